Source: an optimization exercise on an open RTL-to-GDS flow (aim: small area, a short achievable clock period and few clock cycles per item). Production flows keep margins and buffers that such runs may drop.
Function was checked by simulation only, so behaviour that the tests miss may differ from the original.
Order is by start time. A run may have started before the one above it ended, and the first run may already hold edits.
The series may have gaps, and a smaller design here may also do less where the tests do not look.

$ cat flow/config.mk
export PLATFORM = sky130hd
export DESIGN_NAME = sha1_message_digest
export DESIGN_NICKNAME = sha1_message_digest
export VERILOG_FILES = /design/flow/design.v
export SDC_FILE = /design/flow/constraint.sdc
export NUM_CORES = 4
export LEC_CHECK = 0
export CAP_MARGIN = 20
export CORE_MARGIN = 2
export CORE_UTILIZATION = 40
export SLEW_MARGIN = 20
$ cat flow/constraint.sdc
create_clock -name core_clock -period 8.0 [get_ports {aclk}]
set_input_delay 1.6000 -clock core_clock [delete_from_list [all_inputs] [get_ports {aclk}]]
set_output_delay 1.6000 -clock core_clock [all_outputs]
set_load 0.01 [all_outputs]
$ cat flow/design.v
`timescale 1ns / 1ps
module sha1_message_digest (
    input  logic                            aclk,
    input  logic                            aresetn,
    input  logic                            s_tvalid,
    output logic                            s_tready,
    input  logic [7:0]          s_tdata,    
    input  logic                            s_tlast,
    output logic                            m_tvalid,
    input  logic                            m_tready,
    output logic [31:0]         m_tdata,    
    output logic [2:0]          m_tuser,    
    output logic                            m_tlast
);
    localparam int BYTE_W  = 8;
    localparam int WORD_W  = 32;
    localparam int INDEX_W = 3;
    localparam int SLOT_W  = 4;
    localparam int POS_W   = 6;
    localparam int ROUND_W = 7;
    localparam int BCNT_W  = 61;
    localparam logic [WORD_W-1:0] H_INIT_0 = 32'h67452301;
    localparam logic [WORD_W-1:0] H_INIT_1 = 32'hEFCDAB89;
    localparam logic [WORD_W-1:0] H_INIT_2 = 32'h98BADCFE;
    localparam logic [WORD_W-1:0] H_INIT_3 = 32'h10325476;
    localparam logic [WORD_W-1:0] H_INIT_4 = 32'hC3D2E1F0;
    localparam logic [WORD_W-1:0] K_ROUND_0 = 32'h5A827999;
    localparam logic [WORD_W-1:0] K_ROUND_1 = 32'h6ED9EBA1;
    localparam logic [WORD_W-1:0] K_ROUND_2 = 32'h8F1BBCDC;
    localparam logic [WORD_W-1:0] K_ROUND_3 = 32'hCA62C1D6;
    localparam logic [ROUND_W-1:0] ROUND_LAST    = 7'd79;
    localparam logic [ROUND_W-1:0] ROUND_SCHED   = 7'd16;
    localparam logic [ROUND_W-1:0] ROUND_PHASE_1 = 7'd20;
    localparam logic [ROUND_W-1:0] ROUND_PHASE_2 = 7'd40;
    localparam logic [ROUND_W-1:0] ROUND_PHASE_3 = 7'd60;
    localparam logic [BYTE_W-1:0]  PAD_MARK  = 8'h80;
    localparam logic [POS_W-1:0]   LEN_POS   = 6'd56;
    localparam logic [POS_W-1:0]   POS_LAST  = 6'd63;
    localparam logic [INDEX_W-1:0] WORD_LAST = 3'd4;
    typedef enum logic [2:0] {
        ST_IDLE,
        ST_PAD_MARK,
        ST_PAD_ZERO,
        ST_PAD_LEN,
        ST_LOAD,
        ST_ROUND,
        ST_FINAL,
        ST_OUT
    } state_t;
    function automatic logic [WORD_W-1:0] h_init(input int i);
        case (i)
            0: h_init = H_INIT_0;
            1: h_init = H_INIT_1;
            2: h_init = H_INIT_2;
            3: h_init = H_INIT_3;
            default: h_init = H_INIT_4;
        endcase
    endfunction
    state_t              state_reg, state_next;
    state_t              ret_reg, ret_next;
    logic [POS_W-1:0]    pos_reg, pos_next;
    logic [BCNT_W-1:0]   bcnt_reg, bcnt_next;
    logic [ROUND_W-1:0]  round_reg, round_next;
    logic [WORD_W-1:0]   acc_reg, acc_next;
    logic [WORD_W-1:0]   hash_reg [0:4];
    logic [WORD_W-1:0]   hash_next [0:4];
    logic [WORD_W-1:0]   wk_reg [0:4];
    logic [WORD_W-1:0]   wk_next [0:4];
    logic                m_valid_reg, m_valid_next;
    logic [WORD_W-1:0]   m_word_reg, m_word_next;
    logic [INDEX_W-1:0]  m_idx_reg, m_idx_next;
    logic [WORD_W-1:0]   buf_a [0:15];
    logic [WORD_W-1:0]   buf_b [0:15];
    logic [WORD_W-1:0]   rd_a0_reg, rd_a1_reg, rd_b0_reg, rd_b1_reg;
    logic [SLOT_W-1:0]   ra0, ra1, rb0, rb1;
    logic                mem_we;
    logic [SLOT_W-1:0]   mem_waddr;
    logic [WORD_W-1:0]   mem_wdata;
    logic                put_en;
    logic [BYTE_W-1:0]   put_byte;
    logic [63:0]         bit_len;
    logic [WORD_W-1:0]   sched_w, round_w, round_f, round_k, round_t;
    logic [SLOT_W-1:0]   next_slot;
    assign s_tready = (state_reg == ST_IDLE);
    assign m_tvalid = m_valid_reg;
    assign m_tdata  = m_word_reg;
    assign m_tuser  = m_idx_reg;
    assign m_tlast  = (m_idx_reg == WORD_LAST);
    assign bit_len  = {bcnt_reg, 3'b000};
    always_ff @(posedge aclk) begin
        if (!aresetn) begin
            state_reg   <= ST_IDLE;
            ret_reg     <= ST_IDLE;
            pos_reg     <= '0;
            bcnt_reg    <= '0;
            round_reg   <= '0;
            m_valid_reg <= 1'b0;
            m_idx_reg   <= '0;
            for (int i = 0; i < 5; i++) begin
                hash_reg[i] <= h_init(i);
            end
        end else begin
            state_reg   <= state_next;
            ret_reg     <= ret_next;
            pos_reg     <= pos_next;
            bcnt_reg    <= bcnt_next;
            round_reg   <= round_next;
            m_valid_reg <= m_valid_next;
            m_idx_reg   <= m_idx_next;
            for (int i = 0; i < 5; i++) begin
                hash_reg[i] <= hash_next[i];
            end
        end
    end
    always_ff @(posedge aclk) begin
        acc_reg    <= acc_next;
        m_word_reg <= m_word_next;
        for (int i = 0; i < 5; i++) begin
            wk_reg[i] <= wk_next[i];
        end
    end
    always_ff @(posedge aclk) begin
        if (mem_we) begin
            buf_a[mem_waddr] <= mem_wdata;
            buf_b[mem_waddr] <= mem_wdata;
        end
        rd_a0_reg <= buf_a[ra0];
        rd_a1_reg <= buf_a[ra1];
        rd_b0_reg <= buf_b[rb0];
        rd_b1_reg <= buf_b[rb1];
    end
    always_comb begin
        sched_w = rd_b1_reg ^ rd_b0_reg ^ rd_a1_reg ^ rd_a0_reg;
        round_w = (round_reg < ROUND_SCHED) ? rd_a0_reg : {sched_w[30:0], sched_w[31]};
        if (round_reg < ROUND_PHASE_1) begin
            round_f = (wk_reg[1] & wk_reg[2]) | (~wk_reg[1] & wk_reg[3]);
            round_k = K_ROUND_0;
        end else if (round_reg < ROUND_PHASE_2) begin
            round_f = wk_reg[1] ^ wk_reg[2] ^ wk_reg[3];
            round_k = K_ROUND_1;
        end else if (round_reg < ROUND_PHASE_3) begin
            round_f = (wk_reg[1] & wk_reg[2]) | (wk_reg[1] & wk_reg[3])
                    | (wk_reg[2] & wk_reg[3]);
            round_k = K_ROUND_2;
        end else begin
            round_f = wk_reg[1] ^ wk_reg[2] ^ wk_reg[3];
            round_k = K_ROUND_3;
        end
        round_t = {wk_reg[0][26:0], wk_reg[0][31:27]} + round_f + wk_reg[4]
                + round_w + round_k;
    end
    always_comb begin
        state_next   = state_reg;
        ret_next     = ret_reg;
        pos_next     = pos_reg;
        bcnt_next    = bcnt_reg;
        round_next   = round_reg;
        acc_next     = acc_reg;
        m_valid_next = m_valid_reg;
        m_word_next  = m_word_reg;
        m_idx_next   = m_idx_reg;
        for (int i = 0; i < 5; i++) begin
            hash_next[i] = hash_reg[i];
            wk_next[i]   = wk_reg[i];
        end
        put_en    = 1'b0;
        put_byte  = '0;
        mem_we    = 1'b0;
        mem_waddr = pos_reg[5:2];
        mem_wdata = {acc_reg[23:0], put_byte};
        next_slot = (state_reg == ST_ROUND) ? (round_reg[3:0] + 4'd1) : '0;
        ra0       = next_slot;
        ra1       = next_slot + 4'd2;
        rb0       = next_slot + 4'd8;
        rb1       = next_slot + 4'd13;
        case (state_reg)
            ST_IDLE: begin
                if (s_tvalid) begin
                    put_en     = 1'b1;
                    put_byte   = s_tdata;
                    bcnt_next  = bcnt_reg + 61'd1;
                    state_next = s_tlast ? ST_PAD_MARK : ST_IDLE;
                    ret_next   = s_tlast ? ST_PAD_MARK : ST_IDLE;
                end
            end
            ST_PAD_MARK: begin
                put_en     = 1'b1;
                put_byte   = PAD_MARK;
                state_next = ST_PAD_ZERO;
                ret_next   = ST_PAD_ZERO;
            end
            ST_PAD_ZERO: begin
                if (pos_reg == LEN_POS) begin
                    state_next = ST_PAD_LEN;
                end else begin
                    put_en   = 1'b1;
                    put_byte = '0;
                    ret_next = ST_PAD_ZERO;
                end
            end
            ST_PAD_LEN: begin
                put_en   = 1'b1;
                put_byte = bit_len[{3'd7 - pos_reg[2:0], 3'b000} +: 8];
                ret_next = ST_OUT;
            end
            ST_LOAD: begin
                for (int i = 0; i < 5; i++) begin
                    wk_next[i] = hash_reg[i];
                end
                round_next = '0;
                state_next = ST_ROUND;
            end
            ST_ROUND: begin
                wk_next[4] = wk_reg[3];
                wk_next[3] = wk_reg[2];
                wk_next[2] = {wk_reg[1][1:0], wk_reg[1][31:2]};
                wk_next[1] = wk_reg[0];
                wk_next[0] = round_t;
                if (round_reg >= ROUND_SCHED) begin
                    mem_we    = 1'b1;
                    mem_waddr = round_reg[3:0];
                    mem_wdata = round_w;
                end
                if (round_reg == ROUND_LAST) begin
                    round_next = '0;
                    state_next = ST_FINAL;
                end else begin
                    round_next = round_reg + 7'd1;
                end
            end
            ST_FINAL: begin
                for (int i = 0; i < 5; i++) begin
                    hash_next[i] = hash_reg[i] + wk_reg[i];
                end
                state_next = ret_reg;
                if (ret_reg == ST_OUT) begin
                    m_valid_next = 1'b1;
                    m_word_next  = hash_reg[0] + wk_reg[0];
                    m_idx_next   = '0;
                end
            end
            ST_OUT: begin
                if (m_tready) begin
                    if (m_idx_reg == WORD_LAST) begin
                        m_valid_next = 1'b0;
                        m_idx_next   = '0;
                        pos_next     = '0;
                        bcnt_next    = '0;
                        state_next   = ST_IDLE;
                        ret_next     = ST_IDLE;
                        for (int i = 0; i < 5; i++) begin
                            hash_next[i] = h_init(i);
                        end
                    end else begin
                        m_idx_next  = m_idx_reg + 3'd1;
                        m_word_next = hash_reg[m_idx_reg + 3'd1];
                    end
                end
            end
            default: begin
                state_next = ST_IDLE;
            end
        endcase
        if (put_en) begin
            acc_next  = {acc_reg[23:0], put_byte};
            pos_next  = pos_reg + 6'd1;
            mem_wdata = {acc_reg[23:0], put_byte};
            mem_waddr = pos_reg[5:2];
            mem_we    = (pos_reg[1:0] == 2'b11);
            if (pos_reg == POS_LAST) begin
                state_next = ST_LOAD;
            end
        end
    end
endmodule
$ cat flow/run.sh
#!/bin/bash
# synth_recipe.tcl (not shown) runs the flow's synth.tcl, then flattens the netlist and writes it again
# the make line also repeats each setting of config.mk as NAME=value (left out here)
make -C /OpenROAD-flow-scripts/flow DESIGN_CONFIG=/design/flow/config.mk WORK_HOME=/design/flow/orfs CLKGATE_MAP_FILE= SYNTH_SCRIPT=/design/flow/synth_recipe.tcl finish
==> impl_results.md, run 1 <==
* Status: timing/DRC/antenna clean
* Worst r2r path cells at 21
* Total Routed Length at 214000 um
* Final Skew at approximately 0.034 ns
* Initial antenna violation count at 1
* Number of flip-flops in the largest register at slightly above 500
* N_diodes at 0
* Row cnt at 148
* CP max FO at 20
* Yosys top cell by area: edfxtp_1
* Clock Sinks at about 1.1k
* Fillers at 15.4k
* Routed Antenna Nets at 0
* Final setup TNS at 0 ns
* Starting Density at 40.1%
* Die area at 0.166 mm^2
* Synthesized flop and latch total at about 1.1k
* Met2 wire length at around 99000 um
* Final period util at 86.2%
* DR vias/cell at 5.95
* Detailed Place HPWL at 140000 um
* Slew @ Worst Pin at 1.19 ns
* Num CTS Buffers at 130
* Uppermost layer routed: met4
* Final setup fails at 0
* DR pass1 iterations at 7
* Die Width at between 400 and 500 um
* Core ar. at 0.162 mm^2
* Met3 routed WL at 17800 um
* Vert. Die Dim at 407 um
* Worst setup SP type: flop
* Synthesized instance count at approximately 6.7k
* Final nets at around 7k
* CTS tree: done
* Final Critical Period at roughly 7 ns
* Initial DRC Count at 5924
* Critical Path Sink Type: flop
* Post-CTS sizing at 0
* Rel. slew slack at 19.9%
* Number of port buffers at 50
* WHS Path Cells at 0
* DR vias at 52.8k
* Synth Flop Type: edfxtp_1
* Number of synthesized flops with an enable pin at 728
* Final Hold Fails at 0
* First-pass GRT wire length at roughly 320000 um
* Overflow after GRT at 0
* Worst-Skew Late Latency at 0.81 ns
* Top cells by area, synth: edfxtp_1, dfxtp_1, nand2_1, mux4_2, ha_1
* Ports at 51
* Maximum clock path buffer count at 3
* Area grow syn2layout at 10.9%
* Min-delay worst type: reg -> reg
* YS warnings at 5
* Max Clk Rate at 145 MHz
* # H-tree levels at 4
* GPL Wtd Cong at 0.938
* Synth Cell Area at approximately 0.065 mm^2
* Avg Synthesized Cell Area at around 9.7 um^2
* Seq/Total Area, Yosys at 45.0%
* R2r setup slk at 1.10 ns
* Clk slew on worst S/H paths at 0.06 ns
* FF-to-FF Start: round_reg[3]
* DRC viols at 0
* CTS Root Cell: clkbuf_16
* Pin count of the biggest net entering global routing at around 220
* Worst Hold End: acc_reg[14]
* Mapped Nets at 7110
* Async S/R FF share, synth at 0%
* Average wire per standard cell at 24.1 um
* M1 wire length at around 88000 um
* Max_cap viols at 0
* Crit path arrival time at 7.40 ns
* Hold Buf Count CTS at 0
* CP required at between 8 and 9 ns
* Vias in the first global route at 50.2k
* Synth top area share at roughly 34%
* Setup repair after global routing missed its margin: no
* Reg2reg end: wk_reg[0][31]
* GRT Util Overall at 25.2%
* Slew Limit Fails at 0
* Critical path class: reg -> reg
* Yosys cell types at 86
* Ratio of cells with drive above 1 in the final layout at 8.17%
* Post-CTS Setup Inserts at 0
* HP Start: acc_reg[6]
layout make-up:
cell class | count | area, um^2 | share of cell area (%)
clock buffer | 180 | 3650 | 5.05
tap | 2175 | 2720 | 3.77
timing repair buffer | 129 | 1210 | 1.68
sequential | 1100 | 29300 | 40.6
clock inverter | 59 | 714 | 0.989
multi-input combinational | 4956 | 33600 | 46.5
inverter | 270 | 1040 | 1.44
how the worst max path moves through the flow:
stage | slack (ns) | endpoint | start
after floorplan | 1.49 | buf_b[11][0] | state_reg[2]
after global placement | 0.96 | wk_reg[0][31] | round_reg[6]
after detailed placement | 1.13 | wk_reg[0][31] | round_reg[3]
after CTS | 1.11 | wk_reg[0][31] | round_reg[3]
after global routing | 0.57 | wk_reg[0][31] | round_reg[3]
final | 1.10 | wk_reg[0][31] | round_reg[3]
cell usage after synthesis, drive strengths merged, types with 17 or more instances:
library cell  instances
o21bai               24
a31oi               145
nand3               319
xnor2               207
a22o                 18
mux2i                86
a21o                 88
o221ai               23
buf                  85
nand4                27
nor4                 17
nor3                 40
or3                  35
inv                 269
nand2              1679
xor2                 99
dfxtp               372
fa                  125
edfxtp              728
a311oi              167
mux4                173
o21a                 25
a21oi               323
nor2b                24
ha                  233
o21ai               232
o22ai                50
a211oi               21
clkbuf              328
o211ai               25
a22oi                60
nor2                343
and3                156
nand2b               32
cell families after synthesis:
| family | after synthesis | share of synthesized area [%] |
|---|---|---|
| and+or+nand+nor | 2721 | 17.9 |
| buffers and inverters | 683 | 4.05 |
| adders and majority gates | 358 | 8.32 |
| muxes | 264 | 7.39 |
| DFF | 1100 | 45.0 |
| AOI/OAI and AO/OA | 1307 | 13.2 |
| xor gates and xnor gates | 306 | 4.12 |
cell usage in the layout (no fill, tap or decap), types with 39 or more instances in the layout:
master / count
fa_1: 125
clkbuf_16: 132
a311oi_1: 167
a22oi_1: 60
nand2_1: 1671
edfxtp_1: 728
xnor2_1: 205
mux4_2: 173
o21ai_0: 223
nor3_1: 39
inv_1: 264
and3_1: 155
a31oi_1: 145
xor2_1: 98
clkdlybuf4s50_1: 49
mux2i_1: 86
o22ai_1: 50
a21oi_1: 307
nand3_1: 318
a21o_1: 88
nor2_1: 317
ha_1: 231
buf_4: 68
dfxtp_1: 372
metal layers:
metal  global-route usage (%)  up-vias
met4                     11.0        0
met3                     3.88      464
met1                     33.8    26000
met2                     40.6     2446
met5                        0        -
li1                         -    23900
through the flow:
step / hold slack, ns / worst slack (ns) / area, um^2 / cells / utilization, %
after floorplan: 0.427 / 1.49 / 65100 / 6739 / -
after global placement: 0.443 / 0.962 / 67700 / 8625 / 41.7
after detailed placement: 0.436 / 1.13 / 67800 / 8627 / 41.8
after CTS: 0.421 / 1.11 / 72100 / 8866 / 44.5
after global routing: 0.430 / 0.569 / 72200 / 8869 / 44.5
final: 0.422 / 1.10 / 72200 / 8869 / 44.5
worst max-delay path, cell delays in order, from the launching register on:
cell	delay (ns)
dfxtp_1	0.40
and2_0	0.31
o21bai_1	0.27
a211oi_4	0.93
o221ai_1	0.32
fa_1	0.55
fa_1	0.54
fa_1	0.41
inv_1	0.08
ha_1	0.17
inv_1	0.06
fa_1	0.40
nor2b_1	0.15
o31a_1	0.19
o21ai_0	0.11
a31oi_1	0.53
a21oi_1	0.22
a31oi_1	0.35
a221oi_1	0.19
a21oi_1	0.20
xnor2_1	0.13
o21ai_0	0.08
Testbench counts, summed over its fixed seeds: cycles 126,416, bytes 44,818.
Power of run 1 is not shown: the default activity estimate is doubtful for this run.
==> inputs of run 2 (changes only) <==
==> flow/design.v (replaced) <==
`timescale 1ns / 1ps
module sha1_message_digest (
    input  logic                            aclk,
    input  logic                            aresetn,
    input  logic                            s_tvalid,
    output logic                            s_tready,
    input  logic [7:0]          s_tdata,    
    input  logic                            s_tlast,
    output logic                            m_tvalid,
    input  logic                            m_tready,
    output logic [31:0]         m_tdata,    
    output logic [2:0]          m_tuser,    
    output logic                            m_tlast
);
    localparam logic [31:0] H_INIT_0 = 32'h67452301;
    localparam logic [31:0] H_INIT_1 = 32'hEFCDAB89;
    localparam logic [31:0] H_INIT_2 = 32'h98BADCFE;
    localparam logic [31:0] H_INIT_3 = 32'h10325476;
    localparam logic [31:0] H_INIT_4 = 32'hC3D2E1F0;
    localparam logic [31:0] K_ROUND_0 = 32'h5A827999;
    localparam logic [31:0] K_ROUND_1 = 32'h6ED9EBA1;
    localparam logic [31:0] K_ROUND_2 = 32'h8F1BBCDC;
    localparam logic [31:0] K_ROUND_3 = 32'hCA62C1D6;
    logic [31:0]  h0, h1, h2, h3, h4;       
    logic [31:0]  va, vb, vc, vd, ve;       
    logic [511:0] w;                        
    logic [31:0]  pre;                      
    logic         pv;                       
    logic [2:0]   fsel;                     
    logic         f5;                       
    logic [6:0]   n;                        
    logic [5:0]   pos;                      
    logic         wrdy;                     
    logic         pad, padmark, markhi, lastblk;
    logic [60:0]  bcnt;                     
    logic         rdy;
    logic         mval;
    logic [2:0]   midx;
    assign s_tready = rdy;
    assign m_tvalid = mval;
    assign m_tuser  = midx;
    assign m_tlast  = (midx == 3'd4);
    always_comb begin
        case (midx)
            3'd0:    m_tdata = h0;
            3'd1:    m_tdata = h1;
            3'd2:    m_tdata = h2;
            3'd3:    m_tdata = h3;
            default: m_tdata = h4;
        endcase
    end
    logic        ffire, lastf5;
    logic [31:0] rnd_rot, rnd_f, rnd_t;
    assign ffire  = pv & fsel[2];
    assign lastf5 = pv & f5 & lastblk;
    always_comb begin
        rnd_rot = fsel[2] ? 32'd0 : {va[26:0], va[31:27]};
        case (fsel)
            3'd0:    rnd_f = (vb & vc) | (~vb & vd);
            3'd1:    rnd_f = vb ^ vc ^ vd;
            3'd2:    rnd_f = (vb & vc) | (vb & vd) | (vc & vd);
            3'd3:    rnd_f = vb ^ vc ^ vd;
            default: rnd_f = 32'd0;
        endcase
        rnd_t = rnd_rot + rnd_f + pre;
    end
    logic        n_lo, n_sched, n_fin;
    logic        pre_en, cons, spush;
    logic [2:0]  phase;
    logic [31:0] kc, px, py, wsched, pre_sum;
    assign n_lo    = (n <= 7'd15);
    assign n_sched = (n >= 7'd16) && (n <= 7'd79);
    assign n_fin   = (n >= 7'd80);
    assign cons    = n_lo & wrdy;
    assign pre_en  = cons | n_sched | (n_fin & ~((n == 7'd80) & mval));
    assign spush   = (n >= 7'd16) && (n <= 7'd78);
    always_comb begin
        wsched = w[95:64] ^ w[255:224] ^ w[447:416] ^ w[511:480];
        wsched = {wsched[30:0], wsched[31]};
        if (n < 7'd20)      begin phase = 3'd0; kc = K_ROUND_0; end
        else if (n < 7'd40) begin phase = 3'd1; kc = K_ROUND_1; end
        else if (n < 7'd60) begin phase = 3'd2; kc = K_ROUND_2; end
        else if (n < 7'd80) begin phase = 3'd3; kc = K_ROUND_3; end
        else                begin phase = 3'd4; kc = 32'd0;     end
        if (lastf5)    px = H_INIT_4;
        else if (pv)   px = vd;
        else           px = ve;
        if (n_lo)         py = w[31:0];
        else if (n_sched) py = wsched;
        else if (ffire)   py = h3;
        else              py = h4;
        pre_sum = px + py + kc;
    end
    logic        can_in, acc, padpush, bpush, wpush, wshift, is_lenlo;
    logic [7:0]  bv;
    logic [31:0] wv;
    logic [5:0]  pos_n;
    logic [6:0]  n_n;
    logic        wrdy_n, pad_n;
    assign can_in  = ((n >= 7'd79) & ~wrdy) | (n_lo & (~wrdy | (n != 7'd15)));
    assign acc     = s_tvalid & rdy;
    assign padpush = pad & can_in;
    assign bpush   = acc | (padpush & (pos[1:0] != 2'd0));
    assign wpush   = padpush & (pos[1:0] == 2'd0);
    assign wshift  = (bpush & (pos[1:0] == 2'd0)) | wpush | spush;
    assign bv      = pad ? (padmark ? 8'h80 : 8'h00) : s_tdata;
    assign is_lenlo = ~padmark & ~markhi & (pos == 6'd60);
    always_comb begin
        if (padmark)                             wv = 32'h80000000;
        else if (~markhi && pos == 6'd56)        wv = bcnt[60:29];
        else if (~markhi && pos == 6'd60)        wv = {bcnt[28:0], 3'b000};
        else                                     wv = 32'd0;
    end
    always_comb begin
        pos_n = pos;
        if (bpush)      pos_n = pos + 6'd1;
        else if (wpush) pos_n = {pos[5:2] + 4'd1, 2'b00};
        if ((bpush & (pos[1:0] == 2'd3)) | wpush) wrdy_n = 1'b1;
        else if (cons)                            wrdy_n = 1'b0;
        else                                      wrdy_n = wrdy;
        if (pre_en) n_n = (n == 7'd84) ? 7'd0 : n + 7'd1;
        else        n_n = n;
        if (acc & s_tlast)             pad_n = 1'b1;
        else if (wpush & is_lenlo)     pad_n = 1'b0;
        else                           pad_n = pad;
    end
    always_ff @(posedge aclk) begin
        if (!aresetn) begin
            n       <= '0;
            pv      <= 1'b0;
            pos     <= '0;
            wrdy    <= 1'b0;
            pad     <= 1'b0;
            padmark <= 1'b0;
            markhi  <= 1'b0;
            lastblk <= 1'b0;
            bcnt    <= '0;
            rdy     <= 1'b1;
            mval    <= 1'b0;
            midx    <= '0;
        end else begin
            n    <= n_n;
            pv   <= pre_en;
            pos  <= pos_n;
            wrdy <= wrdy_n;
            pad  <= pad_n;
            rdy  <= ~pad_n & (((n_n >= 7'd79) & ~wrdy_n)
                              | ((n_n <= 7'd15) & (~wrdy_n | (n_n != 7'd15))));
            if (acc & s_tlast) padmark <= 1'b1;
            else if (padpush)  padmark <= 1'b0;
            if (padpush) begin
                if (pos_n == 6'd0)                    markhi <= 1'b0;
                else if (padmark && pos >= 6'd56)     markhi <= 1'b1;
            end
            if (wpush & is_lenlo) begin
                bcnt    <= '0;
                lastblk <= 1'b1;
            end else if (acc) begin
                bcnt    <= bcnt + 61'd1;
            end
            if (lastf5) begin
                lastblk <= 1'b0;
                mval    <= 1'b1;
                midx    <= '0;
            end else if (mval & m_tready) begin
                if (midx == 3'd4) begin
                    mval <= 1'b0;
                    midx <= '0;
                end else begin
                    midx <= midx + 3'd1;
                end
            end
        end
    end
    always_ff @(posedge aclk) begin
        if (!aresetn || lastf5) begin
            va <= H_INIT_0;
            vb <= H_INIT_1;
            vc <= H_INIT_2;
            vd <= H_INIT_3;
            ve <= H_INIT_4;
        end else if (pv) begin
            va <= rnd_t;
            vb <= va;
            vc <= fsel[2] ? vb : {vb[1:0], vb[31:2]};
            vd <= vc;
            ve <= vd;
        end
    end
    always_ff @(posedge aclk) begin
        if (!aresetn || (mval && m_tready && midx == 3'd4)) begin
            h0 <= H_INIT_0;
            h1 <= H_INIT_1;
            h2 <= H_INIT_2;
            h3 <= H_INIT_3;
            h4 <= H_INIT_4;
        end else if (ffire) begin
            h0 <= rnd_t;
            h1 <= h0;
            h2 <= h1;
            h3 <= h2;
            h4 <= h3;
        end
    end
    always_ff @(posedge aclk) begin
        if (pre_en) begin
            pre  <= pre_sum;
            fsel <= phase;
            f5   <= (n == 7'd84);
        end
        if (wshift) begin
            w[511:32] <= w[479:0];
        end
        if (bpush) begin
            w[31:0] <= {w[23:0], bv};
        end else if (wpush) begin
            w[31:0] <= wv;
        end else if (spush) begin
            w[31:0] <= wsched;
        end
    end
endmodule
==> run 2 against run 1 <==
Against the previous run:
- clock skew is 0.0047 ns higher
- worst setup slack better by 1.2 ns
- routed wire length is 52% lower
- synthesized cell count is 45% lower
- first-iteration DRC count is 57% lower
- register-to-register slack better by 1.2 ns
- sequential share of layout area is 11 points higher
- global-route usage is 6.2 points lower
- critical path depth is 4 lower
==> impl_results.md, run 2 <==
* Status: timing/DRC/antenna clean
* Die Width at 328 um (-19%)
* Worst-Skew Late Latency at 0.69 ns (-0.12 ns)
* Min-delay worst type: reg -> reg
* Setup repair after global routing missed its margin: no
* Vert. Die Dim at 328 um (-19%)
* Vias in the first global route at 25.5k (-49%)
* Slew Limit Fails at 0 (unchanged)
* Hold Buf Count CTS at 0 (unchanged)
* Mapped Nets at 3864 (-46%)
* Area grow syn2layout at 12.4%
* Detailed Place HPWL at 69800 um (-50%)
* Commonest cells post-synth: edfxtp_1, nand2_1, dfxtp_1, nor2_1, mux2i_1
* DR pass1 iterations at 6 (-1)
* Crit path arrival time at 6.16 ns (-1.24 ns)
* GPL Wtd Cong at 0.908 (-3.1%)
* # H-tree levels at 3 (-1)
* CP required at 8.42 ns (-0.08 ns)
* Dpl cells at 4955 (-43%)
* Average wire per standard cell at 20.1 um (-17%)
* Post-CTS sizing at 0 (unchanged)
* Final setup TNS at 0 ns (unchanged)
* Max_cap viols at 0 (unchanged)
* Synthesized flop and latch total at 953 (-13%)
* GRT Util Overall at 19.0% (-6.2 points)
* Routed Antenna Nets at 0 (unchanged)
* Synth Cell Area at 0.0420 mm^2 (-35%)
* Initial antenna violation count at 2 (+1)
* Max Clk Rate at 174 MHz (+20%)
* CTS Root Cell: clkbuf_16
* Overflow after GRT at 0 (unchanged)
* Slew @ Worst Pin at 1.07 ns (-0.123 ns)
* Async S/R FF share, synth at 0% (unchanged)
* CTS tree: done
* Row cnt at 118 (-20%)
* Post-CTS Setup Inserts at 0 (unchanged)
* Number of synthesized flops with an enable pin at 548 (-25%)
* DR vias at 27.4k (-48%)
* Largest register by flop count: w
* YS warnings at 1 (-4)
* Maximum clock path buffer count at 3 (unchanged)
* Final nets at 3856 (-45%)
* Ratio of cells with drive above 1 in the final layout at 6.87% (-1.3 points)
* First-pass GRT wire length at 157000 um (-51%)
* Final Skew at 0.0391 ns (+0.00473 ns)
* Seq/Total Area, Yosys at 58.5% (+13 points)
* Core ar. at 0.104 mm^2 (-36%)
* Non-Filler Instances at 5137 (-42%)
* Starting Density at 40.5% (+0.34 points)
* Pin count of the biggest net entering global routing at 197 (-10%)
* Uppermost layer routed: met5
* Most frequent cells in the layout: edfxtp_1, nand2_1, dfxtp_1
* Clk slew on worst S/H paths at 0.07 ns (about the same)
* Top cells by area, synth: edfxtp_1, dfxtp_1, mux2i_1, nand2_1, fa_1
* Final setup fails at 0 (unchanged)
* Met3 routed WL at 5980 um (-66%)
* Critical Path Sink Type: flop
* Met2 wire length at 44300 um (-55%)
* Fillers at 9494 (-38%)
* Register area at 0.0246 mm^2 (-16%)
* Total Routed Length at 103000 um (-52%)
* Die area at 0.108 mm^2 (-35%)
* Synthesized instance count at 3683 (-45%)
* Clock Sinks at 953 (-13%)
* DRC viols at 0 (unchanged)
* Num CTS Buffers at 98 (-25%)
* Number of flip-flops in the largest register at 512 (unchanged)
* DR vias/cell at 5.34 (-10%)
* Worst setup SP type: flop
* Synth top area share at 39.2% (+5.6 points)
* Rel. slew slack at 28.9% (+9.0 points)
* Number of port buffers at 50 (unchanged)
* M1 wire length at 49400 um (-44%)
* N_diodes at 0 (unchanged)
* Final Hold Fails at 0 (unchanged)
* Area occupied by multi-input gates at 0.0163 mm^2 (-51%)
* Critical path class: reg -> reg
* CP max FO at 72 (+260%)
* Yosys cell types at 75 (-13%)
* Final Critical Period at 5.74 ns (-1.16 ns)
* Yosys top cell by area: edfxtp_1
* Initial DRC Count at 2569 (-57%)
* Synth Flop Type: edfxtp_1
* Dominant cell by count in the synthesized netlist: edfxtp_1
* Ports at 51 (unchanged)
* Final period util at 71.7% (-14 points)
* Commonest non-fill, non-tap cell in the layout: edfxtp_1
* Avg Synthesized Cell Area at 11.4 um^2 (+18%)
run 2: cell count changes after synthesis, moves of 65 or more:
cell	before	now
ha_1	233	77
a21oi_1	323	207
mux2i_1	86	222
and3_1	156	28
o21ai_0	228	132
nand3_1	318	119
mux4_2	173	0
clkbuf_1	328	165
xnor2_1	207	142
nand2_1	1679	492
a311oi_1	167	1
inv_1	266	120
edfxtp_1	728	548
a31oi_1	145	41
run 2: final cells by class:
class                   instances  share of cell area, %
clock buffers                 126                   5.61
clock inverters                56                   1.44
inverters                     121                  0.961
multi-input cells            2409                   34.5
flip-flops and latches        953                   52.0
well taps                    1380                   3.66
repair buffers                 92                   1.80
run 2: through the flow:
| step | setup slack (ns) | cell area, um^2 | utilization, % | hold WS [ns] |
|---|---|---|---|---|
| 2_1_floorplan | -2.02 | 42000 | - | 0.400 |
| 5_1_grt | 1.89 | 47200 | 45.5 | 0.415 |
| 4_1_cts | 2.29 | 47200 | 45.5 | 0.403 |
| 6_report | 2.26 | 47200 | 45.5 | 0.399 |
| 3_3_place_gp | 2.38 | 43900 | 42.3 | 0.400 |
| 3_5_place_dp | 2.28 | 43900 | 42.3 | 0.405 |
run 2: worst paths after layout:
check / to / cells after the start / from / slack (ns)
setup reg to reg: pre[28] / 17 / pv / 2.26
setup / recovery: pre[28] / 17 / pv / 2.26
hold reg to reg: w[446] / 0 / w[414] / 0.40
hold / removal: w[446] / 0 / w[414] / 0.40
run 2: per-layer routing:
layer,global-route usage [%],vias up
met5,0,-
met4,6.97,2
met2,27.7,719
li1,-,13000
met1,28.3,13500
met3,3.12,164
run 2: cell families after synthesis:
kind of cell    count (synthesis)  share of synthesized area (%)
simple gates                 1136                           12.0
fa+ha+maj                     168                           6.63
mux                           248                           5.99
compound gates                654                           9.80
xor+xnor                      203                           4.23
buf+inv                       321                           2.92
flops                         953                           58.5
run 2: critical path, stage by stage, from the launching register on:
cell and delay [ns]:
dfxtp_4 0.74, nand2_4 0.61, buf_4 0.49, mux2i_1 0.36, mux2i_1 0.13, mux2i_1 0.24, fa_1 0.44, inv_1 0.07
ha_1 0.31, and3_1 0.19, a221oi_1 0.27, nor2b_1 0.08, a311o_1 0.38, a31oi_1 0.32, a21boi_1 0.20, a211o_1 0.29
a21oi_1 0.17, xnor2_1 0.09
Testbench counts for the RTL of run 2, summed over its fixed seeds: cycles 104,260, bytes 44,818.
Power of run 2 is not shown: the default activity estimate is doubtful for this run.
==> inputs of run 3 (changes only) <==
==> flow/design.v (replaced) <==
`timescale 1ns / 1ps
module sha1_message_digest (
    input  logic                            aclk,
    input  logic                            aresetn,
    input  logic                            s_tvalid,
    output logic                            s_tready,
    input  logic [7:0]          s_tdata,    
    input  logic                            s_tlast,
    output logic                            m_tvalid,
    input  logic                            m_tready,
    output logic [31:0]         m_tdata,    
    output logic [2:0]          m_tuser,    
    output logic                            m_tlast
);
    localparam logic [31:0] H_INIT_0 = 32'h67452301;
    localparam logic [31:0] H_INIT_1 = 32'hEFCDAB89;
    localparam logic [31:0] H_INIT_2 = 32'h98BADCFE;
    localparam logic [31:0] H_INIT_3 = 32'h10325476;
    localparam logic [31:0] H_INIT_4 = 32'hC3D2E1F0;
    localparam logic [31:0] K_ROUND_0 = 32'h5A827999;
    localparam logic [31:0] K_ROUND_1 = 32'h6ED9EBA1;
    localparam logic [31:0] K_ROUND_2 = 32'h8F1BBCDC;
    localparam logic [31:0] K_ROUND_3 = 32'hCA62C1D6;
    function automatic logic [31:0] h_init_rev(input logic [2:0] i);
        case (i)
            3'd0:    h_init_rev = H_INIT_4;
            3'd1:    h_init_rev = H_INIT_3;
            3'd2:    h_init_rev = H_INIT_2;
            3'd3:    h_init_rev = H_INIT_1;
            default: h_init_rev = H_INIT_0;
        endcase
    endfunction
    logic [31:0]  h0, h1, h2, h3, h4;       
    logic [31:0]  va, vb, vc, vd, ve;       
    logic [511:0] w;                        
    logic [31:0]  pre;                      
    logic         pv;                       
    logic         pf;                       
    logic [2:0]   psub;                     
    logic [6:0]   n;                        
    logic         m_lo, m_sch, m_fin, m_push, m_in, m_15, m_80, m_84;   
    logic [1:0]   kph;                      
    logic [5:0]   pos;                      
    logic         wrdy;                     
    logic         pad, padmark, markhi, lastblk, first, fake;
    logic [60:0]  bcnt;                     
    logic         rdy;
    logic         mval;
    logic [2:0]   midx;
    assign s_tready = rdy;
    assign m_tvalid = mval;
    assign m_tuser  = midx;
    assign m_tlast  = (midx == 3'd4);
    always_comb begin
        case (midx)
            3'd0:    m_tdata = h0;
            3'd1:    m_tdata = h1;
            3'd2:    m_tdata = h2;
            3'd3:    m_tdata = h3;
            default: m_tdata = h4;
        endcase
    end
    logic        ffire, f5fire, lastf5;
    logic [31:0] rnd_rot, rnd_f, rnd_t, va_in;
    assign ffire  = pv & pf;
    assign f5fire = ffire & (psub == 3'd4);
    assign lastf5 = f5fire & lastblk;
    always_comb begin
        rnd_rot = pf ? 32'd0 : {va[26:0], va[31:27]};
        if (pf)                 rnd_f = 32'd0;
        else if (psub == 3'd0)  rnd_f = (vb & vc) | (~vb & vd);
        else if (psub == 3'd2)  rnd_f = (vb & vc) | (vb & vd) | (vc & vd);
        else                    rnd_f = vb ^ vc ^ vd;
        rnd_t = rnd_rot + rnd_f + pre;
        va_in = (pf & lastblk) ? h_init_rev(psub) : rnd_t;
    end
    logic        pre_en, cons;
    logic [31:0] kc, px, py, wsched, pre_sum;
    assign cons   = m_lo & wrdy;
    assign pre_en = cons | m_sch | (m_fin & ~(m_80 & mval));
    always_comb begin
        wsched = w[95:64] ^ w[255:224] ^ w[447:416] ^ w[511:480];
        wsched = {wsched[30:0], wsched[31]};
        if (m_fin)             kc = 32'd0;
        else if (kph == 2'd0)  kc = K_ROUND_0;
        else if (kph == 2'd1)  kc = K_ROUND_1;
        else if (kph == 2'd2)  kc = K_ROUND_2;
        else                   kc = K_ROUND_3;
        px = pv ? vd : ve;
        if (m_lo)         py = w[31:0];
        else if (m_sch)   py = wsched;
        else if (first)   py = h_init_rev(n[2:0]);
        else if (ffire)   py = h3;
        else              py = h4;
        pre_sum = px + py + kc;
    end
    logic [6:0] n_inc, n_n;
    logic       d_lo, d_sch, d_fin, d_push, d_in, d_15, d_80, d_84;
    logic [1:0] d_kph;
    always_comb begin
        n_inc = m_84 ? 7'd0 : n + 7'd1;
        n_n   = pre_en ? n_inc : n;
        d_lo   = (n_n <= 7'd15);
        d_sch  = (n_n >= 7'd16) && (n_n <= 7'd79);
        d_fin  = (n_n >= 7'd80);
        d_push = (n_n >= 7'd16) && (n_n <= 7'd78);
        d_in   = (n_n >= 7'd79);
        d_15   = (n_n == 7'd15);
        d_80   = (n_n == 7'd80);
        d_84   = (n_n == 7'd84);
        if (n_n < 7'd20)      d_kph = 2'd0;
        else if (n_n < 7'd40) d_kph = 2'd1;
        else if (n_n < 7'd60) d_kph = 2'd2;
        else                  d_kph = 2'd3;
    end
    logic        can_in, acc, padpush, bpush, wpush, spush, wshift, is_lenlo;
    logic [7:0]  bv;
    logic [31:0] wv;
    logic [5:0]  pos_n;
    logic        wrdy_n, pad_n;
    assign can_in  = (m_in & ~wrdy) | (m_lo & ~(wrdy & m_15));
    assign acc     = s_tvalid & rdy;
    assign padpush = pad & can_in;
    assign bpush   = acc | (padpush & (pos[1:0] != 2'd0));
    assign wpush   = padpush & (pos[1:0] == 2'd0);
    assign spush   = m_push;
    assign wshift  = (bpush & (pos[1:0] == 2'd0)) | wpush | spush;
    assign bv      = pad ? (padmark ? 8'h80 : 8'h00) : s_tdata;
    assign is_lenlo = ~padmark & ~markhi & (pos == 6'd60);
    always_comb begin
        if (padmark)                             wv = 32'h80000000;
        else if (~markhi && pos == 6'd56)        wv = bcnt[60:29];
        else if (~markhi && pos == 6'd60)        wv = {bcnt[28:0], 3'b000};
        else                                     wv = 32'd0;
    end
    always_comb begin
        pos_n = pos;
        if (bpush)      pos_n = pos + 6'd1;
        else if (wpush) pos_n = {pos[5:2] + 4'd1, 2'b00};
        if ((bpush & (pos[1:0] == 2'd3)) | wpush) wrdy_n = 1'b1;
        else if (cons)                            wrdy_n = 1'b0;
        else                                      wrdy_n = wrdy;
        if (acc & s_tlast)             pad_n = 1'b1;
        else if (wpush & is_lenlo)     pad_n = 1'b0;
        else                           pad_n = pad;
    end
    always_ff @(posedge aclk) begin
        if (!aresetn) begin
            n       <= 7'd80;
            m_lo    <= 1'b0;
            m_sch   <= 1'b0;
            m_fin   <= 1'b1;
            m_push  <= 1'b0;
            m_in    <= 1'b1;
            m_15    <= 1'b0;
            m_80    <= 1'b1;
            m_84    <= 1'b0;
            kph     <= 2'd0;
            pv      <= 1'b0;
            pos     <= '0;
            wrdy    <= 1'b0;
            pad     <= 1'b0;
            padmark <= 1'b0;
            markhi  <= 1'b0;
            lastblk <= 1'b1;
            first   <= 1'b1;
            fake    <= 1'b1;
            bcnt    <= '0;
            rdy     <= 1'b1;
            mval    <= 1'b0;
            midx    <= '0;
        end else begin
            n      <= n_n;
            m_lo   <= d_lo;
            m_sch  <= d_sch;
            m_fin  <= d_fin;
            m_push <= d_push;
            m_in   <= d_in;
            m_15   <= d_15;
            m_80   <= d_80;
            m_84   <= d_84;
            kph    <= d_kph;
            pv     <= pre_en;
            pos    <= pos_n;
            wrdy   <= wrdy_n;
            pad    <= pad_n;
            rdy    <= ~pad_n & ((d_in & ~wrdy_n) | (d_lo & ~(wrdy_n & d_15)));
            if (acc & s_tlast) padmark <= 1'b1;
            else if (padpush)  padmark <= 1'b0;
            if (padpush) begin
                if (pos_n == 6'd0)                    markhi <= 1'b0;
                else if (padmark && pos >= 6'd56)     markhi <= 1'b1;
            end
            if (wpush & is_lenlo) begin
                bcnt    <= '0;
                lastblk <= 1'b1;
            end else if (acc) begin
                bcnt    <= bcnt + 61'd1;
            end
            if (f5fire) begin
                first   <= lastblk;
            end
            if (lastf5) begin
                lastblk <= 1'b0;
                fake    <= 1'b0;
                mval    <= ~fake;
                midx    <= '0;
            end else if (mval & m_tready) begin
                if (midx == 3'd4) begin
                    mval <= 1'b0;
                    midx <= '0;
                end else begin
                    midx <= midx + 3'd1;
                end
            end
        end
    end
    always_ff @(posedge aclk) begin
        if (pv) begin
            va <= va_in;
            vb <= va;
            vc <= pf ? vb : {vb[1:0], vb[31:2]};
            vd <= vc;
            ve <= vd;
        end
        if (ffire) begin
            h0 <= rnd_t;
            h1 <= h0;
            h2 <= h1;
            h3 <= h2;
            h4 <= h3;
        end
    end
    always_ff @(posedge aclk) begin
        if (pre_en) begin
            pre  <= pre_sum;
            pf   <= m_fin;
            psub <= m_fin ? n[2:0] : {1'b0, kph};
        end
        if (wshift) begin
            w[511:32] <= w[479:0];
        end
        if (bpush) begin
            w[31:0] <= {w[23:0], bv};
        end else if (wpush) begin
            w[31:0] <= wv;
        end else if (spush) begin
            w[31:0] <= wsched;
        end
    end
endmodule
--- a/flow/config.mk
+++ b/flow/config.mk
@@ -5,7 +5,9 @@
 export SDC_FILE = /design/flow/constraint.sdc
 export NUM_CORES = 4
 export LEC_CHECK = 0
+export ABC_CLOCK_PERIOD_IN_PS = 3500
 export CAP_MARGIN = 20
 export CORE_MARGIN = 2
 export CORE_UTILIZATION = 40
+export SETUP_SLACK_MARGIN = 4.0
 export SLEW_MARGIN = 20
==> run 3 against run 2 <==
Against the previous run:
- sequential share of layout area rose by 0.58 points
- core utilization rose by 4.7 points
- via count fell by 6.6%
- worst hold slack got worse by 0.0081 ns
- die area fell by 0.18%
- design area rose by 10%
- fmax rose by 27%
- count of clock-buffer cells in the layout rose by 12
- flip-flop and latch count rose by 12
- synthesized cell count fell by 19%
- critical endpoint is now va[31]
- clock skew rose by 0.014 ns
- global-route usage rose by 1.5 points
- largest cell class unchanged
==> impl_results.md, run 3 <==
* Status: timing/DRC/antenna clean
* Initial antenna violation count at 6 (+4)
* CTS tree: done
* Area grow syn2layout at 24.2%
* Fillers at 8651 (-8.9%)
* CP required at 8.43 ns (about the same)
* Register area at 0.0274 mm^2 (+12%)
* DR pass1 iterations at 7 (+1)
* Synthesized flop and latch total at 965 (+1.3%)
* Final nets at 3471 (-10%)
* Synth Cell Area at 0.0419 mm^2 (-0.18%)
* Hold Buf Count CTS at 0 (unchanged)
* Pin count of the biggest net entering global routing at 210 (+6.6%)
* Place WS at 2.57 ns (+0.291 ns)
* Reg2reg end: va[31]
* Clk slew on worst S/H paths at 0.07 ns (about the same)
* Synth top area share at 57.6% (+18 points)
* Dominant cell by count in the synthesized netlist: edfxtp_1
* Vias in the first global route at 24.9k (-2.5%)
* Worst path slowest cell: or3_4
* Utilization after layout at 50.2% (+4.7 points)
* Setup repair after global routing missed its margin: yes
* Starting Density at 40.4% (-0.074 points)
* Final setup fails at 0 (unchanged)
* HP Start: w[116]
* Worst Hold End: w[148]
* Worst r2r path cells at 16 (-1)
* DR vias/cell at 5.43 (+1.7%)
* First-pass GRT wire length at 164000 um (+4.5%)
* Mapped Nets at 3209 (-17%)
* Crit path arrival time at 4.95 ns (-1.21 ns)
* Ratio of cells with drive above 1 in the final layout at 25.8% (+19 points)
* Yosys cell types at 85 (+13%)
* Vert. Die Dim at 328 um (about the same)
* Num CTS Buffers at 101 (+3.1%)
* Final period util at 56.5% (-15 points)
* Critical path's top delay family: compound AO/OA/AOI/OAI gates
* Largest register by flop count: w
* CTS Root Cell: clkbuf_16
* Rel. slew slack at 25.0% (-3.9 points)
* Commonest non-fill, non-tap cell in the layout: edfxtp_1
* Area occupied by multi-input gates at 0.0163 mm^2 (about the same)
* Min-delay worst type: reg -> reg
* Async S/R FF share, synth at 0% (unchanged)
* WHS Path Cells at 0 (unchanged)
* Clock Sinks at 965 (+1.3%)
* Total Routed Length at 113000 um (+9.2%)
* Most frequent cells in the layout: edfxtp_1, nor2_1, nand2_1
* Core ar. at 0.104 mm^2 (unchanged)
* Detailed Place HPWL at 72200 um (+3.4%)
* Slew @ Worst Pin at 1.12 ns (+0.0580 ns)
* Routed Antenna Nets at 0 (unchanged)
* R2r setup slk at 3.48 ns (+1.22 ns)
* Synth Flop Type: edfxtp_1
* Buffers and inverters on the worst path at 2 (unchanged)
* Row cnt at 118 (unchanged)
* DR vias at 25.6k (-6.6%)
* Worst setup SP type: flop
* Avg Synthesized Cell Area at 14.0 um^2 (+23%)
* Max_cap viols at 0 (unchanged)
* GRT Util Overall at 20.5% (+1.5 points)
* Number of synthesized flops with an enable pin at 804 (+47%)
* CP cell instances: or3_4, buf_16, nor3_4, a211oi_4, fa_1, ha_2, fa_2, a21oi_2, nor2_2, o31a_1, o21ai_4, buf_12, o211ai_1, a31oi_2, xnor2_2, a21bo_2
* FF-to-FF Start: psub[2]
* Final WS setup at 3.48 ns (+1.22 ns)
* Commonest cells post-synth: edfxtp_1, nor2_1, nand2_1, dfxtp_1, xnor2_1
* Average wire per standard cell at 23.9 um (+19%)
* Max Clk Rate at 221 MHz (+27%)
* Yosys top cell by area: edfxtp_1
* Number of flip-flops in the largest register at 512 (unchanged)
* Ports at 51 (unchanged)
* # H-tree levels at 3 (unchanged)
* DRC viols at 0 (unchanged)
* Number of port buffers at 50 (unchanged)
* Die Width at 328 um (about the same)
* Synthesized instance count at 2986 (-19%)
* Slew Limit Fails at 0 (unchanged)
* Top cells by area, synth: edfxtp_1, dfxtp_1, fa_1, ha_1, xnor2_1
* Critical Path Sink Type: flop
* YS warnings at 1 (unchanged)
* Worst-Skew Late Latency at 0.70 ns (about the same)
* CP max FO at 6 (-92%)
* Final Hold Fails at 0 (unchanged)
* Maximum clock path buffer count at 3 (unchanged)
* Final Critical Period at 4.52 ns (-1.22 ns)
* Overflow after GRT at 0 (unchanged)
* Die area at 0.107 mm^2 (-0.18%)
* Critical path class: reg -> reg
* Final Skew at 0.0526 ns (+0.0136 ns)
* Seq/Total Area, Yosys at 65.3% (+6.8 points)
* Initial DRC Count at 2508 (-2.4%)
* GPL Wtd Cong at 0.901 (-0.87%)
* Max stage delay on crit path at 0.55 ns (-0.19 ns)
## run 3: area by class of cell
cell class                 count  area share (%)
inverter                      91           0.716
multi-input combinational   1821            31.3
tap                         1380            3.31
timing repair inverter         3          0.0504
timing repair buffer         265            5.63
sequential                   965            52.6
clock buffer                 138            5.25
clock inverter                53            1.10
antenna                        2         0.00961
## run 3: per-layer routing
layer / vias to the layer above / share of wire, % / wire (um) / track usage, %
li1: 11500 / - / - / -
met1: 13000 / 45 / 51000 / 29.7
met2: 872 / 45 / 50500 / 30.9
met3: 187 / 6.4 / 7250 / 3.38
met4: 0 / 3.6 / 4100 / 7.74
met5: - / 0 / 0 / 0
## run 3: worst register-to-register path, cell delays in order, from the launching register on
cell and delay, ns:
edfxtp_1 0.50, or3_4 0.55, buf_16 0.22, nor3_4 0.25, a211oi_4 0.07, fa_1 0.45, ha_2 0.23, fa_2 0.38
a21oi_2 0.19, nor2_2 0.07, o31a_1 0.29, o21ai_4 0.16, buf_12 0.15, o211ai_1 0.12, a31oi_2 0.29, xnor2_2 0.13
a21bo_2 0.22
## run 3: repair_timing
action,CTS,global route
setup buffers,115,45
endpoints found under the hold margin,0,0
endpoints found under the setup margin,118,313
cloned,19,4
resized for setup,564,153
pin swaps,119,97
## run 3: how the worst max path moves through the flow
stage	startpoint	end	slack, ns	cells after the start
after floorplan	s_tvalid	w[100]	-1.47	3
after global placement	n[2]	pre[30]	2.38	16
after detailed placement	pv	pre[30]	2.57	16
after CTS	midx[1]	m_tdata[12]	3.52	11
after global routing	n[0]	pre[21]	3.41	21
final	psub[2]	va[31]	3.48	16
## run 3: metrics by stage
stage | hold slack (ns) | std cells | instance area [um^2] | setup TNS, ns
after floorplan | 0.400 | 2986 | 42100 | -706.77
after global placement | 0.400 | 4342 | 44200 | 0
after detailed placement | 0.405 | 4342 | 44200 | 0
after CTS | 0.397 | 4667 | 50900 | 0
after global routing | 0.417 | 4716 | 52100 | 0
final | 0.391 | 4718 | 52100 | 0
## run 3: logic make-up after synthesis
family | Yosys count | synth area share, %
fa+ha+maj | 210 | 7.97
buf+inv | 201 | 1.87
xor+xnor | 213 | 4.48
compound gates | 537 | 8.31
mux | 154 | 3.97
simple gates | 706 | 8.15
flops | 965 | 65.3
Testbench counts for the RTL of run 3, summed over its fixed seeds: cycles 104,266, bytes 44,818.
Power of run 3 is not shown: the default activity estimate is doubtful for this run.
==> inputs of run 4 (changes only) <==
--- a/flow/config.mk
+++ b/flow/config.mk
@@ -5,9 +5,9 @@
 export SDC_FILE = /design/flow/constraint.sdc
 export NUM_CORES = 4
 export LEC_CHECK = 0
-export ABC_CLOCK_PERIOD_IN_PS = 3500
+export ABC_CLOCK_PERIOD_IN_PS = 2500
 export CAP_MARGIN = 20
 export CORE_MARGIN = 2
 export CORE_UTILIZATION = 40
-export SETUP_SLACK_MARGIN = 4.0
+export SETUP_SLACK_MARGIN = 5.0
 export SLEW_MARGIN = 20
==> run 4 against run 3 <==
Against the previous run:
- synthesized cell count stayed put
- worst setup slack better by 0.070 ns
- global-route usage is 0.70 points higher
- non-clock buffer count is 37 higher
- fmax is 1.6% higher
- routed wire length is 3.1% higher
- synthesized area stayed put
- die area stayed put
- count of clock-buffer cells in the layout is 5 lower
- critical endpoint is now m_tdata[21]
- via count is 2.2% higher
- core utilization is 0.93 points higher
==> impl_results.md, run 4 <==
* DR pass1 iterations at 6 (-1)
* Seq/Total Area, Yosys at 65.3% (unchanged)
* Number of flip-flops in the largest register at 512 (unchanged)
* GRT Util Overall at 21.2% (+0.70 points)
* Area occupied by multi-input gates at 0.0169 mm^2 (+3.3%)
* Final Critical Period at 4.45 ns (-0.0696 ns)
* CP max FO at 7 (+1)
* Largest register by flop count: w
* Max Clk Rate at 225 MHz (+1.6%)
* Starting Density at 40.4% (unchanged)
* Row cnt at 118 (unchanged)
* Maximum clock path buffer count at 3 (unchanged)
* CTS tree: done
* DR vias at 26.2k (+2.2%)
* Commonest cells post-synth: edfxtp_1, nor2_1, nand2_1, dfxtp_1, xnor2_1
* Die Width at 328 um (unchanged)
* Clock Sinks at 965 (unchanged)
* Total Routed Length at 116000 um (+3.1%)
* DR vias/cell at 5.50 (+1.3%)
* Status: timing/DRC/antenna clean
* YS warnings at 1 (unchanged)
* Area grow syn2layout at 26.5%
* Average wire per standard cell at 24.4 um (+2.2%)
* Ratio of cells with drive above 1 in the final layout at 29.3% (+3.5 points)
* Most frequent cells in the layout: edfxtp_1, nor2_1, nand2_1
* Final period util at 55.6% (-0.87 points)
* Worst-Skew Late Latency at 0.69 ns (about the same)
* Setup repair after global routing missed its margin: yes
* Final nets at 3515 (+1.3%)
* Final Hold Fails at 0 (unchanged)
* DRC viols at 0 (unchanged)
* Min-delay worst type: reg -> reg
* Num CTS Buffers at 100 (-0.99%)
* Register area at 0.0274 mm^2 (about the same)
* Synth top area share at 57.6% (unchanged)
* Critical path class: reg -> out
* Place WS at 2.42 ns (-0.156 ns)
* GPL Wtd Cong at 0.913 (+1.4%)
* Initial DRC Count at 2512 (+0.16%)
* Fillers at 8488 (-1.9%)
* Synthesized instance count at 2986 (unchanged)
* # H-tree levels at 3 (unchanged)
* Number of port buffers at 50 (unchanged)
* Routed Antenna Nets at 0 (unchanged)
* Number of synthesized flops with an enable pin at 804 (unchanged)
* Ports at 51 (unchanged)
* Worst setup SP type: flop
* Commonest non-fill, non-tap cell in the layout: edfxtp_1
* First-pass GRT wire length at 170000 um (+4.0%)
* Critical Path Sink Type: primary output
* Hold Buf Count CTS at 0 (unchanged)
* Detailed Place HPWL at 73800 um (+2.2%)
* Synth Flop Type: edfxtp_1
* Final WS setup at 3.55 ns (+0.0696 ns)
* Overflow after GRT at 0 (unchanged)
* Yosys cell types at 85 (unchanged)
* Die area at 0.107 mm^2 (unchanged)
* Synth Cell Area at 0.0419 mm^2 (unchanged)
* Vias in the first global route at 26.2k (+5.2%)
* Avg Synthesized Cell Area at 14.0 um^2 (unchanged)
* Slew @ Worst Pin at 1.21 ns (+0.0825 ns)
* Crit path arrival time at 2.85 ns (-2.10 ns)
* Post-DP Area at 0.0447 mm^2 (+1.1%)
* Core ar. at 0.104 mm^2 (unchanged)
* Yosys top cell by area: edfxtp_1
* CTS Root Cell: clkbuf_16
* Synthesized flop and latch total at 965 (unchanged)
* Dominant cell by count in the synthesized netlist: edfxtp_1
* Slew Limit Fails at 0 (unchanged)
* Max_cap viols at 0 (unchanged)
* Vert. Die Dim at 328 um (unchanged)
* Mapped Nets at 3209 (unchanged)
* Fin area at 0.0531 mm^2 (+1.9%)
* Utilization after layout at 51.1% (+0.93 points)
* Final setup fails at 0 (unchanged)
* Rel. slew slack at 18.7% (-6.3 points)
* Final Skew at 0.0320 ns (-0.0206 ns)
* Async S/R FF share, synth at 0% (unchanged)
* Final setup TNS at 0 ns (unchanged)
* CP required at 6.40 ns (-2.03 ns)
* Pin count of the biggest net entering global routing at 212 (+0.95%)
* Initial antenna violation count at 7 (+1)
* Clk slew on worst S/H paths at 0.06 ns (about the same)
* Top cells by area, synth: edfxtp_1, dfxtp_1, fa_1, ha_1, xnor2_1
## run 4: cell counts after synthesis
Identical to the previous run, type by type.
## run 4: area by class of cell
type	count	area share (%)
flip-flops and latches	965	51.7
inverters	91	0.719
clock buffers	133	5.20
diodes	2	0.00943
repair buffers	302	6.13
clock inverters	55	1.14
repair inverters	5	0.0990
well taps	1380	3.25
multi-input cells	1827	31.8
## run 4: cells by family after synthesis
kind of cell,after synthesis,share of synthesized area (%)
XOR/XNOR,213,4.48
AO/OA/AOI/OAI,537,8.31
multiplexers,154,3.97
adder cells (fa/ha/maj),210,7.97
buffers and inverters,201,1.87
flip-flops,965,65.3
AND/OR/NAND/NOR,706,8.15
## run 4: final timing paths
| path | cells past startpoint | startpoint | slack, ns | endpoint |
|---|---|---|---|---|
| setup / recovery | 10 | midx[1] | 3.55 | m_tdata[21] |
| hold / removal | 0 | w[141] | 0.40 | w[173] |
| setup reg to reg | 17 | psub[0] | 3.57 | h0[29] |
| hold reg to reg | 0 | w[141] | 0.40 | w[173] |
## run 4: timing repair
item / CTS / global route
setup buffers: 160 / 51
endpoints found under the hold margin: 0 / 0
setup endpoints to repair: 724 / 445
pin swaps: 114 / 115
gates cloned: 22 / 2
gates resized for setup: 619 / 151
## run 4: per-stage QoR
stage,std cells,hold slack (ns)
after global placement,4333,0.401
after CTS,4703,0.411
after global routing,4758,0.420
after floorplan,2986,0.400
after detailed placement,4333,0.405
final,4760,0.405
## run 4: worst max-delay path, cell delays in order, from the launching register on
cell and delay (ns):
dfxtp_4 0.39, inv_4 0.05, ha_2 0.17, nor2b_4 0.13, buf_12 0.14, or4_4 0.54, buf_6 0.15, buf_6 0.11
buf_12 0.12, a31oi_4 0.23, buf_6 0.14
## run 4: layer usage
| layer | vias up | global-route usage [%] | share of wire [%] | wire length (um) |
|---|---|---|---|---|
| met4 | 2 | 8.94 | 4.2 | 4830 |
| li1 | 11600 | - | - | - |
| met1 | 13400 | 29.7 | 44 | 50700 |
| met3 | 213 | 2.95 | 5.9 | 6900 |
| met2 | 962 | 33.1 | 46 | 53800 |
| met5 | - | 0 | 0.013 | 15 |
Power of run 4 is not shown: the default activity estimate is doubtful for this run.
==> inputs of run 5 (changes only) <==
--- a/flow/design.v
+++ b/flow/design.v
@@ -30,13 +30,22 @@
             default: h_init_rev = H_INIT_0;
         endcase
     endfunction
+    function automatic logic [31:0] add3(input logic [31:0] x, input logic [31:0] y,
+                                         input logic [31:0] z);
+        logic [31:0] s, c;
+        s = x ^ y ^ z;
+        c = (x & y) | (x & z) | (y & z);
+        add3 = s + {c[30:0], 1'b0};
+    endfunction
     logic [31:0]  h0, h1, h2, h3, h4;       
     logic [31:0]  va, vb, vc, vd, ve;       
+    logic [31:0]  fr;                       
     logic [511:0] w;                        
     logic [31:0]  pre;                      
     logic         pv;                       
     logic         pf;                       
-    logic [2:0]   psub;                     
+    logic [2:0]   pfi;                      
+    logic [3:0]   pnt;                      
     logic [6:0]   n;                        
     logic         m_lo, m_sch, m_fin, m_push, m_in, m_15, m_80, m_84;   
     logic [1:0]   kph;                      
@@ -44,6 +53,9 @@
     logic         wrdy;                     
     logic         pad, padmark, markhi, lastblk, first, fake;
     logic [60:0]  bcnt;                     
+    logic [5:0]   bc_lo;                    
+    logic [54:0]  bc_hi;                    
+    logic [4:0]   bc_cy;                    
     logic         rdy;
     logic         mval;
     logic [2:0]   midx;
@@ -61,18 +73,18 @@
         endcase
     end
     logic        ffire, f5fire, lastf5;
-    logic [31:0] rnd_rot, rnd_f, rnd_t, va_in;
+    logic [31:0] rnd_t, va_in, vc_in, f_next;
     assign ffire  = pv & pf;
-    assign f5fire = ffire & (psub == 3'd4);
+    assign f5fire = ffire & (pfi == 3'd4);
     assign lastf5 = f5fire & lastblk;
     always_comb begin
-        rnd_rot = pf ? 32'd0 : {va[26:0], va[31:27]};
-        if (pf)                 rnd_f = 32'd0;
-        else if (psub == 3'd0)  rnd_f = (vb & vc) | (~vb & vd);
-        else if (psub == 3'd2)  rnd_f = (vb & vc) | (vb & vd) | (vc & vd);
-        else                    rnd_f = vb ^ vc ^ vd;
-        rnd_t = rnd_rot + rnd_f + pre;
-        va_in = (pf & lastblk) ? h_init_rev(psub) : rnd_t;
+        rnd_t = add3({va[26:0], va[31:27]}, fr, pre);
+        if (pf) va_in = lastblk ? h_init_rev(pfi) : pre;
+        else    va_in = rnd_t;
+        vc_in = pf ? vb : {vb[1:0], vb[31:2]};
+        f_next = ({32{pnt[1]}} & ((va & vc_in) | (~va & vc)))
+               | ({32{pnt[2]}} & (va ^ vc_in ^ vc))
+               | ({32{pnt[3]}} & ((va & vc_in) | (va & vc) | (vc_in & vc)));
     end
     logic        pre_en, cons;
     logic [31:0] kc, px, py, wsched, pre_sum;
@@ -90,9 +102,8 @@
         if (m_lo)         py = w[31:0];
         else if (m_sch)   py = wsched;
         else if (first)   py = h_init_rev(n[2:0]);
-        else if (ffire)   py = h3;
         else              py = h4;
-        pre_sum = px + py + kc;
+        pre_sum = add3(px, py, kc);
     end
     logic [6:0] n_inc, n_n;
     logic       d_lo, d_sch, d_fin, d_push, d_in, d_15, d_80, d_84;
@@ -126,6 +137,7 @@
     assign spush   = m_push;
     assign wshift  = (bpush & (pos[1:0] == 2'd0)) | wpush | spush;
     assign bv      = pad ? (padmark ? 8'h80 : 8'h00) : s_tdata;
+    assign bcnt    = {bc_hi, bc_lo};
     assign is_lenlo = ~padmark & ~markhi & (pos == 6'd60);
     always_comb begin
         if (padmark)                             wv = 32'h80000000;
@@ -165,7 +177,9 @@
             lastblk <= 1'b1;
             first   <= 1'b1;
             fake    <= 1'b1;
-            bcnt    <= '0;
+            bc_lo   <= '0;
+            bc_hi   <= '0;
+            bc_cy   <= '0;
             rdy     <= 1'b1;
             mval    <= 1'b0;
             midx    <= '0;
@@ -192,10 +206,17 @@
                 else if (padmark && pos >= 6'd56)     markhi <= 1'b1;
             end
             if (wpush & is_lenlo) begin
-                bcnt    <= '0;
+                bc_lo   <= '0;
+                bc_hi   <= '0;
+                bc_cy   <= '0;
                 lastblk <= 1'b1;
-            end else if (acc) begin
-                bcnt    <= bcnt + 61'd1;
+            end else begin
+                if (acc) bc_lo <= bc_lo + 6'd1;
+                bc_cy[0] <= acc & (bc_lo == 6'd63);
+                for (int k = 0; k < 5; k++) begin
+                    if (bc_cy[k]) bc_hi[k*11 +: 11] <= bc_hi[k*11 +: 11] + 11'd1;
+                    if (k < 4) bc_cy[k+1] <= bc_cy[k] & (bc_hi[k*11 +: 11] == 11'h7FF);
+                end
             end
             if (f5fire) begin
                 first   <= lastblk;
@@ -219,12 +240,13 @@
         if (pv) begin
             va <= va_in;
             vb <= va;
-            vc <= pf ? vb : {vb[1:0], vb[31:2]};
+            vc <= vc_in;
             vd <= vc;
             ve <= vd;
-        end
-        if (ffire) begin
-            h0 <= rnd_t;
+            fr <= f_next;
+        end
+        if ((pre_en & m_fin) | f5fire) begin
+            h0 <= pre;
             h1 <= h0;
             h2 <= h1;
             h3 <= h2;
@@ -233,9 +255,10 @@
     end
     always_ff @(posedge aclk) begin
         if (pre_en) begin
-            pre  <= pre_sum;
-            pf   <= m_fin;
-            psub <= m_fin ? n[2:0] : {1'b0, kph};
+            pre <= pre_sum;
+            pf  <= m_fin;
+            pfi <= n[2:0];
+            pnt <= {d_kph == 2'd2, d_kph[0], d_kph == 2'd0, 1'b0} & {4{~d_fin}};
         end
         if (wshift) begin
             w[511:32] <= w[479:0];
--- a/flow/config.mk
+++ b/flow/config.mk
@@ -5,9 +5,9 @@
 export SDC_FILE = /design/flow/constraint.sdc
 export NUM_CORES = 4
 export LEC_CHECK = 0
-export ABC_CLOCK_PERIOD_IN_PS = 2500
+export ABC_CLOCK_PERIOD_IN_PS = 3500
 export CAP_MARGIN = 20
 export CORE_MARGIN = 2
 export CORE_UTILIZATION = 40
-export SETUP_SLACK_MARGIN = 5.0
+export SETUP_SLACK_MARGIN = 4.0
 export SLEW_MARGIN = 20
==> run 5 against run 4 <==
Against the previous run:
- routed wire length decreased by 10%
- flip-flop and latch count is 40 higher
- fmax rose by 12%
- count of clock-buffer cells in the layout grew 1
- synthesized cell count shrank 0.84%
- sequential share of layout area increased by 6.2 points
- synthesized area rose by 2.6%
- clock skew increased by 0.0092 ns
- worst hold slack worse by 0.010 ns
- largest cell class unchanged
==> impl_results.md, run 5 <==
* Clk slew on worst S/H paths at 0.06 ns (about the same)
* Pin count of the biggest net entering global routing at 196 (-7.5%)
* Synth Flop Type: edfxtp_1
* DRC viols at 0 (unchanged)
* Post-DP Area at 0.0453 mm^2 (+1.4%)
* YS warnings at 1 (unchanged)
* Starting Density at 40.3% (-0.15 points)
* Final period util at 49.8% (-5.7 points)
* Simple-Gate Fraction of Synth Area at 6.64% (-1.5 points)
* Initial antenna violation count at 5 (-2)
* GPL Wtd Cong at 0.881 (-3.5%)
* Dominant cell by count in the synthesized netlist: edfxtp_1
* Final setup TNS at 0 ns (unchanged)
* FF-to-FF Start: n[0]
* Synthesized flop and latch total at 1005 (+4.1%)
* Seq/Total Area, Yosys at 67.0% (+1.8 points)
* Final setup fails at 0 (unchanged)
* Vias in the first global route at 23.6k (-10%)
* Most frequent cells in the layout: edfxtp_1, nor2_1, nand2_1, inv_1, dfxtp_1
* GRT Util Overall at 18.7% (-2.5 points)
* Synthesized instance count at 2961 (-0.84%)
* Critical path class: reg -> reg
* Slew @ Worst Pin at 1.16 ns (-0.0523 ns)
* CP Launch Point: n[0]
* Adder-Cell Fraction of Synth Area at 7.00% (-0.96 points)
* Min-delay worst type: reg -> reg
* Maximum clock path buffer count at 3 (unchanged)
* Yosys top cell by area: edfxtp_1
* Number of port buffers at 50 (unchanged)
* XOR/XNOR Fraction of Synth Area at 3.95% (-0.53 points)
* Async S/R FF share, synth at 0% (unchanged)
* Number of flip-flops in the largest register at 512 (unchanged)
* # H-tree levels at 3 (unchanged)
* First-pass GRT wire length at 155000 um (-8.9%)
* Synth Cell Area at 0.0430 mm^2 (+2.6%)
* Utilization after layout at 46.7% (-4.4 points)
* Total Routed Length at 104000 um (-10%)
* Final Skew at 0.0412 ns (+0.00920 ns)
* Largest register by flop count: w
* Critical Path Sink Type: flop
* N_diodes at 0 (-2)
* Clock Sinks at 1005 (+4.1%)
* Yosys cell types at 104 (+22%)
* Mapped Nets at 3157 (-1.6%)
* Commonest non-fill, non-tap cell in the layout: edfxtp_1
* Routed Antenna Nets at 0 (unchanged)
* Number of synthesized flops with an enable pin at 871 (+8.3%)
* Crit path arrival time at 4.42 ns (+1.57 ns)
* Row cnt at 120 (+1.7%)
* CTS Root Cell: clkbuf_16
* Num CTS Buffers at 103 (+3.0%)
* Top cells by area, synth: edfxtp_1, dfxtp_1, fa_1, ha_1, xnor2_1
* Worst setup SP type: flop
* Max_cap viols at 0 (unchanged)
* Mux contribution to synthesized area at 3.03% (-0.94 points)
* DR vias/cell at 5.45 (-0.97%)
* Die Width at 332 um (+1.3%)
* HP Start: w[189]
* DR vias at 24.8k (-5.1%)
* Final Hold Fails at 0 (unchanged)
* Final Critical Period at 3.99 ns (-0.459 ns)
* CP required at 8.43 ns (+2.03 ns)
* Max Clk Rate at 251 MHz (+12%)
* Fillers at 9267 (+9.2%)
* Area grow syn2layout at 16.0%
* Largest family of logic cells by synthesized area: compound AO/OA/AOI/OAI gates
* Ports at 51 (unchanged)
* Average wire per standard cell at 22.9 um (-6.2%)
* Commonest cells post-synth: edfxtp_1, nor2_1, inv_1, nand2_1, dfxtp_1
* Overflow after GRT at 0 (unchanged)
* Die area at 0.110 mm^2 (+2.6%)
* Setup repair after global routing missed its margin: yes
* CP max FO at 9 (+2)
* Fin area at 0.0499 mm^2 (-5.9%)
* CTS tree: done
* Synth top area share at 60.8% (+3.2 points)
* DR pass1 iterations at 6 (unchanged)
* Vert. Die Dim at 332 um (+1.3%)
* Status: timing/DRC/antenna clean
* Rel. slew slack at 22.5% (+3.9 points)
* Core ar. at 0.107 mm^2 (+3.0%)
* Avg Synthesized Cell Area at 14.5 um^2 (+3.5%)
* Compound-gate portion of the synthesized area at 9.97% (+1.7 points)
* Ratio of cells with drive above 1 in the final layout at 17.0% (-12 points)
* Worst-Skew Late Latency at 0.70 ns (about the same)
* Final nets at 3263 (-7.2%)
* Hold Buf Count CTS at 0 (unchanged)
* Initial DRC Count at 2953 (+18%)
* Dpl cells at 4338 (+0.12%)
* Slew Limit Fails at 0 (unchanged)
* Non-Filler Instances at 4560 (-4.2%)
* Detailed Place HPWL at 69500 um (-5.8%)
run 5: metal layers:
metal / GRT usage (%) / vias up / wire [um]
met5: 0 / - / 0
met4: 5.16 / 0 / 2770
met3: 3.42 / 160 / 7090
met2: 27.9 / 833 / 46700
met1: 27.9 / 12500 / 47900
li1: - / 11300 / -
run 5: path summary, 6_finish.rpt:
kind,end,slack (ns),cells past startpoint
max,pre[25],4.01,17
min,w[221],0.39,0
max reg2reg,pre[25],4.01,17
min reg2reg,w[221],0.39,0
run 5: repair_timing:
item                                    in CTS  in global routing
endpoints found under the hold margin        0                  0
resized for setup                          207                112
pin swaps                                   13                 32
setup buffers                               13                  7
endpoints found under the setup margin      57                 43
cloned                                       6                  1
run 5: critical path, stage by stage (launching register included):
cell and delay, ns:
dfxtp_4 0.40, inv_2 0.07, ha_2 0.20, nor2_2 0.14, o21ai_4 0.10, o21ai_0 0.09, o21ai_0 0.09, mux2_2 0.28
fa_1 0.55, inv_1 0.08, fa_2 0.42, nor2b_4 0.15, o21bai_4 0.08, a211oi_4 0.34, o41ai_2 0.10, o31a_1 0.36
o21bai_1 0.18, xor2_1 0.08
run 5: final cells by class:
cell class / count / area [um^2] / area share, %
flip-flops and latches: 1005 / 28900 / 57.8
multi-input cells: 1696 / 14100 / 28.2
clock buffers: 134 / 2820 / 5.64
well taps: 1403 / 1760 / 3.52
repair buffers: 108 / 1100 / 2.20
clock inverters: 61 / 751 / 1.50
inverters: 153 / 579 / 1.16
run 5: logic make-up after synthesis:
| group | Yosys count |
|---|---|
| mux | 121 |
| flops | 1005 |
| compound gates | 602 |
| buf+inv | 261 |
| xor+xnor | 194 |
| fa+ha+maj | 184 |
| simple gates | 594 |
run 5: per-stage QoR:
stage               hold WS, ns  worst slack [ns]
CTS                       0.387              3.95
global route              0.409              3.85
detailed placement        0.405              3.15
global placement          0.400              3.21
finish                    0.394              4.01
floorplan                 0.400              2.66
Testbench counts for the RTL of run 5, summed over its fixed seeds: cycles 104,266, bytes 44,818.
Power of run 5 is not shown: the default activity estimate is doubtful for this run.
==> inputs of run 6 (changes only) <==
--- a/flow/design.v
+++ b/flow/design.v
@@ -59,19 +59,13 @@
     logic         rdy;
     logic         mval;
     logic [2:0]   midx;
+    logic [4:0]   osel;                     
     assign s_tready = rdy;
     assign m_tvalid = mval;
     assign m_tuser  = midx;
-    assign m_tlast  = (midx == 3'd4);
-    always_comb begin
-        case (midx)
-            3'd0:    m_tdata = h0;
-            3'd1:    m_tdata = h1;
-            3'd2:    m_tdata = h2;
-            3'd3:    m_tdata = h3;
-            default: m_tdata = h4;
-        endcase
-    end
+    assign m_tlast  = osel[4];
+    assign m_tdata  = ({32{osel[0]}} & h0) | ({32{osel[1]}} & h1) | ({32{osel[2]}} & h2)
+                    | ({32{osel[3]}} & h3) | ({32{osel[4]}} & h4);
     logic        ffire, f5fire, lastf5;
     logic [31:0] rnd_t, va_in, vc_in, f_next;
     assign ffire  = pv & pf;
@@ -99,10 +93,8 @@
         else if (kph == 2'd2)  kc = K_ROUND_2;
         else                   kc = K_ROUND_3;
         px = pv ? vd : ve;
-        if (m_lo)         py = w[31:0];
-        else if (m_sch)   py = wsched;
-        else if (first)   py = h_init_rev(n[2:0]);
-        else              py = h4;
+        py = ({32{m_lo}} & w[31:0]) | ({32{m_sch}} & wsched)
+           | ({32{m_fin & first}} & h_init_rev(n[2:0])) | ({32{m_fin & ~first}} & h4);
         pre_sum = add3(px, py, kc);
     end
     logic [6:0] n_inc, n_n;
@@ -135,7 +127,7 @@
     assign bpush   = acc | (padpush & (pos[1:0] != 2'd0));
     assign wpush   = padpush & (pos[1:0] == 2'd0);
     assign spush   = m_push;
-    assign wshift  = (bpush & (pos[1:0] == 2'd0)) | wpush | spush;
+    assign wshift  = (cons & ~m_15) | spush;
     assign bv      = pad ? (padmark ? 8'h80 : 8'h00) : s_tdata;
     assign bcnt    = {bc_hi, bc_lo};
     assign is_lenlo = ~padmark & ~markhi & (pos == 6'd60);
@@ -183,6 +175,7 @@
             rdy     <= 1'b1;
             mval    <= 1'b0;
             midx    <= '0;
+            osel    <= 5'd1;
         end else begin
             n      <= n_n;
             m_lo   <= d_lo;
@@ -226,13 +219,15 @@
                 fake    <= 1'b0;
                 mval    <= ~fake;
                 midx    <= '0;
+                osel    <= 5'd1;
             end else if (mval & m_tready) begin
-                if (midx == 3'd4) begin
+                if (osel[4]) begin
                     mval <= 1'b0;
                     midx <= '0;
                 end else begin
                     midx <= midx + 3'd1;
                 end
+                osel <= {osel[3:0], osel[4]};
             end
         end
     end
--- a/flow/config.mk
+++ b/flow/config.mk
@@ -5,9 +5,9 @@
 export SDC_FILE = /design/flow/constraint.sdc
 export NUM_CORES = 4
 export LEC_CHECK = 0
-export ABC_CLOCK_PERIOD_IN_PS = 3500
+export ABC_CLOCK_PERIOD_IN_PS = 3000
 export CAP_MARGIN = 20
 export CORE_MARGIN = 2
 export CORE_UTILIZATION = 40
-export SETUP_SLACK_MARGIN = 4.0
+export SETUP_SLACK_MARGIN = 4.5
 export SLEW_MARGIN = 20
==> run 6 against run 5 <==
Against the previous run:
- register-to-register slack about the same
- final cell count down 1.6%
- core utilization increased by 0.25 points
- count of clock-buffer cells in the layout rose by 13
- highest routed layer is now met5
==> impl_results.md, run 6 <==
* Status: timing/DRC/antenna clean
* Setup repair after global routing missed its margin: yes
* Seq/Total Area, Yosys at 68.6% (+1.6 points)
* XOR/XNOR Fraction of Synth Area at 4.17% (+0.23 points)
* Ports at 51 (unchanged)
* Yosys cell types at 80 (-23%)
* Yosys top cell by area: edfxtp_1
* Crit path arrival time at 4.51 ns (+0.09 ns)
* Compound-gate portion of the synthesized area at 8.91% (-1.1 points)
* Final Skew at 0.0336 ns (-0.00759 ns)
* Area occupied by multi-input gates at 0.0131 mm^2 (-6.9%)
* Final setup fails at 0 (unchanged)
* Top cells by area, synth: edfxtp_1, dfxtp_1, fa_1, ha_1, xnor2_1
* Maximum clock path buffer count at 3 (unchanged)
* Die Width at 329 um (-0.99%)
* Critical path's top delay family: compound AO/OA/AOI/OAI gates
* YS warnings at 1 (unchanged)
* Number of flip-flops in the largest register at 512 (unchanged)
* Largest register by flop count: w
* Synth top area share at 62.0% (+1.2 points)
* Rel. slew slack at 27.8% (+5.3 points)
* Average wire per standard cell at 22.8 um (-0.66%)
* Die area at 0.108 mm^2 (-2.0%)
* GPL Wtd Cong at 0.927 (+5.2%)
* DR vias at 24.6k (-0.84%)
* DR vias/cell at 5.49 (+0.75%)
* Area grow syn2layout at 16.9%
* Worst path slowest cell: fa_1
* Synthesized instance count at 2847 (-3.9%)
* Number of port buffers at 50 (unchanged)
* Commonest non-fill, non-tap cell in the layout: edfxtp_1
* Total Routed Length at 102000 um (-2.2%)
* CP cell instances: inv_2, ha_4, nor3_4, nor3_4, buf_12, a221o_1, a21oi_2, fa_1, inv_2, ha_4, a21o_1, a221oi_4, o21ai_4, nand4_1, a21oi_2, a221o_1, nor4_1
* DR pass1 iterations at 8 (+2)
* CTS Root Cell: clkbuf_16
* Ratio of cells with drive above 1 in the final layout at 16.6% (-0.41 points)
* Detailed Place HPWL at 67700 um (-2.6%)
* Max_cap viols at 0 (unchanged)
* # H-tree levels at 3 (unchanged)
* Async S/R FF share, synth at 0% (unchanged)
* Starting Density at 40.2% (-0.076 points)
* CTS tree: done
* Final Critical Period at 4.00 ns (+0.0143 ns)
* Min-delay worst type: reg -> reg
* Clk slew on worst S/H paths at 0.07 ns (about the same)
* Row cnt at 119 (-0.83%)
* Synth Cell Area at 0.0422 mm^2 (-2.0%)
* Overflow after GRT at 0 (unchanged)
* Clock Sinks at 1010 (+0.50%)
* N_diodes at 0 (unchanged)
* Num CTS Buffers at 104 (+0.97%)
* Commonest cells post-synth: edfxtp_1, nand2_1, nor2_1, dfxtp_1, inv_1
* Simple-Gate Fraction of Synth Area at 6.27% (-0.37 points)
* Slew @ Worst Pin at 1.08 ns (-0.0765 ns)
* Final period util at 50.0% (+0.18 points)
* Register area at 0.0290 mm^2 (+0.37%)
* Max stage delay on crit path at 0.44 ns (-0.11 ns)
* Critical Path Sink Type: flop
* Slew Limit Fails at 0 (unchanged)
* Dominant cell by count in the synthesized netlist: edfxtp_1
* Mux contribution to synthesized area at 2.75% (-0.28 points)
* Vert. Die Dim at 329 um (-0.99%)
* First-pass GRT wire length at 153000 um (-1.3%)
* Final hold slack at 0.407 ns (+0.0129 ns)
* CP required at 8.50 ns (+0.07 ns)
* GRT Util Overall at 18.7% (+0.064 points)
* Synth Flop Type: edfxtp_1
* Final nets at 3201 (-1.9%)
* Worst-Skew Late Latency at 0.69 ns (about the same)
* Final setup TNS at 0 ns (unchanged)
* Core ar. at 0.105 mm^2 (-1.8%)
* Avg Synthesized Cell Area at 14.8 um^2 (+1.9%)
* Pin count of the biggest net entering global routing at 211 (+7.7%)
* Synthesized flop and latch total at 1010 (+0.50%)
* Number of synthesized flops with an enable pin at 871 (unchanged)
* Dpl cells at 4223 (-2.7%)
* CP max FO at 5 (-4)
* Utilization after layout at 47.0% (+0.25 points)
* Critical path class: reg -> reg
* Most frequent cells in the layout: edfxtp_1, nand2_1, nor2_1
* DRC viols at 0 (unchanged)
* Max Clk Rate at 250 MHz (-0.36%)
* Worst setup SP type: flop
* Non-Filler Instances at 4488 (-1.6%)
* Initial antenna violation count at 6 (+1)
* Routed Antenna Nets at 0 (unchanged)
* Buffers and inverters on the worst path at 3 (+1)
* Vias in the first global route at 24.4k (+3.5%)
* Largest family of logic cells by synthesized area: compound AO/OA/AOI/OAI gates
* Initial DRC Count at 2688 (-9.0%)
* Final Hold Fails at 0 (unchanged)
* Fillers at 8989 (-3.0%)
* Mapped Nets at 3039 (-3.7%)
* Adder-Cell Fraction of Synth Area at 7.03% (+0.024 points)
[run 6: metrics by stage]
stage | instance area [um^2] | setup slack (ns)
final | 49300 | 4.00
after global routing | 49300 | 3.88
after CTS | 49000 | 4.10
after detailed placement | 44400 | 2.57
after global placement | 44400 | 2.75
after floorplan | 42200 | -0.264
[run 6: area by class of cell]
| type | count | share of cell area (%) |
|---|---|---|
| Tap cell | 1391 | 3.53 |
| Inverter | 142 | 1.09 |
| Timing Repair Buffer | 156 | 2.91 |
| Clock inverter | 47 | 1.12 |
| Multi-Input combinational cell | 1595 | 26.5 |
| Clock buffer | 147 | 6.01 |
| Sequential cell | 1010 | 58.8 |
[run 6: path summary, 6_finish.rpt]
check / from / end / slack, ns / cells after the start
max: n[1] / pre[31] / 4.00 / 17
min: w[35] / w[67] / 0.41 / 0
max reg2reg: n[1] / pre[31] / 4.00 / 17
min reg2reg: w[35] / w[67] / 0.41 / 0
[run 6: cell families after synthesis]
kind of cell	count (synthesis)
AOI/OAI and AO/OA	536
xor gates and xnor gates	201
adders and majority gates	180
buffers and inverters	243
DFF	1010
muxes	107
and+or+nand+nor	570
[run 6: what timing repair did]
action | 4_1_cts | 5_1_grt
resized for setup | 305 | 44
pin swaps | 100 | 48
setup buffers | 58 | 10
gates cloned | 2 | 1
hold buffers | 0 | 0
endpoints found under the setup margin | 282 | 342
[run 6: metal layers]
metal	vias to the layer above	routed length [um]	global-route usage [%]
li1	11100	-	-
met1	12500	45600	26.5
met2	892	46200	28.8
met3	179	6600	3.31
met4	2	3740	7.31
met5	-	10	0
Testbench counts for the RTL of run 6, summed over its fixed seeds: cycles 104,266, bytes 44,818.
Power of run 6 is not shown: the default activity estimate is doubtful for this run.
==> inputs of run 7 (changes only) <==
--- a/flow/design.v
+++ b/flow/design.v
@@ -42,6 +42,7 @@
     logic [31:0]  fr;                       
     logic [511:0] w;                        
     logic [31:0]  pre;                      
+    logic [31:0]  wnx;                      
     logic         pv;                       
     logic         pf;                       
     logic [2:0]   pfi;                      
@@ -51,6 +52,7 @@
     logic [1:0]   kph;                      
     logic [5:0]   pos;                      
     logic         wrdy;                     
+    logic         early;                    
     logic         pad, padmark, markhi, lastblk, first, fake;
     logic [60:0]  bcnt;                     
     logic [5:0]   bc_lo;                    
@@ -80,20 +82,20 @@
                | ({32{pnt[2]}} & (va ^ vc_in ^ vc))
                | ({32{pnt[3]}} & ((va & vc_in) | (va & vc) | (vc_in & vc)));
     end
-    logic        pre_en, cons;
+    logic        pre_en, cons, esh;
     logic [31:0] kc, px, py, wsched, pre_sum;
-    assign cons   = m_lo & wrdy;
+    assign cons   = m_lo & (wrdy | early);
+    assign esh    = m_fin & wrdy & ~early;
     assign pre_en = cons | m_sch | (m_fin & ~(m_80 & mval));
     always_comb begin
-        wsched = w[95:64] ^ w[255:224] ^ w[447:416] ^ w[511:480];
-        wsched = {wsched[30:0], wsched[31]};
+        wsched = wnx;
         if (m_fin)             kc = 32'd0;
         else if (kph == 2'd0)  kc = K_ROUND_0;
         else if (kph == 2'd1)  kc = K_ROUND_1;
         else if (kph == 2'd2)  kc = K_ROUND_2;
         else                   kc = K_ROUND_3;
         px = pv ? vd : ve;
-        py = ({32{m_lo}} & w[31:0]) | ({32{m_sch}} & wsched)
+        py = ({32{m_lo & ~early}} & w[31:0]) | ({32{m_lo & early}} & w[63:32]) | ({32{m_sch}} & wsched)
            | ({32{m_fin & first}} & h_init_rev(n[2:0])) | ({32{m_fin & ~first}} & h4);
         pre_sum = add3(px, py, kc);
     end
@@ -120,14 +122,14 @@
     logic [7:0]  bv;
     logic [31:0] wv;
     logic [5:0]  pos_n;
-    logic        wrdy_n, pad_n;
-    assign can_in  = (m_in & ~wrdy) | (m_lo & ~(wrdy & m_15));
+    logic        wrdy_n, pad_n, early_n, free_n;
+    assign can_in  = (m_in | m_lo) & (~wrdy | esh | (m_lo & ~early & ~m_15));
     assign acc     = s_tvalid & rdy;
     assign padpush = pad & can_in;
     assign bpush   = acc | (padpush & (pos[1:0] != 2'd0));
     assign wpush   = padpush & (pos[1:0] == 2'd0);
     assign spush   = m_push;
-    assign wshift  = (cons & ~m_15) | spush;
+    assign wshift  = (cons & ~early & ~m_15) | spush | esh;
     assign bv      = pad ? (padmark ? 8'h80 : 8'h00) : s_tdata;
     assign bcnt    = {bc_hi, bc_lo};
     assign is_lenlo = ~padmark & ~markhi & (pos == 6'd60);
@@ -142,8 +144,12 @@
         if (bpush)      pos_n = pos + 6'd1;
         else if (wpush) pos_n = {pos[5:2] + 4'd1, 2'b00};
         if ((bpush & (pos[1:0] == 2'd3)) | wpush) wrdy_n = 1'b1;
-        else if (cons)                            wrdy_n = 1'b0;
+        else if ((cons & ~early) | esh)           wrdy_n = 1'b0;
         else                                      wrdy_n = wrdy;
+        if (esh)                       early_n = 1'b1;
+        else if (cons)                 early_n = 1'b0;
+        else                           early_n = early;
+        free_n = ~wrdy_n | (d_fin & ~early_n) | (d_lo & ~early_n & ~d_15);
         if (acc & s_tlast)             pad_n = 1'b1;
         else if (wpush & is_lenlo)     pad_n = 1'b0;
         else                           pad_n = pad;
@@ -163,6 +169,7 @@
             pv      <= 1'b0;
             pos     <= '0;
             wrdy    <= 1'b0;
+            early   <= 1'b0;
             pad     <= 1'b0;
             padmark <= 1'b0;
             markhi  <= 1'b0;
@@ -190,8 +197,9 @@
             pv     <= pre_en;
             pos    <= pos_n;
             wrdy   <= wrdy_n;
+            early  <= early_n;
             pad    <= pad_n;
-            rdy    <= ~pad_n & ((d_in & ~wrdy_n) | (d_lo & ~(wrdy_n & d_15)));
+            rdy    <= ~pad_n & (d_in | d_lo) & free_n;
             if (acc & s_tlast) padmark <= 1'b1;
             else if (padpush)  padmark <= 1'b0;
             if (padpush) begin
@@ -248,7 +256,16 @@
             h4 <= h3;
         end
     end
+    logic [511:0] w_d;
+    logic [31:0]  wnx_d;
+    always_comb begin
+        w_d = w;
+        if (wshift) w_d[511:32] = w[479:0];
+        wnx_d = w_d[95:64] ^ w_d[255:224] ^ w_d[447:416] ^ w_d[511:480];
+        wnx_d = {wnx_d[30:0], wnx_d[31]};
+    end
     always_ff @(posedge aclk) begin
+        wnx <= wnx_d;
         if (pre_en) begin
             pre <= pre_sum;
             pf  <= m_fin;
==> run 7 against run 6 <==
Against the previous run:
- first-iteration DRC count decreased by 0.86%
- still clean
- via count increased by 2.7%
- sequential share of layout area down 3.3 points
- count of clock-buffer cells in the layout increased by 7
- clock skew increased by 0.020 ns
- routed wire length rose by 3.8%
- flip-flop and latch count is 33 higher
- core utilization up 0.73 points
- die area grew 2.7%
- highest routed layer is now met4
- register-to-register slack got worse by 0.11 ns
==> impl_results.md, run 7 <==
* Status: timing/DRC/antenna clean
* Maximum clock path buffer count at 3 (unchanged)
* Slew @ Worst Pin at 1.06 ns (-0.0198 ns)
* Top cells by area, synth: edfxtp_1, dfxtp_1, mux2_2, fa_1, ha_1
* Async S/R FF share, synth at 0% (unchanged)
* Final setup fails at 0 (unchanged)
* Area grow syn2layout at 18.0%
* Crit path arrival time at 4.52 ns (about the same)
* Met3 Use GR at 3.52% (+0.21 points)
* Dominant cell by count in the synthesized netlist: edfxtp_1
* Synth top area share at 51.5% (-11 points)
* Number of port buffers at 50 (unchanged)
* Number of synthesized flops with an enable pin at 743 (-15%)
* Average wire per standard cell at 22.7 um (-0.10%)
* DR vias at 25.3k (+2.7%)
* Ratio of cells with drive above 1 in the final layout at 21.6% (+5.0 points)
* Yosys cell types at 92 (+15%)
* Setup repair after global routing missed its margin: yes
* Seq/Total Area, Yosys at 65.4% (-3.3 points)
* Worst-Skew Late Latency at 0.70 ns (about the same)
* Compound-gate portion of the synthesized area at 8.67% (-0.24 points)
* Ports at 51 (unchanged)
* Reg2reg end: pre[26]
* Commonest cells post-synth: edfxtp_1, dfxtp_1, mux2_2, nor2_1, nand2_1
* Synth Cell Area at 0.0433 mm^2 (+2.7%)
* DR vias/cell at 5.43 (-1.1%)
* Final Critical Period at 4.11 ns (+0.108 ns)
* Row cnt at 120 (+0.84%)
* Die area at 0.111 mm^2 (+2.7%)
* Synth Flop Type: edfxtp_1
* Detailed Place HPWL at 67500 um (-0.33%)
* Max_cap viols at 0 (unchanged)
* Mux contribution to synthesized area at 5.96% (+3.2 points)
* Synthesized flop and latch total at 1043 (+3.3%)
* Area occupied by multi-input gates at 0.0148 mm^2 (+13%)
* DRC viols at 0 (unchanged)
* CTS Root Cell: clkbuf_16
* Pin count of the biggest net entering global routing at 178 (-16%)
* Met1 usage at 26.5% (-0.038 points)
* Yosys top cell by area: edfxtp_1
* Adder-Cell Fraction of Synth Area at 6.81% (-0.21 points)
* Clock Sinks at 1043 (+3.3%)
* First-pass GRT wire length at 156000 um (+2.0%)
* Largest register by flop count: w
* Die Width at 333 um (+1.3%)
* Mapped Nets at 3162 (+4.0%)
* Simple-Gate Fraction of Synth Area at 6.19% (-0.086 points)
* Final setup TNS at 0 ns (unchanged)
* Commonest non-fill, non-tap cell in the layout: edfxtp_1
* HP Start: w[319]
* Rel. slew slack at 29.4% (+1.6 points)
* Clk slew on worst S/H paths at 0.06 ns (about the same)
* Fillers at 9295 (+3.4%)
* CP required at 8.41 ns (-0.09 ns)
* Initial antenna violation count at 5 (-1)
* Avg Synthesized Cell Area at 14.6 um^2 (-1.5%)
* Min-delay worst type: reg -> reg
* Num CTS Buffers at 108 (+3.8%)
* Starting Density at 40.4% (+0.24 points)
* Initial DRC Count at 2665 (-0.86%)
* Final Hold Fails at 0 (unchanged)
* Final nets at 3356 (+4.8%)
* Final Skew at 0.0534 ns (+0.0198 ns)
* Busiest grt layer: met2
* Critical path class: reg -> reg
* Number of flip-flops in the largest register at 512 (unchanged)
* WHS Path Cells at 0 (unchanged)
* XOR/XNOR Fraction of Synth Area at 4.62% (+0.45 points)
* # H-tree levels at 3 (unchanged)
* DR pass1 iterations at 7 (-1)
* CP max FO at 6 (+1)
* GR met2 Demand/Resource at 28.6% (-0.17 points)
* GRT Util Overall at 18.5% (-0.19 points)
* Utilization after layout at 47.7% (+0.73 points)
* Vert. Die Dim at 333 um (+1.3%)
* Worst setup SP type: flop
* R2r setup slk at 3.89 ns (-0.11 ns)
* Worst r2r path cells at 18 (+1)
* FF-to-FF Start: n[1]
* Hold Buf Count CTS at 0 (unchanged)
* Largest family of logic cells by synthesized area: compound AO/OA/AOI/OAI gates
* Final period util at 51.4% (+1.4 points)
* Most frequent cells in the layout: edfxtp_1, dfxtp_1, mux2_2
* Max Clk Rate at 243 MHz (-2.6%)
* GPL Wtd Cong at 0.869 (-6.3%)
* CTS tree: done
* Slew Limit Fails at 0 (unchanged)
* Core ar. at 0.107 mm^2 (+2.1%)
* Routed Antenna Nets at 0 (unchanged)
* Synthesized instance count at 2970 (+4.3%)
* Register area at 0.0284 mm^2 (-2.1%)
* Worst Hold End: w[351]
* Total Routed Length at 106000 um (+3.8%)
* Critical Path Sink Type: flop
* YS warnings at 1 (unchanged)
* Overflow after GRT at 0 (unchanged)
* Vias in the first global route at 24.5k (+0.41%)
run 7: cell types whose count changed in the layout (fill, tap and decap cells not counted), sizes merged, moves of 17 or more:
cell,delta
a21oi,-31
a221o,-17
a22oi,+26
buf,+35
dfxtp,+161
edfxtp,-128
mux2,+125
nand2,-18
nor2,+21
o21ai,-48
xnor2,-69
xor3,+32
run 7: timing repair:
item	4_1_cts	5_1_grt
resized for setup	261	85
setup buffers	50	57
pin swaps	99	53
setup endpoints to repair	560	166
cloned	6	6
run 7: worst max-delay path by stage:
stage | slack (ns) | cells past startpoint | from | endpoint
6_report | 3.89 | 18 | n[1] | pre[26]
5_1_grt | 3.73 | 18 | n[1] | pre[28]
4_1_cts | 3.85 | 16 | n[0] | pre[28]
3_5_place_dp | 2.71 | 16 | m_fin | pre[29]
3_3_place_gp | 2.87 | 16 | m_fin | pre[29]
2_1_floorplan | 1.40 | 6 | m_lo | w[100]
run 7: per-layer routing:
metal | wire, um | up-vias | part of all wire, %
met3 | 7170 | 179 | 6.8
met1 | 47500 | 12800 | 45
met5 | 0 | - | 0
met4 | 3470 | 0 | 3.3
met2 | 47900 | 836 | 45
li1 | - | 11500 | -
run 7: cells by family (layout without fill, tap and decap cells):
| family | after synthesis | in the layout |
|---|---|---|
| flip-flops | 1043 | 1043 |
| AND/OR/NAND/NOR | 574 | 575 |
| AO/OA/AOI/OAI | 504 | 504 |
| buffers and inverters | 265 | 552 |
| multiplexers | 233 | 233 |
| adder cells (fa/ha/maj) | 179 | 179 |
| XOR/XNOR | 172 | 172 |
| other | 0 | 1 |
run 7: metrics by stage:
stage	cell area, um^2	hold WS (ns)	worst slack (ns)	instances
2_1_floorplan	43500	0.400	1.40	2970
3_3_place_gp	45600	0.400	2.87	4338
3_5_place_dp	45600	0.405	2.71	4338
4_1_cts	50200	0.372	3.85	4598
5_1_grt	51100	0.376	3.73	4661
6_report	51100	0.371	3.89	4662
run 7: critical path, stage by stage (launching register included):
cell      delay [ns]
dfxtp_4         0.41
inv_4           0.06
ha_4            0.17
nor3_4          0.21
o311ai_4        0.12
buf_6           0.15
buf_6           0.13
and3_4          0.15
fa_1            0.51
inv_2           0.05
ha_4            0.23
and4_4          0.18
a221oi_2        0.27
a21boi_2        0.10
a311oi_4        0.30
o221ai_4        0.18
a221oi_4        0.38
nor2_2          0.09
xor2_1          0.16
run 7: final cells by class:
cell class / instances / area share, %
inverters: 150 / 1.13
well taps: 1403 / 3.43
repair buffers: 198 / 3.89
clock buffers: 154 / 5.86
multi-input cells: 1663 / 29.0
diodes: 1 / 0.00490
clock inverters: 50 / 1.22
flip-flops and latches: 1043 / 55.5
Testbench counts for the RTL of run 7, summed over its fixed seeds: cycles 102,660, bytes 44,818.
Power of run 7 is not shown: the default activity estimate is doubtful for this run.
==> inputs of run 8 (changes only) <==
--- a/flow/design.v
+++ b/flow/design.v
@@ -50,6 +50,9 @@
     logic [6:0]   n;                        
     logic         m_lo, m_sch, m_fin, m_push, m_in, m_15, m_80, m_84;   
     logic [1:0]   kph;                      
+    logic [3:0]   ks;                       
+    logic         ps_w15, ps_w14, ps_wnx, ps_h4;    
+    logic [4:0]   ps_i;                     
     logic [5:0]   pos;                      
     logic         wrdy;                     
     logic         early;                    
@@ -89,14 +92,13 @@
     assign pre_en = cons | m_sch | (m_fin & ~(m_80 & mval));
     always_comb begin
         wsched = wnx;
-        if (m_fin)             kc = 32'd0;
-        else if (kph == 2'd0)  kc = K_ROUND_0;
-        else if (kph == 2'd1)  kc = K_ROUND_1;
-        else if (kph == 2'd2)  kc = K_ROUND_2;
-        else                   kc = K_ROUND_3;
+        kc = ({32{ks[0]}} & K_ROUND_0) | ({32{ks[1]}} & K_ROUND_1)
+           | ({32{ks[2]}} & K_ROUND_2) | ({32{ks[3]}} & K_ROUND_3);
         px = pv ? vd : ve;
-        py = ({32{m_lo & ~early}} & w[31:0]) | ({32{m_lo & early}} & w[63:32]) | ({32{m_sch}} & wsched)
-           | ({32{m_fin & first}} & h_init_rev(n[2:0])) | ({32{m_fin & ~first}} & h4);
+        py = ({32{ps_w15}} & w[31:0]) | ({32{ps_w14}} & w[63:32]) | ({32{ps_wnx}} & wsched)
+           | ({32{ps_h4}} & h4)
+           | ({32{ps_i[0]}} & H_INIT_4) | ({32{ps_i[1]}} & H_INIT_3) | ({32{ps_i[2]}} & H_INIT_2)
+           | ({32{ps_i[3]}} & H_INIT_1) | ({32{ps_i[4]}} & H_INIT_0);
         pre_sum = add3(px, py, kc);
     end
     logic [6:0] n_inc, n_n;
@@ -122,7 +124,7 @@
     logic [7:0]  bv;
     logic [31:0] wv;
     logic [5:0]  pos_n;
-    logic        wrdy_n, pad_n, early_n, free_n;
+    logic        wrdy_n, pad_n, early_n, free_n, first_n;
     assign can_in  = (m_in | m_lo) & (~wrdy | esh | (m_lo & ~early & ~m_15));
     assign acc     = s_tvalid & rdy;
     assign padpush = pad & can_in;
@@ -146,6 +148,7 @@
         if ((bpush & (pos[1:0] == 2'd3)) | wpush) wrdy_n = 1'b1;
         else if ((cons & ~early) | esh)           wrdy_n = 1'b0;
         else                                      wrdy_n = wrdy;
+        first_n = f5fire ? lastblk : first;
         if (esh)                       early_n = 1'b1;
         else if (cons)                 early_n = 1'b0;
         else                           early_n = early;
@@ -166,6 +169,12 @@
             m_80    <= 1'b1;
             m_84    <= 1'b0;
             kph     <= 2'd0;
+            ks      <= 4'd0;
+            ps_w15  <= 1'b0;
+            ps_w14  <= 1'b0;
+            ps_wnx  <= 1'b0;
+            ps_h4   <= 1'b0;
+            ps_i    <= 5'd1;
             pv      <= 1'b0;
             pos     <= '0;
             wrdy    <= 1'b0;
@@ -194,6 +203,13 @@
             m_80   <= d_80;
             m_84   <= d_84;
             kph    <= d_kph;
+            ks     <= {d_kph == 2'd3, d_kph == 2'd2, d_kph == 2'd1, d_kph == 2'd0} & {4{~d_fin}};
+            ps_w15 <= d_lo & ~early_n;
+            ps_w14 <= d_lo & early_n;
+            ps_wnx <= d_sch;
+            ps_h4  <= d_fin & ~first_n;
+            ps_i   <= {n_n == 7'd84, n_n == 7'd83, n_n == 7'd82, n_n == 7'd81, n_n == 7'd80}
+                      & {5{first_n}};
             pv     <= pre_en;
             pos    <= pos_n;
             wrdy   <= wrdy_n;
@@ -219,9 +235,7 @@
                     if (k < 4) bc_cy[k+1] <= bc_cy[k] & (bc_hi[k*11 +: 11] == 11'h7FF);
                 end
             end
-            if (f5fire) begin
-                first   <= lastblk;
-            end
+            first  <= first_n;
             if (lastf5) begin
                 lastblk <= 1'b0;
                 fake    <= 1'b0;
==> run 8 against run 7 <==
Against the previous run:
- final cell count shrank 0.56%
- still clean
- flip-flop and latch count grew 10
- register-to-register slack gained 0.17 ns
- synthesized area shrank 0.75%
- critical endpoint is now pre[16]
- worst hold slack gained 0.041 ns
- critical path type unchanged
- sequential share of layout area grew 0.19 points
==> impl_results.md, run 8 <==
* Commonest cells post-synth: edfxtp_1, dfxtp_1, nor2_1, mux2_2, nand2_1
* Status: timing/DRC/antenna clean
* Core ar. at 0.107 mm^2 (-0.28%)
* Mux contribution to synthesized area at 5.94% (-0.022 points)
* DR pass1 iterations at 7 (unchanged)
* Ports at 51 (unchanged)
* Most used cell, CP: buf_4
* Starting Density at 40.2% (-0.19 points)
* Num CTS Buffers at 107 (-0.93%)
* Top cells by area, synth: edfxtp_1, dfxtp_1, mux2_2, fa_1, ha_1
* Final setup fails at 0 (unchanged)
* CP required at 8.41 ns (about the same)
* Maximum clock path buffer count at 3 (unchanged)
* Place WS at 2.94 ns (+0.230 ns)
* First-pass GRT wire length at 161000 um (+3.2%)
* Synth Flop Type: edfxtp_1
* Initial DRC Count at 2914 (+9.3%)
* Area grow syn2layout at 19.2%
* Adder-Cell Fraction of Synth Area at 6.57% (-0.25 points)
* Die Width at 332 um (-0.37%)
* Synth Cell Area at 0.0430 mm^2 (-0.75%)
* CP cell instances: buf_12, a22oi_2, nand2_2, a221oi_4, fa_1, inv_2, ha_4, a21o_1, a21o_1, o211ai_2, buf_4, buf_4, buf_4, a31oi_1, a211o_1, and2_4, o21ai_1, nand2b_1, xor2_2
* Final WS setup at 4.06 ns (+0.167 ns)
* Final Critical Period at 3.94 ns (-0.167 ns)
* Final nets at 3319 (-1.1%)
* XOR/XNOR Fraction of Synth Area at 4.80% (+0.18 points)
* Critical Path Sink Type: flop
* Crit path arrival time at 4.35 ns (-0.17 ns)
* YS warnings at 1 (unchanged)
* Max stage delay on crit path at 0.48 ns (-0.03 ns)
* Die area at 0.110 mm^2 (-0.74%)
* Fillers at 9065 (-2.5%)
* Critical path class: reg -> reg
* Final Hold Fails at 0 (unchanged)
* # H-tree levels at 3 (unchanged)
* Most frequent cells in the layout: edfxtp_1, dfxtp_1, mux2_2
* Overflow after GRT at 0 (unchanged)
* Commonest non-fill, non-tap cell in the layout: edfxtp_1
* Total Routed Length at 108000 um (+1.5%)
* GRT Util Overall at 19.2% (+0.63 points)
* Critical path's top delay family: compound AO/OA/AOI/OAI gates
* Max_cap viols at 0 (unchanged)
* CP max FO at 13 (+7)
* Area occupied by multi-input gates at 0.0147 mm^2 (-0.61%)
* DR vias at 25.5k (+0.59%)
* Worst path slowest cell: fa_1
* Largest family of logic cells by synthesized area: compound AO/OA/AOI/OAI gates
* Number of port buffers at 50 (unchanged)
* Slew Limit Fails at 0 (unchanged)
* Buffers and inverters on the worst path at 5 (+1)
* Setup repair after global routing missed its margin: yes
* Final setup TNS at 0 ns (unchanged)
* Initial antenna violation count at 3 (-2)
* Worst setup SP type: flop
* Hold Buf Count CTS at 0 (unchanged)
* DR vias/cell at 5.49 (+1.2%)
* Largest register by flop count: w
* Simple-Gate Fraction of Synth Area at 5.77% (-0.42 points)
* Clk slew on worst S/H paths at 0.06 ns (about the same)
* Mapped Nets at 3100 (-2.0%)
* Number of synthesized flops with an enable pin at 743 (unchanged)
* Compound-gate portion of the synthesized area at 8.51% (-0.16 points)
* Register area at 0.0285 mm^2 (+0.62%)
* CTS Root Cell: clkbuf_16
* Pin count of the biggest net entering global routing at 157 (-12%)
* CTS tree: done
* Synthesized flop and latch total at 1053 (+0.96%)
* Final period util at 49.3% (-2.1 points)
* Max Clk Rate at 254 MHz (+4.2%)
* Yosys top cell by area: edfxtp_1
* Seq/Total Area, Yosys at 66.3% (+0.96 points)
* Vias in the first global route at 25.4k (+3.7%)
* Rel. slew slack at 36.5% (+7.1 points)
* Number of flip-flops in the largest register at 512 (unchanged)
* Synthesized instance count at 2919 (-1.7%)
* Ratio of cells with drive above 1 in the final layout at 23.2% (+1.6 points)
* Vert. Die Dim at 332 um (-0.37%)
* Average wire per standard cell at 23.2 um (+2.0%)
* Clock Sinks at 1053 (+0.96%)
* Dominant cell by count in the synthesized netlist: edfxtp_1
* Worst-Skew Late Latency at 0.69 ns (about the same)
* Final Skew at 0.0369 ns (-0.0165 ns)
* Async S/R FF share, synth at 0% (unchanged)
* Synth top area share at 51.9% (+0.39 points)
* Detailed Place HPWL at 69500 um (+3.1%)
* Yosys cell types at 82 (-11%)
* Avg Synthesized Cell Area at 14.7 um^2 (+0.98%)
* Routed Antenna Nets at 0 (unchanged)
* Row cnt at 120 (unchanged)
* Utilization after layout at 47.9% (+0.26 points)
* Slew @ Worst Pin at 0.952 ns (-0.106 ns)
* Min-delay worst type: reg -> reg
* DRC viols at 0 (unchanged)
* GPL Wtd Cong at 0.895 (+3.0%)
run 8: cell count changes after synthesis, moves of 12 or more:
cell and delta:
a21oi_1 +23, xnor2_1 +12, a221oi_1 +16, inv_1 -19
nand3_1 +13, a22o_1 -21, nor2_1 +16, o21ai_0 -21
nor3_1 -18
run 8: worst reg2reg max path, stage by stage (launching register included):
cell and delay, ns:
dfxtp_4 0.35, buf_12 0.14, a22oi_2 0.19, nand2_2 0.10, a221oi_4 0.25, fa_1 0.48
inv_2 0.08, ha_4 0.20, a21o_1 0.16, a21o_1 0.22, o211ai_2 0.26, buf_4 0.16
buf_4 0.09, buf_4 0.10, a31oi_1 0.08, a211o_1 0.27, and2_4 0.15, o21ai_1 0.11
nand2b_1 0.10, xor2_2 0.18
run 8: what timing repair did:
action	in CTS	in global routing
resized for setup	264	62
cloned	6	1
setup endpoints to repair	170	149
pin swaps	111	87
setup buffers	91	33
run 8: path summary, 6_finish.rpt:
kind	cells after the start	slack (ns)	end	start
max reg2reg	19	4.06	pre[16]	ps_wnx
min	0	0.41	w[391]	w[359]
min reg2reg	0	0.41	w[391]	w[359]
max	19	4.06	pre[16]	ps_wnx
run 8: cell families (layout without fill, tap and decap cells):
logic type,after synthesis,count (layout)
and+or+nand+nor,553,553
adders and majority gates,169,169
muxes,230,230
xor gates and xnor gates,181,181
AOI/OAI and AO/OA,497,498
other,0,1
DFF,1053,1053
buffers and inverters,236,548
run 8: cell type report:
cell class | count | share of cell area [%]
Antenna cell | 1 | 0.00488
Clock buffer | 138 | 5.63
Clock inverter | 65 | 1.54
Inverter | 133 | 0.989
Multi-Input combinational cell | 1631 | 28.7
Sequential cell | 1053 | 55.7
Tap cell | 1403 | 3.42
Timing Repair Buffer | 212 | 4.02
run 8: stage by stage:
step | instances | hold WS (ns) | cell area, um^2
4_1_cts | 4600 | 0.412 | 50700
2_1_floorplan | 2919 | 0.400 | 43300
3_3_place_gp | 4300 | 0.401 | 45400
6_report | 4636 | 0.412 | 51300
5_1_grt | 4635 | 0.419 | 51300
3_5_place_dp | 4300 | 0.405 | 45400
run 8: layer usage:
metal / part of all wire, % / GRT usage, %
met1: 44 / 27.4
met2: 45 / 29.8
met3: 7.1 / 3.00
met4: 3.5 / 6.69
met5: 0 / 0
Testbench counts for the RTL of run 8, summed over its fixed seeds: cycles 102,660, bytes 44,818.
Power of run 8 is not shown: the default activity estimate is doubtful for this run.
==> inputs of run 9 (changes only) <==
--- a/flow/design.v
+++ b/flow/design.v
@@ -69,8 +69,7 @@
     assign m_tvalid = mval;
     assign m_tuser  = midx;
     assign m_tlast  = osel[4];
-    assign m_tdata  = ({32{osel[0]}} & h0) | ({32{osel[1]}} & h1) | ({32{osel[2]}} & h2)
-                    | ({32{osel[3]}} & h3) | ({32{osel[4]}} & h4);
+    assign m_tdata  = h0;
     logic        ffire, f5fire, lastf5;
     logic [31:0] rnd_t, va_in, vc_in, f_next;
     assign ffire  = pv & pf;
@@ -268,6 +267,9 @@
             h2 <= h1;
             h3 <= h2;
             h4 <= h3;
+        end else if (mval & m_tready & ~osel[4]) begin
+            h0 <= ({32{osel[0]}} & h1) | ({32{osel[1]}} & h2) | ({32{osel[2]}} & h3)
+                | ({32{osel[3]}} & h4);
         end
     end
     logic [511:0] w_d;
==> run 9 against run 8 <==
Against the previous run:
- synthesized area increased by 0.89%
- register-to-register slack improved by 0.13 ns
- final cell count increased by 0.24%
- worst hold slack got worse by 0.0067 ns
- first-iteration DRC count decreased by 22%
- die area increased by 0.88%
- worst setup slack improved by 0.13 ns
- non-clock buffer count decreased by 59
- design area decreased by 1.4%
- largest cell class unchanged
- flip-flop and latch count unchanged
- sequential share of layout area increased by 0.80 points
- critical path depth decreased by 3
- highest routed layer is now met5
==> impl_results.md, run 9 <==
* Overflow after GRT at 0 (unchanged)
* Uppermost layer routed: met5
* Routed Antenna Nets at 0 (unchanged)
* GPL Wtd Cong at 0.877 (-2.0%)
* Worst setup SP type: flop
* Status: timing/DRC/antenna clean
* Final nets at 3332 (+0.39%)
* Commonest non-fill, non-tap cell in the layout: edfxtp_1
* Yosys top cell by area: edfxtp_1
* Final Critical Period at 3.82 ns (-0.126 ns)
* Synthesized flop and latch total at 1053 (unchanged)
* Largest register by flop count: w
* Vert. Die Dim at 333 um (+0.44%)
* Worst r2r path cells at 16 (-3)
* Final setup fails at 0 (unchanged)
* Ratio of cells with drive above 1 in the final layout at 18.7% (-4.5 points)
* Area occupied by multi-input gates at 0.0146 mm^2 (-0.60%)
* Fillers at 9360 (+3.3%)
* Rel. slew slack at 28.1% (-8.4 points)
* Max_cap viols at 0 (unchanged)
* Clk slew on worst S/H paths at 0.06 ns (about the same)
* Commonest cells post-synth: edfxtp_1, dfxtp_1, nor2_1, mux2_2, nand2_1
* DRC viols at 0 (unchanged)
* CTS tree: done
* Number of flip-flops in the largest register at 512 (unchanged)
* Die Width at 333 um (+0.44%)
* Reg2reg end: pre[31]
* Row cnt at 120 (unchanged)
* Die area at 0.111 mm^2 (+0.88%)
* Fin area at 0.0505 mm^2 (-1.4%)
* Mapped Nets at 3182 (+2.6%)
* Met2 wire length at 46800 um (-4.0%)
* Number of synthesized flops with an enable pin at 743 (unchanged)
* Initial antenna violation count at 1 (-2)
* DR vias at 25.2k (-0.96%)
* Post-DP Area at 0.0456 mm^2 (+0.34%)
* Detailed Place HPWL at 69700 um (+0.23%)
* Clock Sinks at 1053 (unchanged)
* Core ar. at 0.107 mm^2 (+0.42%)
* Top cells by area, synth: edfxtp_1, dfxtp_1, mux2_2, fa_1, ha_1
* First-pass GRT wire length at 156000 um (-3.0%)
* Met3 routed WL at 6630 um (-13%)
* Vias in the first global route at 24.5k (-3.6%)
* Slew @ Worst Pin at 1.08 ns (+0.126 ns)
* N_diodes at 0 (-1)
* Worst-Skew Late Latency at 0.70 ns (about the same)
* Seq/Total Area, Yosys at 65.7% (-0.59 points)
* Yosys cell types at 78 (-4.9%)
* Min-delay worst type: reg -> reg
* Final Skew at 0.0304 ns (-0.00651 ns)
* DR pass1 iterations at 6 (-1)
* Area grow syn2layout at 16.4%
* Final period util at 47.7% (-1.6 points)
* Ports at 51 (unchanged)
* Initial DRC Count at 2279 (-22%)
* Dpl cells at 4369 (+1.6%)
* Non-Filler Instances at 4647 (+0.24%)
* M1 wire length at 48100 um (+1.5%)
* Dominant cell by count in the synthesized netlist: edfxtp_1
* Num CTS Buffers at 107 (unchanged)
* Critical Path Sink Type: flop
* Register area at 0.0285 mm^2 (about the same)
* Crit path arrival time at 4.26 ns (-0.09 ns)
* Total Routed Length at 105000 um (-2.4%)
* Final setup TNS at 0 ns (unchanged)
* Max Clk Rate at 262 MHz (+3.3%)
* Slew Limit Fails at 0 (unchanged)
* CP Launch Point: ps_wnx
* Starting Density at 40.4% (+0.19 points)
* Avg Synthesized Cell Area at 14.5 um^2 (-1.9%)
* Setup repair after global routing missed its margin: yes
* HP Start: w[82]
* Synth top area share at 51.4% (-0.46 points)
* YS warnings at 1 (unchanged)
* Critical path class: reg -> reg
* R2r setup slk at 4.18 ns (+0.13 ns)
* Average wire per standard cell at 22.6 um (-2.7%)
* GRT Util Overall at 18.6% (-0.57 points)
* Synthesized instance count at 3001 (+2.8%)
* Hold Buf Count CTS at 0 (unchanged)
* Synth Cell Area at 0.0434 mm^2 (+0.89%)
* Synth Flop Type: edfxtp_1
* Number of port buffers at 50 (unchanged)
* Worst Hold End: w[114]
* Most frequent cells in the layout: edfxtp_1, dfxtp_1, nor2_1
* Final Hold Fails at 0 (unchanged)
* Async S/R FF share, synth at 0% (unchanged)
* Utilization after layout at 47.1% (-0.89 points)
* CTS Root Cell: clkbuf_16
* CP required at 8.44 ns (+0.03 ns)
* Pin count of the biggest net entering global routing at 192 (+22%)
* WHS Path Cells at 0 (unchanged)
* CP max FO at 5 (-8)
* # H-tree levels at 3 (unchanged)
* FF-to-FF Start: ps_wnx
* DR vias/cell at 5.43 (-1.2%)
* Maximum clock path buffer count at 3 (unchanged)
## run 9: layout make-up
class	count	area share [%]
clock inverters	45	0.993
well taps	1403	3.47
multi-input cells	1703	29.0
clock buffers	157	6.16
inverters	133	1.02
repair buffers	153	2.91
flip-flops and latches	1053	56.5
## run 9: timing repair
action	CTS	global route
setup buffers	31	42
pin swaps	30	39
gates cloned	3	0
endpoints found under the setup margin	225	35
gates resized for setup	89	60
## run 9: through the flow
stage | setup WS, ns | hold WS [ns]
2_1_floorplan | 1.41 | 0.400
3_3_place_gp | 3.19 | 0.400
3_5_place_dp | 3.33 | 0.405
4_1_cts | 4.18 | 0.406
5_1_grt | 4.06 | 0.411
6_report | 4.18 | 0.405
## run 9: worst max-delay path by stage
stage | end | slack (ns) | cells past startpoint
detailed placement | pre[31] | 3.33 | 12
global placement | pre[31] | 3.19 | 15
floorplan | w[100] | 1.41 | 6
CTS | pre[31] | 4.18 | 16
finish | pre[31] | 4.18 | 16
global route | pre[31] | 4.06 | 16
## run 9: cells by family after synthesis
logic type | synth area share [%]
compound gates | 8.57
fa+ha+maj | 6.49
simple gates | 6.33
xor+xnor | 4.68
buf+inv | 2.23
mux | 5.98
flops | 65.7
## run 9: critical path, stage by stage (launching register included)
cell and delay [ns]:
dfxtp_4 0.44, buf_12 0.14, a22oi_2 0.05, nand2_1 0.10
a221oi_2 0.04, fa_1 0.51, inv_2 0.05, ha_4 0.15
fa_2 0.35, a21o_1 0.21, a221oi_4 0.32, o21ai_2 0.13
a221o_2 0.41, a21oi_4 0.16, o31a_1 0.26, a31oi_2 0.13
xnor2_1 0.13
## run 9: layer usage
| metal | global-route usage, % | vias up |
|---|---|---|
| met5 | 0 | - |
| met4 | 5.68 | 2 |
| met3 | 3.55 | 185 |
| met2 | 28.4 | 748 |
| met1 | 26.9 | 12800 |
| li1 | - | 11500 |
Testbench counts for the RTL of run 9, summed over its fixed seeds: cycles 102,660, bytes 44,818.
Power of run 9 is not shown: the default activity estimate is doubtful for this run.
==> inputs of run 10 (changes only) <==
--- a/flow/design.v
+++ b/flow/design.v
@@ -41,6 +41,11 @@
     logic [31:0]  va, vb, vc, vd, ve;       
     logic [31:0]  fr;                       
     logic [511:0] w;                        
+    logic [31:0]  q;                        
+    logic         qv;                       
+    logic         qf;                       
+    logic [2:0]   qfi;                      
+    logic [3:0]   qnt;                      
     logic [31:0]  pre;                      
     logic [31:0]  wnx;                      
     logic         pv;                       
@@ -85,7 +90,7 @@
                | ({32{pnt[3]}} & ((va & vc_in) | (va & vc) | (vc_in & vc)));
     end
     logic        pre_en, cons, esh;
-    logic [31:0] kc, px, py, wsched, pre_sum;
+    logic [31:0] kc, px, py, wsched, pre_sum, q_sum;
     assign cons   = m_lo & (wrdy | early);
     assign esh    = m_fin & wrdy & ~early;
     assign pre_en = cons | m_sch | (m_fin & ~(m_80 & mval));
@@ -98,7 +103,8 @@
            | ({32{ps_h4}} & h4)
            | ({32{ps_i[0]}} & H_INIT_4) | ({32{ps_i[1]}} & H_INIT_3) | ({32{ps_i[2]}} & H_INIT_2)
            | ({32{ps_i[3]}} & H_INIT_1) | ({32{ps_i[4]}} & H_INIT_0);
-        pre_sum = add3(px, py, kc);
+        q_sum   = py + kc;
+        pre_sum = px + q;
     end
     logic [6:0] n_inc, n_n;
     logic       d_lo, d_sch, d_fin, d_push, d_in, d_15, d_80, d_84;
@@ -174,6 +180,7 @@
             ps_wnx  <= 1'b0;
             ps_h4   <= 1'b0;
             ps_i    <= 5'd1;
+            qv      <= 1'b0;
             pv      <= 1'b0;
             pos     <= '0;
             wrdy    <= 1'b0;
@@ -209,7 +216,8 @@
             ps_h4  <= d_fin & ~first_n;
             ps_i   <= {n_n == 7'd84, n_n == 7'd83, n_n == 7'd82, n_n == 7'd81, n_n == 7'd80}
                       & {5{first_n}};
-            pv     <= pre_en;
+            qv     <= pre_en;
+            pv     <= qv;
             pos    <= pos_n;
             wrdy   <= wrdy_n;
             early  <= early_n;
@@ -261,7 +269,7 @@
             ve <= vd;
             fr <= f_next;
         end
-        if ((pre_en & m_fin) | f5fire) begin
+        if ((m_fin & ~(m_80 & mval)) | ffire) begin
             h0 <= pre;
             h1 <= h0;
             h2 <= h1;
@@ -282,11 +290,17 @@
     end
     always_ff @(posedge aclk) begin
         wnx <= wnx_d;
+        q   <= q_sum;
+        pre <= pre_sum;
         if (pre_en) begin
-            pre <= pre_sum;
-            pf  <= m_fin;
-            pfi <= n[2:0];
-            pnt <= {d_kph == 2'd2, d_kph[0], d_kph == 2'd0, 1'b0} & {4{~d_fin}};
+            qf  <= m_fin;
+            qfi <= n[2:0];
+            qnt <= {d_kph == 2'd2, d_kph[0], d_kph == 2'd0, 1'b0} & {4{~d_fin}};
+        end
+        if (qv) begin
+            pf  <= qf;
+            pfi <= qfi;
+            pnt <= qnt;
         end
         if (wshift) begin
             w[511:32] <= w[479:0];
==> run 10 against run 9 <==
Against the previous run:
- still clean on timing, DRC and antenna
- core utilization shrank 0.83 points
- die area is 4.2% higher
- final cell count is 7.2% higher
- design area rose by 2.8%
- routed wire length increased by 5.6%
- critical endpoint is now va[27]
==> impl_results.md, run 10 <==
* Status: timing/DRC/antenna clean
* Seq/Total Area, Yosys at 64.2% (-1.5 points)
* Pin count of the biggest net entering global routing at 192 (unchanged)
* Synth Flop Type: edfxtp_1
* Max_cap viols at 0 (unchanged)
* Avg Synthesized Cell Area at 13.8 um^2 (-4.7%)
* Commonest cells post-synth: edfxtp_1, dfxtp_1, nor2_1, mux2_2, nand2_1
* Ports at 51 (unchanged)
* Crit path arrival time at 3.97 ns (-0.29 ns)
* Final nets at 3564 (+7.0%)
* Final setup TNS at 0 ns (unchanged)
* XOR/XNOR Fraction of Synth Area at 4.60% (-0.076 points)
* Die Width at 340 um (+2.1%)
* Routed Antenna Nets at 0 (unchanged)
* Core ar. at 0.112 mm^2 (+4.7%)
* Die area at 0.116 mm^2 (+4.2%)
* Fillers at 10.1k (+7.5%)
* Max Clk Rate at 281 MHz (+7.1%)
* Top cells by area, synth: edfxtp_1, dfxtp_1, mux2_2, fa_1, ha_1
* Num CTS Buffers at 112 (+4.7%)
* Row cnt at 123 (+2.5%)
* Critical path class: reg -> reg
* CTS Root Cell: clkbuf_16
* Max stage delay on crit path at 0.53 ns (+0.02 ns)
* Number of flip-flops in the largest register at 512 (unchanged)
* CP cell instances: fa_1, ha_2, inv_2, fa_2, nor2b_2, o21ai_2, a2111oi_4, buf_4, o311ai_4, o211a_4, o31ai_4, xnor2_1, o21ai_1
* Min-delay worst type: reg -> reg
* Final Critical Period at 3.56 ns (-0.254 ns)
* Vert. Die Dim at 340 um (+2.1%)
* # H-tree levels at 3 (unchanged)
* Total Routed Length at 111000 um (+5.6%)
* Dominant cell by count in the synthesized netlist: edfxtp_1
* Simple-Gate Fraction of Synth Area at 7.38% (+1.1 points)
* GPL Wtd Cong at 0.876 (-0.13%)
* Mux contribution to synthesized area at 5.73% (-0.25 points)
* Adder-Cell Fraction of Synth Area at 5.77% (-0.72 points)
* Final Hold Fails at 0 (unchanged)
* Clock Sinks at 1093 (+3.8%)
* Fin area at 0.0519 mm^2 (+2.8%)
* Final setup fails at 0 (unchanged)
* Async S/R FF share, synth at 0% (unchanged)
* Yosys top cell by area: edfxtp_1
* Worst setup SP type: flop
* First-pass GRT wire length at 164000 um (+4.8%)
* Vias in the first global route at 25.7k (+5.1%)
* Post-DP Area at 0.0477 mm^2 (+4.6%)
* Dpl cells at 4741 (+8.5%)
* DR pass1 iterations at 6 (unchanged)
* Utilization after layout at 46.2% (-0.83 points)
* Ratio of cells with drive above 1 in the final layout at 15.9% (-2.8 points)
* CP max FO at 3 (-2)
* CP required at 8.40 ns (-0.04 ns)
* Compound-gate portion of the synthesized area at 10.2% (+1.7 points)
* DRC viols at 0 (unchanged)
* Number of synthesized flops with an enable pin at 718 (-3.4%)
* Final period util at 44.5% (-3.2 points)
* GRT Util Overall at 18.7% (+0.048 points)
* Initial antenna violation count at 6 (+5)
* Synthesized instance count at 3282 (+9.4%)
* Overflow after GRT at 0 (unchanged)
* Largest family of logic cells by synthesized area: compound AO/OA/AOI/OAI gates
* Starting Density at 40.3% (-0.14 points)
* Slew Limit Fails at 0 (unchanged)
* Critical Path Sink Type: flop
* Synth Cell Area at 0.0452 mm^2 (+4.3%)
* CTS tree: done
* Number of port buffers at 50 (unchanged)
* Mapped Nets at 3464 (+8.9%)
* Clk slew on worst S/H paths at 0.06 ns (about the same)
* Most frequent cells in the layout: edfxtp_1, dfxtp_1, nor2_1
* Maximum clock path buffer count at 3 (unchanged)
* Setup repair after global routing missed its margin: yes
* Worst path slowest cell: fa_1
* YS warnings at 1 (unchanged)
* Slew @ Worst Pin at 1.17 ns (+0.0894 ns)
* Worst-Skew Late Latency at 0.74 ns (+0.04 ns)
* Synthesized flop and latch total at 1093 (+3.8%)
* Register area at 0.0291 mm^2 (+1.9%)
* Yosys cell types at 88 (+13%)
* DR vias at 27.1k (+7.4%)
* Area occupied by multi-input gates at 0.0157 mm^2 (+7.7%)
* Area grow syn2layout at 14.8%
* Initial DRC Count at 2589 (+14%)
* Average wire per standard cell at 22.2 um (-1.6%)
* Largest register by flop count: w
* Rel. slew slack at 22.2% (-6.0 points)
* Detailed Place HPWL at 75600 um (+8.4%)
* Non-Filler Instances at 4983 (+7.2%)
* Commonest non-fill, non-tap cell in the layout: edfxtp_1
* DR vias/cell at 5.43 (+0.13%)
* Synth top area share at 47.7% (-3.8 points)
* Final Skew at 0.0777 ns (+0.0473 ns)
[run 10: cell types whose count changed after synthesis, sizes merged, moves of 25 or more]
cell | previous run | this run
a21oi | 115 | 140
nor2 | 232 | 258
ha | 73 | 103
dfxtp | 310 | 375
fa | 95 | 66
edfxtp | 743 | 718
o21ai | 50 | 99
[run 10: per-stage QoR]
stage | hold WS (ns) | worst slack (ns)
final | 0.353 | 4.44
after global routing | 0.361 | 4.31
after CTS | 0.342 | 4.42
after detailed placement | 0.405 | 4.02
after global placement | 0.400 | 4.05
after floorplan | 0.400 | 1.39
[run 10: worst paths after layout]
kind | start | to | slack [ns] | depth (start not counted)
max | va[28] | va[27] | 4.44 | 13
min | w[189] | w[221] | 0.35 | 0
max reg2reg | va[28] | va[27] | 4.44 | 13
min reg2reg | w[189] | w[221] | 0.35 | 0
[run 10: layout make-up]
class                           count  share of cell area [%]
Clock inverter                     57                    1.19
Multi-Input combinational cell   1960                    30.3
Timing Repair Buffer              106                    2.05
Clock buffer                      157                    6.00
Tap cell                         1500                    3.61
Inverter                          109                   0.802
Sequential cell                  1093                    56.0
Antenna cell                        1                 0.00482
[run 10: timing repair]
action	CTS	global route
gates cloned	0	2
hold buffers	0	0
setup buffers	8	17
gates resized for setup	26	41
setup endpoints to repair	44	36
pin swaps	10	6
[run 10: worst max-delay path: cells and delay by family (launching register included)]
| kind | cells | cell delay (ns) |
|---|---|---|
| simple gates | 1 | 0.15 |
| fa+ha+maj | 3 | 1.10 |
| xor+xnor | 1 | 0.16 |
| flops | 1 | 0.42 |
| compound gates | 6 | 1.20 |
| buf+inv | 2 | 0.23 |
[run 10: logic make-up after synthesis]
logic type | Yosys count
AND/OR/NAND/NOR | 706
buffers and inverters | 229
flip-flops | 1093
multiplexers | 232
XOR/XNOR | 183
adder cells (fa/ha/maj) | 169
AO/OA/AOI/OAI | 670
[run 10: metal layers]
metal	vias to the layer above	share of wire (%)	GRT usage, %
met4	2	3.1	6.42
met1	13400	46	26.9
met2	926	44	28.1
met3	182	7.1	3.69
li1	12500	-	-
met5	-	0.013	0
Testbench counts for the RTL of run 10, summed over its fixed seeds: cycles 102,666, bytes 44,818.
Power of run 10 is not shown: the default activity estimate is doubtful for this run.
==> inputs of run 11 (changes only) <==
--- a/flow/config.mk
+++ b/flow/config.mk
@@ -8,6 +8,9 @@
 export ABC_CLOCK_PERIOD_IN_PS = 3000
 export CAP_MARGIN = 20
 export CORE_MARGIN = 2
-export CORE_UTILIZATION = 40
+export CORE_UTILIZATION = 55
+export CTS_BUF_LIST = sky130_fd_sc_hd__clkbuf_8
+export CTS_CLUSTER_DIAMETER = 50
+export CTS_CLUSTER_SIZE = 12
 export SETUP_SLACK_MARGIN = 4.5
 export SLEW_MARGIN = 20
==> run 11 against run 10 <==
Against the previous run:
- still clean on timing, DRC and antenna
- count of clock-buffer cells in the layout decreased by 32
- worst setup slack got worse by 0.025 ns
- critical path depth decreased by 5
- first-iteration DRC count decreased by 11%
==> impl_results.md, run 11 <==
* DR vias at 27.5k (+1.7%)
* Final Hold Fails at 0 (unchanged)
* CTS tree: done
* Slew Limit Fails at 0 (unchanged)
* Starting Density at 55.4% (+15 points)
* Max Clk Rate at 279 MHz (-0.70%)
* Ratio of cells with drive above 1 in the final layout at 15.9% (about the same)
* CP max FO at 4 (+1)
* Vias in the first global route at 27.3k (+5.9%)
* Initial antenna violation count at 3 (-3)
* Commonest non-fill, non-tap cell in the layout: edfxtp_1
* Core ar. at 0.0817 mm^2 (-27%)
* Top cells by area, synth: edfxtp_1, dfxtp_1, mux2_2, fa_1, ha_1
* Reg2reg end: va[31]
* Setup repair after global routing missed its margin: yes
* DR vias/cell at 6.02 (+11%)
* Worst setup SP type: flop
* Synth Cell Area at 0.0452 mm^2 (unchanged)
* Vert. Die Dim at 291 um (-15%)
* Final hold slack at 0.414 ns (+0.0605 ns)
* Row cnt at 105 (-15%)
* Worst r2r path cells at 8 (-5)
* Die area at 0.0846 mm^2 (-27%)
* Crit path arrival time at 4.08 ns (+0.11 ns)
* Final setup TNS at 0 ns (unchanged)
* Average wire per standard cell at 24.7 um (+11%)
* Synth top area share at 47.7% (unchanged)
* Seq/Total Area, Yosys at 64.2% (unchanged)
* Avg Synthesized Cell Area at 13.8 um^2 (unchanged)
* Critical Path Sink Type: flop
* Mapped Nets at 3464 (unchanged)
* Die Width at 291 um (-15%)
* Synthesized flop and latch total at 1093 (unchanged)
* Routed Antenna Nets at 0 (unchanged)
* Ports at 51 (unchanged)
* CTS Root Cell: clkbuf_8
* Num CTS Buffers at 118 (+5.4%)
* Number of port buffers at 50 (unchanged)
* Mux contribution to synthesized area at 5.73% (unchanged)
* Async S/R FF share, synth at 0% (unchanged)
* Initial DRC Count at 2299 (-11%)
* Worst-Skew Late Latency at 0.78 ns (+0.04 ns)
* Total Routed Length at 113000 um (+1.9%)
* Commonest cells post-synth: edfxtp_1, dfxtp_1, nor2_1, mux2_2, nand2_1
* Worst Hold End: w[163]
* Final setup fails at 0 (unchanged)
* Maximum clock path buffer count at 3 (unchanged)
* Yosys cell types at 88 (unchanged)
* WHS Path Cells at 0 (unchanged)
* Detailed Place HPWL at 78100 um (+3.3%)
* FF-to-FF Start: va[18]
* Max_cap viols at 0 (unchanged)
* First-pass GRT wire length at 170000 um (+3.7%)
* Overflow after GRT at 0 (unchanged)
* Status: timing/DRC/antenna clean
* Final period util at 44.9% (+0.31 points)
* Final Critical Period at 3.59 ns (+0.0250 ns)
* Largest register by flop count: w
* YS warnings at 1 (unchanged)
* # H-tree levels at 3 (unchanged)
* HP Start: w[131]
* Number of synthesized flops with an enable pin at 718 (unchanged)
* Synthesized instance count at 3282 (unchanged)
* Yosys top cell by area: edfxtp_1
* DRC viols at 0 (unchanged)
* Dominant cell by count in the synthesized netlist: edfxtp_1
* Number of flip-flops in the largest register at 512 (unchanged)
* Final Skew at 0.0408 ns (-0.0369 ns)
* Most frequent cells in the layout: edfxtp_1, dfxtp_1, nor2_1
* R2r setup slk at 4.41 ns (-0.02 ns)
* Pin count of the biggest net entering global routing at 158 (-18%)
* DR pass1 iterations at 6 (unchanged)
* Synth Flop Type: edfxtp_1
* Clk slew on worst S/H paths at 0.08 ns (+0.02 ns)
* GPL Wtd Cong at 0.904 (+3.2%)
* Utilization after layout at 61.3% (+15 points)
* Area grow syn2layout at 10.7%
* Rel. slew slack at 18.2% (-4.0 points)
* XOR/XNOR Fraction of Synth Area at 4.60% (unchanged)
* Slew @ Worst Pin at 1.22 ns (+0.0562 ns)
* Largest family of logic cells by synthesized area: compound AO/OA/AOI/OAI gates
* Min-delay worst type: reg -> reg
* Critical path class: reg -> reg
* Simple-Gate Fraction of Synth Area at 7.38% (unchanged)
* CP required at 8.50 ns (+0.10 ns)
* Final nets at 3576 (+0.34%)
* Compound-gate portion of the synthesized area at 10.2% (unchanged)
* GRT Util Overall at 26.5% (+7.8 points)
* Adder-Cell Fraction of Synth Area at 5.77% (unchanged)
* Clock Sinks at 1093 (unchanged)
## run 11: final cells by class
cell class	instances	area, um^2
clock inverter	99	723
sequential	1093	29100
tap	1070	1340
inverter	109	417
antenna	1	2.50
fill	6338	31600
clock buffer	125	1720
multi-input combinational	1960	15800
timing repair buffer	110	1040
timing repair inverter	2	10.0
## run 11: worst max-delay path by stage
stage	startpoint	endpoint	slack, ns	depth (start not counted)
after global routing	va[18]	va[31]	4.32	8
after detailed placement	aresetn	ps_i[4]	3.94	3
after global placement	aresetn	ps_i[4]	3.92	3
after floorplan	m_lo	w[100]	1.39	6
after CTS	va[28]	va[27]	4.50	13
final	va[18]	va[31]	4.41	8
## run 11: what timing repair did
| item | CTS | global route |
|---|---|---|
| endpoints found under the setup margin | 31 | 365 |
| pin swaps | 8 | 22 |
| hold buffers | 0 | 0 |
| cloned | 0 | 2 |
| setup buffers | 10 | 18 |
| resized for setup | 20 | 47 |
## run 11: through the flow
| stage | area, um^2 | std cells | setup slack (ns) |
|---|---|---|---|
| after global routing | 50100 | 4569 | 4.32 |
| after CTS | 49800 | 4548 | 4.50 |
| after floorplan | 45600 | 3282 | 1.39 |
| final | 50100 | 4569 | 4.41 |
| after global placement | 47100 | 4314 | 3.92 |
| after detailed placement | 47100 | 4314 | 3.94 |
## run 11: cells by family (layout without fill, tap and decap cells)
kind of cell	Yosys count	after routing
DFF	1093	1093
and+or+nand+nor	706	706
AOI/OAI and AO/OA	670	670
muxes	232	232
buffers and inverters	229	445
xor gates and xnor gates	183	183
adders and majority gates	169	169
other	0	1
## run 11: worst max-delay path: stages (launching register included)
cell      delay [ns]
edfxtp_1        0.53
fa_1            0.52
ha_1            0.37
a21oi_1         0.29
nand2b_1        0.14
o32ai_1         1.00
o31ai_4         0.18
nor3_2          0.25
a211oi_2        0.06
## run 11: routing by layer
metal  up-vias  GRT usage, %  wire length (um)
li1      12500             -                 -
met1     13800          36.2             48200
met2       974          42.8             53700
met3       219          4.24              6470
met4         4          10.1              4520
met5         -             0                23
Power of run 11 is not shown: the default activity estimate is doubtful for this run.
==> inputs of run 12 (changes only) <==
--- a/flow/config.mk
+++ b/flow/config.mk
@@ -8,9 +8,9 @@
 export ABC_CLOCK_PERIOD_IN_PS = 3000
 export CAP_MARGIN = 20
 export CORE_MARGIN = 2
-export CORE_UTILIZATION = 55
+export CORE_UTILIZATION = 62
 export CTS_BUF_LIST = sky130_fd_sc_hd__clkbuf_8
 export CTS_CLUSTER_DIAMETER = 50
-export CTS_CLUSTER_SIZE = 12
-export SETUP_SLACK_MARGIN = 4.5
+export CTS_CLUSTER_SIZE = 14
+export SETUP_SLACK_MARGIN = 4.7
 export SLEW_MARGIN = 20
==> run 12 against run 11 <==
Against the previous run:
- global-route usage rose by 2.7 points
- register-to-register slack gained 0.10 ns
- synthesized area did not move
- flip-flop and latch count unchanged
- via count rose by 1.5%
- fmax rose by 3.0%
- still clean on timing, DRC and antenna
- count of clock-buffer cells in the layout shrank 11
- largest cell class unchanged
==> impl_results.md, run 12 <==
* CTS Root Cell: clkbuf_8
* Most frequent cells in the layout: edfxtp_1, dfxtp_1, nor2_1
* Top cells by area, synth: edfxtp_1, dfxtp_1, mux2_2, fa_1, ha_1
* Num CTS Buffers at 110 (-6.8%)
* Yosys cell types at 88 (unchanged)
* Die Width at 274 um (-5.7%)
* Crit path arrival time at 3.95 ns (-0.13 ns)
* Initial antenna violation count at 1 (-2)
* Ratio of cells with drive above 1 in the final layout at 17.9% (+2.0 points)
* Synth Cell Area at 0.0452 mm^2 (unchanged)
* Final setup TNS at 0 ns (unchanged)
* Commonest non-fill, non-tap cell in the layout: edfxtp_1
* Async S/R FF share, synth at 0% (unchanged)
* Final nets at 3589 (+0.36%)
* Final Skew at 0.0391 ns (-0.00179 ns)
* Synthesized instance count at 3282 (unchanged)
* Slew Limit Fails at 0 (unchanged)
* CTS tree: done
* Maximum clock path buffer count at 3 (unchanged)
* Number of synthesized flops with an enable pin at 718 (unchanged)
* Detailed Place HPWL at 75200 um (-3.6%)
* Status: timing/DRC/antenna clean
* Commonest cells post-synth: edfxtp_1, dfxtp_1, nor2_1, mux2_2, nand2_1
* Slew @ Worst Pin at 1.07 ns (-0.150 ns)
* Core ar. at 0.0726 mm^2 (-11%)
* Row cnt at 99 (-5.7%)
* Area grow syn2layout at 11.7%
* Final Hold Fails at 0 (unchanged)
* Pin count of the biggest net entering global routing at 160 (+1.3%)
* Overflow after GRT at 0 (unchanged)
* Total Routed Length at 112000 um (-1.2%)
* First-pass GRT wire length at 165000 um (-2.7%)
* Min-delay worst type: reg -> reg
* Average wire per standard cell at 25.0 um (+1.2%)
* DRC viols at 0 (unchanged)
* Final period util at 43.6% (-1.3 points)
* Largest register by flop count: w
* Final Critical Period at 3.48 ns (-0.104 ns)
* Initial DRC Count at 2963 (+29%)
* YS warnings at 1 (unchanged)
* Rel. slew slack at 28.0% (+9.8 points)
* Vias in the first global route at 27.3k (+0.20%)
* Synth top area share at 47.7% (unchanged)
* DR pass1 iterations at 6 (unchanged)
* Max Clk Rate at 287 MHz (+3.0%)
* Number of port buffers at 50 (unchanged)
* Ports at 51 (unchanged)
* GRT Util Overall at 29.2% (+2.7 points)
* CP required at 8.46 ns (-0.04 ns)
* Critical Path Sink Type: flop
* Fin area at 0.0505 mm^2 (+0.84%)
* Hold Buf Count CTS at 0 (unchanged)
* Synthesized flop and latch total at 1093 (unchanged)
* Mapped Nets at 3464 (unchanged)
* Synth Flop Type: edfxtp_1
* Post-DP Area at 0.0470 mm^2 (-0.29%)
* Yosys top cell by area: edfxtp_1
* Number of flip-flops in the largest register at 512 (unchanged)
* Routed Antenna Nets at 0 (unchanged)
* Avg Synthesized Cell Area at 13.8 um^2 (unchanged)
* Final setup fails at 0 (unchanged)
* Critical path class: reg -> reg
* DR vias at 27.9k (+1.5%)
* Setup repair after global routing missed its margin: yes
* Worst setup SP type: flop
* GPL Wtd Cong at 0.938 (+3.8%)
* Worst-Skew Late Latency at 0.75 ns (-0.03 ns)
* Seq/Total Area, Yosys at 64.2% (unchanged)
* DR vias/cell at 6.26 (+3.9%)
* Dominant cell by count in the synthesized netlist: edfxtp_1
* CP max FO at 3 (-1)
* Die area at 0.0752 mm^2 (-11%)
* # H-tree levels at 3 (unchanged)
* Vert. Die Dim at 274 um (-5.7%)
* Max_cap viols at 0 (unchanged)
* Starting Density at 62.3% (+7.0 points)
* Clk slew on worst S/H paths at 0.10 ns (+0.02 ns)
* Clock Sinks at 1093 (unchanged)
-- run 12: logic make-up (layout without fill, tap and decap cells) --
kind of cell | after synthesis | in the layout | share of synthesized area (%)
AND/OR/NAND/NOR | 706 | 706 | 7.38
other | 0 | 2 | 0
adder cells (fa/ha/maj) | 169 | 169 | 5.77
XOR/XNOR | 183 | 183 | 4.60
multiplexers | 232 | 232 | 5.73
buffers and inverters | 229 | 448 | 2.03
AO/OA/AOI/OAI | 670 | 670 | 10.2
flip-flops | 1093 | 1093 | 64.2
-- run 12: worst paths after layout --
check	from	end	slack, ns	cells past startpoint
worst min register to register	w[255]	w[287]	0.40	0
worst min-delay path	w[255]	w[287]	0.40	0
worst max register to register	va[28]	va[27]	4.52	13
worst max-delay path	va[28]	va[27]	4.52	13
-- run 12: timing repair --
action / 4_1_cts / 5_1_grt
setup buffers: 25 / 19
pin swaps: 24 / 44
endpoints found under the hold margin: 0 / 0
resized for setup: 110 / 80
cloned: 3 / 6
setup endpoints to repair: 398 / 399
-- run 12: routing by layer --
| metal | GRT usage [%] | wire length, um |
|---|---|---|
| met3 | 3.95 | 7300 |
| met1 | 41.1 | 47000 |
| met5 | 0 | 0 |
| met2 | 46.9 | 52200 |
| met4 | 10.9 | 5060 |
-- run 12: worst max-delay path, cell delays in order, from the launching register on --
cell and delay, ns:
edfxtp_1 0.45, fa_2 0.61, ha_4 0.14, inv_2 0.04
fa_2 0.35, nor2b_2 0.13, o21ai_2 0.09, a2111oi_4 0.29
buf_4 0.19, o311ai_4 0.09, o211a_4 0.30, o31ai_4 0.31
xnor2_1 0.16, o21ai_1 0.08
-- run 12: through the flow --
stage	hold slack, ns	setup slack (ns)	std cells	utilization (%)
2_1_floorplan	0.400	1.39	3282	-
3_3_place_gp	0.400	4.08	4201	64.8
3_5_place_dp	0.405	3.96	4201	64.8
4_1_cts	0.408	4.50	4435	68.7
5_1_grt	0.405	4.41	4461	69.6
6_report	0.405	4.52	4462	69.6
-- run 12: layout make-up --
class                      count  area (um^2)
fill                        5054        22100
timing repair inverter         2         10.0
inverter                     109          417
timing repair buffer         131         1360
multi-input combinational   1960        16000
clock inverter                92          816
sequential                  1093        29100
clock buffer                 114         1570
antenna                        2         5.00
tap                          959         1200
Power of run 12 is not shown: the default activity estimate is doubtful for this run.
==> inputs of run 13 (changes only) <==
==> flow/config.mk (replaced) <==
export PLATFORM = sky130hd
export DESIGN_NAME = sha1_message_digest
export DESIGN_NICKNAME = sha1_message_digest
export VERILOG_FILES = /design/flow/design.v
export SDC_FILE = /design/flow/constraint.sdc
export NUM_CORES = 4
export LEC_CHECK = 0
export ABC_AREA = 1
export CAP_MARGIN = 20
export CORE_MARGIN = 2
export CORE_UTILIZATION = 55
export CTS_BUF_LIST = sky130_fd_sc_hd__clkbuf_8
export CTS_CLUSTER_DIAMETER = 50
export CTS_CLUSTER_SIZE = 12
export SETUP_SLACK_MARGIN = 4.5
export SLEW_MARGIN = 20
==> run 13 against run 12 <==
Against the previous run:
- register-to-register slack improved by 0.09 ns
- core utilization fell by 9.0 points
- die area rose by 16%
- synthesized area rose by 2.9%
- critical path depth fell by 1
- flip-flop and latch count did not move
- routed wire length rose by 3.6%
- fmax rose by 2.6%
- design area rose by 0.42%
- first-iteration DRC count fell by 9.1%
- synthesized cell count rose by 28%
- non-clock buffer count fell by 52
==> impl_results.md, run 13 <==
* Status: timing/DRC/antenna clean
* Area grow syn2layout at 8.99%
* Commonest non-fill, non-tap cell in the layout: nand2_1
* GPL Wtd Cong at 0.973 (+3.7%)
* Number of flip-flops in the largest register at 512 (unchanged)
* Final setup TNS at 0 ns (unchanged)
* Final setup fails at 0 (unchanged)
* Slew Limit Fails at 0 (unchanged)
* Ports at 51 (unchanged)
* Mapped Nets at 4381 (+26%)
* Vert. Die Dim at 295 um (+7.6%)
* Vias in the first global route at 28.8k (+5.6%)
* Synth top area share at 46.3% (-1.3 points)
* Synthesized instance count at 4199 (+28%)
* Hold Buf Count CTS at 0 (unchanged)
* Synth Flop Type: edfxtp_1
* Async S/R FF share, synth at 0% (unchanged)
* Worst-Skew Late Latency at 0.80 ns (+0.05 ns)
* Number of port buffers at 50 (unchanged)
* Starting Density at 55.6% (-6.7 points)
* FF-to-FF Start: ps_w15
* Worst setup SP type: flop
* Fillers at 6992 (+38%)
* Average wire per standard cell at 21.0 um (-16%)
* Row cnt at 106 (+7.1%)
* Commonest cells post-synth: nand2_1, edfxtp_1, inv_1, dfxtp_1, nor2_1
* Final Critical Period at 3.40 ns (-0.0875 ns)
* CP required at 8.64 ns (+0.18 ns)
* Crit path arrival time at 4.04 ns (+0.09 ns)
* Yosys top cell by area: edfxtp_1
* GRT Util Overall at 26.8% (-2.4 points)
* Largest register by flop count: w
* CP Launch Point: ps_w15
* Total Routed Length at 116000 um (+3.6%)
* Avg Synthesized Cell Area at 11.1 um^2 (-20%)
* Critical path class: reg -> reg
* Worst path slowest cell: a221oi_1
* # H-tree levels at 3 (unchanged)
* Routed Antenna Nets at 0 (unchanged)
* Most used cell, CP: nand2_1
* First-pass GRT wire length at 175000 um (+5.6%)
* Max stage delay on crit path at 0.45 ns (-0.16 ns)
* Final Skew at 0.0499 ns (+0.0108 ns)
* Clk slew on worst S/H paths at 0.08 ns (-0.02 ns)
* DR vias at 30.4k (+9.0%)
* Max_cap viols at 0 (unchanged)
* Final period util at 42.5% (-1.1 points)
* Seq/Total Area, Yosys at 62.4% (-1.8 points)
* HP Start: w[285]
* DR pass1 iterations at 6 (unchanged)
* Number of synthesized flops with an enable pin at 718 (unchanged)
* Initial DRC Count at 2692 (-9.1%)
* Overflow after GRT at 0 (unchanged)
* Num CTS Buffers at 116 (+5.5%)
* Min-delay worst type: reg -> reg
* CP cell instances: buf_4, a22o_1, a221oi_1, nand2_1, ha_1, nand2_1, nor2_1, nand4_1, o21ai_0, nand4_1, nand2_1, xor2_1
* CP max FO at 23 (+20)
* Rel. slew slack at 27.5% (-0.48 points)
* Die area at 0.0870 mm^2 (+16%)
* Core ar. at 0.0837 mm^2 (+15%)
* Clock Sinks at 1093 (unchanged)
* Synth Cell Area at 0.0465 mm^2 (+2.9%)
* R2r setup slk at 4.60 ns (+0.09 ns)
* CTS Root Cell: clkbuf_8
* Critical Path Sink Type: flop
* Pin count of the biggest net entering global routing at 192 (+20%)
* Setup repair after global routing missed its margin: yes
* Most frequent cells in the layout: nand2_1, edfxtp_1, inv_1
* Slew @ Worst Pin at 1.09 ns (+0.0144 ns)
* Yosys cell types at 54 (-39%)
* DR vias/cell at 5.52 (-12%)
* Detailed Place HPWL at 82300 um (+9.4%)
* CTS tree: done
* Dominant cell by count in the synthesized netlist: nand2_1
* Final nets at 4456 (+24%)
* Initial antenna violation count at 2 (+1)
* Final Hold Fails at 0 (unchanged)
* DRC viols at 0 (unchanged)
* Ratio of cells with drive above 1 in the final layout at 8.27% (-9.6 points)
* Max Clk Rate at 294 MHz (+2.6%)
* YS warnings at 1 (unchanged)
* Top cells by area, synth: edfxtp_1, dfxtp_1, nand2_1, inv_1, fa_1
* Die Width at 295 um (+7.6%)
* Maximum clock path buffer count at 3 (unchanged)
* Synthesized flop and latch total at 1093 (unchanged)
[run 13: worst max-delay path, delay by kind of cell (launching register included)]
family                   cells  cell delay, ns
buffers and inverters        1            0.23
XOR/XNOR                     1            0.31
AO/OA/AOI/OAI                3            1.11
flip-flops                   1            0.32
adder cells (fa/ha/maj)      1            0.43
AND/OR/NAND/NOR              6            0.85
[run 13: path summary, 6_finish.rpt]
path,to,cells after the start
max reg2reg,q[26],12
max,q[26],12
min,w[317],0
min reg2reg,w[317],0
[run 13: repair_timing]
action | in CTS | in global routing
resized for setup | 7 | 8
setup buffers | 1 | 0
pin swaps | 0 | 0
setup endpoints to repair | 43 | 23
[run 13: cells by family (layout without fill, tap and decap cells)]
kind of cell	count (synthesis)	count (layout)	share of synthesized area, %
AND/OR/NAND/NOR	1335	1335	11.8
flip-flops	1093	1093	62.4
AO/OA/AOI/OAI	807	807	11.0
buffers and inverters	572	748	4.86
XOR/XNOR	190	190	3.58
adder cells (fa/ha/maj)	169	169	5.61
multiplexers	33	33	0.793
other	0	5	0
[run 13: routing by layer]
layer	wire (um)	global-route usage, %	share of wire [%]
met3	6960	3.63	6.0
met4	4670	10.5	4.0
met2	50500	40.2	44
met1	53400	39.7	46
met5	0	0	0
[run 13: area by class of cell]
cell class / instances / area (um^2) / share of cell area, %
Antenna cell: 5 / 12.5 / 0.0247
Multi-Input combinational cell: 2534 / 15300 / 30.2
Clock inverter: 100 / 787 / 1.55
Sequential cell: 1093 / 29100 / 57.3
Tap cell: 1134 / 1420 / 2.80
Inverter: 450 / 1690 / 3.33
Timing Repair Buffer: 79 / 771 / 1.52
Clock buffer: 119 / 1640 / 3.23
[run 13: per-stage QoR]
step | setup WS (ns) | utilization, % | cell area (um^2) | hold slack, ns | instances
after floorplan | 4.39 | - | 46600 | 0.400 | 4199
after detailed placement | 3.15 | 57.6 | 48200 | 0.405 | 5289
after CTS | 4.50 | 60.6 | 50700 | 0.409 | 5509
after global placement | 3.19 | 57.6 | 48200 | 0.400 | 5289
after global routing | 4.40 | 60.6 | 50700 | 0.427 | 5512
final | 4.60 | 60.6 | 50700 | 0.411 | 5514
Power of run 13 is not shown: the default activity estimate is doubtful for this run.
==> inputs of run 14 (changes only) <==
--- a/flow/design.v
+++ b/flow/design.v
@@ -65,7 +65,10 @@
     logic [60:0]  bcnt;                     
     logic [5:0]   bc_lo;                    
     logic [54:0]  bc_hi;                    
-    logic [4:0]   bc_cy;                    
+    logic [5:0]   bc_rot;                   
+    logic         bc_c;                     
+    logic         bc_hz;                    
+    logic         bc_b0;                    
     logic         rdy;
     logic         mval;
     logic [2:0]   midx;
@@ -138,7 +141,8 @@
     assign spush   = m_push;
     assign wshift  = (cons & ~early & ~m_15) | spush | esh;
     assign bv      = pad ? (padmark ? 8'h80 : 8'h00) : s_tdata;
-    assign bcnt    = {bc_hi, bc_lo};
+    assign bc_b0   = bc_hi[0] & ~bc_hz;
+    assign bcnt    = {bc_hi & {55{~bc_hz}}, bc_lo};
     assign is_lenlo = ~padmark & ~markhi & (pos == 6'd60);
     always_comb begin
         if (padmark)                             wv = 32'h80000000;
@@ -192,8 +196,8 @@
             first   <= 1'b1;
             fake    <= 1'b1;
             bc_lo   <= '0;
-            bc_hi   <= '0;
-            bc_cy   <= '0;
+            bc_rot  <= '0;
+            bc_hz   <= 1'b1;
             rdy     <= 1'b1;
             mval    <= 1'b0;
             midx    <= '0;
@@ -231,15 +235,17 @@
             end
             if (wpush & is_lenlo) begin
                 bc_lo   <= '0;
-                bc_hi   <= '0;
-                bc_cy   <= '0;
+                bc_hz   <= 1'b1;
                 lastblk <= 1'b1;
             end else begin
                 if (acc) bc_lo <= bc_lo + 6'd1;
-                bc_cy[0] <= acc & (bc_lo == 6'd63);
-                for (int k = 0; k < 5; k++) begin
-                    if (bc_cy[k]) bc_hi[k*11 +: 11] <= bc_hi[k*11 +: 11] + 11'd1;
-                    if (k < 4) bc_cy[k+1] <= bc_cy[k] & (bc_hi[k*11 +: 11] == 11'h7FF);
+                if (acc & (bc_lo == 6'd63)) begin
+                    bc_rot <= 6'd55;
+                    bc_c   <= 1'b1;
+                end else if (bc_rot != 6'd0) begin
+                    bc_rot <= bc_rot - 6'd1;
+                    bc_c   <= bc_b0 & bc_c;
+                    if (bc_rot == 6'd1) bc_hz <= 1'b0;
                 end
             end
             first  <= first_n;
@@ -261,6 +267,11 @@
         end
     end
     always_ff @(posedge aclk) begin
+        if (bc_rot != 6'd0) begin
+            bc_hi <= {bc_b0 ^ bc_c, bc_hi[54:1]};
+        end
+    end
+    always_ff @(posedge aclk) begin
         if (pv) begin
             va <= va_in;
             vb <= va;
==> flow/config.mk (replaced) <==
export PLATFORM = sky130hd
export DESIGN_NAME = sha1_message_digest
export DESIGN_NICKNAME = sha1_message_digest
export VERILOG_FILES = /design/flow/design.v
export SDC_FILE = /design/flow/constraint.sdc
export NUM_CORES = 4
export LEC_CHECK = 0
export ABC_CLOCK_PERIOD_IN_PS = 3000
export CAP_MARGIN = 20
export CORE_MARGIN = 2
export CORE_UTILIZATION = 62
export CTS_BUF_LIST = sky130_fd_sc_hd__clkbuf_8
export CTS_CLUSTER_DIAMETER = 50
export CTS_CLUSTER_SIZE = 14
export SETUP_SLACK_MARGIN = 4.7
export SLEW_MARGIN = 20
==> run 14 against run 13 <==
Against the previous run:
- fmax decreased by 0.21%
- flip-flop and latch count increased by 3
- critical endpoint is now va[31]
- clock skew decreased by 0.013 ns
==> impl_results.md, run 14 <==
* Status: timing/DRC/antenna clean
* Min-delay worst type: reg -> reg
* Fin area at 0.0492 mm^2 (-3.1%)
* Commonest non-fill, non-tap cell in the layout: edfxtp_1
* Reg2reg end: va[31]
* Number of synthesized flops with an enable pin at 774 (+7.8%)
* WHS Path Cells at 0 (unchanged)
* Seq/Total Area, Yosys at 66.9% (+4.5 points)
* Ratio of cells with drive above 1 in the final layout at 18.3% (+10 points)
* Mapped Nets at 3198 (-27%)
* DRC viols at 0 (unchanged)
* Average wire per standard cell at 24.8 um (+18%)
* Overflow after GRT at 0 (unchanged)
* Avg Synthesized Cell Area at 14.7 um^2 (+33%)
* Core ar. at 0.0711 mm^2 (-15%)
* Maximum clock path buffer count at 3 (unchanged)
* Initial DRC Count at 2570 (-4.5%)
* CP required at 8.49 ns (-0.15 ns)
* Final setup fails at 0 (unchanged)
* HP Start: w[319]
* # H-tree levels at 3 (unchanged)
* DR vias at 25.9k (-15%)
* Final Critical Period at 3.40 ns (+0.00726 ns)
* First-pass GRT wire length at 157000 um (-10%)
* Setup repair after global routing missed its margin: yes
* Most frequent cells in the layout: edfxtp_1, dfxtp_1, mux2_2
* Top cells by area, synth: edfxtp_1, dfxtp_1, mux2_2, fa_1, ha_1
* Area occupied by multi-input gates at 0.0146 mm^2 (-4.5%)
* Detailed Place HPWL at 70000 um (-15%)
* Worst r2r path cells at 11 (-1)
* Clk slew on worst S/H paths at 0.09 ns (about the same)
* Yosys top cell by area: edfxtp_1
* Critical path class: reg -> reg
* Routed Antenna Nets at 0 (unchanged)
* Register area at 0.0297 mm^2 (+2.2%)
* DR pass1 iterations at 6 (unchanged)
* Slew @ Worst Pin at 0.931 ns (-0.157 ns)
* Worst path slowest cell: fa_1
* Area grow syn2layout at 10.8%
* CTS Root Cell: clkbuf_8
* CP max FO at 4 (-83%)
* CP cell instances: fa_1, ha_4, a21o_1, a221o_1, a21o_1, a2111o_1, o221ai_4, o31ai_4, a22oi_2, nor4b_4, nor3_1
* Fillers at 4881 (-30%)
* FF-to-FF Start: va[9]
* Final setup TNS at 0 ns (unchanged)
* Max stage delay on crit path at 0.59 ns (+0.14 ns)
* Die area at 0.0737 mm^2 (-15%)
* Crit path arrival time at 3.89 ns (-0.15 ns)
* Yosys cell types at 85 (+57%)
* Num CTS Buffers at 102 (-12%)
* Post-DP Area at 0.0462 mm^2 (-4.2%)
* Most used cell, CP: a21o_1
* Number of port buffers at 50 (unchanged)
* Ports at 51 (unchanged)
* YS warnings at 1 (unchanged)
* Clock Sinks at 1096 (+0.27%)
* Row cnt at 98 (-7.5%)
* Number of flip-flops in the largest register at 512 (unchanged)
* Dpl cells at 3937 (-26%)
* GPL Wtd Cong at 0.958 (-1.6%)
* CTS tree: done
* GRT Util Overall at 28.1% (+1.3 points)
* Synthesized flop and latch total at 1096 (+0.27%)
* Worst Hold End: w[351]
* R2r setup slk at 4.60 ns (about the same)
* Synth Flop Type: edfxtp_1
* Non-Filler Instances at 4177 (-24%)
* Largest register by flop count: w
* Final Hold Fails at 0 (unchanged)
* Pin count of the biggest net entering global routing at 213 (+11%)
* Final period util at 42.6% (+0.091 points)
* Vias in the first global route at 25.9k (-10%)
* Rel. slew slack at 37.9% (+10 points)
* Async S/R FF share, synth at 0% (unchanged)
* Total Routed Length at 104000 um (-10%)
* Vert. Die Dim at 272 um (-7.9%)
* Synthesized instance count at 3018 (-28%)
* Die Width at 272 um (-7.9%)
* Final nets at 3318 (-26%)
* Synth top area share at 52.4% (+6.1 points)
* DR vias/cell at 6.20 (+12%)
* Worst setup SP type: flop
* Max Clk Rate at 294 MHz (-0.21%)
* Initial antenna violation count at 3 (+1)
* Dominant cell by count in the synthesized netlist: edfxtp_1
* Max_cap viols at 0 (unchanged)
* Synth Cell Area at 0.0444 mm^2 (-4.7%)
* Final Skew at 0.0365 ns (-0.0134 ns)
* Worst-Skew Late Latency at 0.75 ns (-0.05 ns)
* Slew Limit Fails at 0 (unchanged)
* Critical Path Sink Type: flop
* Starting Density at 62.4% (+6.8 points)
* Commonest cells post-synth: edfxtp_1, dfxtp_1, mux2_2, nor2_1, a22oi_1
## run 14: changes by cell type after synthesis, moves of 77 or more
| cell | delta |
|---|---|
| nand3_1 | -77 |
| o21ai_2 | -90 |
| o21ai_0 | -113 |
| nand2_1 | -658 |
| nor2_1 | -119 |
| mux2_2 | +188 |
| inv_1 | -352 |
| a21oi_1 | -77 |
| a22oi_1 | +144 |
## run 14: how the worst max path moves through the flow
stage          slack [ns]      from        end  cells past startpoint
2_1_floorplan        1.20      m_lo     w[100]                      7
3_5_place_dp         3.76  s_tvalid  bc_rot[4]                      8
3_3_place_gp         3.78   aresetn        rdy                      6
4_1_cts              4.56    va[28]     va[29]                     13
5_1_grt              4.48    va[28]     va[29]                     13
6_report             4.60     va[9]     va[31]                     11
## run 14: final cells by class
class                      instances  area share [%]
tap                              950            2.42
multi-input combinational       1726            29.8
antenna                            2          0.0102
timing repair inverter             1          0.0102
inverter                          89           0.702
clock inverter                    79            1.18
sequential                      1096            60.4
clock buffer                     112            3.13
timing repair buffer             122            2.34
## run 14: timing repair
item	CTS	global route
gates resized for setup	94	50
cloned	4	0
pin swaps	23	26
hold buffers	0	0
setup buffers	28	14
endpoints found under the setup margin	170	96
## run 14: layer usage
layer,track usage (%),routed length [um]
met2,44.3,48600
met3,4.13,6150
met5,0,32
met1,39.3,44000
met4,12.7,4920
## run 14: through the flow
step	utilization, %	hold slack [ns]	setup WS [ns]
3_3_place_gp	65.0	0.400	3.78
4_1_cts	68.7	0.406	4.56
5_1_grt	69.2	0.423	4.48
3_5_place_dp	65.0	0.405	3.76
2_1_floorplan	-	0.400	1.20
6_report	69.2	0.411	4.60
## run 14: critical path, delay by kind of cell (launching register included)
kind                     cells  cell delay, ns
AO/OA/AOI/OAI                7            1.61
adder cells (fa/ha/maj)      2            0.81
flip-flops                   1            0.45
AND/OR/NAND/NOR              2            0.29
## run 14: cell families after synthesis
kind of cell,share of synthesized area (%)
buffers and inverters,1.76
AO/OA/AOI/OAI,10.1
XOR/XNOR,4.10
AND/OR/NAND/NOR,5.60
flip-flops,66.9
multiplexers,5.76
adder cells (fa/ha/maj),5.83
Testbench counts for the RTL of run 14, summed over its fixed seeds: cycles 102,666, bytes 44,818.
Power of run 14 is not shown: the default activity estimate is doubtful for this run.
==> inputs of run 15 (changes only) <==
==> flow/config.mk (replaced) <==
export PLATFORM = sky130hd
export DESIGN_NAME = sha1_message_digest
export DESIGN_NICKNAME = sha1_message_digest
export VERILOG_FILES = /design/flow/design.v
export SDC_FILE = /design/flow/constraint.sdc
export NUM_CORES = 4
export LEC_CHECK = 0
export ABC_AREA = 1
export CAP_MARGIN = 20
export CORE_MARGIN = 2
export CORE_UTILIZATION = 60
export CTS_BUF_LIST = sky130_fd_sc_hd__clkbuf_8
export CTS_CLUSTER_DIAMETER = 50
export CTS_CLUSTER_SIZE = 12
export SETUP_SLACK_MARGIN = 4.7
export SLEW_MARGIN = 20
==> run 15 against run 14 <==
Against the previous run:
- synthesized area grew 3.3%
- final cell count grew 23%
- clock skew grew 0.0037 ns
- first-iteration DRC count grew 42%
==> impl_results.md, run 15 <==
* Initial antenna violation count at 6 (+3)
* Die area at 0.0786 mm^2 (+6.6%)
* Critical path's top delay family: flip-flops
* Synthesized instance count at 3991 (+32%)
* FF-to-FF Start: va[28]
* Pin count of the biggest net entering global routing at 220 (+3.3%)
* Worst Hold End: w[193]
* Buffers and inverters on the worst path at 1 (+1)
* Setup repair after global routing missed its margin: yes
* Row cnt at 101 (+3.1%)
* Final period util at 40.6% (-2.0 points)
* First-pass GRT wire length at 174000 um (+11%)
* Maximum clock path buffer count at 3 (unchanged)
* DR vias at 30.3k (+17%)
* DR pass1 iterations at 6 (unchanged)
* Number of flip-flops in the largest register at 512 (unchanged)
* Final Skew at 0.0402 ns (+0.00370 ns)
* Routed Antenna Nets at 0 (unchanged)
* Worst path slowest cell: edfxtp_1
* DR vias/cell at 5.88 (-5.2%)
* Num CTS Buffers at 112 (+9.8%)
* Worst setup SP type: flop
* CP max FO at 2 (-2)
* Average wire per standard cell at 22.3 um (-10%)
* Synth top area share at 50.7% (-1.7 points)
* Most frequent cells in the layout: edfxtp_1, nand2_1, inv_1
* Final nets at 4253 (+28%)
* Die Width at 280 um (+3.3%)
* CTS tree: done
* GPL Wtd Cong at 0.945 (-1.3%)
* Avg Synthesized Cell Area at 11.5 um^2 (-22%)
* Final Hold Fails at 0 (unchanged)
* Min-delay worst type: reg -> reg
* Core ar. at 0.0758 mm^2 (+6.6%)
* Crit path arrival time at 1.65 ns (-2.24 ns)
* Commonest cells post-synth: edfxtp_1, nand2_1, inv_1, dfxtp_1, nor2_1
* Overflow after GRT at 0 (unchanged)
* Largest register by flop count: w
* Met3 Use GR at 5.85% (+1.7 points)
* Slew Limit Fails at 0 (unchanged)
* Reg2reg end: va[13]
* Max stage delay on crit path at 0.53 ns (-0.06 ns)
* Rel. slew slack at 27.2% (-11 points)
* Clk slew on worst S/H paths at 0.09 ns (about the same)
* Vert. Die Dim at 280 um (+3.3%)
* Starting Density at 60.5% (-1.9 points)
* Total Routed Length at 115000 um (+11%)
* Met1 usage at 44.8% (+5.5 points)
* Top cells by area, synth: edfxtp_1, dfxtp_1, nand2_1, inv_1, fa_1
* Yosys top cell by area: edfxtp_1
* Clock Sinks at 1096 (unchanged)
* CTS Root Cell: clkbuf_8
* Seq/Total Area, Yosys at 64.8% (-2.1 points)
* Fillers at 5750 (+18%)
* WHS Path Cells at 0 (unchanged)
* GRT Util Overall at 29.3% (+1.2 points)
* Number of synthesized flops with an enable pin at 774 (unchanged)
* HP Start: w[161]
* Max_cap viols at 0 (unchanged)
* Ports at 51 (unchanged)
* Async S/R FF share, synth at 0% (unchanged)
* Final setup TNS at 0 ns (unchanged)
* CP required at 6.40 ns (-2.09 ns)
* Register area at 0.0297 mm^2 (about the same)
* Busiest grt layer: met1
* Ratio of cells with drive above 1 in the final layout at 8.18% (-10 points)
* Vias in the first global route at 29.0k (+12%)
* # H-tree levels at 3 (unchanged)
* Number of port buffers at 50 (unchanged)
* Area grow syn2layout at 9.47%
* Area occupied by multi-input gates at 0.0147 mm^2 (about the same)
* Critical Path Sink Type: primary output
* Yosys cell types at 55 (-35%)
* Worst r2r path cells at 12 (+1)
* Synth Flop Type: edfxtp_1
* Mapped Nets at 4171 (+30%)
* Synthesized flop and latch total at 1096 (unchanged)
* Worst-Skew Late Latency at 0.77 ns (+0.02 ns)
* Final Critical Period at 3.25 ns (-0.158 ns)
* GR met2 Demand/Resource at 43.0% (-1.4 points)
* Max Clk Rate at 308 MHz (+4.9%)
* Synth Cell Area at 0.0458 mm^2 (+3.3%)
* Commonest non-fill, non-tap cell in the layout: edfxtp_1
* Initial DRC Count at 3648 (+42%)
* Critical path class: reg -> out
* Slew @ Worst Pin at 1.09 ns (+0.154 ns)
* Detailed Place HPWL at 81000 um (+16%)
* Dominant cell by count in the synthesized netlist: edfxtp_1
* Final setup fails at 0 (unchanged)
* R2r setup slk at 4.87 ns (+0.27 ns)
* DRC viols at 0 (unchanged)
* YS warnings at 1 (unchanged)
* CP cell instances: dlygate4sd2_1
* Status: timing/DRC/antenna clean
[run 15: cell type report]
class / instances / share of cell area [%]
diodes: 3 / 0.0150
inverters: 414 / 3.13
flip-flops and latches: 1096 / 59.2
well taps: 978 / 2.44
clock inverters: 92 / 1.09
multi-input cells: 2364 / 29.2
repair buffers: 85 / 1.67
clock buffers: 120 / 3.29
[run 15: per-layer routing]
layer / part of all wire [%] / wire length [um]
met1: 45 / 51200
met2: 44 / 50000
met3: 9.2 / 10600
met4: 2.5 / 2830
met5: 0.011 / 13
[run 15: cells by family (layout without fill, tap and decap cells)]
group,count (synthesis),in the layout,share of synthesized area [%]
AND/OR/NAND/NOR,1205,1205,10.6
buffers and inverters,531,711,4.53
multiplexers,31,31,0.761
AO/OA/AOI/OAI,797,797,10.5
XOR/XNOR,164,164,3.13
other,0,3,0
adder cells (fa/ha/maj),167,167,5.64
flip-flops,1096,1096,64.8
[run 15: repair_timing]
| action | in CTS | in global routing |
|---|---|---|
| resized for setup | 59 | 35 |
| hold buffers | 0 | 0 |
| pin swaps | 1 | 2 |
| setup buffers | 5 | 5 |
| cloned | 1 | 0 |
| endpoints found under the setup margin | 227 | 77 |
[run 15: how the worst max path moves through the flow]
stage	startpoint	endpoint	slack, ns	cells past startpoint
floorplan	pv	pre[22]	4.42	14
global placement	s_tvalid	markhi	3.19	10
detailed placement	s_tvalid	markhi	3.25	10
CTS	va[27]	va[21]	4.71	15
global route	m_lo	wnx[10]	4.67	7
finish	h0[10]	m_tdata[10]	4.75	1
[run 15: stage by stage]
step	area (um^2)	util (%)	instances	setup slack (ns)	hold WS (ns)
after global placement	47700	62.9	4926	3.19	0.401
after global routing	50200	66.2	5152	4.67	0.416
after detailed placement	47700	62.9	4926	3.25	0.405
final	50200	66.2	5152	4.75	0.402
after CTS	50000	65.9	5144	4.71	0.407
after floorplan	46300	-	3991	4.42	0.400
Power of run 15 is not shown: the default activity estimate is doubtful for this run.
==> inputs of run 16 (changes only) <==
--- a/flow/config.mk
+++ b/flow/config.mk
@@ -6,11 +6,11 @@
 export NUM_CORES = 4
 export LEC_CHECK = 0
 export ABC_AREA = 1
-export CAP_MARGIN = 20
+export CAP_MARGIN = 10
 export CORE_MARGIN = 2
 export CORE_UTILIZATION = 60
 export CTS_BUF_LIST = sky130_fd_sc_hd__clkbuf_8
 export CTS_CLUSTER_DIAMETER = 50
-export CTS_CLUSTER_SIZE = 12
+export CTS_CLUSTER_SIZE = 16
 export SETUP_SLACK_MARGIN = 4.7
-export SLEW_MARGIN = 20
+export SLEW_MARGIN = 10
==> run 16 against run 15 <==
Against the previous run:
- worst hold slack improved by 0.0025 ns
- routed wire length about the same
- non-clock buffer count increased by 1
- fmax decreased by 1.4%
- clock skew increased by 0.016 ns
- core utilization increased by 0.23 points
- design area increased by 0.34%
- synthesized area unchanged
- synthesized cell count unchanged
- critical path depth unchanged
- flip-flop and latch count unchanged
- worst setup slack got worse by 0.045 ns
==> impl_results.md, run 16 <==
* Status: timing/DRC/antenna clean
* Dominant cell by count in the synthesized netlist: edfxtp_1
* Max_cap viols at 0 (unchanged)
* Largest register by flop count: w
* Top cells by area, synth: edfxtp_1, dfxtp_1, nand2_1, inv_1, fa_1
* Worst path slowest cell: edfxtp_1
* Synth Flop Type: edfxtp_1
* Clock Sinks at 1096 (unchanged)
* Synthesized instance count at 3991 (unchanged)
* Slew @ Worst Pin at 1.23 ns (+0.144 ns)
* Final Skew at 0.0560 ns (+0.0158 ns)
* Commonest non-fill, non-tap cell in the layout: edfxtp_1
* Final setup fails at 0 (unchanged)
* Ports at 51 (unchanged)
* GRT Util Overall at 29.3% (about the same)
* Number of flip-flops in the largest register at 512 (unchanged)
* Core ar. at 0.0758 mm^2 (unchanged)
* GPL Wtd Cong at 0.945 (unchanged)
* Mapped Nets at 4171 (unchanged)
* Max stage delay on crit path at 0.56 ns (+0.03 ns)
* Buffers and inverters on the worst path at 1 (unchanged)
* Worst setup SP type: flop
* Number of port buffers at 50 (unchanged)
* Die Width at 280 um (unchanged)
* Vert. Die Dim at 280 um (unchanged)
* Area grow syn2layout at 9.85%
* Avg Synthesized Cell Area at 11.5 um^2 (unchanged)
* Starting Density at 60.5% (unchanged)
* Slew Limit Fails at 0 (unchanged)
* Vias in the first global route at 28.9k (-0.38%)
* FF-to-FF Start: ps_i[3]
* Final nets at 4245 (-0.19%)
* Final Critical Period at 3.29 ns (+0.0448 ns)
* Initial DRC Count at 3740 (+2.5%)
* Num CTS Buffers at 103 (-8.0%)
* Number of synthesized flops with an enable pin at 774 (unchanged)
* CP Launch Point: h0[16]
* Seq/Total Area, Yosys at 64.8% (unchanged)
* Maximum clock path buffer count at 3 (unchanged)
* Crit path arrival time at 1.69 ns (+0.04 ns)
* Worst-Skew Late Latency at 0.78 ns (about the same)
* Async S/R FF share, synth at 0% (unchanged)
* CP required at 6.40 ns (about the same)
* Clk slew on worst S/H paths at 0.10 ns (about the same)
* Rel. slew slack at 18.0% (-9.2 points)
* Critical path's top delay family: flip-flops
* Commonest cells post-synth: edfxtp_1, nand2_1, inv_1, dfxtp_1, nor2_1
* CTS Root Cell: clkbuf_8
* Final Hold Fails at 0 (unchanged)
* DR vias/cell at 5.93 (+0.81%)
* CP cell instances: dlygate4sd2_1
* Yosys cell types at 55 (unchanged)
* Detailed Place HPWL at 81000 um (unchanged)
* Routed Antenna Nets at 0 (unchanged)
* Synth top area share at 50.7% (unchanged)
* Min-delay worst type: reg -> reg
* CTS tree: done
* Synth Cell Area at 0.0458 mm^2 (unchanged)
* Final setup TNS at 0 ns (unchanged)
* Hold Buf Count CTS at 0 (unchanged)
* CP max FO at 2 (unchanged)
* Pin count of the biggest net entering global routing at 220 (unchanged)
* Most frequent cells in the layout: edfxtp_1, nand2_1, inv_1
* Die area at 0.0786 mm^2 (unchanged)
* Final period util at 41.1% (+0.56 points)
* DRC viols at 0 (unchanged)
* First-pass GRT wire length at 174000 um (about the same)
* Average wire per standard cell at 22.3 um (+0.33%)
* Max Clk Rate at 304 MHz (-1.4%)
* Critical Path Sink Type: primary output
* DR pass1 iterations at 8 (+2)
* HP Start: w[353]
* DR vias at 30.4k (+0.48%)
* Ratio of cells with drive above 1 in the final layout at 8.91% (+0.73 points)
* Setup repair after global routing missed its margin: yes
* Overflow after GRT at 0 (unchanged)
* Synthesized flop and latch total at 1096 (unchanged)
* Critical path class: reg -> out
* Yosys top cell by area: edfxtp_1
* YS warnings at 1 (unchanged)
* Total Routed Length at 115000 um (about the same)
* Row cnt at 101 (unchanged)
* # H-tree levels at 3 (unchanged)
* Fillers at 5721 (-0.50%)
* Initial antenna violation count at 6 (unchanged)
==> run 16: cell counts after synthesis <==
No cell type changed its count.
==> run 16: what timing repair did <==
item	CTS	global route
gates resized for setup	57	31
setup buffers	5	6
endpoints found under the hold margin	0	0
pin swaps	1	1
setup endpoints to repair	227	75
cloned	1	0
==> run 16: metal layers <==
layer	share of wire, %	wire length (um)	GRT usage, %	vias to the layer above
li1	-	-	-	14000
met2	44	50000	43.2	1319
met4	2.9	3370	8.35	0
met3	9.2	10500	4.72	196
met1	44	50800	45.2	14900
met5	0	0	0	-
==> run 16: path summary, 6_finish.rpt <==
path | end | slack, ns | cells past startpoint
worst max-delay path | m_tdata[16] | 4.71 | 1
worst min-delay path | w[385] | 0.40 | 0
worst min register to register | w[385] | 0.40 | 0
worst max register to register | q[27] | 4.84 | 12
==> run 16: cell families after synthesis <==
logic type      after synthesis  synth area share, %
flops                      1096                 64.8
fa+ha+maj                   167                 5.64
buf+inv                     531                 4.53
mux                          31                0.761
simple gates               1205                 10.6
xor+xnor                    164                 3.13
compound gates              797                 10.5
==> run 16: cell type report <==
class                   instances  area [um^2]  share of cell area (%)
flip-flops and latches       1096        29700                    59.0
multi-input cells            2364        14600                    29.0
inverters                     414         1570                    3.12
clock buffers                 105         1450                    2.87
well taps                     978         1220                    2.43
clock inverters                89          942                    1.87
repair buffers                 86          850                    1.69
diodes                          3         7.51                  0.0149
==> run 16: metrics by stage <==
step / cells / hold slack, ns / utilization, % / instance area [um^2] / setup WS, ns
after global placement: 4926 / 0.401 / 62.9 / 47700 / 3.19
after floorplan: 3991 / 0.400 / - / 46300 / 4.42
final: 5135 / 0.405 / 66.4 / 50400 / 4.71
after global routing: 5134 / 0.411 / 66.4 / 50400 / 4.65
after detailed placement: 4926 / 0.405 / 62.9 / 47700 / 3.25
after CTS: 5126 / 0.406 / 66.2 / 50200 / 4.70
==> run 16: worst reg2reg max path: stages, from the launching register on <==
cell and delay [ns]:
dfxtp_1 0.40, nor2_1 0.53, nand2_1 0.28, a221oi_1 0.33
nand2_1 0.10, ha_1 0.41, nand2_1 0.13, nor2_1 0.16
inv_1 0.08, nor2_1 0.16, nand4_1 0.13, nand3_1 0.12
xor2_1 0.22
Power of run 16 is not shown: the default activity estimate is doubtful for this run.
==> inputs of run 17 (changes only) <==
--- a/flow/design.v
+++ b/flow/design.v
@@ -67,6 +67,7 @@
     logic [54:0]  bc_hi;                    
     logic [5:0]   bc_rot;                   
     logic         bc_c;                     
+    logic         bc_wrap;                  
     logic         bc_hz;                    
     logic         bc_b0;                    
     logic         rdy;
@@ -197,6 +198,7 @@
             fake    <= 1'b1;
             bc_lo   <= '0;
             bc_rot  <= '0;
+            bc_wrap <= 1'b0;
             bc_hz   <= 1'b1;
             rdy     <= 1'b1;
             mval    <= 1'b0;
@@ -239,7 +241,8 @@
                 lastblk <= 1'b1;
             end else begin
                 if (acc) bc_lo <= bc_lo + 6'd1;
-                if (acc & (bc_lo == 6'd63)) begin
+                bc_wrap <= acc & (bc_lo == 6'd63);
+                if (bc_wrap) begin
                     bc_rot <= 6'd55;
                     bc_c   <= 1'b1;
                 end else if (bc_rot != 6'd0) begin
--- a/flow/config.mk
+++ b/flow/config.mk
@@ -6,11 +6,11 @@
 export NUM_CORES = 4
 export LEC_CHECK = 0
 export ABC_AREA = 1
-export CAP_MARGIN = 10
+export CAP_MARGIN = 20
 export CORE_MARGIN = 2
 export CORE_UTILIZATION = 60
 export CTS_BUF_LIST = sky130_fd_sc_hd__clkbuf_8
 export CTS_CLUSTER_DIAMETER = 50
-export CTS_CLUSTER_SIZE = 16
-export SETUP_SLACK_MARGIN = 4.7
-export SLEW_MARGIN = 10
+export CTS_CLUSTER_SIZE = 12
+export SETUP_SLACK_MARGIN = 5.0
+export SLEW_MARGIN = 20
==> run 17 against run 16 <==
Against the previous run:
- synthesized cell count increased by 1.2%
- critical path type unchanged
- still clean on timing, DRC and antenna
- largest cell class unchanged
- count of clock-buffer cells in the layout up 13
- routed wire length up 2.7%
==> impl_results.md, run 17 <==
* Final period util at 38.1% (-3.1 points)
* Avg Synthesized Cell Area at 11.4 um^2 (-0.95%)
* Number of port buffers at 50 (unchanged)
* Core ar. at 0.0758 mm^2 (unchanged)
* DRC viols at 0 (unchanged)
* Final Skew at 0.0653 ns (+0.00930 ns)
* Routed Antenna Nets at 0 (unchanged)
* Vias in the first global route at 29.7k (+2.8%)
* Number of synthesized flops with an enable pin at 774 (unchanged)
* Total Routed Length at 118000 um (+2.7%)
* Initial antenna violation count at 1 (-5)
* Top cells by area, synth: edfxtp_1, dfxtp_1, nand2_1, inv_1, fa_1
* CTS tree: done
* Die area at 0.0788 mm^2 (+0.21%)
* Rel. slew slack at 37.3% (+19 points)
* GPL Wtd Cong at 0.956 (+1.1%)
* FF-to-FF Start: va[28]
* YS warnings at 1 (unchanged)
* DR vias at 30.7k (+0.74%)
* WHS Path Cells at 0 (unchanged)
* Async S/R FF share, synth at 0% (unchanged)
* Max Clk Rate at 328 MHz (+8.1%)
* Slew @ Worst Pin at 0.940 ns (-0.289 ns)
* Number of flip-flops in the largest register at 512 (unchanged)
* Synth Flop Type: edfxtp_1
* Vert. Die Dim at 281 um (+0.11%)
* Worst-Skew Late Latency at 0.79 ns (about the same)
* R2r setup slk at 4.97 ns (+0.13 ns)
* Average wire per standard cell at 22.5 um (+0.58%)
* Final setup TNS at 0 ns (unchanged)
* Final Critical Period at 3.05 ns (-0.246 ns)
* Clk slew on worst S/H paths at 0.09 ns (about the same)
* Synthesized flop and latch total at 1097 (+0.091%)
* Worst path slowest cell: edfxtp_1
* Worst Hold End: w[165]
* Reg2reg end: va[29]
* Starting Density at 60.6% (+0.13 points)
* Mapped Nets at 4218 (+1.1%)
* Detailed Place HPWL at 81400 um (+0.47%)
* CP required at 6.40 ns (about the same)
* CP cell instances: buf_2
* Critical path's top delay family: flip-flops
* Hold Buf Count CTS at 0 (unchanged)
* Ports at 51 (unchanged)
* Critical path class: reg -> out
* First-pass GRT wire length at 176000 um (+1.4%)
* Num CTS Buffers at 113 (+9.7%)
* Seq/Total Area, Yosys at 64.7% (-0.096 points)
* Min-delay worst type: reg -> reg
* Clock Sinks at 1097 (+0.091%)
* DR vias/cell at 5.85 (-1.3%)
* Max_cap viols at 0 (unchanged)
* Synth top area share at 50.6% (-0.11 points)
* DR pass1 iterations at 6 (-2)
* Slew Limit Fails at 0 (unchanged)
* Maximum clock path buffer count at 3 (unchanged)
* Crit path arrival time at 1.45 ns (-0.24 ns)
* Setup repair after global routing missed its margin: yes
* CP max FO at 2 (unchanged)
* Ratio of cells with drive above 1 in the final layout at 11.4% (+2.5 points)
* Commonest cells post-synth: nand2_1, edfxtp_1, inv_1, dfxtp_1, o21ai_0
* Commonest non-fill, non-tap cell in the layout: edfxtp_1
* # H-tree levels at 3 (unchanged)
* Final Hold Fails at 0 (unchanged)
* Dominant cell by count in the synthesized netlist: nand2_1
* Worst setup SP type: flop
* Yosys cell types at 54 (-1.8%)
* Buffers and inverters on the worst path at 1 (unchanged)
* CTS Root Cell: clkbuf_8
* Yosys top cell by area: edfxtp_1
* Initial DRC Count at 3441 (-8.0%)
* Synthesized instance count at 4038 (+1.2%)
* HP Start: w[133]
* Synth Cell Area at 0.0459 mm^2 (+0.22%)
* Area grow syn2layout at 10.8%
* Area occupied by multi-input gates at 0.0149 mm^2 (+2.0%)
* Final setup fails at 0 (unchanged)
* Max stage delay on crit path at 0.49 ns (-0.07 ns)
* Row cnt at 101 (unchanged)
* Overflow after GRT at 0 (unchanged)
* Die Width at 281 um (+0.11%)
* Register area at 0.0297 mm^2 (+0.16%)
* Pin count of the biggest net entering global routing at 187 (-15%)
* Most frequent cells in the layout: edfxtp_1, nand2_1, inv_1
* Status: timing/DRC/antenna clean
* Final nets at 4348 (+2.4%)
* Critical Path Sink Type: primary output
* Fillers at 5625 (-1.7%)
* Worst r2r path cells at 14 (+2)
* Largest register by flop count: w
* GRT Util Overall at 29.6% (+0.27 points)
==> run 17: area by class of cell <==
class / instances / share of cell area (%)
Sequential cell: 1097 / 58.5
Tap cell: 978 / 2.40
Antenna cell: 1 / 0.00492
Timing Repair Buffer: 137 / 2.43
Inverter: 407 / 3.03
Timing Repair inverter: 1 / 0.0148
Clock buffer: 118 / 3.19
Clock inverter: 93 / 1.16
Multi-Input combinational cell: 2411 / 29.3
==> run 17: logic make-up (layout without fill, tap and decap cells) <==
family / count (synthesis) / count (layout) / synth area share (%)
XOR/XNOR: 170 / 170 / 3.24
flip-flops: 1097 / 1097 / 64.7
AND/OR/NAND/NOR: 1221 / 1221 / 10.8
adder cells (fa/ha/maj): 167 / 167 / 5.63
multiplexers: 31 / 31 / 0.760
AO/OA/AOI/OAI: 822 / 822 / 10.4
other: 0 / 1 / 0
buffers and inverters: 530 / 756 / 4.50
==> run 17: routing by layer <==
layer  global-route usage (%)  vias up  part of all wire, %
li1                         -    14200                    -
met1                     41.6    14900                   42
met2                     46.3     1330                   46
met3                     4.90      246                  7.5
met4                     12.1        0                  4.5
met5                        0        -                    0
==> run 17: stage by stage <==
step           area [um^2]  setup WS [ns]  util, %  hold WS (ns)  std cells
3_5_place_dp         47700           3.48     62.9         0.405       4968
4_1_cts              50200           4.89     66.2         0.402       5204
3_3_place_gp         47700           3.63     62.9         0.400       4968
5_1_grt              50900           4.86     67.1         0.419       5243
2_1_floorplan        46300           4.39        -         0.400       4038
6_report             50900           4.95     67.1         0.414       5243
==> run 17: how the worst max path moves through the flow <==
| stage | from | to | slack [ns] | cells past startpoint |
|---|---|---|---|---|
| 2_1_floorplan | pv | pre[30] | 4.39 | 13 |
| 3_3_place_gp | s_tvalid | markhi | 3.63 | 10 |
| 3_5_place_dp | aresetn | osel[4] | 3.48 | 5 |
| 4_1_cts | h0[19] | m_tdata[19] | 4.89 | 1 |
| 5_1_grt | ps_i[2] | q[23] | 4.86 | 14 |
| 6_report | h0[22] | m_tdata[22] | 4.95 | 1 |
==> run 17: repair_timing <==
item,4_1_cts,5_1_grt
endpoints found under the setup margin,352,114
pin swaps,7,12
cloned,3,2
resized for setup,207,99
setup buffers,22,36
Testbench counts for the RTL of run 17, summed over its fixed seeds: cycles 102,666, bytes 44,818.
Power of run 17 is not shown: the default activity estimate is doubtful for this run.
==> inputs of run 18 (changes only) <==
--- a/flow/config.mk
+++ b/flow/config.mk
@@ -8,9 +8,9 @@
 export ABC_AREA = 1
 export CAP_MARGIN = 20
 export CORE_MARGIN = 2
-export CORE_UTILIZATION = 60
+export CORE_UTILIZATION = 70
 export CTS_BUF_LIST = sky130_fd_sc_hd__clkbuf_8
-export CTS_CLUSTER_DIAMETER = 50
+export CTS_CLUSTER_DIAMETER = 40
 export CTS_CLUSTER_SIZE = 12
 export SETUP_SLACK_MARGIN = 5.0
 export SLEW_MARGIN = 20
==> run 18 against run 17 <==
Against the previous run:
- global-route usage up 8.3 points
- worst hold slack worse by 0.0088 ns
- non-clock buffer count up 12
- critical path type unchanged
- clock skew down 0.0069 ns
- worst setup slack worse by 0.044 ns
- sequential share of layout area down 0.72 points
- highest routed layer is now met5
- final cell count down 1.5%
- synthesized cell count unchanged
==> impl_results.md, run 18 <==
* Status: timing/DRC/antenna clean
* Min-delay worst type: reg -> reg
* Top cells by area, synth: edfxtp_1, dfxtp_1, nand2_1, inv_1, fa_1
* Final setup fails at 0 (unchanged)
* Maximum clock path buffer count at 3 (unchanged)
* Die area at 0.0677 mm^2 (-14%)
* Seq/Total Area, Yosys at 64.7% (unchanged)
* Detailed Place HPWL at 83800 um (+3.0%)
* Final Critical Period at 3.09 ns (+0.0445 ns)
* Commonest non-fill, non-tap cell in the layout: edfxtp_1
* Synthesized instance count at 4038 (unchanged)
* Initial antenna violation count at 2 (+1)
* Pin count of the biggest net entering global routing at 119 (-36%)
* DRC viols at 0 (unchanged)
* Critical Path Sink Type: primary output
* Dominant cell by count in the synthesized netlist: nand2_1
* Initial DRC Count at 4718 (+37%)
* Clock Sinks at 1097 (unchanged)
* Average wire per standard cell at 25.0 um (+11%)
* Max stage delay on crit path at 0.51 ns (+0.02 ns)
* CP required at 6.40 ns (about the same)
* Vias in the first global route at 31.9k (+7.3%)
* Worst r2r path cells at 9 (-5)
* Number of synthesized flops with an enable pin at 774 (unchanged)
* Routed Antenna Nets at 0 (unchanged)
* Ports at 51 (unchanged)
* Die Width at 260 um (-7.3%)
* Mapped Nets at 4218 (unchanged)
* Final Skew at 0.0584 ns (-0.00694 ns)
* Critical path's top delay family: flip-flops
* CP Launch Point: h0[19]
* Slew Limit Fails at 0 (unchanged)
* Worst Hold End: w[291]
* FF-to-FF Start: pre[23]
* Async S/R FF share, synth at 0% (unchanged)
* R2r setup slk at 4.97 ns (about the same)
* Synth top area share at 50.6% (unchanged)
* Number of flip-flops in the largest register at 512 (unchanged)
* Yosys cell types at 54 (unchanged)
* Row cnt at 93 (-7.9%)
* YS warnings at 1 (unchanged)
* Buffers and inverters on the worst path at 1 (unchanged)
* GPL Wtd Cong at 0.974 (+1.8%)
* Yosys top cell by area: edfxtp_1
* Num CTS Buffers at 132 (+17%)
* Final nets at 4379 (+0.71%)
* Critical path class: reg -> out
* Total Routed Length at 129000 um (+9.6%)
* Rel. slew slack at 39.9% (+2.5 points)
* DR vias at 32.7k (+6.7%)
* Final Hold Fails at 0 (unchanged)
* Starting Density at 71.0% (+10 points)
* Clk slew on worst S/H paths at 0.08 ns (about the same)
* First-pass GRT wire length at 189000 um (+7.6%)
* Max Clk Rate at 324 MHz (-1.4%)
* HP Start: w[259]
* DR pass1 iterations at 8 (+2)
* WHS Path Cells at 0 (unchanged)
* Commonest cells post-synth: nand2_1, edfxtp_1, inv_1, dfxtp_1, o21ai_0
* Total number of cells along the worst setup path at 1 (unchanged)
* CP cell instances: buf_2
* Worst path slowest cell: edfxtp_1
* CTS Root Cell: clkbuf_8
* Worst-Skew Late Latency at 0.81 ns (+0.02 ns)
* Max_cap viols at 0 (unchanged)
* Crit path arrival time at 1.49 ns (+0.04 ns)
* Hold Buf Count CTS at 0 (unchanged)
* Synth Cell Area at 0.0459 mm^2 (unchanged)
* Setup repair after global routing missed its margin: yes
* GRT Util Overall at 37.9% (+8.3 points)
* Largest register by flop count: w
* Final setup TNS at 0 ns (unchanged)
* CTS tree: done
* Final period util at 38.6% (+0.56 points)
* Reg2reg end: va[25]
* Core ar. at 0.0647 mm^2 (-15%)
* Most frequent cells in the layout: edfxtp_1, nand2_1, inv_1
* Ratio of cells with drive above 1 in the final layout at 12.4% (+1.0 points)
* # H-tree levels at 4 (+1)
* Synth Flop Type: edfxtp_1
* Slew @ Worst Pin at 0.899 ns (-0.0413 ns)
* Overflow after GRT at 0 (unchanged)
* Synthesized flop and latch total at 1097 (unchanged)
* Avg Synthesized Cell Area at 11.4 um^2 (unchanged)
* Vert. Die Dim at 260 um (-7.3%)
* Worst setup SP type: flop
* Area grow syn2layout at 12.1%
* DR vias/cell at 6.34 (+8.3%)
* Number of port buffers at 50 (unchanged)
* CP max FO at 2 (unchanged)
run 18: per-stage QoR:
stage | instances | worst slack (ns) | cell area, um^2 | hold WS (ns) | util [%]
finish | 5165 | 4.91 | 51500 | 0.406 | 79.6
CTS | 5118 | 4.86 | 50800 | 0.405 | 78.5
floorplan | 4038 | 4.39 | 46300 | 0.400 | -
detailed placement | 4845 | 3.68 | 47500 | 0.405 | 73.5
global route | 5163 | 4.85 | 51500 | 0.420 | 79.6
global placement | 4845 | 3.65 | 47500 | 0.400 | 73.5
run 18: how the worst max path moves through the flow:
stage	slack [ns]	to
2_1_floorplan	4.39	pre[30]
3_3_place_gp	3.65	markhi
3_5_place_dp	3.68	markhi
4_1_cts	4.86	m_tdata[19]
5_1_grt	4.85	va[31]
6_report	4.91	m_tdata[19]
run 18: cells by family after synthesis:
| group | Yosys count | synth area share (%) |
|---|---|---|
| DFF | 1097 | 64.7 |
| xor gates and xnor gates | 170 | 3.24 |
| adders and majority gates | 167 | 5.63 |
| muxes | 31 | 0.760 |
| buffers and inverters | 530 | 4.50 |
| and+or+nand+nor | 1221 | 10.8 |
| AOI/OAI and AO/OA | 822 | 10.4 |
run 18: routing by layer:
metal  routed length, um  part of all wire (%)  track usage [%]  vias to the layer above
met5                  13                 0.010                0                        -
met4                8580                   6.6             20.6                        2
met3               14400                    11             9.47                      496
met2               59600                    46             60.2                     2295
met1               46400                    36             48.2                    15600
li1                    -                     -                -                    14300
run 18: repair_timing:
action | 4_1_cts | 5_1_grt
setup endpoints to repair | 352 | 130
setup buffers | 28 | 41
pin swaps | 10 | 26
resized for setup | 218 | 92
gates cloned | 3 | 2
run 18: area by class of cell:
type                       count  area, um^2
multi-input combinational   2412       15000
tap                          855        1070
fill                        3584       13200
inverter                     407        1540
clock buffer                 137        1890
antenna                        3        7.51
clock inverter               105         917
sequential                  1097       29700
timing repair buffer         149        1370
Power of run 18 is not shown: the default activity estimate is doubtful for this run.
==> inputs of run 19 (changes only) <==
--- a/flow/config.mk
+++ b/flow/config.mk
@@ -6,11 +6,12 @@
 export NUM_CORES = 4
 export LEC_CHECK = 0
 export ABC_AREA = 1
+export ABC_CLOCK_PERIOD_IN_PS = 2500
 export CAP_MARGIN = 20
 export CORE_MARGIN = 2
-export CORE_UTILIZATION = 70
+export CORE_UTILIZATION = 60
 export CTS_BUF_LIST = sky130_fd_sc_hd__clkbuf_8
-export CTS_CLUSTER_DIAMETER = 40
+export CTS_CLUSTER_DIAMETER = 50
 export CTS_CLUSTER_SIZE = 12
 export SETUP_SLACK_MARGIN = 5.0
 export SLEW_MARGIN = 20
==> run 19 against run 18 <==
Against the previous run:
- clock skew is 0.0069 ns higher
- critical endpoint is now m_tdata[22]
- critical path type unchanged
- count of clock-buffer cells in the layout is 19 lower
- flip-flop and latch count stayed put
==> impl_results.md, run 19 <==
* CTS Root Cell: clkbuf_8
* FF-to-FF Start: va[28]
* CP Launch Point: h0[22]
* Number of synthesized flops with an enable pin at 774 (unchanged)
* Slew Limit Fails at 0 (unchanged)
* Die area at 0.0788 mm^2 (+16%)
* Row cnt at 101 (+8.6%)
* Final Critical Period at 3.05 ns (-0.0445 ns)
* Async S/R FF share, synth at 0% (unchanged)
* Seq/Total Area, Yosys at 64.7% (unchanged)
* Critical path class: reg -> out
* Synthesized instance count at 4038 (unchanged)
* Clock Sinks at 1097 (unchanged)
* Worst path slowest cell: edfxtp_1
* DR vias/cell at 5.85 (-7.7%)
* Crit path arrival time at 1.45 ns (-0.04 ns)
* R2r setup slk at 4.97 ns (about the same)
* Avg Synthesized Cell Area at 11.4 um^2 (unchanged)
* Final setup fails at 0 (unchanged)
* CP required at 6.40 ns (about the same)
* CTS tree: done
* DR vias at 30.7k (-6.3%)
* Max_cap viols at 0 (unchanged)
* Ports at 51 (unchanged)
* Final period util at 38.1% (-0.56 points)
* Mapped Nets at 4218 (unchanged)
* Routed Antenna Nets at 0 (unchanged)
* First-pass GRT wire length at 176000 um (-7.0%)
* Rel. slew slack at 37.3% (-2.5 points)
* Worst-Skew Late Latency at 0.79 ns (-0.02 ns)
* Total Routed Length at 118000 um (-8.8%)
* CP max FO at 2 (unchanged)
* Commonest cells post-synth: nand2_1, edfxtp_1, inv_1, dfxtp_1, o21ai_0
* Max Clk Rate at 328 MHz (+1.5%)
* Area grow syn2layout at 10.8%
* Vias in the first global route at 29.7k (-6.8%)
* Yosys cell types at 54 (unchanged)
* Final Hold Fails at 0 (unchanged)
* Number of port buffers at 50 (unchanged)
* Final Skew at 0.0653 ns (+0.00694 ns)
* Yosys top cell by area: edfxtp_1
* Initial antenna violation count at 1 (-1)
* Synth Cell Area at 0.0459 mm^2 (unchanged)
* Largest register by flop count: w
* Total number of cells along the worst setup path at 1 (unchanged)
* Buffers and inverters on the worst path at 1 (unchanged)
* Synthesized flop and latch total at 1097 (unchanged)
* Num CTS Buffers at 113 (-14%)
* Most frequent cells in the layout: edfxtp_1, nand2_1, inv_1
* CP cell instances: buf_2
* Synth top area share at 50.6% (unchanged)
* Critical Path Sink Type: primary output
* Detailed Place HPWL at 81400 um (-2.9%)
* Average wire per standard cell at 22.5 um (-10%)
* Min-delay worst type: reg -> reg
* Initial DRC Count at 3441 (-27%)
* Starting Density at 60.6% (-10 points)
* Critical path's top delay family: flip-flops
* DR pass1 iterations at 6 (-2)
* Final nets at 4348 (-0.71%)
* Met2 wire length at 54100 um (-9.2%)
* Synth Flop Type: edfxtp_1
* Core ar. at 0.0758 mm^2 (+17%)
* Clk slew on worst S/H paths at 0.09 ns (about the same)
* M1 wire length at 49500 um (+6.6%)
* # H-tree levels at 3 (-1)
* Number of flip-flops in the largest register at 512 (unchanged)
* Commonest non-fill, non-tap cell in the layout: edfxtp_1
* Pin count of the biggest net entering global routing at 187 (+57%)
* Die Width at 281 um (+7.9%)
* Worst setup SP type: flop
* Slew @ Worst Pin at 0.940 ns (+0.0413 ns)
* Met3 routed WL at 8860 um (-39%)
* GRT Util Overall at 29.6% (-8.3 points)
* DRC viols at 0 (unchanged)
* Ratio of cells with drive above 1 in the final layout at 11.4% (-1.0 points)
* Setup repair after global routing missed its margin: yes
* Dominant cell by count in the synthesized netlist: nand2_1
* Uppermost layer routed: met4
* Top cells by area, synth: edfxtp_1, dfxtp_1, nand2_1, inv_1, fa_1
* Worst r2r path cells at 14 (+5)
* Status: timing/DRC/antenna clean
* Overflow after GRT at 0 (unchanged)
* GPL Wtd Cong at 0.956 (-1.8%)
* Max stage delay on crit path at 0.49 ns (-0.02 ns)
* YS warnings at 1 (unchanged)
* Vert. Die Dim at 281 um (+7.9%)
* Critical Path Sink: m_tdata[22]
* Reg2reg end: va[29]
* Final setup TNS at 0 ns (unchanged)
* Maximum clock path buffer count at 3 (unchanged)
* Hold Buf Count CTS at 0 (unchanged)
[run 19: cell counts after synthesis]
No cell type changed its count.
[run 19: layer usage]
layer	vias up	global-route usage (%)
met3	246	4.90
met1	14900	41.6
met5	-	0
li1	14200	-
met2	1330	46.3
met4	0	12.1
[run 19: layout make-up]
class	count	area, um^2
repair buffers	137	1240
multi-input cells	2411	14900
repair inverters	1	7.51
clock inverters	93	589
flip-flops and latches	1097	29700
fillers	5625	24900
inverters	407	1540
diodes	1	2.50
well taps	978	1220
clock buffers	118	1620
[run 19: worst min path at each step]
| stage | slack [ns] | start | cells after the start | to |
|---|---|---|---|---|
| detailed placement | 0.40 | w[118] | 0 | w[150] |
| global placement | 0.40 | w[274] | 0 | w[306] |
| global route | 0.42 | w[353] | 0 | w[385] |
| CTS | 0.40 | w[353] | 0 | w[385] |
| floorplan | 0.40 | qf | 0 | pf |
| finish | 0.41 | w[133] | 0 | w[165] |
[run 19: cells by family (layout without fill, tap and decap cells)]
group                    Yosys count  in the layout  synth area share, %
AND/OR/NAND/NOR                 1221           1221                 10.8
flip-flops                      1097           1097                 64.7
AO/OA/AOI/OAI                    822            822                 10.4
buffers and inverters            530            756                 4.50
XOR/XNOR                         170            170                 3.24
adder cells (fa/ha/maj)          167            167                 5.63
multiplexers                      31             31                0.760
other                              0              1                    0
[run 19: what timing repair did]
item | in CTS | in global routing
endpoints found under the setup margin | 352 | 114
gates cloned | 3 | 2
pin swaps | 7 | 12
setup buffers | 22 | 36
resized for setup | 207 | 99
endpoints found under the hold margin | 0 | 0
[run 19: stage by stage]
stage          hold slack (ns)  worst slack (ns)  instances  area (um^2)  utilization [%]
2_1_floorplan            0.400              4.39       4038        46300                -
5_1_grt                  0.419              4.86       5243        50900             67.1
4_1_cts                  0.402              4.89       5204        50200             66.2
6_report                 0.414              4.95       5243        50900             67.1
3_5_place_dp             0.405              3.48       4968        47700             62.9
3_3_place_gp             0.400              3.63       4968        47700             62.9
Power of run 19 is not shown: the default activity estimate is doubtful for this run.
==> inputs of run 20 (changes only) <==
--- a/flow/config.mk
+++ b/flow/config.mk
@@ -6,10 +6,9 @@
 export NUM_CORES = 4
 export LEC_CHECK = 0
 export ABC_AREA = 1
-export ABC_CLOCK_PERIOD_IN_PS = 2500
 export CAP_MARGIN = 20
 export CORE_MARGIN = 2
-export CORE_UTILIZATION = 60
+export CORE_UTILIZATION = 50
 export CTS_BUF_LIST = sky130_fd_sc_hd__clkbuf_8
 export CTS_CLUSTER_DIAMETER = 50
 export CTS_CLUSTER_SIZE = 12
==> run 20 against run 19 <==
Against the previous run:
- core utilization is 11 points lower
- design area rose by 0.96%
- die area increased by 20%
- largest cell class unchanged
==> impl_results.md, run 20 <==
* Critical path class: reg -> out
* Number of flip-flops in the largest register at 512 (unchanged)
* Crit path arrival time at 1.49 ns (+0.04 ns)
* Fillers at 7829 (+39%)
* Commonest cells post-synth: nand2_1, edfxtp_1, inv_1, dfxtp_1, o21ai_0
* Starting Density at 50.3% (-10 points)
* Vert. Die Dim at 307 um (+9.4%)
* Routed Antenna Nets at 0 (unchanged)
* Setup repair after global routing missed its margin: yes
* Rel. slew slack at 38.7% (+1.3 points)
* Num CTS Buffers at 118 (+4.4%)
* Yosys top cell by area: edfxtp_1
* Initial DRC Count at 2838 (-18%)
* DR pass1 iterations at 6 (unchanged)
* Final nets at 4347 (-0.023%)
* Status: timing/DRC/antenna clean
* Synthesized instance count at 4038 (unchanged)
* Worst setup SP type: flop
* Clk slew on worst S/H paths at 0.09 ns (about the same)
* Ports at 51 (unchanged)
* Pin count of the biggest net entering global routing at 167 (-11%)
* Die Width at 307 um (+9.4%)
* Max stage delay on crit path at 0.49 ns (about the same)
* Final Skew at 0.0608 ns (-0.00454 ns)
* Synthesized flop and latch total at 1097 (unchanged)
* Row cnt at 111 (+9.9%)
* Avg Synthesized Cell Area at 11.4 um^2 (unchanged)
* Die area at 0.0943 mm^2 (+20%)
* DR vias/cell at 5.44 (-6.9%)
* Async S/R FF share, synth at 0% (unchanged)
* DRC viols at 0 (unchanged)
* Average wire per standard cell at 21.0 um (-6.4%)
* CP cell instances: buf_2
* Yosys cell types at 54 (unchanged)
* Synth Cell Area at 0.0459 mm^2 (unchanged)
* Seq/Total Area, Yosys at 64.7% (unchanged)
* YS warnings at 1 (unchanged)
* Top cells by area, synth: edfxtp_1, dfxtp_1, nand2_1, inv_1, fa_1
* Worst-Skew Late Latency at 0.82 ns (+0.03 ns)
* Final Critical Period at 3.09 ns (+0.0399 ns)
* Max_cap viols at 0 (unchanged)
* Max Clk Rate at 324 MHz (-1.3%)
* Slew Limit Fails at 0 (unchanged)
* Dominant cell by count in the synthesized netlist: nand2_1
* GPL Wtd Cong at 0.919 (-3.8%)
* Buffers and inverters on the worst path at 1 (unchanged)
* CP required at 6.40 ns (about the same)
* Final setup TNS at 0 ns (unchanged)
* Maximum clock path buffer count at 3 (unchanged)
* Commonest non-fill, non-tap cell in the layout: edfxtp_1
* Vias in the first global route at 28.1k (-5.4%)
* Largest register by flop count: w
* Initial antenna violation count at 3 (+2)
* Register area at 0.0298 mm^2 (about the same)
* Core ar. at 0.0914 mm^2 (+21%)
* CP max FO at 2 (unchanged)
* CTS tree: done
* Most frequent cells in the layout: edfxtp_1, nand2_1, inv_1
* Ratio of cells with drive above 1 in the final layout at 11.5% (+0.12 points)
* Total Routed Length at 115000 um (-2.5%)
* DR vias at 29.7k (-3.0%)
* Number of port buffers at 50 (unchanged)
* GRT Util Overall at 24.2% (-5.5 points)
* Number of synthesized flops with an enable pin at 774 (unchanged)
* Detailed Place HPWL at 80000 um (-1.7%)
* Min-delay worst type: reg -> reg
* Critical path's top delay family: flip-flops
* Area grow syn2layout at 11.8%
* Clock Sinks at 1097 (unchanged)
* Final period util at 38.6% (+0.50 points)
* Final Hold Fails at 0 (unchanged)
* Worst path slowest cell: edfxtp_1
* Mapped Nets at 4218 (unchanged)
* Area occupied by multi-input gates at 0.0148 mm^2 (-0.43%)
* Utilization after layout at 56.2% (-11 points)
* # H-tree levels at 3 (unchanged)
* Synth top area share at 50.6% (unchanged)
* Overflow after GRT at 0 (unchanged)
* Slew @ Worst Pin at 0.913 ns (-0.0267 ns)
* Critical Path Sink Type: primary output
* Final setup fails at 0 (unchanged)
* First-pass GRT wire length at 172000 um (-2.4%)
* Synth Flop Type: edfxtp_1
* CTS Root Cell: clkbuf_8
-- run 20: cell types whose count changed in the layout (fill, tap and decap cells not counted), sizes merged, moves of 2 or more --
cell,delta
clkdlybuf4s15,-3
diode,+3
clkbuf,+6
inv,-7
bufinv,+12
bufbuf,-2
-- run 20: what timing repair did --
| item | CTS | global route |
|---|---|---|
| setup endpoints to repair | 228 | 90 |
| setup buffers | 25 | 28 |
| gates resized for setup | 215 | 86 |
| cloned | 0 | 2 |
| hold buffers | 0 | 0 |
| pin swaps | 6 | 14 |
-- run 20: worst paths after layout --
| check | from | end | slack (ns) | depth (start not counted) |
|---|---|---|---|---|
| max | h0[17] | m_tdata[17] | 4.92 | 1 |
| min | w[110] | w[142] | 0.38 | 0 |
| max reg2reg | va[28] | va[19] | 5.04 | 15 |
| min reg2reg | w[110] | w[142] | 0.38 | 0 |
-- run 20: per-layer routing --
metal,wire length (um),part of all wire [%],GRT usage (%),up-vias
li1,-,-,-,14300
met1,52200,45,35.1,14400
met2,51300,45,37.1,926
met3,7050,6.1,3.38,192
met4,4270,3.7,8.77,0
met5,0,0,0,-
-- run 20: cells by family after synthesis --
family | after synthesis | share of synthesized area [%]
simple gates | 1221 | 10.8
flops | 1097 | 64.7
compound gates | 822 | 10.4
buf+inv | 530 | 4.50
xor+xnor | 170 | 3.24
fa+ha+maj | 167 | 5.63
mux | 31 | 0.760
-- run 20: area by class of cell --
class / count / area share (%)
timing repair buffer: 132 / 2.19
tap: 1186 / 2.89
clock inverter: 100 / 1.76
antenna: 4 / 0.0195
inverter: 407 / 3.00
multi-input combinational: 2411 / 28.9
sequential: 1097 / 57.9
clock buffer: 124 / 3.32
-- run 20: through the flow --
stage	area, um^2	worst slack, ns	hold slack [ns]	instances
CTS	50800	4.84	0.385	5427
detailed placement	48000	3.62	0.405	5178
global placement	48000	3.65	0.400	5178
global route	51400	4.85	0.400	5461
finish	51400	4.92	0.376	5461
floorplan	46300	4.39	0.400	4038
Power of run 20 is not shown: the default activity estimate is doubtful for this run.

[what the ideal ports hide]
The flow's constraints put no driver on any port. The routed layouts listed below were extracted and timed again, unchanged, in two steps. Step 1, drivers: a clkbuf_16 drives aclk and a buf_2 each remaining input, both assumed. Step 2 also shifts input and output timing later by t, the mid clock arrival at the registers, as if the neighbouring blocks saw the same clock. Three values: no drivers, after step 1, after step 2; two values: the first two.
run	shift t [ns]	setup slack, ns	hold WS [ns]	worst setup path after step 2	latest minus earliest clock arrival (ns)
run 1	0.874	1.104 / 1.104 / 1.104	0.422 / 0.422 / 0.422	register to register	0.036 / 0.036
run 2	0.738	2.261 / 2.261 / 2.261	0.399 / 0.399 / 0.399	register to register	0.041 / 0.041
run 3	0.744	3.483 / 3.446 / 3.483	0.391 / 0.391 / 0.391	register to register	0.053 / 0.053
run 4	0.741	3.553 / 3.482 / 3.567	0.405 / 0.405 / 0.405	register to register	0.035 / 0.036
run 5	0.750	4.012 / 3.987 / 3.511	0.394 / 0.394 / 0.394	input to register	0.047 / 0.047
run 6	0.742	3.998 / 3.998 / 3.998	0.407 / 0.407 / 0.407	register to register	0.034 / 0.034
run 7	0.750	3.889 / 3.889 / 3.889	0.371 / 0.371 / 0.371	register to register	0.055 / 0.055
run 8	0.738	4.056 / 4.056 / 4.056	0.412 / 0.412 / 0.412	register to register	0.041 / 0.042
run 9	0.757	4.182 / 4.182 / 4.032	0.405 / 0.405 / 0.405	input to register	0.031 / 0.030
run 10	0.765	4.437 / 4.437 / 4.080	0.353 / 0.353 / 0.353	input to register	0.081 / 0.080
run 11	0.821	4.412 / 4.412 / 3.864	0.414 / 0.414 / 0.414	input to register	0.050 / 0.049
run 12	0.802	4.516 / 4.516 / 4.043	0.405 / 0.405 / 0.405	input to register	0.041 / 0.040
run 13	0.840	4.603 / 4.537 / 4.074	0.411 / 0.411 / 0.411	input to register	0.050 / 0.050
run 14	0.794	4.596 / 4.596 / 4.050	0.411 / 0.411 / 0.411	input to register	0.046 / 0.046
run 15	0.808	4.754 / 4.692 / 4.022	0.402 / 0.402 / 0.402	input to register	0.041 / 0.041
run 16	0.812	4.709 / 4.645 / 4.073	0.405 / 0.405 / 0.405	input to register	0.057 / 0.057
run 17	0.822	4.955 / 4.887 / 4.315	0.414 / 0.414 / 0.414	input to register	0.065 / 0.065
run 18	0.844	4.910 / 4.847 / 4.274	0.406 / 0.406 / 0.406	input to register	0.062 / 0.062
run 19	0.822	4.955 / 4.887 / 4.315	0.414 / 0.414 / 0.414	input to register	0.065 / 0.065
run 20	0.853	4.915 / 4.852 / 4.339	0.376 / 0.376 / 0.376	input to register	0.061 / 0.061
After both steps setup and hold are still met in every run listed. For run 15, which loses most, drivers alone change the setup slack by -0.062 ns; drivers and shift together by -0.732 ns.
